This design comes from an exercise in tuning for small area and a short achievable clock period on the open sky130 flow, not from production work.
Where RTL was checked, it was by simulation tests only, not by an equivalence proof against the original.
The runs stand in the order in which they began. Some may have run side by side, so a run need not build on the results above it, and the first need not be the original design.
Some runs may be left out. An edit can pass the tests and still lose a function that they never use.
For runs 2 to 7, 11 and 12, only the layout was checked, not whether the RTL still works.

`flow/design.v`:
```
package st_source_pkg;
   localparam int data_w    = 32;
   localparam int channel_w = 4;
   localparam int idle_w    = 8;
   localparam int lat_w     = 16;
   localparam int txn_depth  = 16;
   localparam int resp_depth = 16;
   localparam int level_w    = 5;
   localparam int addr_w = 4;
   typedef logic [data_w-1:0]    st_data_t;
   typedef logic [channel_w-1:0] st_channel_t;
   typedef logic [idle_w-1:0]    idle_t;
   typedef logic [lat_w-1:0]     latency_t;
   typedef logic [addr_w-1:0]    apb_addr_t;
   localparam apb_addr_t reg_ctrl   = 4'h0;
   localparam apb_addr_t reg_data   = 4'h4;
   localparam apb_addr_t reg_status = 4'h8;
   localparam apb_addr_t reg_resp   = 4'hC;
   localparam int txn_w = idle_w + 2 + channel_w + data_w;
   typedef struct packed {
      idle_t       idles;
      logic        sop;
      logic        eop;
      st_channel_t channel;
      st_data_t    data;
   } st_txn_t;
endpackage
`timescale 1ns/1ps
module sync_fifo #(
   parameter int  width     = 8,
   parameter int  depth     = 16
) (
   input  logic                         clk,
   input  logic                         reset,
   input  logic                         push,
   input  logic [width-1:0]             push_data,
   input  logic                         pop,
   output logic [width-1:0]             pop_data,
   output logic                         empty,
   output logic                         full,
   output logic [$clog2(depth+1)-1:0]   level
);
   localparam int ptr_w = (depth > 1) ? $clog2(depth) : 1;
   localparam int lvl_w = $clog2(depth + 1);
   logic [width-1:0]       mem [depth];
   logic [ptr_w-1:0]       wr_ptr;
   logic [ptr_w-1:0]       rd_ptr;
   logic [lvl_w-1:0]       count;
   logic                   do_push;
   logic                   do_pop;
   assign do_push = push && !full;
   assign do_pop  = pop && !empty;
   assign empty    = (count == '0);
   assign full     = (count == lvl_w'(depth));
   assign level    = count;
   assign pop_data = mem[rd_ptr];
   always_ff @(posedge clk) begin
      if (do_push) begin
         mem[wr_ptr] <= push_data;
      end
   end
   always_ff @(posedge clk or posedge reset) begin
      if (reset) begin
         wr_ptr <= '0;
         rd_ptr <= '0;
         count  <= '0;
      end else begin
         if (do_push) begin
            wr_ptr <= (wr_ptr == ptr_w'(depth - 1)) ? '0 : wr_ptr + 1'b1;
         end
         if (do_pop) begin
            rd_ptr <= (rd_ptr == ptr_w'(depth - 1)) ? '0 : rd_ptr + 1'b1;
         end
         if (do_push && !do_pop) begin
            count <= count + 1'b1;
         end else if (do_pop && !do_push) begin
            count <= count - 1'b1;
         end
      end
   end
endmodule
`timescale 1ns/1ps
module apb_csr (
   input  logic                                 clk,
   input  logic                                 reset,
   input  logic                                 psel,
   input  logic                                 penable,
   input  logic                                 pwrite,
   input  st_source_pkg::apb_addr_t             paddr,
   input  logic [31:0]                          pwdata,
   input  logic                                 txn_full,
   input  logic [st_source_pkg::level_w-1:0]    txn_level,
   input  logic                                 resp_empty,
   input  logic                                 resp_full,
   input  logic [st_source_pkg::level_w-1:0]    resp_level,
   input  st_source_pkg::latency_t              resp_out,
   input  logic                                 resp_push,
   input  logic                                 driver_busy,
   output logic [31:0]                          prdata,
   output logic                                 pready,
   output logic                                 pslverr,
   output logic                                 txn_push,
   output st_source_pkg::st_txn_t               txn_in,
   output logic                                 resp_pop
);
   logic          access;
   logic          ctrl_wr;
   logic          data_wr;
   logic          status_rd;
   logic          resp_rd;
   logic          complete;
   logic [31:0]   status_word;
   logic          ctrl_sop;
   logic          ctrl_eop;
   st_source_pkg::st_channel_t   ctrl_channel;
   st_source_pkg::idle_t         ctrl_idles;
   logic          resp_ovf;
   assign pready = 1'b1;
   assign access    = psel && penable;
   assign ctrl_wr   = access && pwrite && (paddr == st_source_pkg::reg_ctrl);
   assign data_wr   = access && pwrite && (paddr == st_source_pkg::reg_data);
   assign status_rd = access && !pwrite && (paddr == st_source_pkg::reg_status);
   assign resp_rd   = access && !pwrite && (paddr == st_source_pkg::reg_resp);
   assign txn_in.idles   = ctrl_idles;
   assign txn_in.sop     = ctrl_sop;
   assign txn_in.eop     = ctrl_eop;
   assign txn_in.channel = ctrl_channel;
   assign txn_in.data    = pwdata;
   assign txn_push = data_wr && !txn_full;
   assign resp_pop = resp_rd && !resp_empty;
   assign pslverr  = (data_wr && txn_full) || (resp_rd && resp_empty);
   assign complete = (txn_level == '0) && !driver_busy;
   assign status_word = {14'd0, resp_ovf, complete, 3'd0, resp_level, 3'd0, txn_level};
   always_comb begin
      prdata = '0;
      if (status_rd) begin
         prdata = status_word;
      end else if (resp_rd && !resp_empty) begin
         prdata = 32'(resp_out);
      end
   end
   always_ff @(posedge clk or posedge reset) begin
      if (reset) begin
         ctrl_sop     <= 1'b0;
         ctrl_eop     <= 1'b0;
         ctrl_channel <= '0;
         ctrl_idles   <= '0;
         resp_ovf     <= 1'b0;
      end else begin
         if (ctrl_wr) begin
            ctrl_sop     <= pwdata[0];
            ctrl_eop     <= pwdata[1];
            ctrl_channel <= pwdata[7:4];
            ctrl_idles   <= pwdata[23:16];
         end
         if (resp_push && resp_full) begin
            resp_ovf <= 1'b1;
         end
      end
   end
endmodule
`timescale 1ns/1ps
module beat_driver (
   input  logic                          clk,
   input  logic                          reset,
   input  st_source_pkg::st_txn_t        txn_out,
   input  logic                          txn_empty,
   input  logic                          src_ready,
   output logic                          txn_pop,
   output logic                          src_valid,
   output st_source_pkg::st_data_t       src_data,
   output st_source_pkg::st_channel_t    src_channel,
   output logic                          src_sop,
   output logic                          src_eop,
   output logic                          driver_busy
);
   st_source_pkg::st_txn_t    txn_q;
   logic       valid_q;
   logic       counting;
   st_source_pkg::idle_t      idle_cnt;
   logic       accept;
   assign accept = valid_q && src_ready;
   assign txn_pop = !txn_empty && (!(valid_q || counting) || accept);
   assign driver_busy = valid_q || counting;
   assign src_valid   = valid_q;
   assign src_data    = valid_q ? txn_q.data    : '0;
   assign src_channel = valid_q ? txn_q.channel : '0;
   assign src_sop     = valid_q && txn_q.sop;
   assign src_eop     = valid_q && txn_q.eop;
   always_ff @(posedge clk) begin
      if (txn_pop) begin
         txn_q <= txn_out;
      end
   end
   always_ff @(posedge clk or posedge reset) begin
      if (reset) begin
         valid_q  <= 1'b0;
         counting <= 1'b0;
         idle_cnt <= '0;
      end else begin
         if (txn_pop) begin
            if (txn_out.idles == '0) begin
               valid_q  <= 1'b1;
               counting <= 1'b0;
            end else begin
               valid_q  <= 1'b0;
               counting <= 1'b1;
               idle_cnt <= txn_out.idles;
            end
         end else if (counting) begin
            if (idle_cnt == st_source_pkg::idle_t'(1)) begin
               counting <= 1'b0;
               valid_q  <= 1'b1;
            end
            idle_cnt <= idle_cnt - 1'b1;
         end else if (accept) begin
            valid_q <= 1'b0;
         end
      end
   end
endmodule
`timescale 1ns/1ps
module backpressure_monitor (
   input  logic                       clk,
   input  logic                       reset,
   input  logic                       src_valid,
   input  logic                       src_ready,
   output logic                       resp_push,
   output st_source_pkg::latency_t    resp_latency
);
   st_source_pkg::latency_t   stall_cnt;
   logic       accept;
   logic       stall;
   assign accept = src_valid && src_ready;
   assign stall  = src_valid && !src_ready;
   assign resp_push    = accept;
   assign resp_latency = stall_cnt;
   always_ff @(posedge clk or posedge reset) begin
      if (reset) begin
         stall_cnt <= '0;
      end else if (accept) begin
         stall_cnt <= '0;
      end else if (stall && (stall_cnt != '1)) begin
         stall_cnt <= stall_cnt + 1'b1;
      end
   end
endmodule
`timescale 1ns/1ps
module st_source (
   input  logic                          clk,
   input  logic                          reset,
   input  logic                          psel,
   input  logic                          penable,
   input  logic                          pwrite,
   input  st_source_pkg::apb_addr_t      paddr,
   input  logic [31:0]                   pwdata,
   output logic [31:0]                   prdata,
   output logic                          pready,
   output logic                          pslverr,
   output logic                          src_valid,
   output st_source_pkg::st_data_t       src_data,
   output st_source_pkg::st_channel_t    src_channel,
   output logic                          src_sop,
   output logic                          src_eop,
   input  logic                          src_ready
);
   logic                 txn_push;
   st_source_pkg::st_txn_t              txn_in;
   logic                 txn_pop;
   st_source_pkg::st_txn_t              txn_out;
   logic                 txn_empty;
   logic                 txn_full;
   logic [st_source_pkg::level_w-1:0]   txn_level;
   logic                 resp_push;
   st_source_pkg::latency_t             resp_latency;
   logic                 resp_pop;
   st_source_pkg::latency_t             resp_out;
   logic                 resp_empty;
   logic                 resp_full;
   logic [st_source_pkg::level_w-1:0]   resp_level;
   logic                 driver_busy;
   apb_csr u_csr (
      .clk         (clk),
      .reset       (reset),
      .psel        (psel),
      .penable     (penable),
      .pwrite      (pwrite),
      .paddr       (paddr),
      .pwdata      (pwdata),
      .txn_full    (txn_full),
      .txn_level   (txn_level),
      .resp_empty  (resp_empty),
      .resp_full   (resp_full),
      .resp_level  (resp_level),
      .resp_out    (resp_out),
      .resp_push   (resp_push),
      .driver_busy (driver_busy),
      .prdata      (prdata),
      .pready      (pready),
      .pslverr     (pslverr),
      .txn_push    (txn_push),
      .txn_in      (txn_in),
      .resp_pop    (resp_pop)
   );
   sync_fifo #(.width(st_source_pkg::txn_w), .depth(st_source_pkg::txn_depth)) txn_fifo (
      .clk       (clk),
      .reset     (reset),
      .push      (txn_push),
      .push_data (txn_in),
      .pop       (txn_pop),
      .pop_data  (txn_out),
      .empty     (txn_empty),
      .full      (txn_full),
      .level     (txn_level)
   );
   beat_driver u_driver (
      .clk         (clk),
      .reset       (reset),
      .txn_out     (txn_out),
      .txn_empty   (txn_empty),
      .src_ready   (src_ready),
      .txn_pop     (txn_pop),
      .src_valid   (src_valid),
      .src_data    (src_data),
      .src_channel (src_channel),
      .src_sop     (src_sop),
      .src_eop     (src_eop),
      .driver_busy (driver_busy)
   );
   backpressure_monitor u_monitor (
      .clk          (clk),
      .reset        (reset),
      .src_valid    (src_valid),
      .src_ready    (src_ready),
      .resp_push    (resp_push),
      .resp_latency (resp_latency)
   );
   sync_fifo #(.width(st_source_pkg::lat_w), .depth(st_source_pkg::resp_depth)) resp_fifo (
      .clk       (clk),
      .reset     (reset),
      .push      (resp_push),
      .push_data (resp_latency),
      .pop       (resp_pop),
      .pop_data  (resp_out),
      .empty     (resp_empty),
      .full      (resp_full),
      .level     (resp_level)
   );
endmodule
```
`flow/run.sh`:
```
#!/bin/bash
# synth_recipe.tcl (not shown) runs the flow's synth.tcl, then flattens the netlist and writes it again
# the make line also repeats each setting of config.mk as NAME=value (left out here)
make -C /OpenROAD-flow-scripts/flow DESIGN_CONFIG=/design/flow/config.mk WORK_HOME=/design/flow/orfs CLKGATE_MAP_FILE= SYNTH_SCRIPT=/design/flow/synth_recipe.tcl finish
```
`flow/config.mk`:
```
export PLATFORM = sky130hd
export DESIGN_NAME = st_source
export DESIGN_NICKNAME = st_source
export VERILOG_FILES = /design/flow/design.v
export SDC_FILE = /design/flow/constraint.sdc
export NUM_CORES = 4
export LEC_CHECK = 0
export CAP_MARGIN = 20
export CORE_MARGIN = 2
export CORE_UTILIZATION = 40
export SLEW_MARGIN = 20
```
`flow/constraint.sdc`:
```
create_clock -name core_clock -period 5.0 [get_ports {clk}]
set_input_delay 1.0000 -clock core_clock [delete_from_list [all_inputs] [get_ports {clk}]]
set_output_delay 1.0000 -clock core_clock [all_outputs]
set_load 0.01 [all_outputs]
```
==> impl_metrics.tcl, run 1 <==
set metrics [dict create \
    drt-initial-drc-count 1656 \
    cpMostUsedCell "mux4_2" \
    fmax_ghz 0.2205 \
    cts_buffers 109 \
    synth_common_cells "1030 x edfxtp_1, 279 x mux4_2, 67 x dfrtp_1" \
    yosysWarnings 5 \
    drt-total-wl_um 92670 \
    drc 0 \
    ys_seq_area_frac 0.7630 \
    crit_slowest_cell "dfrtp_4" \
    fin_util 0.4691 \
    fillers 8555 \
    cp-start-kind "register" \
    post_cts_buffers 0 \
    fin_crit_sh 0.9070 \
    post_drt_wl_per_cell_um 25.77 \
    syn_area_um2 42730 \
    required_ns 4.00 \
    seq_area_um2 32620 \
    slew_headroom 0.2865 \
    vias_per_cell 5.474 \
    synth_top_area_share 0.7238 \
    cts_sinks 1097 \
    drive_above_1_share 0.2627 \
    crit_type "register to output port" \
    timing.final.ws_setup_ns 0.4650 \
    port-buffer-count 99 \
    critPathMaxFanout 31 \
    rsz0062_at_grt "false" \
    ys_dominant_reg_cell "edfxtp_1" \
    cap_violations 0 \
    setup-tns-final_ns 0 \
    netlist-cell-type-count 65 \
    min_period_ns 4.535 \
    grt_max_degree 61 \
    yosysTopAreaCell "edfxtp_1" \
    die-height_um 330.9 \
    rows 119 \
    synthArstFlopShare 0.06108 \
    dp_hpwl_um 53270 \
    clk_latency_ns 0.69 \
    start_util 0.4048 \
    num_io_pins 115 \
    cts_tree "done" \
    clk_path_buf_depth 3 \
    cpPeakStageDelay_ns 0.79 \
    grt_antenna_before_repair 3 \
    hold_path.class "register to register" \
    die_area_um2 109500 \
    hold_violations 0 \
    worstSetupEndpointType "output port" \
    critPathBufInv 2 \
    setup_viol 0 \
    status "finished clean" \
    dp_cells 3390 \
    areaGrowthSynthToFinish_pct 15.88 \
    postCtsHoldBufs 0 \
    worst_pin_slew_ns 1.070 \
    final_cells 3596 \
    synth_seq_cells 1097 \
    first_pass_iters 5 \
    clk_pin_slew_ns 0.05 \
    die_w_um 330.9 \
    drv_slew 0 \
    yosysMostFrequentCell "edfxtp_1" \
    grt_overflow 0 \
    synth_cells 1924 \
    cts_root_buffer "clkbuf_16" \
    path_cells "buf_4 -> mux4_2 -> mux4_2 -> a22o_1 -> clkdlybuf4s50_1" \
    place.gp.congestion 0.7681 \
    core-area_um2 105600 \
    vias 19680 \
    grt_pass1_vias 20700 \
    critPathArrivalTime_ns 3.54 \
    cts_max_level 3 \
    skew_ns 0.07053 \
    dpl_worst_slack_ns 0.5303 \
    nets 2175 \
    postSynthAreaPerCell_um2 22.21 \
    synth.area.top_cells "edfxtp_1 72%, mux4_2 15%, dfrtp_1 3.9%" \
    multi_input_area_um2 9607 \
    path_delay_family "multiplexers" \
    cts_resized 0 \
    ant_nets 0 \
    grtUsageTotal 0.1713 \
    grt_pass1_wl_um 138300 \
    synth_edf_count 1030 \
]
==> routing by layer <==
layer / track usage / up-vias / wire (µm)
met4: 0.04525 / 4 / 1956
met1: 0.2422 / 10580 / 41190
li1: - / 8402 / -
met3: 0.02497 / 138 / 4215
met5: 0 / - / 21
met2: 0.2802 / 557 / 45290
==> through the flow <==
stage                     instance area [µm²]  hold slack, ns
after floorplan                         42790          0.4330
after global placement                  45830          0.5095
after detailed placement                45830          0.5003
after CTS                               49520          0.5125
after global routing                    49520          0.5376
final                                   49520          0.5026
==> layout make-up <==
type,count,share of cell area
Clock buffer,128,0.05864
Multi-Input combinational cell,710,0.1940
Sequential cell,1097,0.6588
Clock inverter,77,0.01584
Antenna cell,1,0.00005053
Tap cell,1391,0.03514
Inverter,22,0.001743
Timing Repair Buffer,170,0.03583
==> sequential cells by signal, summed over array words and instances (netlist names), 4 cells and up <==
register,count
u_csr.ctrl_idles,8
resp_fifo.count,5
txn_fifo.wr_ptr,4
txn_fifo.count,5
txn_fifo.rd_ptr,4
resp_fifo.wr_ptr,4
resp_fifo.mem,256
txn_fifo.mem,736
resp_fifo.rd_ptr,4
u_driver.idle_cnt,8
u_driver.txn_q,38
u_csr.ctrl_channel,4
u_monitor.stall_cnt,16
==> layout by cell type (no fill, tap or decap), types with 6 or more instances in the layout <==
cell	instances
edfxtp_1	1030
mux4_2	279
clkbuf_16	113
clkdlybuf4s50_1	99
dfrtp_1	61
and2_1	51
buf_4	51
nor2_1	42
nand2_1	36
clkinv_1	29
mux2_2	23
o21ai_0	22
mux2i_1	21
ha_1	21
clkinv_2	20
buf_12	20
inv_1	19
nand3_1	16
conb_1	15
xnor2_1	13
mux4_1	13
clkbuf_1	13
bufinv_16	13
xor2_1	12
a22o_1	12
and2_4	12
a21oi_1	11
nand2b_1	8
o22ai_1	8
a21o_1	7
a221o_1	7
clkinv_4	7
nor3_1	6
a31o_2	6
clkinvlp_4	6
==> worst register-to-register path: stages, from the launching register on <==
cell and delay (ns):
dfrtp_4 0.88, buf_4 0.50, mux4_1 0.60, mux2i_1 0.21, o22ai_1 0.22, nor4_2 0.43
and2_1 0.37, a221o_1 0.19
==> worst paths after layout <==
kind                                            startpoint                                  to  slack (ns)  cells past startpoint
max reg2reg                 txn_fifo.rd_ptr[0]$_DFFE_PP0P_        u_driver.valid_q$_DFFE_PP0P_        1.49                      7
min reg2reg                     u_csr.resp_ovf$_DFFE_PP0P_          u_csr.resp_ovf$_DFFE_PP0P_        0.50                      1
min                             u_csr.resp_ovf$_DFFE_PP0P_          u_csr.resp_ovf$_DFFE_PP0P_        0.50                      1
min in group asynchronous                            reset  u_monitor.stall_cnt[6]$_DFFE_PP0P_        0.66                      2
max in group asynchronous                            reset     resp_fifo.rd_ptr[0]$_DFFE_PP0P_        3.13                      3
max                        resp_fifo.rd_ptr[0]$_DFFE_PP0P_                           prdata[4]        0.46                      5
==> logic make-up after synthesis <==
logic type / count (synthesis) / share of synthesized area
compound gates: 94 / 0.01572
xor+xnor: 25 / 0.005124
fa+ha+maj: 23 / 0.007085
buf+inv: 130 / 0.01540
flops: 1097 / 0.7630
mux: 336 / 0.1660
other cells: 2 / 0.0001757
simple gates: 217 / 0.02749
Power of run 1 is not shown: the default activity estimate is doubtful for this run.
==> inputs of run 2 (changes only) <==
--- a/flow/design.v
+++ b/flow/design.v
@@ -41,5 +41,5 @@
    output logic [$clog2(depth+1)-1:0]   level
 );
-   localparam int ptr_w = (depth > 1) ? $clog2(depth) : 1;
+   localparam int ptr_w = $clog2(depth);
    localparam int lvl_w = $clog2(depth + 1);
    logic [width-1:0]       mem [depth];
@@ -47,14 +47,10 @@
    logic [ptr_w-1:0]       rd_ptr;
    logic [lvl_w-1:0]       count;
-   logic                   do_push;
-   logic                   do_pop;
-   assign do_push = push && !full;
-   assign do_pop  = pop && !empty;
    assign empty    = (count == '0);
-   assign full     = (count == lvl_w'(depth));
+   assign full     = count[lvl_w-1];
    assign level    = count;
    assign pop_data = mem[rd_ptr];
    always_ff @(posedge clk) begin
-      if (do_push) begin
+      if (push) begin
          mem[wr_ptr] <= push_data;
       end
@@ -66,13 +62,9 @@
          count  <= '0;
       end else begin
-         if (do_push) begin
-            wr_ptr <= (wr_ptr == ptr_w'(depth - 1)) ? '0 : wr_ptr + 1'b1;
-         end
-         if (do_pop) begin
-            rd_ptr <= (rd_ptr == ptr_w'(depth - 1)) ? '0 : rd_ptr + 1'b1;
-         end
-         if (do_push && !do_pop) begin
+         if (push) wr_ptr <= wr_ptr + 1'b1;
+         if (pop)  rd_ptr <= rd_ptr + 1'b1;
+         if (push && !pop) begin
             count <= count + 1'b1;
-         end else if (do_pop && !do_push) begin
+         end else if (pop && !push) begin
             count <= count - 1'b1;
          end
@@ -80,4 +72,62 @@
    end
 endmodule
+module resp_queue #(
+   parameter int  width     = 16
+) (
+   input  logic                         clk,
+   input  logic                         reset,
+   input  logic                         push,
+   input  logic [width-1:0]             push_data,
+   input  logic                         pop,
+   output logic [width-1:0]             head,
+   output logic                         empty,
+   output logic                         full,
+   output logic [4:0]                   level
+);
+   logic [width-1:0]       mem [15];
+   logic [width-1:0]       head_q;
+   logic [3:0]             wr_ptr;
+   logic [3:0]             rd_ptr;
+   logic [4:0]             count;
+   logic                   nonempty;
+   logic                   to_head;
+   logic                   from_mem;
+   logic                   to_mem;
+   assign empty = !nonempty;
+   assign full  = count[4];
+   assign level = count;
+   assign head  = {width{nonempty}} & head_q;
+   assign to_head  = push && ((count == 5'd0) || ((count == 5'd1) && pop));
+   assign to_mem   = push && !to_head;
+   assign from_mem = pop && (count > 5'd1);
+   always_ff @(posedge clk) begin
+      if (to_mem) begin
+         mem[wr_ptr] <= push_data;
+      end
+      if (from_mem) begin
+         head_q <= mem[rd_ptr];
+      end else if (to_head) begin
+         head_q <= push_data;
+      end
+   end
+   always_ff @(posedge clk or posedge reset) begin
+      if (reset) begin
+         wr_ptr   <= '0;
+         rd_ptr   <= '0;
+         count    <= '0;
+         nonempty <= 1'b0;
+      end else begin
+         if (to_mem)   wr_ptr <= (wr_ptr == 4'd14) ? 4'd0 : wr_ptr + 1'b1;
+         if (from_mem) rd_ptr <= (rd_ptr == 4'd14) ? 4'd0 : rd_ptr + 1'b1;
+         if (push && !pop) begin
+            count    <= count + 1'b1;
+            nonempty <= 1'b1;
+         end else if (pop && !push) begin
+            count    <= count - 1'b1;
+            nonempty <= (count != 5'd1);
+         end
+      end
+   end
+endmodule
 `timescale 1ns/1ps
 module apb_csr (
@@ -92,8 +142,7 @@
    input  logic [st_source_pkg::level_w-1:0]    txn_level,
    input  logic                                 resp_empty,
-   input  logic                                 resp_full,
    input  logic [st_source_pkg::level_w-1:0]    resp_level,
-   input  st_source_pkg::latency_t              resp_out,
-   input  logic                                 resp_push,
+   input  st_source_pkg::latency_t              resp_head,
+   input  logic                                 resp_lost,
    input  logic                                 driver_busy,
    output logic [31:0]                          prdata,
@@ -104,11 +153,10 @@
    output logic                                 resp_pop
 );
-   logic          access;
-   logic          ctrl_wr;
-   logic          data_wr;
-   logic          status_rd;
-   logic          resp_rd;
+   logic          sel_ctrl;
+   logic          sel_data;
+   logic          sel_status;
+   logic          sel_resp;
+   logic          setup;
    logic          complete;
-   logic [31:0]   status_word;
    logic          ctrl_sop;
    logic          ctrl_eop;
@@ -117,9 +165,11 @@
    logic          resp_ovf;
    assign pready = 1'b1;
-   assign access    = psel && penable;
-   assign ctrl_wr   = access && pwrite && (paddr == st_source_pkg::reg_ctrl);
-   assign data_wr   = access && pwrite && (paddr == st_source_pkg::reg_data);
-   assign status_rd = access && !pwrite && (paddr == st_source_pkg::reg_status);
-   assign resp_rd   = access && !pwrite && (paddr == st_source_pkg::reg_resp);
+   assign setup  = psel && !penable;
+   always_ff @(posedge clk) begin
+      sel_ctrl   <= setup &&  pwrite && (paddr == st_source_pkg::reg_ctrl);
+      sel_data   <= setup &&  pwrite && (paddr == st_source_pkg::reg_data);
+      sel_status <= setup && !pwrite && (paddr == st_source_pkg::reg_status);
+      sel_resp   <= setup && !pwrite && (paddr == st_source_pkg::reg_resp);
+   end
    assign txn_in.idles   = ctrl_idles;
    assign txn_in.sop     = ctrl_sop;
@@ -127,16 +177,15 @@
    assign txn_in.channel = ctrl_channel;
    assign txn_in.data    = pwdata;
-   assign txn_push = data_wr && !txn_full;
-   assign resp_pop = resp_rd && !resp_empty;
-   assign pslverr  = (data_wr && txn_full) || (resp_rd && resp_empty);
+   assign txn_push = sel_data && !txn_full;
+   assign resp_pop = sel_resp && !resp_empty;
+   assign pslverr  = (sel_data && txn_full) || (sel_resp && resp_empty);
    assign complete = (txn_level == '0) && !driver_busy;
-   assign status_word = {14'd0, resp_ovf, complete, 3'd0, resp_level, 3'd0, txn_level};
    always_comb begin
-      prdata = '0;
-      if (status_rd) begin
-         prdata = status_word;
-      end else if (resp_rd && !resp_empty) begin
-         prdata = 32'(resp_out);
-      end
+      prdata        = '0;
+      prdata[15:0]  = {16{sel_resp}} & resp_head;
+      prdata[4:0]   = prdata[4:0]  | ({5{sel_status}} & txn_level);
+      prdata[12:8]  = prdata[12:8] | ({5{sel_status}} & resp_level);
+      prdata[16]    = sel_status && complete;
+      prdata[17]    = sel_status && resp_ovf;
    end
    always_ff @(posedge clk or posedge reset) begin
@@ -148,5 +197,5 @@
          resp_ovf     <= 1'b0;
       end else begin
-         if (ctrl_wr) begin
+         if (sel_ctrl) begin
             ctrl_sop     <= pwdata[0];
             ctrl_eop     <= pwdata[1];
@@ -154,5 +203,5 @@
             ctrl_idles   <= pwdata[23:16];
          end
-         if (resp_push && resp_full) begin
+         if (resp_lost) begin
             resp_ovf <= 1'b1;
          end
@@ -175,20 +224,29 @@
    output logic                          driver_busy
 );
-   st_source_pkg::st_txn_t    txn_q;
+   logic [st_source_pkg::data_w+st_source_pkg::channel_w+1:0] beat_q;
    logic       valid_q;
    logic       counting;
    st_source_pkg::idle_t      idle_cnt;
-   logic       accept;
-   assign accept = valid_q && src_ready;
-   assign txn_pop = !txn_empty && (!(valid_q || counting) || accept);
+   logic       can_take;
+   logic       take_idle;
+   assign can_take  = !txn_empty && !counting;
+   assign take_idle = can_take && !valid_q;
+   assign txn_pop   = take_idle || (can_take && src_ready);
    assign driver_busy = valid_q || counting;
    assign src_valid   = valid_q;
-   assign src_data    = valid_q ? txn_q.data    : '0;
-   assign src_channel = valid_q ? txn_q.channel : '0;
-   assign src_sop     = valid_q && txn_q.sop;
-   assign src_eop     = valid_q && txn_q.eop;
+   assign src_data    = {st_source_pkg::data_w{valid_q}} & beat_q[st_source_pkg::data_w-1:0];
+   assign src_channel = {st_source_pkg::channel_w{valid_q}} & beat_q[st_source_pkg::data_w +: st_source_pkg::channel_w];
+   assign src_eop     = valid_q && beat_q[st_source_pkg::data_w+st_source_pkg::channel_w];
+   assign src_sop     = valid_q && beat_q[st_source_pkg::data_w+st_source_pkg::channel_w+1];
+   always_ff @(posedge clk) begin
+      if (txn_pop) begin
+         beat_q <= {txn_out.sop, txn_out.eop, txn_out.channel, txn_out.data};
+      end
+   end
    always_ff @(posedge clk) begin
       if (txn_pop) begin
-         txn_q <= txn_out;
+         idle_cnt <= txn_out.idles;
+      end else begin
+         idle_cnt <= idle_cnt - 1'b1;
       end
    end
@@ -197,15 +255,8 @@
          valid_q  <= 1'b0;
          counting <= 1'b0;
-         idle_cnt <= '0;
       end else begin
          if (txn_pop) begin
-            if (txn_out.idles == '0) begin
-               valid_q  <= 1'b1;
-               counting <= 1'b0;
-            end else begin
-               valid_q  <= 1'b0;
-               counting <= 1'b1;
-               idle_cnt <= txn_out.idles;
-            end
+            valid_q  <= (txn_out.idles == '0);
+            counting <= (txn_out.idles != '0);
          end else if (counting) begin
             if (idle_cnt == st_source_pkg::idle_t'(1)) begin
@@ -213,6 +264,5 @@
                valid_q  <= 1'b1;
             end
-            idle_cnt <= idle_cnt - 1'b1;
-         end else if (accept) begin
+         end else if (src_ready) begin
             valid_q <= 1'b0;
          end
@@ -230,17 +280,13 @@
 );
    st_source_pkg::latency_t   stall_cnt;
-   logic       accept;
-   logic       stall;
-   assign accept = src_valid && src_ready;
-   assign stall  = src_valid && !src_ready;
-   assign resp_push    = accept;
+   st_source_pkg::latency_t   stall_inc;
+   assign resp_push    = src_valid && src_ready;
    assign resp_latency = stall_cnt;
-   always_ff @(posedge clk or posedge reset) begin
-      if (reset) begin
-         stall_cnt <= '0;
-      end else if (accept) begin
+   assign stall_inc    = (stall_cnt == '1) ? stall_cnt : stall_cnt + 1'b1;
+   always_ff @(posedge clk) begin
+      if (src_valid && !src_ready) begin
+         stall_cnt <= stall_inc;
+      end else begin
          stall_cnt <= '0;
-      end else if (stall && (stall_cnt != '1)) begin
-         stall_cnt <= stall_cnt + 1'b1;
       end
    end
@@ -272,8 +318,8 @@
    logic                 txn_full;
    logic [st_source_pkg::level_w-1:0]   txn_level;
-   logic                 resp_push;
+   logic                 accept;
    st_source_pkg::latency_t             resp_latency;
    logic                 resp_pop;
-   st_source_pkg::latency_t             resp_out;
+   st_source_pkg::latency_t             resp_head;
    logic                 resp_empty;
    logic                 resp_full;
@@ -291,8 +337,7 @@
       .txn_level   (txn_level),
       .resp_empty  (resp_empty),
-      .resp_full   (resp_full),
       .resp_level  (resp_level),
-      .resp_out    (resp_out),
-      .resp_push   (resp_push),
+      .resp_head   (resp_head),
+      .resp_lost   (accept && resp_full),
       .driver_busy (driver_busy),
       .prdata      (prdata),
@@ -333,14 +378,14 @@
       .src_valid    (src_valid),
       .src_ready    (src_ready),
-      .resp_push    (resp_push),
+      .resp_push    (accept),
       .resp_latency (resp_latency)
    );
-   sync_fifo #(.width(st_source_pkg::lat_w), .depth(st_source_pkg::resp_depth)) resp_fifo (
+   resp_queue #(.width(st_source_pkg::lat_w)) resp_fifo (
       .clk       (clk),
       .reset     (reset),
-      .push      (resp_push),
+      .push      (accept && !resp_full),
       .push_data (resp_latency),
       .pop       (resp_pop),
-      .pop_data  (resp_out),
+      .head      (resp_head),
       .empty     (resp_empty),
       .full      (resp_full),
==> impl_metrics.tcl, run 2 <==
set metrics [dict create \
    clk_latency_ns 0.69 \
    synth_top_area_share 0.7281 \
    drt-initial-drc-count 1725 \
    fmax_ghz 0.2557 \
    status "finished clean" \
    slew_headroom 0.2793 \
    cp-start-kind "register" \
    cap_violations 0 \
    cpPeakStageDelay_ns 0.58 \
    required_ns 4.00 \
    clk_path_buf_depth 3 \
    start_util 0.4036 \
    grt_overflow 0 \
    min_period_ns 3.911 \
    drv_slew 0 \
    die_w_um 329.9 \
    mostFrequentLayoutCells "1030 x edfxtp_1, 286 x mux4_2, 109 x clkbuf_16" \
    mostFrequentLayoutCell "edfxtp_1" \
    largest-register "txn_fifo.mem" \
    rows 119 \
    path_cells "or4_1 -> nor3_1 -> and3b_1 -> clkdlybuf4s50_1" \
    multi_input_area_um2 9433 \
    cts_max_level 3 \
    largestRegisters "txn_fifo.mem x736, resp_fifo.mem x240, u_driver.beat_q x38" \
    setup_viol 0 \
    synth_seq_cells 1102 \
    setup-tns-final_ns 0 \
    nets 2158 \
    crit_type "register to output port" \
    syn_area_um2 42480 \
    cts_resized 0 \
    synth_edf_count 1030 \
    ant_nets 0 \
    clk_pin_slew_ns 0.06 \
    critPathArrivalTime_ns 2.91 \
    critPathMaxFanout 4 \
    port-buffer-count 99 \
    cts_sinks 1102 \
    largest_register_ffs 736 \
    areaGrowthSynthToFinish_pct 14.92 \
    synth_cells 1940 \
    drc 0 \
    rsz0062_at_grt "false" \
    yosysTopAreaCell "edfxtp_1" \
    worst_pin_slew_ns 1.081 \
    grt_pass1_vias 20230 \
    vias 19560 \
    core-area_um2 105300 \
    grt_max_degree 69 \
    seq_area_um2 32610 \
    drt-total-wl_um 93290 \
    cts_tree "done" \
    cts_root_buffer "clkbuf_16" \
    num_io_pins 115 \
    dp_hpwl_um 48880 \
    netlist-cell-type-count 52 \
    yosysWarnings 5 \
    die_area_um2 108800 \
    hold_path.class "register to register" \
    vias_per_cell 5.460 \
    drive_above_1_share 0.2623 \
    place.gp.congestion 0.7623 \
    worstSetupEndpointType "output port" \
    synth.area.top_cells "edfxtp_1 73%, mux4_2 15%, dfrtp_1 2.6%" \
    hold_violations 0 \
    postSynthAreaPerCell_um2 21.90 \
    post_drt_wl_per_cell_um 26.04 \
    post_cts_buffers 0 \
    first_pass_iters 5 \
    grtUsageTotal 0.1718 \
    yosysMostFrequentCell "edfxtp_1" \
    crit_slowest_cell "or4_1" \
    fillers 8599 \
    grt_pass1_wl_um 136500 \
    diodes 0 \
    ys_seq_area_frac 0.7672 \
    cts_buffers 108 \
    ys_dominant_reg_cell "edfxtp_1" \
    grt_antenna_before_repair 6 \
    fin_crit_sh 0.7822 \
    postCtsHoldBufs 0 \
    die-height_um 329.9 \
    synth_common_cells "1030 x edfxtp_1, 286 x mux4_2, 62 x clkbuf_1" \
    skew_ns 0.06801 \
    synthArstFlopShare 0.03993 \
]
[run 2: final timing paths]
check	start	endpoint	slack (ns)	cells past startpoint
max in group asynchronous	reset	txn_fifo.rd_ptr[3]$_DFFE_PP0P_	3.44	3
worst min-delay path	u_csr.resp_ovf$_DFFE_PP0P_	u_csr.resp_ovf$_DFFE_PP0P_	0.47	1
worst max register to register	txn_fifo.rd_ptr[0]$_DFFE_PP0P_	u_driver.counting$_DFF_PP0_	1.67	6
min in group asynchronous	reset	resp_fifo.rd_ptr[1]$_DFFE_PP0P_	0.66	2
worst min register to register	u_csr.resp_ovf$_DFFE_PP0P_	u_csr.resp_ovf$_DFFE_PP0P_	0.47	1
worst max-delay path	txn_fifo.count[2]$_DFFE_PP0P_	prdata[16]	1.09	4
[run 2: logic make-up (layout without fill, tap and decap cells)]
kind of cell / count (synthesis) / count (layout) / share of synthesized area
other: 2 / 15 / 0.0001768
buffers and inverters: 130 / 369 / 0.01408
AOI/OAI and AO/OA: 89 / 89 / 0.01343
and+or+nand+nor: 228 / 228 / 0.02807
muxes: 336 / 336 / 0.1643
adders and majority gates: 18 / 18 / 0.005478
xor gates and xnor gates: 35 / 35 / 0.007216
DFF: 1102 / 1102 / 0.7672
[run 2: area by class of cell]
class | count | area share
Clock buffer | 141 | 0.06100
Clock inverter | 63 | 0.01182
Inverter | 17 | 0.001307
Multi-Input combinational cell | 721 | 0.1932
Sequential cell | 1102 | 0.6680
Tap cell | 1391 | 0.03565
Timing Repair Buffer | 148 | 0.02901
[run 2: through the flow]
| stage | hold WS, ns | setup slack [ns] | area [µm²] | cells | util |
|---|---|---|---|---|---|
| 6_report | 0.4701 | 1.089 | 48820 | 3583 | 0.4638 |
| 5_1_grt | 0.4890 | 1.017 | 48820 | 3583 | 0.4638 |
| 4_1_cts | 0.4664 | 1.078 | 48820 | 3583 | 0.4638 |
| 3_5_place_dp | 0.4531 | 1.368 | 45260 | 3379 | 0.4300 |
| 3_3_place_gp | 0.4532 | 1.404 | 45240 | 3378 | 0.4297 |
| 2_1_floorplan | 0.4336 | 1.545 | 42530 | 1953 | - |
[run 2: critical path: cells and delay by family (launching register included)]
family	cells	cell delay [ns]
buffers and inverters	1	0.57
flip-flops	1	0.43
AND/OR/NAND/NOR	3	1.29
[run 2: layer usage]
metal  up-vias  share of wire  track usage
li1       8317              -            -
met1     10530           0.42       0.2357
met2       573           0.50       0.2864
met3       137          0.053      0.02756
met4         8          0.023      0.04743
met5         -        0.00059            0
Power of run 2 is not shown: the default activity estimate is doubtful for this run.
==> inputs of run 3 (changes only) <==
==> flow/design.v (replaced) <==
package st_source_pkg;
   localparam int data_w    = 32;
   localparam int channel_w = 4;
   localparam int idle_w    = 8;
   localparam int lat_w     = 16;
   localparam int txn_depth  = 16;
   localparam int resp_depth = 16;
   localparam int level_w    = 5;
   localparam int addr_w = 4;
   typedef logic [data_w-1:0]    st_data_t;
   typedef logic [channel_w-1:0] st_channel_t;
   typedef logic [idle_w-1:0]    idle_t;
   typedef logic [lat_w-1:0]     latency_t;
   typedef logic [addr_w-1:0]    apb_addr_t;
   localparam apb_addr_t reg_ctrl   = 4'h0;
   localparam apb_addr_t reg_data   = 4'h4;
   localparam apb_addr_t reg_status = 4'h8;
   localparam apb_addr_t reg_resp   = 4'hC;
   localparam int txn_w = idle_w + 2 + channel_w + data_w;
   typedef struct packed {
      idle_t       idles;
      logic        sop;
      logic        eop;
      st_channel_t channel;
      st_data_t    data;
   } st_txn_t;
endpackage
`timescale 1ns/1ps
module st_source (
   input  logic                          clk,
   input  logic                          reset,
   input  logic                          psel,
   input  logic                          penable,
   input  logic                          pwrite,
   input  st_source_pkg::apb_addr_t      paddr,
   input  logic [31:0]                   pwdata,
   output logic [31:0]                   prdata,
   output logic                          pready,
   output logic                          pslverr,
   output logic                          src_valid,
   output st_source_pkg::st_data_t       src_data,
   output st_source_pkg::st_channel_t    src_channel,
   output logic                          src_sop,
   output logic                          src_eop,
   input  logic                          src_ready
);
   localparam int dw = st_source_pkg::data_w;
   localparam int cw = st_source_pkg::channel_w;
   localparam int iw = st_source_pkg::idle_w;
   localparam int lw = st_source_pkg::lat_w;
   localparam int bw = dw + cw + 2;
   logic          setup;
   logic          a_ctrl, a_data, a_status, a_resp;
   logic          sel_ctrl, sel_data, sel_resp;
   logic [17:0]   rdata_q;
   logic          err_q;
   assign setup    = psel && !penable;
   assign a_ctrl   =  pwrite && (paddr == st_source_pkg::reg_ctrl);
   assign a_data   =  pwrite && (paddr == st_source_pkg::reg_data);
   assign a_status = !pwrite && (paddr == st_source_pkg::reg_status);
   assign a_resp   = !pwrite && (paddr == st_source_pkg::reg_resp);
   always_ff @(posedge clk) begin
      sel_ctrl <= setup && a_ctrl;
      sel_data <= setup && a_data;
      sel_resp <= setup && a_resp;
   end
   assign pready  = 1'b1;
   assign prdata  = {14'd0, rdata_q};
   assign pslverr = err_q;
   logic          ctrl_sop, ctrl_eop;
   st_source_pkg::st_channel_t   ctrl_channel;
   st_source_pkg::idle_t         ctrl_idles;
   always_ff @(posedge clk or posedge reset) begin
      if (reset) begin
         ctrl_sop     <= 1'b0;
         ctrl_eop     <= 1'b0;
         ctrl_channel <= '0;
         ctrl_idles   <= '0;
      end else if (sel_ctrl) begin
         ctrl_sop     <= pwdata[0];
         ctrl_eop     <= pwdata[1];
         ctrl_channel <= pwdata[7:4];
         ctrl_idles   <= pwdata[23:16];
      end
   end
   logic [iw+bw-1:0]  tmem [16];
   logic [3:0]        t_wr, t_rd;
   logic [4:0]        t_cnt, t_cnt_n;
   logic              t_push, t_pop;
   logic [iw+bw-1:0]  t_head;
   assign t_push = sel_data && !t_cnt[4];
   assign t_head = tmem[t_rd];
   always_comb begin
      t_cnt_n = t_cnt;
      if (t_push && !t_pop)      t_cnt_n = t_cnt + 1'b1;
      else if (t_pop && !t_push) t_cnt_n = t_cnt - 1'b1;
   end
   always_ff @(posedge clk) begin
      if (t_push) begin
         tmem[t_wr] <= {ctrl_idles, ctrl_sop, ctrl_eop, ctrl_channel, pwdata};
      end
   end
   always_ff @(posedge clk or posedge reset) begin
      if (reset) begin
         t_wr  <= '0;
         t_rd  <= '0;
         t_cnt <= '0;
      end else begin
         if (t_push) t_wr <= t_wr + 1'b1;
         if (t_pop)  t_rd <= t_rd + 1'b1;
         t_cnt <= t_cnt_n;
      end
   end
   logic [bw-1:0]  beat_q;
   logic           valid_q, valid_n;
   logic           counting, counting_n;
   logic [iw-1:0]  idle_cnt;
   logic           head_iz;
   logic           last_idle;
   logic           accept;
   assign accept    = valid_q && src_ready;
   assign head_iz   = (t_head[bw +: iw] == '0);
   assign last_idle = (idle_cnt == iw'(1));
   assign t_pop     = (t_cnt != '0) && !counting && (!valid_q || src_ready);
   always_comb begin
      if (t_pop) begin
         valid_n    = head_iz;
         counting_n = !head_iz;
      end else if (counting) begin
         valid_n    = last_idle;
         counting_n = !last_idle;
      end else begin
         valid_n    = valid_q && !src_ready;
         counting_n = 1'b0;
      end
   end
   always_ff @(posedge clk) begin
      if (t_pop) begin
         beat_q <= t_head[bw-1:0];
      end
   end
   always_ff @(posedge clk) begin
      if (t_pop) begin
         idle_cnt <= t_head[bw +: iw];
      end else begin
         idle_cnt <= idle_cnt - 1'b1;
      end
   end
   always_ff @(posedge clk or posedge reset) begin
      if (reset) begin
         valid_q  <= 1'b0;
         counting <= 1'b0;
      end else begin
         valid_q  <= valid_n;
         counting <= counting_n;
      end
   end
   assign src_valid   = valid_q;
   assign src_data    = {dw{valid_q}} & beat_q[dw-1:0];
   assign src_channel = {cw{valid_q}} & beat_q[dw +: cw];
   assign src_eop     = valid_q && beat_q[dw+cw];
   assign src_sop     = valid_q && beat_q[dw+cw+1];
   logic [lw-1:0]  stall_cnt;
   always_ff @(posedge clk) begin
      if (valid_q && !src_ready) begin
         stall_cnt <= (stall_cnt == '1) ? stall_cnt : stall_cnt + 1'b1;
      end else begin
         stall_cnt <= '0;
      end
   end
   logic [lw-1:0]  rmem [15];
   logic [lw-1:0]  r_head, r_head_n;
   logic [3:0]     r_wr, r_rd;
   logic [4:0]     r_cnt, r_cnt_n;
   logic           r_ne, r_ne_n;
   logic           r_push, r_pop;
   logic           to_head, to_mem, from_mem;
   logic           ovf_q, ovf_n;
   assign r_push   = accept && !r_cnt[4];
   assign r_pop    = sel_resp && r_ne;
   assign to_head  = r_push && ((r_cnt == 5'd0) || ((r_cnt == 5'd1) && r_pop));
   assign to_mem   = r_push && !to_head;
   assign from_mem = r_pop && (r_cnt > 5'd1);
   assign ovf_n    = ovf_q || (accept && r_cnt[4]);
   always_comb begin
      r_cnt_n = r_cnt;
      r_ne_n  = r_ne;
      if (r_push && !r_pop) begin
         r_cnt_n = r_cnt + 1'b1;
         r_ne_n  = 1'b1;
      end else if (r_pop && !r_push) begin
         r_cnt_n = r_cnt - 1'b1;
         r_ne_n  = (r_cnt != 5'd1);
      end
      if (from_mem)     r_head_n = rmem[r_rd];
      else if (to_head) r_head_n = stall_cnt;
      else              r_head_n = r_head;
   end
   always_ff @(posedge clk) begin
      if (to_mem) begin
         rmem[r_wr] <= stall_cnt;
      end
      r_head <= r_head_n;
   end
   always_ff @(posedge clk or posedge reset) begin
      if (reset) begin
         r_wr  <= '0;
         r_rd  <= '0;
         r_cnt <= '0;
         r_ne  <= 1'b0;
         ovf_q <= 1'b0;
      end else begin
         if (to_mem)   r_wr <= (r_wr == 4'd14) ? 4'd0 : r_wr + 1'b1;
         if (from_mem) r_rd <= (r_rd == 4'd14) ? 4'd0 : r_rd + 1'b1;
         r_cnt <= r_cnt_n;
         r_ne  <= r_ne_n;
         ovf_q <= ovf_n;
      end
   end
   logic complete_n;
   assign complete_n = (t_cnt_n == '0) && !valid_n && !counting_n;
   always_ff @(posedge clk) begin
      rdata_q <= '0;
      if (setup && a_status) begin
         rdata_q <= {ovf_n, complete_n, 3'd0, r_cnt_n, 3'd0, t_cnt_n};
      end else if (setup && a_resp && r_ne_n) begin
         rdata_q <= {2'd0, r_head_n};
      end
      err_q <= setup && ((a_data && t_cnt_n[4]) || (a_resp && !r_ne_n));
   end
endmodule
==> impl_metrics.tcl, run 3 <==
set metrics [dict create \
    critPathMaxFanout 38 \
    cts_tree "done" \
    clk_pin_slew_ns 0.06 \
    yosysMostFrequentCell "edfxtp_1" \
    r2r_end "tmem[4][6]$_DFFE_PP_" \
    drt-total-wl_um 95140 \
    min_to "ovf_q$_DFF_PP0_" \
    post_cts_buffers 0 \
    worst_pin_slew_ns 1.091 \
    fillers 8685 \
    min_period_ns 3.583 \
    regToRegSetupSlack_ns 1.67 \
    vias 20410 \
    dp_cells 3486 \
    hold_violations 0 \
    skew_ns 0.05965 \
    required_ns 4.00 \
    dpl_cell_area_um2 45980 \
    grt_max_degree 61 \
    largestRegisters "tmem x736, rmem x240, beat_q x38" \
    synth_cells 2011 \
    die_area_um2 110000 \
    synth_top_area_share 0.7092 \
    largest-register "tmem" \
    areaGrowthSynthToFinish_pct 15.96 \
    clk_path_buf_depth 3 \
    synthArstFlopShare 0.03929 \
    yosysWarnings 1 \
    slew_headroom 0.2729 \
    hold_depth 1 \
    ys_dominant_reg_cell "edfxtp_1" \
    fin_crit_sh 0.7165 \
    hold_ws_ns 0.4690 \
    cap_violations 0 \
    drv_slew 0 \
    critPathArrivalTime_ns 2.58 \
    core-area_um2 106800 \
    drive_above_1_share 0.2594 \
    final_cells 3699 \
    port-buffer-count 99 \
    largest_register_ffs 736 \
    rsz0062_at_grt "false" \
    postSynthAreaPerCell_um2 21.35 \
    mostFrequentLayoutCell "edfxtp_1" \
    worstSetupEndpointType "output port" \
    grtUsageTotal 0.1719 \
    rows 120 \
    hp-start "ovf_q$_DFF_PP0_" \
    die_w_um 331.6 \
    netlist-cell-type-count 62 \
    post_drt_wl_per_cell_um 25.72 \
    place.gp.congestion 0.7747 \
    ys_seq_area_frac 0.7638 \
    cts_resized 0 \
    dp_hpwl_um 53180 \
    ant_nets 0 \
    first_pass_iters 5 \
    vias_per_cell 5.519 \
    yosysTopAreaCell "edfxtp_1" \
    synth.area.top_cells "edfxtp_1 71%, mux4_2 15%, dfxtp_1 2.9%" \
    cts_root_buffer "clkbuf_16" \
    setup-tns-final_ns 0 \
    crit_type "register to output port" \
    nets 2253 \
    r2r-start "t_cnt[4]$_DFF_PP0_" \
    drc 0 \
    fmax_ghz 0.2791 \
    clk_latency_ns 0.70 \
    grt_pass1_vias 21180 \
    post-route-cell-area_um2 49790 \
    status "finished clean" \
    r2r_cells 4 \
    grt_overflow 0 \
    cts_max_level 3 \
    synth_edf_count 1014 \
    mostFrequentLayoutCells "1014 x edfxtp_1, 287 x mux4_2, 112 x clkbuf_16" \
    drt-initial-drc-count 1869 \
    num_io_pins 115 \
    cts_buffers 110 \
    grt_antenna_before_repair 3 \
    cp-start-kind "register" \
    hold_path.class "register to register" \
    seq_area_um2 32810 \
    syn_area_um2 42930 \
    start_util 0.4022 \
    die-height_um 331.6 \
    synth_seq_cells 1120 \
    cts_sinks 1120 \
    postCtsHoldBufs 0 \
    setup_viol 0 \
    grt_pass1_wl_um 140400 \
    multi_input_area_um2 9743 \
    synth_common_cells "1014 x edfxtp_1, 287 x mux4_2, 74 x nor2_1" \
]
-- run 3: cell count changes in the layout (fill, tap and decap cells not counted), sizes merged, moves of 9 or more --
cell / before / now
xor2: 17 / 7
nor2: 38 / 74
dfxtp: 28 / 62
and2: 57 / 42
a21oi: 10 / 22
buf: 49 / 75
edfxtp: 1030 / 1014
mux2i: 18 / 27
clkinv: 51 / 39
-- run 3: cell type report --
class	instances	share of cell area
Clock inverter	60	0.01352
Sequential cell	1120	0.6590
Multi-Input combinational cell	773	0.1957
Tap cell	1403	0.03526
Antenna cell	2	0.0001005
Timing Repair Buffer	174	0.03332
Clock buffer	149	0.06170
Inverter	18	0.001357
-- run 3: kinds of logic (layout without fill, tap and decap cells) --
kind of cell	count (synthesis)	in the layout	synth area share
XOR/XNOR	29	29	0.005916
flip-flops	1120	1120	0.7638
adder cells (fa/ha/maj)	18	18	0.005013
multiplexers	339	339	0.1634
AO/OA/AOI/OAI	118	118	0.01801
buffers and inverters	131	401	0.01431
AND/OR/NAND/NOR	254	254	0.02941
other	2	17	0.0001749
-- run 3: through the flow --
stage | util | worst slack, ns
6_report | 0.4664 | 1.417
5_1_grt | 0.4663 | 1.321
4_1_cts | 0.4658 | 1.369
3_5_place_dp | 0.4307 | 1.137
3_3_place_gp | 0.4302 | 1.206
2_1_floorplan | - | 0.2293
-- run 3: critical path, stage by stage (launching register included) --
cell and delay, ns:
dfrtp_2 0.46, buf_4 0.51, and2_1 0.35, clkdlybuf4s50_1 0.59
-- run 3: worst max-delay path by stage --
| stage | from | end | slack, ns | depth (start not counted) |
|---|---|---|---|---|
| after detailed placement | src_ready | beat_q[30]$_DFFE_PP_ | 1.14 | 5 |
| after CTS | valid_q$_DFF_PP0_ | src_data[5] | 1.37 | 3 |
| after floorplan | t_cnt[4]$_DFF_PP0_ | tmem[3][0]$_DFFE_PP_ | 0.23 | 4 |
| after global placement | src_ready | beat_q[31]$_DFFE_PP_ | 1.21 | 5 |
| after global routing | valid_q$_DFF_PP0_ | src_data[5] | 1.32 | 3 |
| final | valid_q$_DFF_PP0_ | src_data[5] | 1.42 | 3 |
-- run 3: per-layer routing --
layer,global-route usage,share of wire
met1,0.2404,0.43
met2,0.2832,0.50
met3,0.02736,0.057
met4,0.04333,0.018
met5,0,0.00024
Power of run 3 is not shown: the default activity estimate is doubtful for this run.
==> inputs of run 4 (changes only) <==
--- a/flow/config.mk
+++ b/flow/config.mk
@@ -9,3 +9,4 @@
 export CORE_MARGIN = 2
 export CORE_UTILIZATION = 40
+export SETUP_SLACK_MARGIN = 2.5
 export SLEW_MARGIN = 20
==> impl_metrics.tcl, run 4 <==
set metrics [dict create \
    cts_buffers 112 \
    nets 2321 \
    required_ns 4.00 \
    vias 20970 \
    hold_depth 1 \
    largestRegisters "tmem x736, rmem x240, beat_q x38" \
    cap_violations 0 \
    clk_pin_slew_ns 0.06 \
    postSynthAreaPerCell_um2 21.35 \
    rsz0062_at_grt "true" \
    synth_common_cells "1014 x edfxtp_1, 287 x mux4_2, 74 x nor2_1" \
    postCtsHoldBufs 0 \
    first_pass_iters 5 \
    cpPeakStageDelay_ns 0.57 \
    drt-total-wl_um 101900 \
    post_drt_wl_per_cell_um 27.09 \
    start_util 0.4022 \
    min_period_ns 2.823 \
    die_w_um 331.6 \
    ys_dominant_reg_cell "edfxtp_1" \
    synth_top_area_share 0.7092 \
    synthArstFlopShare 0.03929 \
    drv_slew 0 \
    grt_pass1_vias 21470 \
    hp-start "ovf_q$_DFF_PP0_" \
    yosysTopAreaCell "edfxtp_1" \
    place.gp.congestion 0.7948 \
    crit_slowest_cell "dfrtp_4" \
    status "finished clean" \
    clk_path_buf_depth 3 \
    yosysMostFrequentCell "edfxtp_1" \
    synth_mux_area_frac 0.1634 \
    num_io_pins 115 \
    grt_antenna_before_repair 3 \
    setup-tns-final_ns 0 \
    hold_violations 0 \
    synth_comb_area_leader "multiplexers" \
    mostFrequentLayoutCell "edfxtp_1" \
    critPathMaxFanout 5 \
    core-area_um2 106800 \
    r2r-start "t_rd[0]$_DFFE_PP0P_" \
    cts_root_buffer "clkbuf_16" \
    yosys.area_share.adder 0.005013 \
    cts_sinks 1120 \
    fin_util 0.4831 \
    min_to "ovf_q$_DFF_PP0_" \
    synth_xor_area_frac 0.005916 \
    dpl_cell_area_um2 46200 \
    grt_pass1_wl_um 146900 \
    slew_headroom 0.3058 \
    fin_crit_sh 0.5647 \
    syn_area_um2 42930 \
    regToRegSetupSlack_ns 2.53 \
    cts_max_level 3 \
    largest_register_ffs 736 \
    grt_overflow 0 \
    synth.area.top_cells "edfxtp_1 71%, mux4_2 15%, dfxtp_1 2.9%" \
    mostFrequentLayoutCells "1014 x edfxtp_1, 287 x mux4_2, 118 x clkbuf_16" \
    yosysWarnings 1 \
    synth-simple-area-share 0.02940 \
    dpl_worst_slack_ns 1.138 \
    clk_latency_ns 0.71 \
    port-buffer-count 99 \
    path_cells "buf_12 -> clkbuf_16 -> and2_4 -> buf_6" \
    worst_pin_slew_ns 1.041 \
    skew_ns 0.06939 \
    hold_path.class "register to register" \
    crit_type "register to output port" \
    post-route-cell-area_um2 51570 \
    synth_cells 2011 \
    cts_tree "done" \
    rows 120 \
    ys_seq_area_frac 0.7638 \
    die-height_um 331.6 \
    grtUsageTotal 0.1822 \
    critPathArrivalTime_ns 1.82 \
    fmax_ghz 0.3542 \
    synth_seq_cells 1120 \
    areaGrowthSynthToFinish_pct 20.11 \
    vias_per_cell 5.573 \
    drc 0 \
    largest-register "tmem" \
    dp_hpwl_um 54260 \
    drt-initial-drc-count 2222 \
    grt_max_degree 61 \
    drive_above_1_share 0.3336 \
    timing.final.ws_setup_ns 2.177 \
    die_area_um2 110000 \
    setup_viol 0 \
    netlist-cell-type-count 62 \
    r2r_cells 7 \
    worstSetupEndpointType "output port" \
    r2r_end "counting$_DFF_PP0_" \
    cp-start-kind "register" \
    synth_edf_count 1014 \
    synth_compound_area_frac 0.01801 \
    ant_nets 0 \
]
[run 4: cell counts after synthesis]
No cell type changed its count.
[run 4: worst max-delay path, delay by kind of cell, from the launching register on]
family,cells,cell delay [ns]
DFF,1,0.57
buffers and inverters,3,0.46
and+or+nand+nor,1,0.14
[run 4: metrics by stage]
| stage | cells | hold slack, ns |
|---|---|---|
| after floorplan | 2024 | 0.4264 |
| after global placement | 3471 | 0.4430 |
| after detailed placement | 3475 | 0.4399 |
| after CTS | 3749 | 0.4620 |
| after global routing | 3763 | 0.4907 |
| final | 3763 | 0.4595 |
[run 4: repair_timing]
action / in CTS / in global routing
pin swaps: 21 / 3
cloned: 11 / 6
gates resized for setup: 277 / 79
setup buffers: 55 / 7
setup endpoints to repair: 870 / 215
[run 4: cells by family (layout without fill, tap and decap cells)]
| group | after synthesis | after routing |
|---|---|---|
| adder cells (fa/ha/maj) | 18 | 18 |
| flip-flops | 1120 | 1120 |
| XOR/XNOR | 29 | 29 |
| AO/OA/AOI/OAI | 118 | 118 |
| AND/OR/NAND/NOR | 254 | 261 |
| other | 2 | 16 |
| multiplexers | 339 | 339 |
| buffers and inverters | 131 | 459 |
[run 4: how the worst max path moves through the flow]
stage                           start                   end
floorplan                   src_ready  rmem[6][0]$_DFFE_PP_
global placement            src_ready  rmem[1][5]$_DFFE_PP_
detailed placement          src_ready  rmem[1][5]$_DFFE_PP_
CTS                 valid_q$_DFF_PP0_           src_data[5]
global route        valid_q$_DFF_PP0_          src_data[12]
finish              valid_q$_DFF_PP0_          src_data[30]
[run 4: metal layers]
layer / part of all wire / vias up / track usage
met4: 0.022 / 2 / 0.04984
met1: 0.43 / 11340 / 0.2559
li1: - / 8798 / -
met3: 0.058 / 136 / 0.02982
met5: 0.00012 / - / 0
met2: 0.49 / 690 / 0.2964
[run 4: final cells by class]
type | instances | area [µm²]
fill | 8554 | 55180
sequential | 1120 | 32830
multi-input combinational | 780 | 10220
clock buffer | 140 | 2989
timing repair buffer | 233 | 2858
tap | 1403 | 1755
clock inverter | 68 | 842.1
inverter | 18 | 72.57
antenna | 1 | 2.502
Power of run 4 is not shown: the default activity estimate is doubtful for this run.
==> inputs of run 5 (changes only) <==
--- a/flow/design.v
+++ b/flow/design.v
@@ -52,7 +52,6 @@
    logic          setup;
    logic          a_ctrl, a_data, a_status, a_resp;
-   logic          sel_ctrl, sel_data, sel_resp;
+   logic          sel_ctrl, sel_data, sel_resp, sel_status;
    logic [17:0]   rdata_q;
-   logic          err_q;
    assign setup    = psel && !penable;
    assign a_ctrl   =  pwrite && (paddr == st_source_pkg::reg_ctrl);
@@ -66,6 +65,4 @@
    end
    assign pready  = 1'b1;
-   assign prdata  = {14'd0, rdata_q};
-   assign pslverr = err_q;
    logic          ctrl_sop, ctrl_eop;
    st_source_pkg::st_channel_t   ctrl_channel;
@@ -96,7 +93,20 @@
       else if (t_pop && !t_push) t_cnt_n = t_cnt - 1'b1;
    end
-   always_ff @(posedge clk) begin
-      if (t_push) begin
-         tmem[t_wr] <= {ctrl_idles, ctrl_sop, ctrl_eop, ctrl_channel, pwdata};
+   logic [15:0]       wsel, wsel_n;
+   logic [3:0]        t_wr_n;
+   assign t_wr_n = t_push ? t_wr + 1'b1 : t_wr;
+   always_comb begin
+      wsel_n = '0;
+      wsel_n[t_wr_n] = !t_cnt_n[4];
+   end
+   always_ff @(posedge clk or posedge reset) begin
+      if (reset) wsel <= 16'd1;
+      else       wsel <= wsel_n;
+   end
+   always_ff @(posedge clk) begin
+      for (int i = 0; i < 16; i++) begin
+         if (sel_data && wsel[i]) begin
+            tmem[i] <= {ctrl_idles, ctrl_sop, ctrl_eop, ctrl_channel, pwdata};
+         end
       end
    end
@@ -107,5 +117,5 @@
          t_cnt <= '0;
       end else begin
-         if (t_push) t_wr <= t_wr + 1'b1;
+         t_wr  <= t_wr_n;
          if (t_pop)  t_rd <= t_rd + 1'b1;
          t_cnt <= t_cnt_n;
@@ -156,9 +166,16 @@
       end
    end
+   logic [bw-1:0]  port_q;
+   logic [bw-1:0]  beat_n;
+   assign beat_n = t_pop ? t_head[bw-1:0] : beat_q;
+   always_ff @(posedge clk or posedge reset) begin
+      if (reset) port_q <= '0;
+      else       port_q <= {bw{valid_n}} & beat_n;
+   end
    assign src_valid   = valid_q;
-   assign src_data    = {dw{valid_q}} & beat_q[dw-1:0];
-   assign src_channel = {cw{valid_q}} & beat_q[dw +: cw];
-   assign src_eop     = valid_q && beat_q[dw+cw];
-   assign src_sop     = valid_q && beat_q[dw+cw+1];
+   assign src_data    = port_q[dw-1:0];
+   assign src_channel = port_q[dw +: cw];
+   assign src_eop     = port_q[dw+cw];
+   assign src_sop     = port_q[dw+cw+1];
    logic [lw-1:0]  stall_cnt;
    always_ff @(posedge clk) begin
@@ -197,7 +214,22 @@
       else              r_head_n = r_head;
    end
-   always_ff @(posedge clk) begin
-      if (to_mem) begin
-         rmem[r_wr] <= stall_cnt;
+   logic [15:0]    rwsel, rwsel_n;
+   logic [3:0]     r_wr_n;
+   logic           r_pop_n;
+   assign r_wr_n  = !to_mem ? r_wr : (r_wr == 4'd14) ? 4'd0 : r_wr + 1'b1;
+   assign r_pop_n = setup && a_resp && r_ne_n;
+   always_comb begin
+      rwsel_n = '0;
+      rwsel_n[r_wr_n] = valid_n && !r_cnt_n[4] && (r_cnt_n != 5'd0) && !((r_cnt_n == 5'd1) && r_pop_n);
+   end
+   always_ff @(posedge clk or posedge reset) begin
+      if (reset) rwsel <= '0;
+      else       rwsel <= rwsel_n;
+   end
+   always_ff @(posedge clk) begin
+      for (int i = 0; i < 15; i++) begin
+         if (src_ready && rwsel[i]) begin
+            rmem[i] <= stall_cnt;
+         end
       end
       r_head <= r_head_n;
@@ -211,5 +243,5 @@
          ovf_q <= 1'b0;
       end else begin
-         if (to_mem)   r_wr <= (r_wr == 4'd14) ? 4'd0 : r_wr + 1'b1;
+         r_wr  <= r_wr_n;
          if (from_mem) r_rd <= (r_rd == 4'd14) ? 4'd0 : r_rd + 1'b1;
          r_cnt <= r_cnt_n;
@@ -219,13 +251,27 @@
    end
    logic complete_n;
+   logic complete_q;
+   logic err_data_q;
    assign complete_n = (t_cnt_n == '0) && !valid_n && !counting_n;
-   always_ff @(posedge clk) begin
-      rdata_q <= '0;
-      if (setup && a_status) begin
-         rdata_q <= {ovf_n, complete_n, 3'd0, r_cnt_n, 3'd0, t_cnt_n};
-      end else if (setup && a_resp && r_ne_n) begin
-         rdata_q <= {2'd0, r_head_n};
-      end
-      err_q <= setup && ((a_data && t_cnt_n[4]) || (a_resp && !r_ne_n));
-   end
+   always_ff @(posedge clk or posedge reset) begin
+      if (reset) begin
+         rdata_q    <= '0;
+         err_data_q <= 1'b0;
+         complete_q <= 1'b1;
+      end else begin
+         rdata_q <= '0;
+         if (setup && a_status) begin
+            rdata_q <= {ovf_n, 1'b0, 3'd0, r_cnt_n, 3'd0, t_cnt_n};
+         end else if (setup && a_resp && r_ne_n) begin
+            rdata_q <= {2'd0, r_head_n};
+         end
+         err_data_q <= setup && a_data && t_cnt_n[4];
+         complete_q <= complete_n;
+      end
+   end
+   always_ff @(posedge clk) begin
+      sel_status <= setup && a_status;
+   end
+   assign prdata  = {14'd0, rdata_q[17], sel_status && complete_q, rdata_q[15:0]};
+   assign pslverr = err_data_q || (sel_resp && !r_ne);
 endmodule
==> impl_metrics.tcl, run 5 <==
set metrics [dict create \
    fin_crit_sh 0.6052 \
    synth_common_cells "976 x edfxtp_1, 262 x a22oi_1, 172 x nand2_1" \
    synth_cells 2741 \
    yosysTopAreaCell "edfxtp_1" \
    num_io_pins 115 \
    vias 27520 \
    grt_pass1_wl_um 191700 \
    synth.area.top_cells "edfxtp_1 66%, dfrtp_1 7.3%, a22oi_1 4.4%" \
    grt_overflow 0 \
    grt_pass1_vias 26890 \
    rows 122 \
    post_drt_wl_per_cell_um 29.39 \
    path_cells "inv_4 -> ha_4 -> buf_4 -> buf_4 -> nor3_4 -> nand2_4 -> nor2_1 -> a31oi_4 -> nor4_4 -> a41oi_4 -> buf_6 -> buf_4 -> buf_12 -> nor2_4" \
    die_area_um2 113500 \
    min_period_ns 3.026 \
    crit_slowest_cell "dfrtp_2" \
    largestRegisters "tmem x736, rmem x240" \
    r2r_end "port_q[20]$_DFF_PP0_" \
    grt_antenna_before_repair 10 \
    synth_top_area_share 0.6613 \
    cts_root_buffer "clkbuf_16" \
    port-buffer-count 99 \
    vias_per_cell 5.909 \
    die-height_um 336.9 \
    rsz0062_at_grt "true" \
    synth_seq_cells 1190 \
    fmax_ghz 0.3305 \
    cpPeakStageDelay_ns 0.43 \
    cts_max_level 3 \
    nets 3123 \
    yosysWarnings 3 \
    drv_slew 0 \
    status "finished clean" \
    min_to "beat_q[34]$_DFF_P_" \
    cts_buffers 114 \
    slew_headroom 0.2386 \
    fillers 9077 \
    clk_path_buf_depth 3 \
    path_delay_family "simple AND/OR/NAND/NOR gates" \
    setup_viol 0 \
    r2r-start "t_rd[1]$_DFFE_PP0P_" \
    mostFrequentLayoutCells "976 x edfxtp_1, 244 x a22oi_1, 188 x buf_4" \
    setup-tns-final_ns 0 \
    postSynthAreaPerCell_um2 16.17 \
    grt_max_degree 97 \
    syn_area_um2 44320 \
    drt-total-wl_um 136900 \
    postCtsHoldBufs 0 \
    critPathArrivalTime_ns 3.67 \
    die_w_um 336.9 \
    areaGrowthSynthToFinish_pct 23.38 \
    worstSetupEndpointType "register" \
    largest_register_ffs 736 \
    cap_violations 0 \
    hp-start "beat_q[34]$_DFF_P_" \
    mostFrequentLayoutCell "edfxtp_1" \
    cpMostUsedCell "buf_4" \
    worst_pin_slew_ns 1.142 \
    place.gp.congestion 0.8226 \
    ys_seq_area_frac 0.7729 \
    skew_ns 0.03494 \
    r2r_cells 14 \
    hold_violations 0 \
    core-area_um2 110200 \
    hold_depth 2 \
    clk_latency_ns 0.73 \
    synth_edf_count 976 \
    seq_area_um2 34320 \
    clk_pin_slew_ns 0.06 \
    crit_type "register to register" \
    largest-register "tmem" \
    yosysMostFrequentCell "edfxtp_1" \
    cts_sinks 1190 \
    start_util 0.4021 \
    drc 0 \
    regToRegSetupSlack_ns 1.97 \
    ys_dominant_reg_cell "edfxtp_1" \
    first_pass_iters 8 \
    ant_nets 0 \
    dp_hpwl_um 68590 \
    drive_above_1_share 0.2482 \
    synthArstFlopShare 0.1109 \
    drt-initial-drc-count 3673 \
    cp-start-kind "register" \
    required_ns 5.64 \
    cts_tree "done" \
    grtUsageTotal 0.2337 \
    netlist-cell-type-count 83 \
    hold_path.class "register to register" \
    worstSetupStartpoint "t_rd[1]$_DFFE_PP0P_" \
    critPathBufInv 6 \
    multi_input_area_um2 10640 \
    critPathMaxFanout 17 \
]
run 5: layout make-up:
type                    count  share of cell area
diodes                      2          0.00009153
clock buffers             161             0.05833
clock inverters            56             0.01217
inverters                  33            0.002815
multi-input cells        1356              0.1947
flip-flops and latches   1190              0.6276
well taps                1488             0.03405
repair buffers            371             0.07025
run 5: what timing repair did:
| item | CTS | global route |
|---|---|---|
| pin swaps | 63 | 90 |
| gates cloned | 13 | 7 |
| endpoints found under the setup margin | 314 | 222 |
| resized for setup | 279 | 190 |
| setup buffers | 100 | 58 |
run 5: kinds of logic (layout without fill, tap and decap cells):
logic type               Yosys count  count (layout)  share of synthesized area
XOR/XNOR                          35              35                   0.006917
flip-flops                      1190            1190                     0.7729
multiplexers                      54              54                    0.01273
buffers and inverters            213             621                    0.02284
other                              2              17                  0.0001694
AO/OA/AOI/OAI                    634             634                     0.1080
AND/OR/NAND/NOR                  596             601                    0.07171
adder cells (fa/ha/maj)           17              17                   0.004686
run 5: per-stage QoR:
| step | hold slack (ns) | utilization | area, µm² | worst slack, ns | cells |
|---|---|---|---|---|---|
| after floorplan | 0.4120 | - | 44460 | 1.850 | 2754 |
| after global placement | 0.4340 | 0.4302 | 47410 | 0.9114 | 4259 |
| after global routing | 0.4617 | 0.4961 | 54670 | 1.890 | 4655 |
| after detailed placement | 0.4387 | 0.4302 | 47410 | 0.7194 | 4259 |
| after CTS | 0.4534 | 0.4830 | 53230 | 2.064 | 4589 |
| final | 0.4409 | 0.4961 | 54680 | 1.974 | 4657 |
run 5: per-layer routing:
metal,GRT usage,wire length (µm),share of wire
met1,0.3155,54550,0.40
met2,0.3815,65530,0.48
met3,0.04400,11950,0.087
met4,0.07732,4743,0.035
met5,0,89,0.00065
run 5: worst max path at each step:
stage | slack, ns | cells after the start | endpoint
5_1_grt | 1.89 | 14 | port_q[28]$_DFF_PP0_
3_3_place_gp | 0.91 | 13 | rwsel[3]$_DFF_PP0_
2_1_floorplan | 1.85 | 14 | rwsel[11]$_DFF_PP0_
6_report | 1.97 | 14 | port_q[20]$_DFF_PP0_
3_5_place_dp | 0.72 | 13 | rwsel[3]$_DFF_PP0_
4_1_cts | 2.06 | 12 | rwsel[3]$_DFF_PP0_
run 5: worst reg2reg max path: cells and delay by family, from the launching register on:
| family | cells | cell delay, ns |
|---|---|---|
| and+or+nand+nor | 5 | 1.23 |
| buffers and inverters | 6 | 0.85 |
| DFF | 1 | 0.43 |
| AOI/OAI and AO/OA | 2 | 0.26 |
| adders and majority gates | 1 | 0.18 |
Power of run 5 is not shown: the default activity estimate is doubtful for this run.
==> inputs of run 6 (changes only) <==
==> flow/design.v (replaced) <==
package st_source_pkg;
   localparam int data_w    = 32;
   localparam int channel_w = 4;
   localparam int idle_w    = 8;
   localparam int lat_w     = 16;
   localparam int txn_depth  = 16;
   localparam int resp_depth = 16;
   localparam int level_w    = 5;
   localparam int addr_w = 4;
   typedef logic [data_w-1:0]    st_data_t;
   typedef logic [channel_w-1:0] st_channel_t;
   typedef logic [idle_w-1:0]    idle_t;
   typedef logic [lat_w-1:0]     latency_t;
   typedef logic [addr_w-1:0]    apb_addr_t;
   localparam apb_addr_t reg_ctrl   = 4'h0;
   localparam apb_addr_t reg_data   = 4'h4;
   localparam apb_addr_t reg_status = 4'h8;
   localparam apb_addr_t reg_resp   = 4'hC;
   localparam int txn_w = idle_w + 2 + channel_w + data_w;
   typedef struct packed {
      idle_t       idles;
      logic        sop;
      logic        eop;
      st_channel_t channel;
      st_data_t    data;
   } st_txn_t;
endpackage
`timescale 1ns/1ps
module st_source (
   input  logic                          clk,
   input  logic                          reset,
   input  logic                          psel,
   input  logic                          penable,
   input  logic                          pwrite,
   input  st_source_pkg::apb_addr_t      paddr,
   input  logic [31:0]                   pwdata,
   output logic [31:0]                   prdata,
   output logic                          pready,
   output logic                          pslverr,
   output logic                          src_valid,
   output st_source_pkg::st_data_t       src_data,
   output st_source_pkg::st_channel_t    src_channel,
   output logic                          src_sop,
   output logic                          src_eop,
   input  logic                          src_ready
);
   localparam int dw = st_source_pkg::data_w;
   localparam int cw = st_source_pkg::channel_w;
   localparam int iw = st_source_pkg::idle_w;
   localparam int lw = st_source_pkg::lat_w;
   localparam int bw = dw + cw + 2;
   localparam int tw = iw + bw;
   logic          setup;
   logic          a_ctrl, a_data, a_status, a_resp;
   logic          sel_ctrl, sel_data, sel_resp, sel_status;
   assign setup    = psel && !penable;
   assign a_ctrl   =  pwrite && (paddr == st_source_pkg::reg_ctrl);
   assign a_data   =  pwrite && (paddr == st_source_pkg::reg_data);
   assign a_status = !pwrite && (paddr == st_source_pkg::reg_status);
   assign a_resp   = !pwrite && (paddr == st_source_pkg::reg_resp);
   always_ff @(posedge clk) begin
      sel_ctrl   <= setup && a_ctrl;
      sel_data   <= setup && a_data;
      sel_resp   <= setup && a_resp;
      sel_status <= setup && a_status;
   end
   assign pready = 1'b1;
   logic          ctrl_sop, ctrl_eop;
   st_source_pkg::st_channel_t   ctrl_channel;
   st_source_pkg::idle_t         ctrl_idles;
   always_ff @(posedge clk or posedge reset) begin
      if (reset) begin
         ctrl_sop     <= 1'b0;
         ctrl_eop     <= 1'b0;
         ctrl_channel <= '0;
         ctrl_idles   <= '0;
      end else if (sel_ctrl) begin
         ctrl_sop     <= pwdata[0];
         ctrl_eop     <= pwdata[1];
         ctrl_channel <= pwdata[7:4];
         ctrl_idles   <= pwdata[23:16];
      end
   end
   logic [tw-1:0]     tmem [15];
   logic [tw-1:0]     t_din, t_hd, t_mem_out;
   logic              t_hd_iz;
   logic [14:0]       t_woh;           
   logic [3:0]        t_rd;
   logic [4:0]        t_cnt, t_cnt_n;
   logic              t_ne, t_one;     
   logic              t_wok;           
   logic              t_push, t_pop;
   logic              t_to_head, t_to_mem, t_from_mem;
   assign t_din      = {ctrl_idles, ctrl_sop, ctrl_eop, ctrl_channel, pwdata};
   assign t_push     = sel_data && !t_cnt[4];
   assign t_to_head  = t_push && (!t_ne || (t_one && t_pop));
   assign t_to_mem   = t_push && t_ne && !(t_one && t_pop);
   assign t_from_mem = t_pop && !t_one;
   assign t_mem_out  = tmem[t_rd];
   always_comb begin
      t_cnt_n = t_cnt;
      if (t_push && !t_pop)      t_cnt_n = t_cnt + 1'b1;
      else if (t_pop && !t_push) t_cnt_n = t_cnt - 1'b1;
   end
   always_ff @(posedge clk) begin
      for (int i = 0; i < 15; i++) begin
         if (sel_data && t_wok && t_woh[i]) begin
            tmem[i] <= t_din;
         end
      end
      t_wok <= (t_cnt_n != 5'd0) && !t_cnt_n[4];
      if (t_from_mem) begin
         t_hd    <= t_mem_out;
         t_hd_iz <= (t_mem_out[bw +: iw] == '0);
      end else if (t_to_head) begin
         t_hd    <= t_din;
         t_hd_iz <= (ctrl_idles == '0);
      end
   end
   always_ff @(posedge clk or posedge reset) begin
      if (reset) begin
         t_woh <= 15'd1;
         t_rd  <= '0;
         t_cnt <= '0;
         t_ne  <= 1'b0;
         t_one <= 1'b0;
      end else begin
         if (t_to_mem)   t_woh <= {t_woh[13:0], t_woh[14]};
         if (t_from_mem) t_rd  <= (t_rd == 4'd14) ? 4'd0 : t_rd + 1'b1;
         t_cnt <= t_cnt_n;
         t_ne  <= (t_cnt_n != 5'd0);
         t_one <= (t_cnt_n == 5'd1);
      end
   end
   logic [bw-1:0]  beat_q, beat_n;
   logic [bw-1:0]  port_q;             
   logic           valid_q, valid_n;
   logic           counting, counting_n;
   logic [iw-1:0]  idle_cnt;
   logic           last_idle;          
   logic           accept;
   assign accept = valid_q && src_ready;
   assign t_pop  = t_ne && !counting && (!valid_q || src_ready);
   assign beat_n = t_pop ? t_hd[bw-1:0] : beat_q;
   always_comb begin
      if (t_pop) begin
         valid_n    = t_hd_iz;
         counting_n = !t_hd_iz;
      end else if (counting) begin
         valid_n    = last_idle;
         counting_n = !last_idle;
      end else begin
         valid_n    = valid_q && !src_ready;
         counting_n = 1'b0;
      end
   end
   always_ff @(posedge clk) begin
      beat_q <= beat_n;
      if (t_pop) begin
         idle_cnt  <= t_hd[bw +: iw];
         last_idle <= (t_hd[bw +: iw] == iw'(1));
      end else begin
         idle_cnt  <= idle_cnt - 1'b1;
         last_idle <= (idle_cnt == iw'(2));
      end
   end
   always_ff @(posedge clk or posedge reset) begin
      if (reset) begin
         valid_q  <= 1'b0;
         counting <= 1'b0;
         port_q   <= '0;
      end else begin
         valid_q  <= valid_n;
         counting <= counting_n;
         port_q   <= {bw{valid_n}} & beat_n;
      end
   end
   assign src_valid   = valid_q;
   assign src_data    = port_q[dw-1:0];
   assign src_channel = port_q[dw +: cw];
   assign src_eop     = port_q[dw+cw];
   assign src_sop     = port_q[dw+cw+1];
   logic [lw-1:0]  stall_cnt;
   always_ff @(posedge clk) begin
      if (valid_q && !src_ready) begin
         stall_cnt <= (stall_cnt == '1) ? stall_cnt : stall_cnt + 1'b1;
      end else begin
         stall_cnt <= '0;
      end
   end
   logic [lw-1:0]  rmem [15];
   logic [lw-1:0]  r_head, r_head_n;
   logic [14:0]    r_woh;              
   logic [3:0]     r_rd;
   logic [4:0]     r_cnt, r_cnt_n;
   logic           r_ne, r_ne_n, r_one;
   logic           r_wok;              
   logic           r_push, r_pop, r_pop_n;
   logic           r_to_head, r_to_mem, r_from_mem;
   logic           ovf_q, ovf_n;
   assign r_push     = accept && !r_cnt[4];
   assign r_pop      = sel_resp && r_ne;
   assign r_to_head  = r_push && (!r_ne || (r_one && r_pop));
   assign r_to_mem   = r_push && r_ne && !(r_one && r_pop);
   assign r_from_mem = r_pop && !r_one;
   assign ovf_n      = ovf_q || (accept && r_cnt[4]);
   assign r_pop_n    = setup && a_resp && r_ne_n;
   always_comb begin
      r_cnt_n = r_cnt;
      if (r_push && !r_pop)      r_cnt_n = r_cnt + 1'b1;
      else if (r_pop && !r_push) r_cnt_n = r_cnt - 1'b1;
      r_ne_n = (r_cnt_n != 5'd0);
      if (r_from_mem)     r_head_n = rmem[r_rd];
      else if (r_to_head) r_head_n = stall_cnt;
      else                r_head_n = r_head;
   end
   always_ff @(posedge clk) begin
      for (int i = 0; i < 15; i++) begin
         if (src_ready && r_wok && r_woh[i]) begin
            rmem[i] <= stall_cnt;
         end
      end
      r_wok  <= valid_n && !r_cnt_n[4] && r_ne_n && !((r_cnt_n == 5'd1) && r_pop_n);
      r_head <= r_head_n;
   end
   always_ff @(posedge clk or posedge reset) begin
      if (reset) begin
         r_woh <= 15'd1;
         r_rd  <= '0;
         r_cnt <= '0;
         r_ne  <= 1'b0;
         r_one <= 1'b0;
         ovf_q <= 1'b0;
      end else begin
         if (r_to_mem)   r_woh <= {r_woh[13:0], r_woh[14]};
         if (r_from_mem) r_rd  <= (r_rd == 4'd14) ? 4'd0 : r_rd + 1'b1;
         r_cnt <= r_cnt_n;
         r_ne  <= r_ne_n;
         r_one <= (r_cnt_n == 5'd1);
         ovf_q <= ovf_n;
      end
   end
   logic [17:0]   rdata_q;
   logic          complete_q;
   logic          err_data_q;
   always_ff @(posedge clk or posedge reset) begin
      if (reset) begin
         rdata_q    <= '0;
         err_data_q <= 1'b0;
         complete_q <= 1'b1;
      end else begin
         rdata_q <= '0;
         if (setup && a_status) begin
            rdata_q <= {ovf_n, 1'b0, 3'd0, r_cnt_n, 3'd0, t_cnt_n};
         end else if (setup && a_resp && r_ne_n) begin
            rdata_q <= {2'd0, r_head_n};
         end
         err_data_q <= setup && a_data && t_cnt_n[4];
         complete_q <= (t_cnt_n == '0) && !valid_n && !counting_n;
      end
   end
   assign prdata  = {14'd0, rdata_q[17], sel_status && complete_q, rdata_q[15:0]};
   assign pslverr = err_data_q || (sel_resp && !r_ne);
endmodule
--- a/flow/config.mk
+++ b/flow/config.mk
@@ -9,4 +9,4 @@
 export CORE_MARGIN = 2
 export CORE_UTILIZATION = 40
-export SETUP_SLACK_MARGIN = 2.5
+export SETUP_SLACK_MARGIN = 2.6
 export SLEW_MARGIN = 20
==> impl_metrics.tcl, run 6 <==
set metrics [dict create \
    nets 3151 \
    post_drt_wl_per_cell_um 29.65 \
    synthArstFlopShare 0.1061 \
    first_pass_iters 8 \
    postSynthAreaPerCell_um2 15.54 \
    drive_above_1_share 0.1979 \
    hold_path.class "register to register" \
    netlist-cell-type-count 80 \
    largestRegisters "tmem x690, rmem x240, t_hd x46" \
    vias 28430 \
    grt_pass1_vias 27500 \
    cts_tree "done" \
    cts_root_buffer "clkbuf_16" \
    synth.area.top_cells "edfxtp_1 66%, dfrtp_1 6.9%, dfxtp_1 3.8%" \
    vias_per_cell 6.065 \
    synth_cells 2868 \
    grt_overflow 0 \
    cap_violations 0 \
    synth_edf_count 977 \
    fmax_ghz 0.3672 \
    timing.final.ws_setup_ns 2.277 \
    cp-start-kind "register" \
    synth_seq_cells 1188 \
    rsz0062_at_grt "true" \
    dp_hpwl_um 75040 \
    port-buffer-count 99 \
    yosysWarnings 3 \
    die-height_um 337.8 \
    grt_max_degree 127 \
    hold_ws_ns 0.4291 \
    postCtsHoldBufs 0 \
    required_ns 5.49 \
    place.gp.congestion 0.8742 \
    worst_pin_slew_ns 1.123 \
    die_w_um 337.8 \
    ant_nets 0 \
    drv_slew 0 \
    ys_dominant_reg_cell "edfxtp_1" \
    syn_area_um2 44570 \
    min_period_ns 2.723 \
    clk_path_buf_depth 3 \
    cts_sinks 1188 \
    critPathMaxFanout 9 \
    num_io_pins 115 \
    largest-register "tmem" \
    critPathArrivalTime_ns 3.21 \
    mostFrequentLayoutCell "edfxtp_1" \
    synth_top_area_share 0.6582 \
    grt_pass1_wl_um 195700 \
    rows 122 \
    core-area_um2 110700 \
    setup-tns-final_ns 0 \
    drt-total-wl_um 139000 \
    grtUsageTotal 0.2382 \
    cts_max_level 3 \
    skew_ns 0.06775 \
    setup_viol 0 \
    ys_seq_area_frac 0.7673 \
    grt_antenna_before_repair 6 \
    slew_headroom 0.2516 \
    worstSetupEndpointType "register" \
    start_util 0.4027 \
    dpl_worst_slack_ns 1.021 \
    yosysMostFrequentCell "edfxtp_1" \
    synth_common_cells "977 x edfxtp_1, 242 x nand2_1, 223 x a22oi_1" \
    hold_violations 0 \
    fin_crit_sh 0.5447 \
    status "finished clean" \
    mostFrequentLayoutCells "977 x edfxtp_1, 236 x nand2_1, 219 x a22oi_1" \
    die_area_um2 114100 \
    yosysTopAreaCell "edfxtp_1" \
    cts_buffers 115 \
    largest_register_ffs 690 \
    clk_latency_ns 0.71 \
    crit_type "register to register" \
    clk_pin_slew_ns 0.06 \
    drc 0 \
    areaGrowthSynthToFinish_pct 19.24 \
    drt-initial-drc-count 4036 \
]
run 6: cell count changes in the layout (fill, tap and decap cells not counted), sizes merged, moves of 47 or more:
cell / change
a21oi: +72
nand2: +71
buf: -61
a22o: -58
o21ai: +48
dlygate4sd2: -47
run 6: metal layers:
layer  vias up  share of wire  GRT usage  routed length, µm
met4         4          0.035    0.08444               4798
met5         -        0.00014          0                 20
met3       278           0.11    0.05526              15950
met2      1842           0.45     0.3659              63000
li1      11800              -          -                  -
met1     14510           0.40     0.3329              55230
run 6: worst max-delay path, stage by stage, from the launching register on:
cell and delay (ns):
dfrtp_2 0.43, buf_12 0.16, mux2_2 0.37, a32oi_2 0.28, o21ai_2 0.12, nor4b_4 0.28, nor2_1 0.09, or4_4 0.53
o41ai_4 0.23
run 6: metrics by stage:
stage            util  cells  cell area, µm²
2_1_floorplan       -   2881           44720
3_3_place_gp   0.4286   4358           47430
3_5_place_dp   0.4289   4359           47470
4_1_cts        0.4750   4655           52570
5_1_grt        0.4802   4687           53140
6_report       0.4802   4688           53150
run 6: cell families (layout without fill, tap and decap cells):
kind of cell / Yosys count / count (layout) / synth area share
compound gates: 714 / 714 / 0.1118
xor+xnor: 24 / 24 / 0.004716
fa+ha+maj: 9 / 9 / 0.002414
buf+inv: 215 / 524 / 0.02176
flops: 1188 / 1188 / 0.7673
mux: 108 / 108 / 0.02703
other cells: 2 / 16 / 0.0001685
simple gates: 608 / 617 / 0.06490
run 6: layout make-up:
cell class | count | area, µm²
repair buffers | 281 | 2845
diodes | 1 | 2.502
flip-flops and latches | 1188 | 34250
multi-input cells | 1487 | 10280
clock inverters | 59 | 644.4
inverters | 29 | 126.4
clock buffers | 155 | 3141
well taps | 1488 | 1862
fillers | 9237 | 57520
run 6: what timing repair did:
item / CTS / global route
pin swaps: 33 / 24
cloned: 10 / 5
resized for setup: 364 / 75
setup buffers: 72 / 27
endpoints found under the setup margin: 643 / 344
run 6: final timing paths:
check                                    start                    to  slack [ns]  depth (start not counted)
setup / recovery           t_rd[2]$_DFFE_PP0P_     t_hd_iz$_DFFE_PP_        2.28                          8
hold reg to reg             beat_q[14]$_DFF_P_  port_q[14]$_DFF_PP0_        0.43                          2
hold / removal              beat_q[14]$_DFF_P_  port_q[14]$_DFF_PP0_        0.43                          2
min in group asynchronous                reset  port_q[21]$_DFF_PP0_        0.80                          3
max in group asynchronous                reset   r_rd[3]$_DFFE_PP0P_        3.40                          3
setup reg to reg           t_rd[2]$_DFFE_PP0P_     t_hd_iz$_DFFE_PP_        2.28                          8
Power of run 6 is not shown: the default activity estimate is doubtful for this run.
==> inputs of run 7 (changes only) <==
--- a/flow/config.mk
+++ b/flow/config.mk
@@ -9,4 +9,7 @@
 export CORE_MARGIN = 2
 export CORE_UTILIZATION = 40
+export CTS_BUF_LIST = sky130_fd_sc_hd__clkbuf_16
+export CTS_CLUSTER_DIAMETER = 80
+export CTS_CLUSTER_SIZE = 24
 export SETUP_SLACK_MARGIN = 2.6
 export SLEW_MARGIN = 20
==> impl_metrics.tcl, run 7 <==
set metrics [dict create \
    ant_nets 0 \
    fillers 9394 \
    crit_type "register to register" \
    drv_slew 0 \
    hold_ws_ns 0.4495 \
    die_w_um 337.8 \
    path_depth 7 \
    fin_crit_sh 0.5429 \
    crit_slowest_cell "or4_4" \
    synthArstFlopShare 0.1061 \
    synth_top_area_share 0.6582 \
    synth_common_cells "977 x edfxtp_1, 242 x nand2_1, 223 x a22oi_1" \
    nets 3132 \
    hold_depth 2 \
    drive_above_1_share 0.1939 \
    dpl_worst_slack_ns 1.021 \
    synth_seq_cells 1188 \
    timing.final.ws_setup_ns 2.285 \
    rsz0062_at_grt "true" \
    grt_pass1_wl_um 192700 \
    grtUsageTotal 0.2356 \
    grt_overflow 0 \
    slew_headroom 0.2401 \
    mostFrequentLayoutCell "edfxtp_1" \
    r2r_cells 7 \
    cp-start-kind "register" \
    regToRegSetupSlack_ns 2.29 \
    place.gp.congestion 0.8742 \
    hold_violations 0 \
    cts_buffers 57 \
    num_io_pins 115 \
    mostFrequentLayoutCells "977 x edfxtp_1, 236 x nand2_1, 203 x a22oi_1" \
    largest_register_ffs 690 \
    yosysMostFrequentCell "edfxtp_1" \
    cpPeakStageDelay_ns 0.52 \
    critPathMaxFanout 10 \
    path_cells "buf_12 -> buf_12 -> mux2_2 -> a221o_1 -> o32a_1 -> or4_4 -> o41ai_4" \
    cts_root_buffer "clkbuf_16" \
    required_ns 5.51 \
    synth.area.top_cells "edfxtp_1 66%, dfrtp_1 6.9%, dfxtp_1 3.8%" \
    post_drt_wl_per_cell_um 30.27 \
    grt_max_degree 127 \
    setup-tns-final_ns 0 \
    dp_cells 4359 \
    vias 28120 \
    min_period_ns 2.715 \
    die-height_um 337.8 \
    drt-total-wl_um 139700 \
    fmax_ghz 0.3684 \
    die_area_um2 114100 \
    grt_pass1_vias 26910 \
    cts_tree "done" \
    dp_hpwl_um 75040 \
    syn_area_um2 44570 \
    cap_violations 0 \
    largestRegisters "tmem x690, rmem x240, t_hd x46" \
    core-area_um2 110700 \
    seq_area_um2 34240 \
    cpMostUsedCell "buf_12" \
    rows 122 \
    postSynthAreaPerCell_um2 15.54 \
    final_cells 4615 \
    worstSetupEndpointType "register" \
    critPathBufInv 2 \
    cts_max_level 2 \
    grt_antenna_before_repair 6 \
    vias_per_cell 6.093 \
    multi_input_area_um2 10450 \
    largest-register "tmem" \
    netlist-cell-type-count 80 \
    first_pass_iters 6 \
    ys_dominant_reg_cell "edfxtp_1" \
    synth_edf_count 977 \
    areaGrowthSynthToFinish_pct 16.47 \
    setup_viol 0 \
    yosysTopAreaCell "edfxtp_1" \
    worst_pin_slew_ns 1.138 \
    synth_cells 2868 \
    path_delay_family "compound AO/OA/AOI/OAI gates" \
    drc 0 \
    skew_ns 0.07293 \
    yosysWarnings 3 \
    status "finished clean" \
    port-buffer-count 99 \
    cts_sinks 1188 \
    clk_pin_slew_ns 0.10 \
    critPathArrivalTime_ns 3.22 \
    hold_path.class "register to register" \
    start_util 0.4027 \
    ys_seq_area_frac 0.7673 \
    clk_latency_ns 0.71 \
    clk_path_buf_depth 3 \
    drt-initial-drc-count 4059 \
]
-- run 7: kinds of logic (layout without fill, tap and decap cells) --
group | after synthesis | in the layout | synth area share
xor+xnor | 24 | 24 | 0.004716
mux | 108 | 108 | 0.02703
buf+inv | 215 | 454 | 0.02176
compound gates | 714 | 714 | 0.1118
fa+ha+maj | 9 | 9 | 0.002414
flops | 1188 | 1188 | 0.7673
other cells | 2 | 16 | 0.0001685
simple gates | 608 | 614 | 0.06490
-- run 7: per-layer routing --
metal / GRT usage / vias to the layer above / wire length, µm
li1: - / 11680 / -
met1: 0.3261 / 14400 / 54430
met2: 0.3618 / 1776 / 63120
met3: 0.06212 / 263 / 17070
met4: 0.07868 / 6 / 5041
met5: 0 / - / 36
-- run 7: repair_timing --
item / 4_1_cts / 5_1_grt
gates cloned: 11 / 10
setup buffers: 82 / 50
gates resized for setup: 350 / 158
endpoints found under the setup margin: 647 / 335
hold buffers: 0 / 0
pin swaps: 29 / 69
-- run 7: per-stage QoR --
| stage | instance area (µm²) | util |
|---|---|---|
| floorplan | 44720 | - |
| global placement | 47430 | 0.4286 |
| detailed placement | 47470 | 0.4289 |
| CTS | 50650 | 0.4577 |
| global route | 51910 | 0.4690 |
| finish | 51910 | 0.4691 |
-- run 7: area by class of cell --
type                    instances  area share
flip-flops and latches       1188      0.6597
clock inverters                44    0.004917
well taps                    1488     0.03587
diodes                          1  0.00004821
clock buffers                  58     0.02796
inverters                      29    0.002434
multi-input cells            1484      0.2013
repair buffers                323     0.06778
-- run 7: worst paths after layout --
kind                                   endpoint                start
setup / recovery              t_hd_iz$_DFFE_PP_  t_rd[3]$_DFFE_PP0P_
hold reg to reg               beat_q[2]$_DFF_P_    beat_q[2]$_DFF_P_
setup reg to reg              t_hd_iz$_DFFE_PP_  t_rd[3]$_DFFE_PP0P_
hold / removal                beat_q[2]$_DFF_P_    beat_q[2]$_DFF_P_
max in group asynchronous   r_rd[1]$_DFFE_PP0P_                reset
min in group asynchronous  port_q[21]$_DFF_PP0_                reset
-- run 7: worst register-to-register path: stages, from the launching register on --
cell and delay (ns):
dfrtp_2 0.42, buf_12 0.12, buf_12 0.15, mux2_2 0.36, a221o_1 0.35, o32a_1 0.38
or4_4 0.52, o41ai_4 0.23
Power of run 7 is not shown: the default activity estimate is doubtful for this run.
==> inputs of run 8 (changes only) <==
==> flow/design.v (replaced) <==
package st_source_pkg;
   localparam int data_w    = 32;
   localparam int channel_w = 4;
   localparam int idle_w    = 8;
   localparam int lat_w     = 16;
   localparam int txn_depth  = 16;
   localparam int resp_depth = 16;
   localparam int level_w    = 5;
   localparam int addr_w = 4;
   typedef logic [data_w-1:0]    st_data_t;
   typedef logic [channel_w-1:0] st_channel_t;
   typedef logic [idle_w-1:0]    idle_t;
   typedef logic [lat_w-1:0]     latency_t;
   typedef logic [addr_w-1:0]    apb_addr_t;
   localparam apb_addr_t reg_ctrl   = 4'h0;
   localparam apb_addr_t reg_data   = 4'h4;
   localparam apb_addr_t reg_status = 4'h8;
   localparam apb_addr_t reg_resp   = 4'hC;
   localparam int txn_w = idle_w + 2 + channel_w + data_w;
   typedef struct packed {
      idle_t       idles;
      logic        sop;
      logic        eop;
      st_channel_t channel;
      st_data_t    data;
   } st_txn_t;
endpackage
`timescale 1ns/1ps
module st_source (
   input  logic                          clk,
   input  logic                          reset,
   input  logic                          psel,
   input  logic                          penable,
   input  logic                          pwrite,
   input  st_source_pkg::apb_addr_t      paddr,
   input  logic [31:0]                   pwdata,
   output logic [31:0]                   prdata,
   output logic                          pready,
   output logic                          pslverr,
   output logic                          src_valid,
   output st_source_pkg::st_data_t       src_data,
   output st_source_pkg::st_channel_t    src_channel,
   output logic                          src_sop,
   output logic                          src_eop,
   input  logic                          src_ready
);
   localparam int dw = st_source_pkg::data_w;
   localparam int cw = st_source_pkg::channel_w;
   localparam int iw = st_source_pkg::idle_w;
   localparam int lw = st_source_pkg::lat_w;
   localparam int bw = dw + cw + 2;
   logic          setup;
   logic          a_ctrl, a_data, a_status, a_resp;
   logic          sel_ctrl, sel_data, sel_resp, sel_status;
   logic [17:0]   rdata_q;
   assign setup    = psel && !penable;
   assign a_ctrl   =  pwrite && (paddr == st_source_pkg::reg_ctrl);
   assign a_data   =  pwrite && (paddr == st_source_pkg::reg_data);
   assign a_status = !pwrite && (paddr == st_source_pkg::reg_status);
   assign a_resp   = !pwrite && (paddr == st_source_pkg::reg_resp);
   always_ff @(posedge clk) begin
      sel_ctrl <= setup && a_ctrl;
      sel_data <= setup && a_data;
      sel_resp <= setup && a_resp;
   end
   assign pready  = 1'b1;
   logic          ctrl_sop, ctrl_eop;
   st_source_pkg::st_channel_t   ctrl_channel;
   st_source_pkg::idle_t         ctrl_idles;
   always_ff @(posedge clk or posedge reset) begin
      if (reset) begin
         ctrl_sop     <= 1'b0;
         ctrl_eop     <= 1'b0;
         ctrl_channel <= '0;
         ctrl_idles   <= '0;
      end else if (sel_ctrl) begin
         ctrl_sop     <= pwdata[0];
         ctrl_eop     <= pwdata[1];
         ctrl_channel <= pwdata[7:4];
         ctrl_idles   <= pwdata[23:16];
      end
   end
   logic [iw+bw-1:0]  tmem [16];
   logic [3:0]        t_wr, t_rd;
   logic [4:0]        t_cnt, t_cnt_n;
   logic              t_push, t_pop;
   logic [iw+bw-1:0]  t_head;
   assign t_push = sel_data && !t_cnt[4];
   assign t_head = tmem[t_rd];
   always_comb begin
      t_cnt_n = t_cnt;
      if (t_push && !t_pop)      t_cnt_n = t_cnt + 1'b1;
      else if (t_pop && !t_push) t_cnt_n = t_cnt - 1'b1;
   end
   always_ff @(posedge clk) begin
      if (t_push) begin
         tmem[t_wr] <= {ctrl_idles, ctrl_sop, ctrl_eop, ctrl_channel, pwdata};
      end
   end
   always_ff @(posedge clk or posedge reset) begin
      if (reset) begin
         t_wr  <= '0;
         t_rd  <= '0;
         t_cnt <= '0;
      end else begin
         if (t_push) t_wr <= t_wr + 1'b1;
         if (t_pop)  t_rd <= t_rd + 1'b1;
         t_cnt <= t_cnt_n;
      end
   end
   logic [bw-1:0]  beat_q;
   logic           valid_q, valid_n;
   logic           counting, counting_n;
   logic [iw-1:0]  idle_cnt;
   logic           head_iz;
   logic           last_idle;
   logic           accept;
   assign accept    = valid_q && src_ready;
   assign head_iz   = (t_head[bw +: iw] == '0);
   assign last_idle = (idle_cnt == iw'(1));
   assign t_pop     = (t_cnt != '0) && !counting && (!valid_q || src_ready);
   always_comb begin
      if (t_pop) begin
         valid_n    = head_iz;
         counting_n = !head_iz;
      end else if (counting) begin
         valid_n    = last_idle;
         counting_n = !last_idle;
      end else begin
         valid_n    = valid_q && !src_ready;
         counting_n = 1'b0;
      end
   end
   always_ff @(posedge clk) begin
      if (t_pop) begin
         beat_q <= t_head[bw-1:0];
      end
   end
   always_ff @(posedge clk) begin
      if (t_pop) begin
         idle_cnt <= t_head[bw +: iw];
      end else begin
         idle_cnt <= idle_cnt - 1'b1;
      end
   end
   always_ff @(posedge clk or posedge reset) begin
      if (reset) begin
         valid_q  <= 1'b0;
         counting <= 1'b0;
      end else begin
         valid_q  <= valid_n;
         counting <= counting_n;
      end
   end
   logic [bw-1:0]  port_q;
   logic [bw-1:0]  beat_n;
   assign beat_n = t_pop ? t_head[bw-1:0] : beat_q;
   always_ff @(posedge clk or posedge reset) begin
      if (reset) port_q <= '0;
      else       port_q <= {bw{valid_n}} & beat_n;
   end
   assign src_valid   = valid_q;
   assign src_data    = port_q[dw-1:0];
   assign src_channel = port_q[dw +: cw];
   assign src_eop     = port_q[dw+cw];
   assign src_sop     = port_q[dw+cw+1];
   logic [lw-1:0]  stall_cnt;
   always_ff @(posedge clk) begin
      if (valid_q && !src_ready) begin
         stall_cnt <= (stall_cnt == '1) ? stall_cnt : stall_cnt + 1'b1;
      end else begin
         stall_cnt <= '0;
      end
   end
   logic [lw-1:0]  rmem [15];
   logic [lw-1:0]  r_head, r_head_n;
   logic [3:0]     r_wr, r_rd;
   logic [4:0]     r_cnt, r_cnt_n;
   logic           r_ne, r_ne_n;
   logic           r_push, r_pop;
   logic           to_head, to_mem, from_mem;
   logic           ovf_q, ovf_n;
   assign r_push   = accept && !r_cnt[4];
   assign r_pop    = sel_resp && r_ne;
   assign to_head  = r_push && ((r_cnt == 5'd0) || ((r_cnt == 5'd1) && r_pop));
   assign to_mem   = r_push && !to_head;
   assign from_mem = r_pop && (r_cnt > 5'd1);
   assign ovf_n    = ovf_q || (accept && r_cnt[4]);
   always_comb begin
      r_cnt_n = r_cnt;
      r_ne_n  = r_ne;
      if (r_push && !r_pop) begin
         r_cnt_n = r_cnt + 1'b1;
         r_ne_n  = 1'b1;
      end else if (r_pop && !r_push) begin
         r_cnt_n = r_cnt - 1'b1;
         r_ne_n  = (r_cnt != 5'd1);
      end
      if (from_mem)     r_head_n = rmem[r_rd];
      else if (to_head) r_head_n = stall_cnt;
      else              r_head_n = r_head;
   end
   always_ff @(posedge clk) begin
      if (to_mem) begin
         rmem[r_wr] <= stall_cnt;
      end
      r_head <= r_head_n;
   end
   always_ff @(posedge clk or posedge reset) begin
      if (reset) begin
         r_wr  <= '0;
         r_rd  <= '0;
         r_cnt <= '0;
         r_ne  <= 1'b0;
         ovf_q <= 1'b0;
      end else begin
         if (to_mem)   r_wr <= (r_wr == 4'd14) ? 4'd0 : r_wr + 1'b1;
         if (from_mem) r_rd <= (r_rd == 4'd14) ? 4'd0 : r_rd + 1'b1;
         r_cnt <= r_cnt_n;
         r_ne  <= r_ne_n;
         ovf_q <= ovf_n;
      end
   end
   logic complete_n;
   logic complete_q;
   logic err_data_q;
   assign complete_n = (t_cnt_n == '0) && !valid_n && !counting_n;
   always_ff @(posedge clk or posedge reset) begin
      if (reset) begin
         rdata_q    <= '0;
         err_data_q <= 1'b0;
         complete_q <= 1'b1;
      end else begin
         rdata_q <= '0;
         if (setup && a_status) begin
            rdata_q <= {ovf_n, 1'b0, 3'd0, r_cnt_n, 3'd0, t_cnt_n};
         end else if (setup && a_resp && r_ne_n) begin
            rdata_q <= {2'd0, r_head_n};
         end
         err_data_q <= setup && a_data && t_cnt_n[4];
         complete_q <= complete_n;
      end
   end
   always_ff @(posedge clk) begin
      sel_status <= setup && a_status;
   end
   assign prdata  = {14'd0, rdata_q[17], sel_status && complete_q, rdata_q[15:0]};
   assign pslverr = err_data_q || (sel_resp && !r_ne);
endmodule
--- a/flow/config.mk
+++ b/flow/config.mk
@@ -9,7 +9,4 @@
 export CORE_MARGIN = 2
 export CORE_UTILIZATION = 40
-export CTS_BUF_LIST = sky130_fd_sc_hd__clkbuf_16
-export CTS_CLUSTER_DIAMETER = 80
-export CTS_CLUSTER_SIZE = 24
-export SETUP_SLACK_MARGIN = 2.6
+export SETUP_SLACK_MARGIN = 2.5
 export SLEW_MARGIN = 20
==> impl_metrics.tcl, run 8 <==
set metrics [dict create \
    clk_pin_slew_ns 0.06 \
    setup-tns-final_ns 0 \
    yosysTopAreaCell "edfxtp_1" \
    yosysWarnings 1 \
    setup_viol 0 \
    cap_violations 0 \
    grt_pass1_wl_um 152300 \
    synth_cells 2214 \
    fmax_ghz 0.3670 \
    path_depth 11 \
    r2r_end "port_q[32]$_DFF_PP0_" \
    cts_sinks 1159 \
    largestRegisters "tmem x736, rmem x240" \
    mostFrequentLayoutCell "edfxtp_1" \
    fillers 8810 \
    core-area_um2 109200 \
    areaGrowthSynthToFinish_pct 19.83 \
    post_drt_wl_per_cell_um 26.35 \
    path_cells "buf_12 -> buf_8 -> buf_12 -> mux4_2 -> a22oi_2 -> nand3_2 -> nor4_4 -> nand2_4 -> buf_12 -> buf_16 -> o21ai_2" \
    synth_compound_area_frac 0.01906 \
    required_ns 5.62 \
    num_io_pins 115 \
    synth.area.top_cells "edfxtp_1 66%, mux4_2 14%, dfrtp_1 5.7%" \
    crit_slowest_cell "dfrtp_4" \
    yosys.area_share.adder 0.004190 \
    synth_edf_count 976 \
    rows 121 \
    cp-start-kind "register" \
    drv_slew 0 \
    synth_comb_area_leader "multiplexers" \
    critPathArrivalTime_ns 3.34 \
    cpPeakStageDelay_ns 0.49 \
    synth-simple-area-share 0.03851 \
    synth_seq_cells 1159 \
    hold_path.class "register to register" \
    ys_dominant_reg_cell "edfxtp_1" \
    cts_tree "done" \
    hold_violations 0 \
    netlist-cell-type-count 53 \
    cp-endpoint "port_q[32]$_DFF_PP0_" \
    ant_nets 0 \
    drt-initial-drc-count 1938 \
    place.gp.congestion 0.7724 \
    die_area_um2 113100 \
    min_period_ns 2.725 \
    dp_cells 3734 \
    r2r_cells 11 \
    drive_above_1_share 0.2979 \
    worst_pin_slew_ns 1.003 \
    nets 2534 \
    worstSetupEndpointType "register" \
    clk_latency_ns 0.74 \
    vias 22200 \
    crit_type "register to register" \
    grt_overflow 0 \
    die-height_um 336.4 \
    status "finished clean" \
    dp_hpwl_um 54800 \
    die_w_um 336.4 \
    hold_ws_ns 0.4013 \
    largest_register_ffs 736 \
    cts_root_buffer "clkbuf_16" \
    syn_area_um2 44190 \
    synth_top_area_share 0.6632 \
    largest-register "tmem" \
    rsz0062_at_grt "true" \
    synth_xor_area_frac 0.006342 \
    regToRegSetupSlack_ns 2.28 \
    cpMostUsedCell "buf_12" \
    fin_crit_sh 0.5450 \
    synthArstFlopShare 0.08714 \
    first_pass_iters 7 \
    critPathMaxFanout 7 \
    vias_per_cell 5.472 \
    slew_headroom 0.3316 \
    worstSetupStartpoint "t_rd[0]$_DFFE_PP0N_" \
    critPathBufInv 5 \
    drc 0 \
    clk_path_buf_depth 3 \
    yosysMostFrequentCell "edfxtp_1" \
    start_util 0.4048 \
    cts_buffers 115 \
    port-buffer-count 99 \
    path_delay_family "buffers and inverters" \
    r2r-start "t_rd[0]$_DFFE_PP0N_" \
    postSynthAreaPerCell_um2 19.96 \
    grt_antenna_before_repair 4 \
    skew_ns 0.09062 \
    final_cells 4058 \
    drt-total-wl_um 106900 \
    ys_seq_area_frac 0.7576 \
    grtUsageTotal 0.1852 \
    grt_pass1_vias 22630 \
    synth_mux_area_frac 0.1584 \
    cts_max_level 3 \
    grt_max_degree 82 \
    synth_common_cells "976 x edfxtp_1, 280 x mux4_2, 217 x nand2_1" \
    mostFrequentLayoutCells "976 x edfxtp_1, 280 x mux4_2, 213 x nand2_1" \
]
run 8: changes by cell type in the layout (fill, tap and decap cells not counted), sizes merged, moves of 51 or more:
cell         previous run  this run
o22ai                  54         0
mux4                    4       280
buf                   236       150
dlygate4sd2             2        53
a22oi                 224         8
clkbuf                 69       166
a21oi                 130         8
nor2                   99        43
run 8: per-stage QoR:
| step | utilization | cell area (µm²) | setup WS, ns |
|---|---|---|---|
| 4_1_cts | 0.4772 | 52090 | 2.019 |
| 2_1_floorplan | - | 44360 | 1.935 |
| 3_3_place_gp | 0.4315 | 47110 | 1.380 |
| 6_report | 0.4851 | 52950 | 2.275 |
| 3_5_place_dp | 0.4316 | 47110 | 1.298 |
| 5_1_grt | 0.4851 | 52950 | 2.211 |
run 8: timing repair:
action | in CTS | in global routing
hold buffers | 0 | 0
gates resized for setup | 159 | 68
setup buffers | 33 | 53
pin swaps | 18 | 12
endpoints found under the setup margin | 747 | 612
cloned | 6 | 11
run 8: worst min path at each step:
stage	startpoint	cells past startpoint	slack, ns	to
finish	beat_q[3]$_DFF_P_	2	0.40	port_q[3]$_DFF_PP0_
global route	beat_q[3]$_DFF_P_	2	0.42	port_q[3]$_DFF_PP0_
CTS	beat_q[3]$_DFF_P_	2	0.38	port_q[3]$_DFF_PP0_
detailed placement	beat_q[7]$_DFF_P_	2	0.43	beat_q[7]$_DFF_P_
global placement	beat_q[8]$_DFF_P_	2	0.43	port_q[8]$_DFF_PP0_
floorplan	beat_q[37]$_DFF_P_	2	0.42	port_q[37]$_DFF_PP0_
run 8: kinds of logic (layout without fill, tap and decap cells):
group | after synthesis | count (layout)
DFF | 1159 | 1159
and+or+nand+nor | 381 | 383
muxes | 347 | 347
AOI/OAI and AO/OA | 142 | 142
buffers and inverters | 136 | 488
xor gates and xnor gates | 32 | 32
adders and majority gates | 15 | 15
other | 2 | 16
run 8: final cells by class:
cell class              count  area [µm²]  area share
diodes                      1       2.502  0.00004726
repair buffers            255        2943     0.05558
multi-input cells         934       10600      0.2003
inverters                  13       52.55   0.0009924
flip-flops and latches   1159       33510      0.6329
clock buffers             159        3263     0.06162
well taps                1476        1847     0.03488
clock inverters            61       728.2     0.01375
run 8: worst reg2reg max path: stages, from the launching register on:
cell,delay (ns)
dfrtp_4,0.49
buf_12,0.14
buf_8,0.13
buf_12,0.13
mux4_2,0.43
a22oi_2,0.21
nand3_2,0.14
nor4_4,0.37
nand2_4,0.18
buf_12,0.18
buf_16,0.15
o21ai_2,0.11
run 8: routing by layer:
metal	GRT usage	wire length, µm	up-vias
li1	-	-	9394
met1	0.2471	43120	11840
met2	0.3123	53880	784
met3	0.02814	6557	187
met4	0.06087	3347	4
met5	0	29	-
Power of run 8 is not shown: the default activity estimate is doubtful for this run.
==> inputs of run 9 (changes only) <==
--- a/flow/design.v
+++ b/flow/design.v
@@ -50,8 +50,8 @@
    localparam int lw = st_source_pkg::lat_w;
    localparam int bw = dw + cw + 2;
+   localparam int tw = iw + bw;
    logic          setup;
    logic          a_ctrl, a_data, a_status, a_resp;
    logic          sel_ctrl, sel_data, sel_resp, sel_status;
-   logic [17:0]   rdata_q;
    assign setup    = psel && !penable;
    assign a_ctrl   =  pwrite && (paddr == st_source_pkg::reg_ctrl);
@@ -60,9 +60,10 @@
    assign a_resp   = !pwrite && (paddr == st_source_pkg::reg_resp);
    always_ff @(posedge clk) begin
-      sel_ctrl <= setup && a_ctrl;
-      sel_data <= setup && a_data;
-      sel_resp <= setup && a_resp;
-   end
-   assign pready  = 1'b1;
+      sel_ctrl   <= setup && a_ctrl;
+      sel_data   <= setup && a_data;
+      sel_resp   <= setup && a_resp;
+      sel_status <= setup && a_status;
+   end
+   assign pready = 1'b1;
    logic          ctrl_sop, ctrl_eop;
    st_source_pkg::st_channel_t   ctrl_channel;
@@ -81,11 +82,23 @@
       end
    end
-   logic [iw+bw-1:0]  tmem [16];
-   logic [3:0]        t_wr, t_rd;
+   logic [tw-1:0]     tmem [15];
+   logic [tw-1:0]     t_din, t_hd, t_mem_out;
+   logic              t_hd_iz;
+   logic [14:0]       t_woh;           
+   logic [14:0]       t_roh;           
    logic [4:0]        t_cnt, t_cnt_n;
+   logic              t_ne, t_one;     
+   logic [14:0]       t_we;            
    logic              t_push, t_pop;
-   logic [iw+bw-1:0]  t_head;
-   assign t_push = sel_data && !t_cnt[4];
-   assign t_head = tmem[t_rd];
+   logic              t_to_head, t_to_mem, t_from_mem;
+   assign t_din      = {ctrl_idles, ctrl_sop, ctrl_eop, ctrl_channel, pwdata};
+   assign t_push     = sel_data && !t_cnt[4];
+   assign t_to_head  = t_push && (!t_ne || (t_one && t_pop));
+   assign t_to_mem   = t_push && t_ne && !(t_one && t_pop);
+   assign t_from_mem = t_pop && !t_one;
+   always_comb begin
+      t_mem_out = '0;
+      for (int i = 0; i < 15; i++) t_mem_out = t_mem_out | ({tw{t_roh[i]}} & tmem[i]);
+   end
    always_comb begin
       t_cnt_n = t_cnt;
@@ -94,34 +107,49 @@
    end
    always_ff @(posedge clk) begin
-      if (t_push) begin
-         tmem[t_wr] <= {ctrl_idles, ctrl_sop, ctrl_eop, ctrl_channel, pwdata};
-      end
-   end
-   always_ff @(posedge clk or posedge reset) begin
-      if (reset) begin
-         t_wr  <= '0;
-         t_rd  <= '0;
+      for (int i = 0; i < 15; i++) begin
+         if (t_we[i]) begin
+            tmem[i] <= t_din;
+         end
+      end
+      for (int i = 0; i < 15; i++) begin
+         t_we[i] <= setup && a_data && (t_cnt_n != 5'd0) && !t_cnt_n[4] && t_woh[i];
+      end
+      if (t_from_mem) begin
+         t_hd    <= t_mem_out;
+         t_hd_iz <= (t_mem_out[bw +: iw] == '0);
+      end else if (t_to_head) begin
+         t_hd    <= t_din;
+         t_hd_iz <= (ctrl_idles == '0);
+      end
+   end
+   always_ff @(posedge clk or posedge reset) begin
+      if (reset) begin
+         t_woh <= 15'd1;
+         t_roh <= 15'd1;
          t_cnt <= '0;
-      end else begin
-         if (t_push) t_wr <= t_wr + 1'b1;
-         if (t_pop)  t_rd <= t_rd + 1'b1;
+         t_ne  <= 1'b0;
+         t_one <= 1'b0;
+      end else begin
+         if (t_to_mem)   t_woh <= {t_woh[13:0], t_woh[14]};
+         if (t_from_mem) t_roh <= {t_roh[13:0], t_roh[14]};
          t_cnt <= t_cnt_n;
-      end
-   end
-   logic [bw-1:0]  beat_q;
+         t_ne  <= (t_cnt_n != 5'd0);
+         t_one <= (t_cnt_n == 5'd1);
+      end
+   end
+   logic [bw-1:0]  beat_q, beat_n;
+   logic [bw-1:0]  port_q;             
    logic           valid_q, valid_n;
    logic           counting, counting_n;
    logic [iw-1:0]  idle_cnt;
-   logic           head_iz;
-   logic           last_idle;
+   logic           last_idle;          
    logic           accept;
-   assign accept    = valid_q && src_ready;
-   assign head_iz   = (t_head[bw +: iw] == '0);
-   assign last_idle = (idle_cnt == iw'(1));
-   assign t_pop     = (t_cnt != '0) && !counting && (!valid_q || src_ready);
+   assign accept = valid_q && src_ready;
+   assign t_pop  = t_ne && !counting && (!valid_q || src_ready);
+   assign beat_n = t_pop ? t_hd[bw-1:0] : beat_q;
    always_comb begin
       if (t_pop) begin
-         valid_n    = head_iz;
-         counting_n = !head_iz;
+         valid_n    = t_hd_iz;
+         counting_n = !t_hd_iz;
       end else if (counting) begin
          valid_n    = last_idle;
@@ -133,13 +161,11 @@
    end
    always_ff @(posedge clk) begin
+      beat_q <= beat_n;
       if (t_pop) begin
-         beat_q <= t_head[bw-1:0];
-      end
-   end
-   always_ff @(posedge clk) begin
-      if (t_pop) begin
-         idle_cnt <= t_head[bw +: iw];
-      end else begin
-         idle_cnt <= idle_cnt - 1'b1;
+         idle_cnt  <= t_hd[bw +: iw];
+         last_idle <= (t_hd[bw +: iw] == iw'(1));
+      end else begin
+         idle_cnt  <= idle_cnt - 1'b1;
+         last_idle <= (idle_cnt == iw'(2));
       end
    end
@@ -148,15 +174,10 @@
          valid_q  <= 1'b0;
          counting <= 1'b0;
+         port_q   <= '0;
       end else begin
          valid_q  <= valid_n;
          counting <= counting_n;
-      end
-   end
-   logic [bw-1:0]  port_q;
-   logic [bw-1:0]  beat_n;
-   assign beat_n = t_pop ? t_head[bw-1:0] : beat_q;
-   always_ff @(posedge clk or posedge reset) begin
-      if (reset) port_q <= '0;
-      else       port_q <= {bw{valid_n}} & beat_n;
+         port_q   <= {bw{valid_n}} & beat_n;
+      end
    end
    assign src_valid   = valid_q;
@@ -175,55 +196,61 @@
    logic [lw-1:0]  rmem [15];
    logic [lw-1:0]  r_head, r_head_n;
-   logic [3:0]     r_wr, r_rd;
+   logic [14:0]    r_woh;              
+   logic [14:0]    r_roh;
+   logic [lw-1:0]  r_mem_out;
    logic [4:0]     r_cnt, r_cnt_n;
-   logic           r_ne, r_ne_n;
-   logic           r_push, r_pop;
-   logic           to_head, to_mem, from_mem;
+   logic           r_ne, r_ne_n, r_one;
+   logic [14:0]    r_wsel, r_woh_n;    
+   logic           r_push, r_pop, r_pop_n;
+   logic           r_to_head, r_to_mem, r_from_mem;
    logic           ovf_q, ovf_n;
-   assign r_push   = accept && !r_cnt[4];
-   assign r_pop    = sel_resp && r_ne;
-   assign to_head  = r_push && ((r_cnt == 5'd0) || ((r_cnt == 5'd1) && r_pop));
-   assign to_mem   = r_push && !to_head;
-   assign from_mem = r_pop && (r_cnt > 5'd1);
-   assign ovf_n    = ovf_q || (accept && r_cnt[4]);
+   assign r_push     = accept && !r_cnt[4];
+   assign r_pop      = sel_resp && r_ne;
+   assign r_to_head  = r_push && (!r_ne || (r_one && r_pop));
+   assign r_to_mem   = r_push && r_ne && !(r_one && r_pop);
+   assign r_from_mem = r_pop && !r_one;
+   assign ovf_n      = ovf_q || (accept && r_cnt[4]);
+   assign r_pop_n    = setup && a_resp && r_ne_n;
+   assign r_woh_n = r_to_mem ? {r_woh[13:0], r_woh[14]} : r_woh;
    always_comb begin
       r_cnt_n = r_cnt;
-      r_ne_n  = r_ne;
-      if (r_push && !r_pop) begin
-         r_cnt_n = r_cnt + 1'b1;
-         r_ne_n  = 1'b1;
-      end else if (r_pop && !r_push) begin
-         r_cnt_n = r_cnt - 1'b1;
-         r_ne_n  = (r_cnt != 5'd1);
-      end
-      if (from_mem)     r_head_n = rmem[r_rd];
-      else if (to_head) r_head_n = stall_cnt;
-      else              r_head_n = r_head;
-   end
-   always_ff @(posedge clk) begin
-      if (to_mem) begin
-         rmem[r_wr] <= stall_cnt;
-      end
+      if (r_push && !r_pop)      r_cnt_n = r_cnt + 1'b1;
+      else if (r_pop && !r_push) r_cnt_n = r_cnt - 1'b1;
+      r_ne_n = (r_cnt_n != 5'd0);
+      r_mem_out = '0;
+      for (int i = 0; i < 15; i++) r_mem_out = r_mem_out | ({lw{r_roh[i]}} & rmem[i]);
+      if (r_from_mem)     r_head_n = r_mem_out;
+      else if (r_to_head) r_head_n = stall_cnt;
+      else                r_head_n = r_head;
+   end
+   always_ff @(posedge clk) begin
+      for (int i = 0; i < 15; i++) begin
+         if (src_ready && r_wsel[i]) begin
+            rmem[i] <= stall_cnt;
+         end
+      end
+      r_wsel <= {15{valid_n && !r_cnt_n[4] && r_ne_n && !((r_cnt_n == 5'd1) && r_pop_n)}} & r_woh_n;
       r_head <= r_head_n;
    end
    always_ff @(posedge clk or posedge reset) begin
       if (reset) begin
-         r_wr  <= '0;
-         r_rd  <= '0;
+         r_woh <= 15'd1;
+         r_roh <= 15'd1;
          r_cnt <= '0;
          r_ne  <= 1'b0;
+         r_one <= 1'b0;
          ovf_q <= 1'b0;
       end else begin
-         if (to_mem)   r_wr <= (r_wr == 4'd14) ? 4'd0 : r_wr + 1'b1;
-         if (from_mem) r_rd <= (r_rd == 4'd14) ? 4'd0 : r_rd + 1'b1;
+         r_woh <= r_woh_n;
+         if (r_from_mem) r_roh <= {r_roh[13:0], r_roh[14]};
          r_cnt <= r_cnt_n;
          r_ne  <= r_ne_n;
+         r_one <= (r_cnt_n == 5'd1);
          ovf_q <= ovf_n;
       end
    end
-   logic complete_n;
-   logic complete_q;
-   logic err_data_q;
-   assign complete_n = (t_cnt_n == '0) && !valid_n && !counting_n;
+   logic [17:0]   rdata_q;
+   logic          complete_q;
+   logic          err_data_q;
    always_ff @(posedge clk or posedge reset) begin
       if (reset) begin
@@ -239,9 +266,6 @@
          end
          err_data_q <= setup && a_data && t_cnt_n[4];
-         complete_q <= complete_n;
-      end
-   end
-   always_ff @(posedge clk) begin
-      sel_status <= setup && a_status;
+         complete_q <= (t_cnt_n == '0) && !valid_n && !counting_n;
+      end
    end
    assign prdata  = {14'd0, rdata_q[17], sel_status && complete_q, rdata_q[15:0]};
--- a/flow/config.mk
+++ b/flow/config.mk
@@ -8,5 +8,8 @@
 export CAP_MARGIN = 20
 export CORE_MARGIN = 2
-export CORE_UTILIZATION = 40
-export SETUP_SLACK_MARGIN = 2.5
+export CORE_UTILIZATION = 55
+export CTS_BUF_LIST = sky130_fd_sc_hd__clkbuf_16
+export CTS_CLUSTER_DIAMETER = 80
+export CTS_CLUSTER_SIZE = 24
+export SETUP_SLACK_MARGIN = 2.6
 export SLEW_MARGIN = 20
==> impl_metrics.tcl, run 9 <==
set metrics [dict create \
    grt_pass1_wl_um 172400 \
    first_pass_iters 6 \
    place.gp.congestion 0.7984 \
    yosysTopAreaCell "edfxtp_1" \
    yosysWarnings 3 \
    drc 0 \
    largest_register_ffs 690 \
    nets 2857 \
    post_drt_wl_per_cell_um 31.27 \
    hold_path.class "register to register" \
    ys_dominant_reg_cell "edfxtp_1" \
    cts_buffers 58 \
    fin_crit_sh 0.4916 \
    grt_antenna_before_repair 1 \
    largestRegisters "tmem x690, rmem x240, t_hd x46" \
    ant_nets 0 \
    worst_pin_slew_ns 1.179 \
    port-buffer-count 99 \
    start_util 0.5542 \
    slew_headroom 0.2142 \
    crit_type "register to output port" \
    die_w_um 288.7 \
    status "finished clean" \
    synth_top_area_share 0.6583 \
    synth_edf_count 977 \
    rows 104 \
    fmax_ghz 0.4068 \
    required_ns 4.00 \
    synth_common_cells "977 x edfxtp_1, 296 x a22oi_1, 188 x nand2_1" \
    die-height_um 288.7 \
    cts_tree "done" \
    min_period_ns 2.458 \
    drt-initial-drc-count 3355 \
    synth.area.top_cells "edfxtp_1 66%, dfrtp_1 8.0%, dfxtp_1 5.1%" \
    postCtsHoldBufs 0 \
    cts_root_buffer "clkbuf_16" \
    critPathArrivalTime_ns 1.46 \
    clk_pin_slew_ns 0.09 \
    synth_cells 2716 \
    mostFrequentLayoutCells "977 x edfxtp_1, 296 x a22oi_1, 186 x nand2_1" \
    synth_seq_cells 1238 \
    setup_viol 0 \
    dpl_cell_area_um2 46850 \
    mostFrequentLayoutCell "edfxtp_1" \
    clk_latency_ns 0.68 \
    grt_overflow 0 \
    skew_ns 0.02209 \
    setup-tns-final_ns 0 \
    rsz0062_at_grt "true" \
    dpl_worst_slack_ns 1.275 \
    yosysMostFrequentCell "edfxtp_1" \
    die_area_um2 83330 \
    grt_pass1_vias 24710 \
    cts_max_level 2 \
    clk_path_buf_depth 3 \
    drv_slew 0 \
    ys_seq_area_frac 0.7923 \
    postSynthAreaPerCell_um2 16.41 \
    dp_hpwl_um 61880 \
    timing.final.ws_setup_ns 2.542 \
    num_io_pins 115 \
    vias_per_cell 6.476 \
    critPathMaxFanout 1 \
    regToRegSetupSlack_ns 2.65 \
    largest-register "tmem" \
    grtUsageTotal 0.2888 \
    core-area_um2 80420 \
    worstSetupEndpointType "output port" \
    syn_area_um2 44570 \
    grt_max_degree 109 \
    areaGrowthSynthToFinish_pct 10.69 \
    drive_above_1_share 0.1246 \
    vias 25380 \
    cap_violations 0 \
    cts_sinks 1238 \
    cp-start-kind "register" \
    netlist-cell-type-count 73 \
    post-route-cell-area_um2 49330 \
    hold_violations 0 \
    synthArstFlopShare 0.1195 \
    drt-total-wl_um 122500 \
]
run 9: changes by cell type after synthesis, sizes merged, moves of 29 or more:
cell	change
nand2	-29
clkbuf	+66
nor2	+72
a221oi	+38
mux4	-280
dfrtp	+43
mux2i	-43
mux2	+54
a222oi	+62
dfxtp	+31
a22oi	+288
a21oi	+78
o21ai	-72
nand3	+84
run 9: worst paths after layout:
kind,from,to,depth (start not counted)
worst max-delay path,complete_q$_DFF_PP1_,prdata[16],2
worst min-delay path,beat_q[35]$_DFF_P_,beat_q[35]$_DFF_P_,2
worst max register to register,r_ne$_DFF_PP0_,rdata_q[12]$_DFF_PP0_,7
worst min register to register,beat_q[35]$_DFF_P_,beat_q[35]$_DFF_P_,2
max in group asynchronous,reset,r_roh[5]$_DFFE_PP0P_,3
min in group asynchronous,reset,rdata_q[2]$_DFF_PP0_,2
run 9: timing repair:
item / 4_1_cts / 5_1_grt
setup endpoints to repair: 313 / 79
gates cloned: 3 / 4
endpoints found under the hold margin: 0 / 0
pin swaps: 7 / 6
setup buffers: 17 / 17
gates resized for setup: 114 / 51
run 9: stage by stage:
step | hold WS, ns | utilization | instances
2_1_floorplan | 0.4168 | - | 2729
3_3_place_gp | 0.4253 | 0.5826 | 3765
3_5_place_dp | 0.4305 | 0.5826 | 3765
4_1_cts | 0.4552 | 0.6085 | 3895
5_1_grt | 0.4695 | 0.6135 | 3918
6_report | 0.4516 | 0.6135 | 3919
run 9: kinds of logic (layout without fill, tap and decap cells):
| family | after synthesis | after routing | synth area share |
|---|---|---|---|
| flip-flops | 1238 | 1238 | 0.7923 |
| adder cells (fa/ha/maj) | 7 | 7 | 0.001965 |
| AO/OA/AOI/OAI | 611 | 611 | 0.1036 |
| multiplexers | 78 | 78 | 0.01960 |
| XOR/XNOR | 15 | 15 | 0.003285 |
| AND/OR/NAND/NOR | 572 | 575 | 0.06078 |
| buffers and inverters | 193 | 319 | 0.01833 |
| other | 2 | 16 | 0.0001685 |
run 9: final cells by class:
type	instances	area, µm²
Antenna cell	1	2.502
Multi-Input combinational cell	1301	8937
Fill cell	5988	31080
Inverter	20	78.83
Clock inverter	49	232.7
Sequential cell	1238	35390
Timing Repair Buffer	189	1837
Tap cell	1060	1326
Clock buffer	61	1526
run 9: per-layer routing:
metal | part of all wire | vias up | track usage | wire [µm]
met5 | 0.00011 | - | 0 | 13
met4 | 0.029 | 2 | 0.07848 | 3527
met3 | 0.072 | 178 | 0.03325 | 8780
met2 | 0.52 | 1118 | 0.5134 | 63150
met1 | 0.38 | 13200 | 0.3794 | 47070
li1 | - | 10880 | - | -
run 9: worst max-delay path, stage by stage, from the launching register on:
cell	delay (ns)
dfstp_2	0.57
and2_4	0.14
buf_6	0.09
Power of run 9 is not shown: the default activity estimate is doubtful for this run.
==> inputs of run 10 (changes only) <==
--- a/flow/config.mk
+++ b/flow/config.mk
@@ -8,5 +8,5 @@
 export CAP_MARGIN = 20
 export CORE_MARGIN = 2
-export CORE_UTILIZATION = 55
+export CORE_UTILIZATION = 40
 export CTS_BUF_LIST = sky130_fd_sc_hd__clkbuf_16
 export CTS_CLUSTER_DIAMETER = 80
==> impl_metrics.tcl, run 10 <==
set metrics [dict create \
    drt-total-wl_um 120700 \
    clk_path_buf_depth 3 \
    grt_pass1_vias 25010 \
    yosysWarnings 3 \
    nets 2848 \
    min_period_ns 2.461 \
    clk_latency_ns 0.72 \
    synth_seq_cells 1238 \
    drive_above_1_share 0.1252 \
    fmax_ghz 0.4064 \
    core-area_um2 110700 \
    setup-tns-final_ns 0 \
    postCtsHoldBufs 0 \
    dp_hpwl_um 61920 \
    start_util 0.4027 \
    rows 122 \
    vias 25440 \
    synth_common_cells "977 x edfxtp_1, 296 x a22oi_1, 188 x nand2_1" \
    ys_seq_area_frac 0.7923 \
    vias_per_cell 5.861 \
    critPathArrivalTime_ns 1.46 \
    grt_overflow 0 \
    cts_max_level 2 \
    crit_slowest_cell "dfstp_2" \
    cap_violations 0 \
    die_area_um2 114100 \
    synth.area.top_cells "edfxtp_1 66%, dfrtp_1 8.0%, dfxtp_1 5.1%" \
    grt_antenna_before_repair 2 \
    ant_nets 0 \
    cts_root_buffer "clkbuf_16" \
    yosysMostFrequentCell "edfxtp_1" \
    drv_slew 0 \
    place.gp.congestion 0.7933 \
    grtUsageTotal 0.2069 \
    path_cells "and2_4 -> buf_6" \
    largest-register "tmem" \
    mostFrequentLayoutCells "977 x edfxtp_1, 296 x a22oi_1, 187 x nand2_1" \
    synth_edf_count 977 \
    synthArstFlopShare 0.1195 \
    hold_depth 2 \
    drc 0 \
    r2r_cells 10 \
    first_pass_iters 7 \
    required_ns 4.00 \
    drt-initial-drc-count 3258 \
    setup_viol 0 \
    largestRegisters "tmem x690, rmem x240, t_hd x46" \
    mostFrequentLayoutCell "edfxtp_1" \
    areaGrowthSynthToFinish_pct 11.20 \
    rsz0062_at_grt "true" \
    crit_type "register to output port" \
    hold_violations 0 \
    cpPeakStageDelay_ns 0.55 \
    clk_pin_slew_ns 0.09 \
    cp-start-kind "register" \
    slew_headroom 0.2461 \
    critPathBufInv 1 \
    num_io_pins 115 \
    yosysTopAreaCell "edfxtp_1" \
    worstSetupEndpointType "output port" \
    port-buffer-count 99 \
    hp-start "beat_q[20]$_DFF_P_" \
    ys_dominant_reg_cell "edfxtp_1" \
    worst_pin_slew_ns 1.131 \
    synth_cells 2716 \
    syn_area_um2 44570 \
    post_drt_wl_per_cell_um 27.82 \
    cts_buffers 60 \
    fillers 9482 \
    min_to "beat_q[20]$_DFF_P_" \
    cts_tree "done" \
    regToRegSetupSlack_ns 2.57 \
    r2r_end "r_wsel[0]$_DFF_P_" \
    hold_path.class "register to register" \
    skew_ns 0.05076 \
    die_w_um 337.8 \
    r2r-start "valid_q$_DFF_PP0_" \
    fin_crit_sh 0.4922 \
    largest_register_ffs 690 \
    die-height_um 337.8 \
    cts_sinks 1238 \
    grt_max_degree 108 \
    status "finished clean" \
    worstSetupStartpoint "complete_q$_DFF_PP1_" \
    path_delay_family "flip-flops" \
    grt_pass1_wl_um 172500 \
    netlist-cell-type-count 73 \
    critPathMaxFanout 1 \
    synth_top_area_share 0.6583 \
    postSynthAreaPerCell_um2 16.41 \
]
[run 10: how the worst max path moves through the flow]
| stage | end | cells after the start |
|---|---|---|
| after floorplan | counting$_DFF_PP0_ | 1 |
| after global routing | prdata[16] | 2 |
| after CTS | prdata[16] | 2 |
| final | prdata[16] | 2 |
| after global placement | rdata_q[12]$_DFF_PP0_ | 6 |
| after detailed placement | rdata_q[1]$_DFF_PP0_ | 6 |
[run 10: worst min-delay path: stages, from the launching register on]
cell and delay, ns:
dfxtp_1 0.32, nand2_1 0.05, nand2_1 0.06
[run 10: cell type report]
type,count,area [µm²],share of cell area
antenna,1,2.502,0.00005049
sequential,1238,35390,0.7140
multi-input combinational,1300,8800,0.1775
clock inverter,53,302.8,0.006109
clock buffer,61,1526,0.03080
inverter,20,78.83,0.001590
tap,1488,1862,0.03756
timing repair buffer,179,1602,0.03231
[run 10: kinds of logic (layout without fill, tap and decap cells)]
family | after synthesis | count (layout) | synth area share
flops | 1238 | 1238 | 0.7923
compound gates | 611 | 611 | 0.1036
simple gates | 572 | 574 | 0.06078
buf+inv | 193 | 313 | 0.01833
mux | 78 | 78 | 0.01960
xor+xnor | 15 | 15 | 0.003285
fa+ha+maj | 7 | 7 | 0.001965
other cells | 2 | 16 | 0.0001685
[run 10: timing repair]
item | 4_1_cts | 5_1_grt
cloned | 3 | 2
resized for setup | 172 | 39
pin swaps | 4 | 9
setup buffers | 17 | 10
endpoints found under the setup margin | 234 | 82
[run 10: per-stage QoR]
| step | area [µm²] | utilization | hold WS, ns | std cells | setup WS (ns) |
|---|---|---|---|---|---|
| after global placement | 47380 | 0.4282 | 0.4273 | 4192 | 1.392 |
| after floorplan | 44820 | - | 0.4168 | 2729 | 2.143 |
| after global routing | 49560 | 0.4478 | 0.4653 | 4339 | 2.476 |
| after detailed placement | 47400 | 0.4283 | 0.4312 | 4193 | 1.294 |
| final | 49560 | 0.4478 | 0.4505 | 4340 | 2.539 |
| after CTS | 49390 | 0.4463 | 0.4547 | 4327 | 2.458 |
[run 10: routing by layer]
layer | routed length [µm] | part of all wire | global-route usage
met1 | 49670 | 0.41 | 0.2816
met2 | 60280 | 0.50 | 0.3582
met3 | 8502 | 0.070 | 0.02391
met4 | 2281 | 0.019 | 0.04388
met5 | 0 | 0 | 0
Power of run 10 is not shown: the default activity estimate is doubtful for this run.
==> inputs of run 11 (changes only) <==
--- a/flow/design.v
+++ b/flow/design.v
@@ -253,4 +253,11 @@
    logic          complete_q;
    logic          err_data_q;
+   logic [4:0]    s_t_cnt, s_r_cnt;
+   logic          s_r_ne;
+   logic [lw-1:0] s_r_head;
+   assign s_t_cnt  = t_cnt - 5'(t_pop);
+   assign s_r_cnt  = r_cnt + 5'(r_push);
+   assign s_r_ne   = r_ne || accept;
+   assign s_r_head = r_ne ? r_head : stall_cnt;
    always_ff @(posedge clk or posedge reset) begin
       if (reset) begin
@@ -261,10 +268,10 @@
          rdata_q <= '0;
          if (setup && a_status) begin
-            rdata_q <= {ovf_n, 1'b0, 3'd0, r_cnt_n, 3'd0, t_cnt_n};
-         end else if (setup && a_resp && r_ne_n) begin
-            rdata_q <= {2'd0, r_head_n};
+            rdata_q <= {ovf_n, 1'b0, 3'd0, s_r_cnt, 3'd0, s_t_cnt};
+         end else if (setup && a_resp && s_r_ne) begin
+            rdata_q <= {2'd0, s_r_head};
          end
-         err_data_q <= setup && a_data && t_cnt_n[4];
-         complete_q <= (t_cnt_n == '0) && !valid_n && !counting_n;
+         err_data_q <= setup && a_data && t_cnt[4] && !t_pop;
+         complete_q <= (s_t_cnt == '0) && !valid_n && !counting_n;
       end
    end
--- a/flow/config.mk
+++ b/flow/config.mk
@@ -12,4 +12,4 @@
 export CTS_CLUSTER_DIAMETER = 80
 export CTS_CLUSTER_SIZE = 24
-export SETUP_SLACK_MARGIN = 2.6
+export SETUP_SLACK_MARGIN = 2.8
 export SLEW_MARGIN = 20
==> impl_metrics.tcl, run 11 <==
set metrics [dict create \
    grtUsageTotal 0.2114 \
    required_ns 4.00 \
    first_pass_iters 8 \
    multi_input_area_um2 9178 \
    ys_seq_area_frac 0.7892 \
    cts_max_level 2 \
    status "finished clean" \
    cp-start-kind "register" \
    cap_violations 0 \
    worstSetupEndpointType "output port" \
    die-height_um 339.2 \
    port-buffer-count 99 \
    postCtsHoldBufs 0 \
    slew_headroom 0.2642 \
    num_io_pins 115 \
    fin_util 0.4551 \
    start_util 0.4045 \
    yosysMostFrequentCell "edfxtp_1" \
    yosysTopAreaCell "edfxtp_1" \
    crit_type "register to output port" \
    hold_path.class "register to register" \
    timing.final.ws_setup_ns 2.486 \
    dpl_worst_slack_ns 1.187 \
    setup-tns-final_ns 0 \
    vias 26070 \
    critPathBufInv 1 \
    grt_antenna_before_repair 5 \
    synth_compound_area_frac 0.1043 \
    mostFrequentLayoutCell "edfxtp_1" \
    post-route-cell-area_um2 50570 \
    netlist-cell-type-count 70 \
    dpl_cell_area_um2 47770 \
    dp_hpwl_um 63040 \
    worst_pin_slew_ns 1.104 \
    synth_mux_area_frac 0.02302 \
    mostFrequentLayoutCells "993 x edfxtp_1, 264 x a22oi_1, 166 x nand2_1" \
    grt_overflow 0 \
    setup_viol 0 \
    largest_register_ffs 690 \
    yosysWarnings 3 \
    cts_buffers 58 \
    grt_pass1_wl_um 178700 \
    synth_common_cells "993 x edfxtp_1, 264 x a22oi_1, 168 x nand2_1" \
    hold_violations 0 \
    place.gp.congestion 0.7878 \
    skew_ns 0.05545 \
    drt-initial-drc-count 3780 \
    post_drt_wl_per_cell_um 29.51 \
    postSynthAreaPerCell_um2 16.40 \
    drive_above_1_share 0.1528 \
    cts_sinks 1238 \
    ys_dominant_reg_cell "edfxtp_1" \
    grt_max_degree 97 \
    synth_cells 2740 \
    synth_edf_count 993 \
    syn_area_um2 44950 \
    synth_xor_area_frac 0.006180 \
    nets 2890 \
    synthArstFlopShare 0.1195 \
    fmax_ghz 0.3978 \
    ant_nets 0 \
    vias_per_cell 5.958 \
    cts_root_buffer "clkbuf_16" \
    drc 0 \
    synth-simple-area-share 0.05531 \
    clk_pin_slew_ns 0.09 \
    drt-total-wl_um 129100 \
    cts_tree "done" \
    synth_comb_area_leader "compound AO/OA/AOI/OAI gates" \
    critPathArrivalTime_ns 1.51 \
    cpPeakStageDelay_ns 0.57 \
    areaGrowthSynthToFinish_pct 12.51 \
    synth_seq_cells 1238 \
    rows 122 \
    min_period_ns 2.514 \
    synth_top_area_share 0.6634 \
    diodes 0 \
    largest-register "tmem" \
    crit_slowest_cell "dfstp_2" \
    die_w_um 339.2 \
    rsz0062_at_grt "true" \
    grt_pass1_vias 25250 \
    path_delay_family "flip-flops" \
    die_area_um2 115100 \
    yosys.area_share.adder 0.003062 \
    seq_area_um2 35590 \
    fillers 9610 \
    drv_slew 0 \
    clk_latency_ns 0.72 \
    critPathMaxFanout 1 \
    core-area_um2 111100 \
    fin_crit_sh 0.5027 \
    path_cells "and2_4 -> buf_6" \
    synth.area.top_cells "edfxtp_1 66%, dfrtp_1 8.0%, a22oi_1 4.4%" \
    largestRegisters "tmem x690, rmem x240, t_hd x46" \
    clk_path_buf_depth 3 \
]
-- run 11: layout make-up --
| type | instances | area share |
|---|---|---|
| flip-flops and latches | 1238 | 0.7037 |
| repair inverters | 2 | 0.0003464 |
| inverters | 19 | 0.001856 |
| repair buffers | 197 | 0.04107 |
| multi-input cells | 1321 | 0.1815 |
| well taps | 1488 | 0.03682 |
| clock inverters | 50 | 0.004998 |
| clock buffers | 60 | 0.02969 |
-- run 11: metrics by stage --
| step | cells | hold slack (ns) |
|---|---|---|
| final | 4375 | 0.4510 |
| after global routing | 4375 | 0.4765 |
| after CTS | 4349 | 0.4537 |
| after detailed placement | 4206 | 0.4307 |
| after global placement | 4204 | 0.4265 |
| after floorplan | 2753 | 0.4167 |
-- run 11: worst paths after layout --
path / startpoint / endpoint / slack [ns] / depth (start not counted)
max in group asynchronous: reset / t_roh[7]$_DFFE_PP0P_ / 3.35 / 3
setup / recovery: complete_q$_DFF_PP1_ / prdata[16] / 2.49 / 2
setup reg to reg: valid_q$_DFF_PP0_ / t_one$_DFF_PP0_ / 2.76 / 9
hold / removal: beat_q[25]$_DFF_P_ / beat_q[25]$_DFF_P_ / 0.45 / 2
hold reg to reg: beat_q[25]$_DFF_P_ / beat_q[25]$_DFF_P_ / 0.45 / 2
min in group asynchronous: reset / r_roh[14]$_DFFE_PP0P_ / 0.63 / 2
-- run 11: worst min-delay path, stage by stage, from the launching register on --
cell and delay, ns:
dfxtp_1 0.32, nand2_1 0.05, nand2_1 0.06
-- run 11: kinds of logic after synthesis --
logic type	count (synthesis)
simple gates	537
fa+ha+maj	11
xor+xnor	30
compound gates	631
mux	94
other cells	2
buf+inv	197
flops	1238
-- run 11: timing repair --
item	4_1_cts	5_1_grt
cloned	8	3
endpoints found under the setup margin	315	231
gates resized for setup	314	55
setup buffers	25	23
pin swaps	4	10
-- run 11: metal layers --
layer	wire, µm	track usage	vias up
met5	30	0	-
met4	2625	0.04572	4
met3	12640	0.03159	163
met2	62180	0.3517	1418
met1	51640	0.2957	13510
li1	-	-	10970
Power of run 11 is not shown: the default activity estimate is doubtful for this run.
==> inputs of run 12 (changes only) <==
--- a/flow/config.mk
+++ b/flow/config.mk
@@ -12,4 +12,4 @@
 export CTS_CLUSTER_DIAMETER = 80
 export CTS_CLUSTER_SIZE = 24
-export SETUP_SLACK_MARGIN = 2.8
+export SETUP_SLACK_MARGIN = 2.6
 export SLEW_MARGIN = 20
==> impl_metrics.tcl, run 12 <==
set metrics [dict create \
    grt_overflow 0 \
    fin_util 0.4473 \
    synth.area.top_cells "edfxtp_1 66%, dfrtp_1 8.0%, a22oi_1 4.4%" \
    hold_ws_ns 0.4212 \
    first_pass_iters 6 \
    mostFrequentLayoutCell "edfxtp_1" \
    path_depth 3 \
    synthArstFlopShare 0.1195 \
    grt_pass1_vias 25370 \
    yosysTopAreaCell "edfxtp_1" \
    regToRegSetupSlack_ns 2.67 \
    drt-total-wl_um 122200 \
    postSynthAreaPerCell_um2 16.40 \
    seq_area_um2 35550 \
    post_drt_wl_per_cell_um 28.14 \
    path_cells "buf_12 -> o21bai_4 -> buf_6" \
    grt_antenna_before_repair 3 \
    status "finished clean" \
    min_period_ns 2.551 \
    dpl_worst_slack_ns 1.216 \
    worstSetupStartpoint "r_ne$_DFF_PP0_" \
    start_util 0.4045 \
    die_w_um 339.2 \
    cap_violations 0 \
    timing.final.ws_setup_ns 2.449 \
    critPathArrivalTime_ns 1.55 \
    clk_pin_slew_ns 0.09 \
    setup-tns-final_ns 0 \
    largest-register "tmem" \
    cpPeakStageDelay_ns 0.44 \
    place.gp.congestion 0.7799 \
    hold_path.class "register to register" \
    required_ns 4.00 \
    cp-endpoint "pslverr" \
    r2r_cells 6 \
    netlist-cell-type-count 70 \
    num_io_pins 115 \
    nets 2855 \
    core-area_um2 111100 \
    die-height_um 339.2 \
    largest_register_ffs 690 \
    yosysMostFrequentCell "edfxtp_1" \
    grtUsageTotal 0.2057 \
    grt_max_degree 137 \
    cts_tree "done" \
    rsz0062_at_grt "true" \
    ys_dominant_reg_cell "edfxtp_1" \
    grt_pass1_wl_um 174900 \
    fin_crit_sh 0.5101 \
    cts_max_level 2 \
    r2r_end "t_hd[13]$_DFFE_PP_" \
    drv_slew 0 \
    yosysWarnings 3 \
    fmax_ghz 0.3921 \
    synth_edf_count 993 \
    cts_buffers 59 \
    drc 0 \
    worstSetupEndpointType "output port" \
    areaGrowthSynthToFinish_pct 10.58 \
    critPathBufInv 2 \
    cts_root_buffer "clkbuf_16" \
    cts_sinks 1238 \
    dp_hpwl_um 60400 \
    drive_above_1_share 0.1087 \
    clk_latency_ns 0.73 \
    die_area_um2 115100 \
    critPathMaxFanout 5 \
    port-buffer-count 99 \
    cp-start-kind "register" \
    synth_top_area_share 0.6634 \
    multi_input_area_um2 8848 \
    synth_common_cells "993 x edfxtp_1, 264 x a22oi_1, 168 x nand2_1" \
    ant_nets 0 \
    largestRegisters "tmem x690, rmem x240, t_hd x46" \
    slew_headroom 0.2012 \
    synth_cells 2740 \
    hold_violations 0 \
    vias_per_cell 5.912 \
    clk_path_buf_depth 3 \
    ys_seq_area_frac 0.7892 \
    skew_ns 0.07465 \
    mostFrequentLayoutCells "993 x edfxtp_1, 264 x a22oi_1, 166 x nand2_1" \
    rows 122 \
    crit_slowest_cell "dfrtp_2" \
    setup_viol 0 \
    syn_area_um2 44950 \
    fillers 9706 \
    synth_seq_cells 1238 \
    crit_type "register to output port" \
    r2r-start "valid_q$_DFF_PP0_" \
    drt-initial-drc-count 3380 \
    worst_pin_slew_ns 1.198 \
    vias 25670 \
    path_delay_family "flip-flops" \
]
run 12: cell counts after synthesis:
No cell type changed its count.
run 12: per-stage QoR:
| stage | std cells | cell area, µm² |
|---|---|---|
| after CTS | 4330 | 49500 |
| after global placement | 4210 | 47640 |
| after global routing | 4343 | 49700 |
| after floorplan | 2753 | 45090 |
| final | 4343 | 49700 |
| after detailed placement | 4210 | 47640 |
run 12: cell type report:
cell class,instances,area share
Inverter,19,0.001561
Tap cell,1488,0.03746
Antenna cell,2,0.0001007
Sequential cell,1238,0.7152
Multi-Input combinational cell,1319,0.1780
Clock inverter,53,0.006520
Timing Repair Buffer,165,0.03142
Clock buffer,59,0.02971
run 12: logic make-up (layout without fill, tap and decap cells):
| family | count (synthesis) | after routing | synth area share |
|---|---|---|---|
| AOI/OAI and AO/OA | 631 | 631 | 0.1043 |
| xor gates and xnor gates | 30 | 30 | 0.006180 |
| adders and majority gates | 11 | 11 | 0.003062 |
| buffers and inverters | 197 | 296 | 0.01876 |
| DFF | 1238 | 1238 | 0.7892 |
| muxes | 94 | 94 | 0.02302 |
| other | 2 | 17 | 0.0001671 |
| and+or+nand+nor | 537 | 538 | 0.05531 |
run 12: metal layers:
layer / vias up / global-route usage / part of all wire
met3: 208 / 0.02599 / 0.085
met2: 1302 / 0.3488 / 0.49
met5: - / 0 / 0.00011
met4: 2 / 0.05734 / 0.028
met1: 13260 / 0.2797 / 0.40
li1: 10910 / - / -
run 12: worst min-delay path by stage:
stage	from	endpoint	slack (ns)	depth (start not counted)
after detailed placement	beat_q[14]$_DFF_P_	beat_q[14]$_DFF_P_	0.43	2
after floorplan	ovf_q$_DFF_PP0_	ovf_q$_DFF_PP0_	0.42	1
after global routing	beat_q[17]$_DFF_P_	beat_q[17]$_DFF_P_	0.47	2
final	beat_q[1]$_DFF_P_	port_q[1]$_DFF_PP0_	0.42	2
after global placement	beat_q[34]$_DFF_P_	beat_q[34]$_DFF_P_	0.43	2
after CTS	beat_q[1]$_DFF_P_	port_q[1]$_DFF_PP0_	0.43	2
run 12: what timing repair did:
item | CTS | global route
pin swaps | 2 | 1
hold endpoints to repair | 0 | 0
gates resized for setup | 159 | 20
hold buffers | 0 | 0
cloned | 2 | 1
setup endpoints to repair | 312 | 73
setup buffers | 6 | 10
run 12: worst register-to-register path, delay by kind of cell (launching register included):
family / cells / cell delay [ns]
AOI/OAI and AO/OA: 1 / 0.37
and+or+nand+nor: 3 / 0.64
buffers and inverters: 2 / 0.65
DFF: 1 / 0.46
Power of run 12 is not shown: the default activity estimate is doubtful for this run.
==> inputs of run 13 (changes only) <==
--- a/flow/design.v
+++ b/flow/design.v
@@ -181,5 +181,4 @@
       end
    end
-   assign src_valid   = valid_q;
    assign src_data    = port_q[dw-1:0];
    assign src_channel = port_q[dw +: cw];
@@ -251,5 +250,5 @@
    end
    logic [17:0]   rdata_q;
-   logic          complete_q;
+   logic          busy_q;           
    logic          err_data_q;
    logic [4:0]    s_t_cnt, s_r_cnt;
@@ -264,5 +263,5 @@
          rdata_q    <= '0;
          err_data_q <= 1'b0;
-         complete_q <= 1'b1;
+         busy_q     <= 1'b0;
       end else begin
          rdata_q <= '0;
@@ -273,8 +272,21 @@
          end
          err_data_q <= setup && a_data && t_cnt[4] && !t_pop;
-         complete_q <= (s_t_cnt == '0) && !valid_n && !counting_n;
-      end
-   end
-   assign prdata  = {14'd0, rdata_q[17], sel_status && complete_q, rdata_q[15:0]};
-   assign pslverr = err_data_q || (sel_resp && !r_ne);
+         busy_q     <= (s_t_cnt != '0) || valid_n || counting_n;
+      end
+   end
+   logic          r_ne_port;
+   logic          valid_port;
+   always_ff @(posedge clk or posedge reset) begin
+      if (reset) begin
+         r_ne_port  <= 1'b0;
+         valid_port <= 1'b0;
+      end else begin
+         r_ne_port  <= r_push || (r_ne && !(r_pop && r_one));
+         valid_port <= (t_pop && t_hd_iz) || (!t_pop && counting && last_idle) ||
+                       (!t_pop && !counting && valid_q && !src_ready);
+      end
+   end
+   assign prdata    = {14'd0, rdata_q[17], sel_status && !busy_q, rdata_q[15:0]};
+   assign pslverr   = err_data_q || (sel_resp && !r_ne_port);
+   assign src_valid = valid_port;
 endmodule
--- a/flow/config.mk
+++ b/flow/config.mk
@@ -12,4 +12,4 @@
 export CTS_CLUSTER_DIAMETER = 80
 export CTS_CLUSTER_SIZE = 24
-export SETUP_SLACK_MARGIN = 2.6
+export SETUP_SLACK_MARGIN = 2.7
 export SLEW_MARGIN = 20
==> impl_metrics.tcl, run 13 <==
set metrics [dict create \
    areaGrowthSynthToFinish_pct 11.75 \
    cts_root_buffer "clkbuf_16" \
    mostFrequentLayoutCell "edfxtp_1" \
    drive_above_1_share 0.1380 \
    yosysMostFrequentCell "edfxtp_1" \
    required_ns 4.00 \
    hold_ws_ns 0.3956 \
    crit_type "register to output port" \
    dp_hpwl_um 63180 \
    largestRegisters "tmem x690, rmem x240, t_hd x46" \
    critPathArrivalTime_ns 1.46 \
    skew_ns 0.07241 \
    grtUsageTotal 0.2126 \
    ys_seq_area_frac 0.7892 \
    nets 2928 \
    yosysTopAreaCell "edfxtp_1" \
    drv_slew 0 \
    die_area_um2 115200 \
    grt_antenna_before_repair 4 \
    port-buffer-count 99 \
    largest_register_ffs 690 \
    grt_pass1_wl_um 179700 \
    cap_violations 0 \
    hold_path.class "register to register" \
    setup-tns-final_ns 0 \
    ys_dominant_reg_cell "edfxtp_1" \
    postSynthAreaPerCell_um2 16.22 \
    synthArstFlopShare 0.1210 \
    start_util 0.4017 \
    worst_pin_slew_ns 1.187 \
    post_drt_wl_per_cell_um 29.14 \
    fin_crit_sh 0.4924 \
    drt-initial-drc-count 3397 \
    grt_overflow 0 \
    drc 0 \
    cp-start-kind "register" \
    core-area_um2 112000 \
    clk_pin_slew_ns 0.10 \
    vias_per_cell 5.939 \
    path_delay_family "flip-flops" \
    hold_violations 0 \
    syn_area_um2 45000 \
    synth_edf_count 993 \
    synth_top_area_share 0.6626 \
    clk_path_buf_depth 3 \
    worstSetupEndpointType "output port" \
    largest-register "tmem" \
    vias 26310 \
    mostFrequentLayoutCells "993 x edfxtp_1, 298 x nand2_1, 262 x a22oi_1" \
    critPathMaxFanout 1 \
    grt_pass1_vias 25410 \
    status "finished clean" \
    cts_tree "done" \
    slew_headroom 0.2084 \
    path_cells "nor2b_2 -> buf_2" \
    fmax_ghz 0.4062 \
    cts_max_level 2 \
    ant_nets 0 \
    die_w_um 339.4 \
    rows 123 \
    crit_slowest_cell "dfrtp_2" \
    min_period_ns 2.462 \
    synth.area.top_cells "edfxtp_1 66%, dfrtp_1 8.1%, a22oi_1 4.4%" \
    setup_viol 0 \
    first_pass_iters 7 \
    yosysWarnings 3 \
    die-height_um 339.4 \
    grt_max_degree 151 \
    critPathBufInv 1 \
    postCtsHoldBufs 0 \
    drt-total-wl_um 129100 \
    synth_seq_cells 1240 \
    cts_buffers 61 \
    rsz0062_at_grt "true" \
    place.gp.congestion 0.7761 \
    netlist-cell-type-count 75 \
    clk_latency_ns 0.73 \
    num_io_pins 115 \
    cpPeakStageDelay_ns 0.47 \
    synth_common_cells "993 x edfxtp_1, 299 x nand2_1, 262 x a22oi_1" \
    synth_cells 2775 \
    cts_sinks 1240 \
]
-- run 13: worst paths after layout --
path | endpoint | start | slack [ns] | depth (start not counted)
max | prdata[16] | busy_q$_DFF_PP0_ | 2.54 | 2
min | port_q[7]$_DFF_PP0_ | beat_q[7]$_DFF_P_ | 0.40 | 2
max reg2reg | t_hd_iz$_DFFE_PP_ | t_roh[4]$_DFFE_PP0P_ | 2.76 | 6
min reg2reg | port_q[7]$_DFF_PP0_ | beat_q[7]$_DFF_P_ | 0.40 | 2
max in group asynchronous | t_roh[6]$_DFFE_PP0P_ | reset | 3.29 | 3
min in group asynchronous | port_q[2]$_DFF_PP0_ | reset | 0.85 | 3
-- run 13: cells by family after synthesis --
group | synth area share
other cells | 0.0001669
fa+ha+maj | 0.003058
xor+xnor | 0.004838
simple gates | 0.06019
compound gates | 0.1048
mux | 0.01921
buf+inv | 0.01854
flops | 0.7892
-- run 13: final cells by class --
class                           instances  area [µm²]
Sequential cell                      1240       35620
Fill cell                            9738       61750
Timing Repair Buffer                  200        1778
Antenna cell                            1       2.502
Clock buffer                           63        1577
Multi-Input combinational cell       1355        9026
Clock inverter                         53       327.8
Inverter                               17       83.83
Tap cell                             1500        1877
-- run 13: stage by stage --
step           area [µm²]  setup WS [ns]    util  instances
2_1_floorplan       45240          2.114       -       2788
3_3_place_gp        47820          1.250  0.4268       4260
3_5_place_dp        47840          1.199  0.4270       4261
4_1_cts             49880          2.336  0.4452       4402
5_1_grt             50290          2.498  0.4489       4428
6_report            50290          2.538  0.4489       4429
-- run 13: timing repair --
item                       CTS  global route
pin swaps                    5             5
setup buffers               22            25
gates resized for setup    270            30
gates cloned                 3             0
setup endpoints to repair  286            83
-- run 13: worst reg2reg max path, delay by kind of cell (launching register included) --
kind / cells / cell delay (ns)
flip-flops: 1 / 0.65
AND/OR/NAND/NOR: 3 / 0.55
AO/OA/AOI/OAI: 2 / 0.49
buffers and inverters: 1 / 0.37
-- run 13: routing by layer --
layer	share of wire	global-route usage	up-vias
met4	0.024	0.05171	4
met1	0.40	0.2915	13630
met5	0.00022	0	-
met3	0.090	0.02744	181
met2	0.49	0.3608	1416
li1	-	-	11080
Power of run 13 is not shown: the default activity estimate is doubtful for this run.
==> inputs of run 14 (changes only) <==
--- a/flow/config.mk
+++ b/flow/config.mk
@@ -8,5 +8,5 @@
 export CAP_MARGIN = 20
 export CORE_MARGIN = 2
-export CORE_UTILIZATION = 40
+export CORE_UTILIZATION = 50
 export CTS_BUF_LIST = sky130_fd_sc_hd__clkbuf_16
 export CTS_CLUSTER_DIAMETER = 80
==> impl_metrics.tcl, run 14 <==
set metrics [dict create \
    status "finished clean" \
    crit_type "register to output port" \
    drt-initial-drc-count 3486 \
    path_cells "o21bai_4 -> buf_6" \
    synth_cells 2775 \
    skew_ns 0.02581 \
    synth_common_cells "993 x edfxtp_1, 299 x nand2_1, 262 x a22oi_1" \
    cts_root_buffer "clkbuf_16" \
    grt_pass1_vias 25660 \
    drive_above_1_share 0.1301 \
    start_util 0.5023 \
    clk_latency_ns 0.68 \
    multi_input_area_um2 9006 \
    num_io_pins 115 \
    die_w_um 304.0 \
    cts_buffers 59 \
    yosysWarnings 3 \
    post_drt_wl_per_cell_um 31.34 \
    mostFrequentLayoutCell "edfxtp_1" \
    cpPeakStageDelay_ns 0.42 \
    critPathArrivalTime_ns 1.39 \
    setup-tns-final_ns 0 \
    drv_slew 0 \
    synthArstFlopShare 0.1210 \
    cts_sinks 1240 \
    worst_pin_slew_ns 1.213 \
    hold_ws_ns 0.4538 \
    hold_depth 2 \
    fin_crit_sh 0.4782 \
    setup_viol 0 \
    ys_seq_area_frac 0.7892 \
    fmax_ghz 0.4182 \
    die-height_um 304.0 \
    ant_nets 0 \
    dp_hpwl_um 64180 \
    yosysMostFrequentCell "edfxtp_1" \
    largest_register_ffs 690 \
    core-area_um2 89600 \
    grtUsageTotal 0.2715 \
    rsz0062_at_grt "true" \
    nets 2916 \
    r2r_cells 5 \
    areaGrowthSynthToFinish_pct 10.24 \
    vias_per_cell 6.406 \
    seq_area_um2 35610 \
    synth_top_area_share 0.6626 \
    mostFrequentLayoutCells "993 x edfxtp_1, 298 x nand2_1, 262 x a22oi_1" \
    cp-start-kind "register" \
    path_depth 2 \
    drt-total-wl_um 128200 \
    cts_max_level 2 \
    path_delay_family "flip-flops" \
    yosysTopAreaCell "edfxtp_1" \
    die_area_um2 92430 \
    largestRegisters "tmem x690, rmem x240, t_hd x46" \
    synth_edf_count 993 \
    required_ns 4.00 \
    drc 0 \
    fin_util 0.5537 \
    min_period_ns 2.391 \
    synth.area.top_cells "edfxtp_1 66%, dfrtp_1 8.1%, a22oi_1 4.4%" \
    rows 110 \
    place.gp.congestion 0.8208 \
    crit_slowest_cell "dfrtp_1" \
    ys_dominant_reg_cell "edfxtp_1" \
    cap_violations 0 \
    largest-register "tmem" \
    clk_path_buf_depth 3 \
    clk_pin_slew_ns 0.10 \
    postSynthAreaPerCell_um2 16.22 \
    cts_tree "done" \
    critPathMaxFanout 1 \
    netlist-cell-type-count 75 \
    first_pass_iters 8 \
    grt_overflow 0 \
    hold_path.class "register to register" \
    grt_antenna_before_repair 7 \
    vias 26190 \
    fillers 6995 \
    worstSetupEndpointType "output port" \
    critPathBufInv 1 \
    port-buffer-count 99 \
    syn_area_um2 45000 \
    grt_pass1_wl_um 181100 \
    diodes 0 \
    hold_violations 0 \
    grt_max_degree 72 \
    slew_headroom 0.1911 \
    synth_seq_cells 1240 \
]
-- run 14: what timing repair did --
action | in CTS | in global routing
setup endpoints to repair | 368 | 74
resized for setup | 235 | 32
pin swaps | 7 | 1
setup buffers | 17 | 17
cloned | 2 | 0
hold buffers | 0 | 0
-- run 14: worst paths after layout --
path	start	endpoint	slack, ns
worst max-delay path	err_data_q$_DFF_PP0_	pslverr	2.61
worst min-delay path	beat_q[23]$_DFF_P_	beat_q[23]$_DFF_P_	0.45
worst max register to register	r_roh[3]$_DFFE_PP0P_	r_head[15]$_DFFE_PP_	2.75
worst min register to register	beat_q[23]$_DFF_P_	beat_q[23]$_DFF_P_	0.45
max in group asynchronous	reset	t_roh[6]$_DFFE_PP0P_	3.27
min in group asynchronous	reset	r_roh[6]$_DFFE_PP0P_	0.83
-- run 14: final cells by class --
class                           count  area share
Clock buffer                       61     0.03077
Sequential cell                  1240      0.7178
Tap cell                         1176     0.02966
Multi-Input combinational cell   1355      0.1815
Timing Repair Buffer              190     0.03407
Clock inverter                     50    0.004766
Inverter                           17    0.001463
-- run 14: worst register-to-register path, cell delays in order (launching register included) --
cell	delay, ns
dfrtp_1	1.06
a22o_1	0.29
a221oi_1	0.05
nand3_1	0.12
nor2_1	0.05
o21ai_0	0.40
-- run 14: routing by layer --
layer  GRT usage  wire [µm]  vias up  part of all wire
met3     0.03510      10420      249             0.081
met4     0.08215       4407       12             0.034
met2      0.4729      64730     1331              0.51
met5           0         64        -           0.00050
met1      0.3576      48540    13560              0.38
li1            -          -    11040                 -
-- run 14: logic make-up after synthesis --
group           count (synthesis)  synth area share
mux                            79           0.01921
other cells                     2         0.0001669
compound gates                634            0.1048
fa+ha+maj                      11          0.003058
flops                        1240            0.7892
xor+xnor                       24          0.004838
simple gates                  590           0.06019
buf+inv                       195           0.01854
-- run 14: through the flow --
step	worst slack, ns	instance area, µm²	instances
after global placement	1.343	47470	3942
after floorplan	2.114	45240	2788
final	2.609	49620	4089
after global routing	2.568	49620	4089
after CTS	2.533	49410	4072
after detailed placement	1.331	47480	3942
Power of run 14 is not shown: the default activity estimate is doubtful for this run.
==> inputs of run 15 (changes only) <==
--- a/flow/config.mk
+++ b/flow/config.mk
@@ -8,5 +8,5 @@
 export CAP_MARGIN = 20
 export CORE_MARGIN = 2
-export CORE_UTILIZATION = 50
+export CORE_UTILIZATION = 60
 export CTS_BUF_LIST = sky130_fd_sc_hd__clkbuf_16
 export CTS_CLUSTER_DIAMETER = 80
==> impl_metrics.tcl, run 15 <==
set metrics [dict create \
    cts_buffers 57 \
    critPathMaxFanout 2 \
    grt_pass1_vias 25580 \
    clk_latency_ns 0.67 \
    synthArstFlopShare 0.1210 \
    first_pass_iters 6 \
    syn_area_um2 45000 \
    hold_path.class "register to register" \
    synth.area.top_cells "edfxtp_1 66%, dfrtp_1 8.1%, a22oi_1 4.4%" \
    setup_viol 0 \
    final_cells 3880 \
    start_util 0.6055 \
    clk_path_buf_depth 3 \
    largest_register_ffs 690 \
    synth_seq_cells 1240 \
    die-height_um 277.9 \
    r2r-start "t_roh[1]$_DFFE_PP0P_" \
    nets 2913 \
    min_to "beat_q[26]$_DFF_P_" \
    cp-start-kind "register" \
    largestRegisters "tmem x690, rmem x240, t_hd x46" \
    fin_crit_sh 0.4802 \
    grt_pass1_wl_um 179600 \
    highest-signal-layer "met5" \
    cts_root_buffer "clkbuf_16" \
    largest-register "tmem" \
    yosysTopAreaCell "edfxtp_1" \
    r2r_cells 6 \
    core-area_um2 74320 \
    grt_antenna_before_repair 3 \
    postCtsHoldBufs 0 \
    vias 26400 \
    drt-initial-drc-count 3738 \
    cts_sinks 1240 \
    synth_edf_count 993 \
    fmax_ghz 0.4165 \
    grtUsageTotal 0.3249 \
    post_drt_wl_per_cell_um 33.10 \
    skew_ns 0.01350 \
    drive_above_1_share 0.1320 \
    crit_type "register to output port" \
    port-buffer-count 99 \
    drv_slew 0 \
    postSynthAreaPerCell_um2 16.22 \
    status "finished clean" \
    ys_dominant_reg_cell "edfxtp_1" \
    hp-start "beat_q[26]$_DFF_P_" \
    worst_pin_slew_ns 1.171 \
    worstSetupEndpointType "output port" \
    grt_overflow 0 \
    vias_per_cell 6.803 \
    synth_cells 2775 \
    regToRegSetupSlack_ns 2.77 \
    cts_tree "done" \
    areaGrowthSynthToFinish_pct 9.489 \
    critPathArrivalTime_ns 1.40 \
    mostFrequentLayoutCells "993 x edfxtp_1, 298 x nand2_1, 262 x a22oi_1" \
    ys_seq_area_frac 0.7892 \
    yosysMostFrequentCell "edfxtp_1" \
    num_io_pins 115 \
    dp_cells 3739 \
    ant_nets 0 \
    grt_max_degree 80 \
    mostFrequentLayoutCell "edfxtp_1" \
    synth_common_cells "993 x edfxtp_1, 299 x nand2_1, 262 x a22oi_1" \
    setup-tns-final_ns 0 \
    synth_top_area_share 0.6626 \
    drt-total-wl_um 128400 \
    netlist-cell-type-count 75 \
    wirelength_met1_um 48460 \
    required_ns 4.00 \
    yosysWarnings 3 \
    clk_pin_slew_ns 0.10 \
    drc 0 \
    slew_headroom 0.2191 \
    die_w_um 277.9 \
    cts_max_level 2 \
    hold_depth 2 \
    die_area_um2 77210 \
    min_period_ns 2.401 \
    wl_met2_um 63490 \
    r2r_end "t_hd[6]$_DFFE_PP_" \
    cap_violations 0 \
    hold_violations 0 \
    place.gp.congestion 0.8309 \
    dp_hpwl_um 68130 \
    rsz0062_at_grt "true" \
    wl_met3_um 12260 \
    rows 100 \
    fillers 5227 \
]
==> run 15: how the worst max path moves through the flow <==
stage	from	end	slack (ns)
after detailed placement	src_ready	busy_q$_DFF_PP0_	1.11
final	sel_resp$_DFF_P_	pslverr	2.60
after global placement	src_ready	busy_q$_DFF_PP0_	1.11
after CTS	r_ne_port$_DFF_PP0_	pslverr	2.55
after global routing	sel_resp$_DFF_P_	pslverr	2.56
after floorplan	reset	busy_q$_DFF_PP0_	2.11
==> run 15: timing repair <==
item	in CTS	in global routing
setup buffers	14	13
endpoints found under the setup margin	460	160
gates cloned	2	2
pin swaps	3	3
gates resized for setup	255	40
==> run 15: routing by layer <==
| layer | vias up | track usage |
|---|---|---|
| li1 | 11030 | - |
| met1 | 13600 | 0.4474 |
| met2 | 1537 | 0.5447 |
| met3 | 234 | 0.04708 |
| met4 | 4 | 0.09716 |
| met5 | - | 0 |
==> run 15: area by class of cell <==
type                    instances  area [µm²]  share of cell area
inverters                      17       75.07            0.001524
multi-input cells            1357        9042              0.1835
well taps                     969        1212             0.02461
diodes                          2       5.005           0.0001016
flip-flops and latches       1240       35620              0.7230
repair buffers                187        1634             0.03316
clock buffers                  59        1476             0.02996
clock inverters                49       205.2            0.004164
==> run 15: cell families after synthesis <==
logic type	Yosys count	synth area share
other	2	0.0001669
buffers and inverters	195	0.01854
DFF	1240	0.7892
AOI/OAI and AO/OA	634	0.1048
adders and majority gates	11	0.003058
xor gates and xnor gates	24	0.004838
muxes	79	0.01921
and+or+nand+nor	590	0.06019
==> run 15: worst max-delay path, cell delays in order (launching register included) <==
cell      delay (ns)
dfxtp_4         0.38
inv_4           0.04
o21bai_4        0.19
buf_6           0.13
==> run 15: per-stage QoR <==
step             util  worst slack (ns)  cell area, µm²  hold slack [ns]
6_report       0.6630             2.599           49270           0.4546
5_1_grt        0.6630             2.564           49270           0.4693
2_1_floorplan       -             2.114           45240           0.4167
4_1_cts        0.6599             2.549           49040           0.4545
3_3_place_gp   0.6355             1.106           47230           0.4281
3_5_place_dp   0.6355             1.114           47230           0.4314
Power of run 15 is not shown: the default activity estimate is doubtful for this run.
==> inputs of run 16 (changes only) <==
--- a/flow/config.mk
+++ b/flow/config.mk
@@ -12,4 +12,4 @@
 export CTS_CLUSTER_DIAMETER = 80
 export CTS_CLUSTER_SIZE = 24
-export SETUP_SLACK_MARGIN = 2.7
+export SETUP_SLACK_MARGIN = 2.85
 export SLEW_MARGIN = 20
==> impl_metrics.tcl, run 16 <==
set metrics [dict create \
    path_cells "o21bai_1 -> buf_2" \
    hp-start "beat_q[18]$_DFF_P_" \
    synth_seq_cells 1240 \
    die-height_um 277.9 \
    slew_headroom 0.2599 \
    largestRegisters "tmem x690, rmem x240, t_hd x46" \
    yosys.area_share.adder 0.003058 \
    hold_violations 0 \
    mostFrequentLayoutCells "993 x edfxtp_1, 296 x nand2_1, 262 x a22oi_1" \
    hold_ws_ns 0.4529 \
    port-buffer-count 99 \
    vias 26450 \
    nets 2933 \
    crit_type "register to output port" \
    largest-register "tmem" \
    worstSetupStartpoint "err_data_q$_DFF_PP0_" \
    postSynthAreaPerCell_um2 16.22 \
    synth-simple-area-share 0.06019 \
    areaGrowthSynthToFinish_pct 10.68 \
    num_io_pins 115 \
    cts_tree "done" \
    mostFrequentLayoutCell "edfxtp_1" \
    cts_max_level 2 \
    crit_slowest_cell "dfrtp_1" \
    synth_top_area_share 0.6626 \
    min_period_ns 2.365 \
    die_w_um 277.9 \
    worstSetupEndpointType "output port" \
    cts_sinks 1240 \
    hold_path.class "register to register" \
    cts_root_buffer "clkbuf_16" \
    r2r-start "valid_q$_DFF_PP0_" \
    clk_latency_ns 0.68 \
    grt_pass1_vias 25460 \
    yosysTopAreaCell "edfxtp_1" \
    cpPeakStageDelay_ns 0.41 \
    postCtsHoldBufs 0 \
    yosysWarnings 3 \
    core-area_um2 74320 \
    syn_area_um2 45000 \
    cap_violations 0 \
    netlist-cell-type-count 75 \
    grtUsageTotal 0.3240 \
    grt_max_degree 70 \
    largest_register_ffs 690 \
    start_util 0.6055 \
    synth_edf_count 993 \
    synth_common_cells "993 x edfxtp_1, 299 x nand2_1, 262 x a22oi_1" \
    place.gp.congestion 0.8678 \
    drt-total-wl_um 128700 \
    ys_dominant_reg_cell "edfxtp_1" \
    critPathMaxFanout 1 \
    status "finished clean" \
    first_pass_iters 6 \
    synth_mux_area_frac 0.01921 \
    drc 0 \
    die_area_um2 77210 \
    dp_hpwl_um 63560 \
    required_ns 4.00 \
    dp_cells 3730 \
    fin_crit_sh 0.4729 \
    grt_pass1_wl_um 177600 \
    grt_overflow 0 \
    post_drt_wl_per_cell_um 33.01 \
    grt_antenna_before_repair 3 \
    setup_viol 0 \
    synth_xor_area_frac 0.004837 \
    ys_seq_area_frac 0.7892 \
    synth_comb_area_leader "compound AO/OA/AOI/OAI gates" \
    vias_per_cell 6.783 \
    cts_buffers 58 \
    drv_slew 0 \
    drive_above_1_share 0.1492 \
    clk_pin_slew_ns 0.09 \
    final_cells 3900 \
    ant_nets 0 \
    skew_ns 0.02782 \
    cp-start-kind "register" \
    clk_path_buf_depth 3 \
    rsz0062_at_grt "true" \
    worst_pin_slew_ns 1.110 \
    synthArstFlopShare 0.1210 \
    critPathArrivalTime_ns 1.36 \
    synth_cells 2775 \
    synth_compound_area_frac 0.1048 \
    drt-initial-drc-count 3846 \
    rows 100 \
    synth.area.top_cells "edfxtp_1 66%, dfrtp_1 8.1%, a22oi_1 4.4%" \
    setup-tns-final_ns 0 \
    fmax_ghz 0.4229 \
    yosysMostFrequentCell "edfxtp_1" \
]
==> run 16: cell count changes in the layout (fill, tap and decap cells not counted), sizes merged <==
| cell | delta |
|---|---|
| buf | +31 |
| clkdlybuf4s15 | -8 |
| clkbuf | -2 |
| clkinv | +2 |
| clkdlybuf4s50 | -1 |
| dlymetal6s2s | +1 |
| inv | -1 |
| nand3 | -1 |
| o21ai | -1 |
==> run 16: cell families after synthesis <==
| kind of cell | after synthesis |
|---|---|
| other | 2 |
| XOR/XNOR | 24 |
| AND/OR/NAND/NOR | 590 |
| buffers and inverters | 195 |
| multiplexers | 79 |
| flip-flops | 1240 |
| adder cells (fa/ha/maj) | 11 |
| AO/OA/AOI/OAI | 634 |
==> run 16: path summary, 6_finish.rpt <==
| kind | endpoint | slack (ns) | cells past startpoint |
|---|---|---|---|
| max | pslverr | 2.64 | 2 |
| min | beat_q[18]$_DFF_P_ | 0.45 | 2 |
| max reg2reg | t_one$_DFF_PP0_ | 2.87 | 6 |
| min reg2reg | beat_q[18]$_DFF_P_ | 0.45 | 2 |
| max in group asynchronous | t_roh[3]$_DFFE_PP0P_ | 3.19 | 3 |
| min in group asynchronous | r_roh[5]$_DFFE_PP0P_ | 0.87 | 2 |
==> run 16: cell type report <==
cell class	count	area (µm²)
Multi-Input combinational cell	1355	9135
Sequential cell	1240	35670
Antenna cell	2	5.005
Clock buffer	59	1476
Inverter	17	77.57
Tap cell	969	1212
Timing Repair Buffer	208	1997
Clock inverter	50	239.0
Fill cell	5181	24510
==> run 16: repair_timing <==
item                                    CTS  global route
resized for setup                       314            54
pin swaps                                 5            12
gates cloned                              2             3
endpoints found under the setup margin  365           175
setup buffers                            23            31
==> run 16: layer usage <==
| metal | part of all wire | vias up | track usage |
|---|---|---|---|
| li1 | - | 11100 | - |
| met2 | 0.49 | 1517 | 0.5436 |
| met4 | 0.045 | 0 | 0.1411 |
| met5 | 0 | - | 0 |
| met1 | 0.36 | 13560 | 0.4207 |
| met3 | 0.099 | 272 | 0.05550 |
==> run 16: worst max-delay path, delay by kind of cell, from the launching register on <==
family                 cells  cell delay, ns
AOI/OAI and AO/OA          1            0.16
DFF                        1            0.41
buffers and inverters      1            0.14
==> run 16: metrics by stage <==
stage,util,instance area (µm²),setup slack (ns)
3_5_place_dp,0.6357,47250,0.9968
4_1_cts,0.6624,49230,2.604
5_1_grt,0.6702,49810,2.576
6_report,0.6702,49810,2.635
2_1_floorplan,-,45370,2.114
3_3_place_gp,0.6357,47240,1.069
Power of run 16 is not shown: the default activity estimate is doubtful for this run.
==> inputs of run 17 (changes only) <==
--- a/flow/config.mk
+++ b/flow/config.mk
@@ -11,5 +11,5 @@
 export CTS_BUF_LIST = sky130_fd_sc_hd__clkbuf_16
 export CTS_CLUSTER_DIAMETER = 80
-export CTS_CLUSTER_SIZE = 24
-export SETUP_SLACK_MARGIN = 2.85
+export CTS_CLUSTER_SIZE = 28
+export SETUP_SLACK_MARGIN = 2.7
 export SLEW_MARGIN = 20
==> impl_metrics.tcl, run 17 <==
set metrics [dict create \
    die_area_um2 77210 \
    crit_type "register to output port" \
    regToRegSetupSlack_ns 2.74 \
    synth-simple-area-share 0.06019 \
    mostFrequentLayoutCell "edfxtp_1" \
    fmax_ghz 0.4186 \
    synth_top_area_share 0.6626 \
    rows 100 \
    clk_latency_ns 0.66 \
    mostFrequentLayoutCells "993 x edfxtp_1, 298 x nand2_1, 262 x a22oi_1" \
    worst_pin_slew_ns 1.198 \
    drt-initial-drc-count 3650 \
    synth_cells 2775 \
    critPathMaxFanout 2 \
    synth.area.top_cells "edfxtp_1 66%, dfrtp_1 8.1%, a22oi_1 4.4%" \
    slew_headroom 0.2014 \
    dpl_worst_slack_ns 1.114 \
    cp-start-kind "register" \
    grt_pass1_wl_um 180000 \
    seq_area_um2 35620 \
    syn_area_um2 45000 \
    drive_above_1_share 0.1283 \
    rsz0062_at_grt "true" \
    hold_path.class "register to register" \
    largestRegisters "tmem x690, rmem x240, t_hd x46" \
    drv_slew 0 \
    synth_xor_area_frac 0.004837 \
    synth_edf_count 993 \
    status "finished clean" \
    clk_path_buf_depth 3 \
    synth_common_cells "993 x edfxtp_1, 299 x nand2_1, 262 x a22oi_1" \
    vias 26390 \
    grt_max_degree 80 \
    hold_violations 0 \
    synthArstFlopShare 0.1210 \
    setup-tns-final_ns 0 \
    cts_root_buffer "clkbuf_16" \
    critPathArrivalTime_ns 1.39 \
    dp_hpwl_um 68130 \
    synth_seq_cells 1240 \
    largest_register_ffs 690 \
    postSynthAreaPerCell_um2 16.22 \
    die-height_um 277.9 \
    synth_mux_area_frac 0.01921 \
    drt-total-wl_um 128200 \
    start_util 0.6055 \
    cts_max_level 2 \
    first_pass_iters 7 \
    fin_crit_sh 0.4778 \
    grtUsageTotal 0.3260 \
    yosys.area_share.adder 0.003058 \
    ant_nets 0 \
    yosysMostFrequentCell "edfxtp_1" \
    min_period_ns 2.389 \
    grt_antenna_before_repair 4 \
    grt_pass1_vias 25510 \
    wl_met2_um 63930 \
    netlist-cell-type-count 75 \
    highest-signal-layer "met5" \
    fillers 5198 \
    worstSetupEndpointType "output port" \
    setup_viol 0 \
    num_io_pins 115 \
    ys_seq_area_frac 0.7892 \
    synth_compound_area_frac 0.1048 \
    cts_sinks 1240 \
    largest-register "tmem" \
    areaGrowthSynthToFinish_pct 9.541 \
    clk_pin_slew_ns 0.11 \
    vias_per_cell 6.818 \
    required_ns 4.00 \
    cap_violations 0 \
    core-area_um2 74320 \
    grt_overflow 0 \
    post_drt_wl_per_cell_um 33.13 \
    timing.final.ws_setup_ns 2.611 \
    place.gp.congestion 0.8309 \
    ys_dominant_reg_cell "edfxtp_1" \
    yosysWarnings 3 \
    skew_ns 0.03406 \
    wirelength_met1_um 48350 \
    die_w_um 277.9 \
    yosysTopAreaCell "edfxtp_1" \
    multi_input_area_um2 9042 \
    cts_tree "done" \
    wl_met3_um 11720 \
    synth_comb_area_leader "compound AO/OA/AOI/OAI gates" \
    port-buffer-count 99 \
    drc 0 \
    nets 2911 \
    cts_buffers 51 \
]
run 17: cell counts after synthesis:
Identical to the previous run, type by type.
run 17: cell families (layout without fill, tap and decap cells):
kind of cell | after synthesis | after routing
buffers and inverters | 195 | 303
AND/OR/NAND/NOR | 590 | 593
adder cells (fa/ha/maj) | 11 | 11
other | 2 | 17
AO/OA/AOI/OAI | 634 | 635
flip-flops | 1240 | 1240
multiplexers | 79 | 79
XOR/XNOR | 24 | 24
run 17: metrics by stage:
stage          cell area (µm²)  utilization  hold WS, ns  cells
2_1_floorplan            45240            -       0.4167   2788
3_5_place_dp             47230       0.6355       0.4314   3739
3_3_place_gp             47230       0.6355       0.4281   3739
5_1_grt                  49300       0.6633       0.4705   3870
4_1_cts                  49090       0.6605       0.4570   3855
6_report                 49300       0.6633       0.4568   3871
run 17: timing repair:
item / 4_1_cts / 5_1_grt
resized for setup: 216 / 41
pin swaps: 4 / 6
hold buffers: 0 / 0
cloned: 3 / 1
endpoints found under the setup margin: 461 / 177
setup buffers: 18 / 13
run 17: final timing paths:
| check | startpoint | endpoint | depth (start not counted) |
|---|---|---|---|
| hold / removal | beat_q[37]$_DFF_P_ | beat_q[37]$_DFF_P_ | 2 |
| max in group asynchronous | reset | r_woh[0]$_DFF_PP1_ | 3 |
| setup / recovery | sel_resp$_DFF_P_ | pslverr | 3 |
| setup reg to reg | r_roh[9]$_DFFE_PP0P_ | r_head[15]$_DFFE_PP_ | 4 |
| min in group asynchronous | reset | t_roh[10]$_DFFE_PP0P_ | 2 |
| hold reg to reg | beat_q[37]$_DFF_P_ | beat_q[37]$_DFF_P_ | 2 |
run 17: worst max-delay path: stages (launching register included):
cell and delay [ns]:
dfxtp_4 0.38, inv_4 0.04, o21bai_4 0.19, buf_6 0.13
run 17: cell type report:
| class | instances | area share |
|---|---|---|
| sequential | 1240 | 0.7225 |
| antenna | 2 | 0.0001015 |
| multi-input combinational | 1357 | 0.1834 |
| clock buffer | 54 | 0.02741 |
| clock inverter | 41 | 0.004467 |
| timing repair buffer | 191 | 0.03596 |
| inverter | 17 | 0.001523 |
| tap | 969 | 0.02459 |
run 17: layer usage:
metal	GRT usage	vias to the layer above
met1	0.4482	13610
met2	0.5496	1510
li1	-	11020
met5	0	-
met4	0.09785	6
met3	0.04447	239
Power of run 17 is not shown: the default activity estimate is doubtful for this run.
==> inputs of run 18 (changes only) <==
--- a/flow/config.mk
+++ b/flow/config.mk
@@ -8,8 +8,8 @@
 export CAP_MARGIN = 20
 export CORE_MARGIN = 2
-export CORE_UTILIZATION = 60
+export CORE_UTILIZATION = 50
 export CTS_BUF_LIST = sky130_fd_sc_hd__clkbuf_16
 export CTS_CLUSTER_DIAMETER = 80
-export CTS_CLUSTER_SIZE = 28
-export SETUP_SLACK_MARGIN = 2.7
+export CTS_CLUSTER_SIZE = 24
+export SETUP_SLACK_MARGIN = 2.9
 export SLEW_MARGIN = 20
==> impl_metrics.tcl, run 18 <==
set metrics [dict create \
    grt_pass1_vias 25990 \
    fin_crit_sh 0.4657 \
    cts_tree "done" \
    clk_path_buf_depth 3 \
    netlist-cell-type-count 75 \
    synth_top_area_share 0.6626 \
    clk_pin_slew_ns 0.09 \
    clk_latency_ns 0.68 \
    critPathMaxFanout 2 \
    yosysMostFrequentCell "edfxtp_1" \
    synth_edf_count 993 \
    ys_seq_area_frac 0.7892 \
    core-area_um2 89600 \
    post-route-cell-area_um2 50250 \
    rows 110 \
    cap_violations 0 \
    num_io_pins 115 \
    synth_common_cells "993 x edfxtp_1, 299 x nand2_1, 262 x a22oi_1" \
    vias_per_cell 6.415 \
    required_ns 4.00 \
    wirelength_met1_um 50320 \
    fillers 6857 \
    mostFrequentLayoutCell "edfxtp_1" \
    post_drt_wl_per_cell_um 32.04 \
    hold_violations 0 \
    cts_max_level 2 \
    worst_pin_slew_ns 1.191 \
    cts_sinks 1240 \
    start_util 0.5023 \
    dp_hpwl_um 63580 \
    synthArstFlopShare 0.1210 \
    synth_seq_cells 1240 \
    syn_area_um2 45000 \
    highest-signal-layer "met5" \
    nets 2939 \
    rsz0062_at_grt "true" \
    die_area_um2 92430 \
    cts_root_buffer "clkbuf_16" \
    hold_ws_ns 0.4521 \
    grt_antenna_before_repair 7 \
    slew_headroom 0.2058 \
    largestRegisters "tmem x690, rmem x240, t_hd x46" \
    drt-initial-drc-count 3638 \
    first_pass_iters 7 \
    areaGrowthSynthToFinish_pct 11.65 \
    min_period_ns 2.328 \
    setup_viol 0 \
    cts_buffers 60 \
    cp-start-kind "register" \
    grt_pass1_wl_um 185400 \
    setup-tns-final_ns 0 \
    largest-register "tmem" \
    largest_register_ffs 690 \
    port-buffer-count 99 \
    status "finished clean" \
    ys_dominant_reg_cell "edfxtp_1" \
    fmax_ghz 0.4295 \
    grt_max_degree 70 \
    wl_met3_um 12080 \
    dpl_cell_area_um2 47470 \
    drc 0 \
    place.gp.congestion 0.7957 \
    ant_nets 0 \
    synth_cells 2775 \
    wl_met2_um 65740 \
    yosysTopAreaCell "edfxtp_1" \
    postSynthAreaPerCell_um2 16.22 \
    skew_ns 0.03476 \
    critPathArrivalTime_ns 1.33 \
    drive_above_1_share 0.1532 \
    postCtsHoldBufs 0 \
    die-height_um 304.0 \
    synth.area.top_cells "edfxtp_1 66%, dfrtp_1 8.1%, a22oi_1 4.4%" \
    yosysWarnings 3 \
    hold_path.class "register to register" \
    drt-total-wl_um 131900 \
    worstSetupEndpointType "output port" \
    crit_type "register to output port" \
    grtUsageTotal 0.2773 \
    die_w_um 304.0 \
    vias 26410 \
    mostFrequentLayoutCells "993 x edfxtp_1, 296 x nand2_1, 262 x a22oi_1" \
    grt_overflow 0 \
    drv_slew 0 \
]
[run 18: cell counts after synthesis]
No cell type changed its count.
[run 18: what timing repair did]
| action | 4_1_cts | 5_1_grt |
|---|---|---|
| gates resized for setup | 301 | 50 |
| cloned | 2 | 1 |
| setup endpoints to repair | 547 | 139 |
| setup buffers | 50 | 17 |
| pin swaps | 9 | 4 |
| hold endpoints to repair | 0 | 0 |
[run 18: kinds of logic after synthesis]
kind of cell	Yosys count	synth area share
mux	79	0.01921
other cells	2	0.0001669
simple gates	590	0.06019
compound gates	634	0.1048
buf+inv	195	0.01854
xor+xnor	24	0.004838
fa+ha+maj	11	0.003058
flops	1240	0.7892
[run 18: layer usage]
layer  up-vias  global-route usage
met1     13710              0.3666
met4        12             0.08330
met5         -                   0
li1      11100                   -
met2      1375              0.4754
met3       202             0.04429
[run 18: stage by stage]
step                cells  setup slack (ns)    util
floorplan            2788             2.114       -
CTS                  4096             2.633  0.5567
finish               4116             2.672  0.5608
global placement     3930             1.340  0.5298
detailed placement   3930             1.251  0.5298
global route         4114             2.608  0.5608
[run 18: layout make-up]
| type | count | area (µm²) | area share |
|---|---|---|---|
| antenna | 2 | 5.005 | 0.00009960 |
| timing repair buffer | 212 | 2068 | 0.04116 |
| tap | 1176 | 1471 | 0.02928 |
| inverter | 17 | 77.57 | 0.001544 |
| clock inverter | 53 | 317.8 | 0.006325 |
| multi-input combinational | 1355 | 9140 | 0.1819 |
| sequential | 1240 | 35640 | 0.7093 |
| clock buffer | 61 | 1526 | 0.03038 |
[run 18: path summary, 6_finish.rpt]
kind / cells past startpoint / slack, ns / end / from
min reg2reg: 2 / 0.45 / beat_q[26]$_DFF_P_ / beat_q[26]$_DFF_P_
max reg2reg: 1 / 2.87 / tmem[12][41]$_DFFE_PP_ / t_we[12]$_DFF_P_
min in group asynchronous: 2 / 0.87 / rdata_q[12]$_DFF_PP0_ / reset
min: 2 / 0.45 / beat_q[26]$_DFF_P_ / beat_q[26]$_DFF_P_
max: 3 / 2.67 / pslverr / sel_resp$_DFF_P_
max in group asynchronous: 3 / 3.16 / r_roh[6]$_DFFE_PP0P_ / reset
[run 18: critical path, stage by stage (launching register included)]
cell	delay [ns]
dfxtp_4	0.37
inv_4	0.03
o21bai_1	0.11
buf_2	0.15
Power of run 18 is not shown: the default activity estimate is doubtful for this run.
==> inputs of run 19 (changes only) <==
--- a/flow/config.mk
+++ b/flow/config.mk
@@ -11,5 +11,5 @@
 export CTS_BUF_LIST = sky130_fd_sc_hd__clkbuf_16
 export CTS_CLUSTER_DIAMETER = 80
-export CTS_CLUSTER_SIZE = 24
+export CTS_CLUSTER_SIZE = 28
 export SETUP_SLACK_MARGIN = 2.9
 export SLEW_MARGIN = 20
==> impl_metrics.tcl, run 19 <==
set metrics [dict create \
    path_cells "inv_4 -> o21bai_1 -> buf_2" \
    clk_pin_slew_ns 0.10 \
    synth.area.top_cells "edfxtp_1 66%, dfrtp_1 8.1%, a22oi_1 4.4%" \
    largest-register "tmem" \
    hold_violations 0 \
    status "finished clean" \
    synth_edf_count 993 \
    place.gp.congestion 0.7957 \
    crit_slowest_cell "dfxtp_4" \
    netlist-cell-type-count 75 \
    synth-simple-area-share 0.06019 \
    cpPeakStageDelay_ns 0.38 \
    clk_path_buf_depth 3 \
    ys_dominant_reg_cell "edfxtp_1" \
    postSynthAreaPerCell_um2 16.22 \
    hp-start "beat_q[26]$_DFF_P_" \
    rows 110 \
    synth_mux_area_frac 0.01921 \
    port-buffer-count 99 \
    start_util 0.5023 \
    drv_slew 0 \
    synth_seq_cells 1240 \
    yosysTopAreaCell "edfxtp_1" \
    syn_area_um2 45000 \
    grt_max_degree 70 \
    hold_depth 2 \
    dp_hpwl_um 63580 \
    grt_antenna_before_repair 7 \
    fmax_ghz 0.4296 \
    drt-total-wl_um 131900 \
    synth_compound_area_frac 0.1048 \
    die_area_um2 92430 \
    synth_cells 2775 \
    largest_register_ffs 690 \
    min_to "beat_q[26]$_DFF_P_" \
    skew_ns 0.03377 \
    hold_path.class "register to register" \
    r2r-start "t_we[10]$_DFF_P_" \
    cts_tree "done" \
    drive_above_1_share 0.1571 \
    mostFrequentLayoutCell "edfxtp_1" \
    ant_nets 0 \
    cts_sinks 1240 \
    cts_root_buffer "clkbuf_16" \
    areaGrowthSynthToFinish_pct 11.70 \
    cp-start-kind "register" \
    required_ns 4.00 \
    critPathArrivalTime_ns 1.33 \
    r2r_end "tmem[10][11]$_DFFE_PP_" \
    yosysWarnings 3 \
    crit_type "register to output port" \
    ys_seq_area_frac 0.7892 \
    synth_xor_area_frac 0.004837 \
    grt_pass1_vias 25900 \
    grt_pass1_wl_um 185300 \
    yosys.area_share.adder 0.003058 \
    yosysMostFrequentCell "edfxtp_1" \
    critPathMaxFanout 2 \
    worstSetupEndpointType "output port" \
    diodes 0 \
    setup_viol 0 \
    grt_overflow 0 \
    clk_latency_ns 0.67 \
    cts_max_level 2 \
    r2r_cells 1 \
    vias_per_cell 6.433 \
    setup-tns-final_ns 0 \
    worst_pin_slew_ns 1.159 \
    fin_crit_sh 0.4656 \
    drt-initial-drc-count 3477 \
    postCtsHoldBufs 0 \
    first_pass_iters 6 \
    die-height_um 304.0 \
    largestRegisters "tmem x690, rmem x240, t_hd x46" \
    cts_buffers 54 \
    num_io_pins 115 \
    grtUsageTotal 0.2773 \
    post_drt_wl_per_cell_um 32.13 \
    mostFrequentLayoutCells "993 x edfxtp_1, 296 x nand2_1, 262 x a22oi_1" \
    synth_comb_area_leader "compound AO/OA/AOI/OAI gates" \
    core-area_um2 89600 \
    nets 2937 \
    die_w_um 304.0 \
    min_period_ns 2.328 \
    cap_violations 0 \
    synthArstFlopShare 0.1210 \
    synth_top_area_share 0.6626 \
    synth_common_cells "993 x edfxtp_1, 299 x nand2_1, 262 x a22oi_1" \
    rsz0062_at_grt "true" \
    regToRegSetupSlack_ns 2.92 \
    slew_headroom 0.2275 \
    vias 26410 \
    drc 0 \
]
## run 19: cell families (layout without fill, tap and decap cells)
kind of cell / count (synthesis) / after routing
flops: 1240 / 1240
simple gates: 590 / 594
compound gates: 634 / 634
mux: 79 / 79
xor+xnor: 24 / 24
other cells: 2 / 15
buf+inv: 195 / 332
fa+ha+maj: 11 / 11
## run 19: worst max-delay path by stage
| stage | from | endpoint | slack, ns |
|---|---|---|---|
| finish | sel_resp$_DFF_P_ | pslverr | 2.67 |
| detailed placement | src_ready | t_one$_DFF_PP0_ | 1.25 |
| global route | sel_resp$_DFF_P_ | pslverr | 2.61 |
| global placement | src_ready | t_one$_DFF_PP0_ | 1.34 |
| CTS | sel_resp$_DFF_P_ | pslverr | 2.63 |
| floorplan | reset | busy_q$_DFF_PP0_ | 2.11 |
## run 19: layout make-up
| type | count | area [µm²] |
|---|---|---|
| inverters | 17 | 80.08 |
| well taps | 1176 | 1471 |
| fillers | 6848 | 39330 |
| multi-input cells | 1357 | 9249 |
| clock buffers | 57 | 1426 |
| flip-flops and latches | 1240 | 35640 |
| repair buffers | 214 | 2100 |
| clock inverters | 44 | 302.8 |
## run 19: metrics by stage
stage          area [µm²]  setup slack, ns    util  hold slack, ns  cells
6_report            50270            2.672  0.5611          0.4550   4105
5_1_grt             50270            2.609  0.5611          0.4756   4105
4_1_cts             49730            2.627  0.5551          0.4550   4083
3_5_place_dp        47470            1.251  0.5298          0.4309   3930
3_3_place_gp        47470            1.340  0.5298          0.4270   3930
2_1_floorplan       45450            2.114       -          0.4167   2788
## run 19: timing repair
item                                   4_1_cts  5_1_grt
resized for setup                          296       81
endpoints found under the hold margin        0        0
gates cloned                                 2        5
setup buffers                               50       17
pin swaps                                   10       11
setup endpoints to repair                  548      190
## run 19: layer usage
| metal | GRT usage | wire length [µm] | vias up |
|---|---|---|---|
| met5 | 0 | 93 | - |
| met4 | 0.08932 | 4504 | 14 |
| met3 | 0.04596 | 11660 | 240 |
| met2 | 0.4715 | 64900 | 1361 |
| met1 | 0.3663 | 50720 | 13700 |
| li1 | - | - | 11090 |
## run 19: worst max-delay path, delay by kind of cell (launching register included)
kind / cells / cell delay (ns)
buf+inv: 2 / 0.18
compound gates: 1 / 0.11
flops: 1 / 0.38
Power of run 19 is not shown: the default activity estimate is doubtful for this run.

re-timing with driven ports:
Ports are ideal in the flow. The routed layouts listed here were re-timed in OpenROAD.
Step 1 assumes that a clkbuf_16 drives the clock port and a buf_2 every other input.
Step 2 also shifts input and output timing later by t, the mid clock arrival at the registers, as if the neighbouring blocks saw the same clock.
Slacks: ideal ports / drivers / drivers and shift; pairs: ideal ports / drivers.
run	shift t [ns]	setup WS [ns]	hold slack, ns	pins driven straight from the clock port
run 1	0.728	0.465 / 0.396 / 0.504	0.503 / 0.503 / 0.503	1
run 2	0.726	1.089 / 1.022 / 1.273	0.470 / 0.470 / 0.470	1
run 3	0.736	1.417 / 1.351 / 1.085	0.469 / 0.469 / 0.469	1
run 4	0.744	2.177 / 2.107 / 1.931	0.459 / 0.459 / 0.459	1
run 5	0.780	1.974 / 1.974 / 1.323	0.441 / 0.441 / 0.441	1
run 6	0.771	2.277 / 2.277 / 1.842	0.429 / 0.429 / 0.429	1
run 7	0.740	2.285 / 2.285 / 1.982	0.449 / 0.449 / 0.449	1
run 8	0.756	2.275 / 2.275 / 1.979	0.401 / 0.401 / 0.401	1
run 9	0.732	2.542 / 2.474 / 1.953	0.452 / 0.452 / 0.452	1
run 10	0.757	2.539 / 2.475 / 1.936	0.451 / 0.451 / 0.451	1
run 11	0.761	2.486 / 2.420 / 2.036	0.451 / 0.451 / 0.451	1
run 12	0.759	2.449 / 2.379 / 2.074	0.421 / 0.421 / 0.421	1
run 13	0.757	2.538 / 2.470 / 1.938	0.396 / 0.396 / 0.396	1
run 14	0.726	2.609 / 2.544 / 2.032	0.454 / 0.454 / 0.454	1
run 15	0.732	2.599 / 2.527 / 2.026	0.455 / 0.455 / 0.455	1
run 16	0.730	2.635 / 2.567 / 2.152	0.453 / 0.453 / 0.453	1
run 17	0.716	2.611 / 2.540 / 1.998	0.457 / 0.457 / 0.457	1
run 18	0.730	2.672 / 2.602 / 2.251	0.452 / 0.452 / 0.452	1
run 19	0.722	2.672 / 2.604 / 2.239	0.455 / 0.455 / 0.455	1
After both steps setup and hold are still met in every run listed. The setup slack of run 5, which loses most, moves by 0.000 ns with the drivers and by -0.651 ns with both steps.
